Context: an optimization exercise on an open-source flow, tuned for small area. The choices shown serve that exercise and are no tape-out recipe. Where RTL was checked, it was by simulation tests only, not by an equivalence proof against the original. The runs stand in the order in which they began. Some may have run side by side, so a run need not build on the results above it, and the first need not be the original design. Not every run is shown, and edits may drop behaviour that the tests do not exercise. No functional check of the RTL was part of runs 3 to 7, 9, 10 and 16.

==> design/flow/design.v <==
`default_nettype none
package swarq_pkg;
	localparam int WINDOW_SLOTS = 32;
	localparam int MAX_PAYLOAD  = 1400;
	localparam int MAX_RESULTS  = 32;
	localparam int SLOT_W  = $clog2(WINDOW_SLOTS);
	localparam int CNT_W   = $clog2(WINDOW_SLOTS + 1);
	localparam int RES_W   = $clog2(MAX_RESULTS);
	localparam int SEQ_W   = 16;
	localparam int SIZE_W  = 11;
	localparam int MAP_W   = 32;
	localparam int TOTAL_W = 32;
	localparam int KIND_W  = 2;
	localparam int OKIND_W = 3;
	localparam logic [KIND_W-1:0] KIND_SEND    = 2'd0;
	localparam logic [KIND_W-1:0] KIND_ACK     = 2'd1;
	localparam logic [KIND_W-1:0] KIND_FINISH  = 2'd2;
	localparam logic [KIND_W-1:0] KIND_TIMEOUT = 2'd3;
	localparam logic [OKIND_W-1:0] OUT_TX       = 3'd0;
	localparam logic [OKIND_W-1:0] OUT_RETX     = 3'd1;
	localparam logic [OKIND_W-1:0] OUT_REFUSED  = 3'd2;
	localparam logic [OKIND_W-1:0] OUT_FINISHED = 3'd3;
	localparam logic [OKIND_W-1:0] OUT_STATUS   = 3'd4;
endpackage
`default_nettype wire
`default_nettype none
module swarq_ram #(
	parameter int WIDTH = 11,
	parameter int DEPTH = 32
) (
	input  wire logic             clk,
	input  wire logic             we,
	input  wire logic [WIDTH-1:0] wdata,
	output logic      [WIDTH-1:0] rdata
);
	logic [WIDTH-1:0] ring [DEPTH];
	always_ff @(posedge clk) begin
		ring[0] <= we ? wdata : ring[DEPTH-1];
		for (int k = 1; k < DEPTH; k++) begin
			ring[k] <= ring[k-1];
		end
	end
	assign rdata = ring[0];
endmodule
`default_nettype wire
`default_nettype none
module sliding_window_arq_sender (
	input  wire logic                             clk,
	input  wire logic                             arst_n,
	input  wire logic                             start,
	output logic                                  busy,
	input  wire logic [swarq_pkg::KIND_W-1:0]     kind,
	input  wire logic [swarq_pkg::SIZE_W-1:0]     payload_size,
	input  wire logic [swarq_pkg::SEQ_W-1:0]      ack_seq,
	input  wire logic [swarq_pkg::MAP_W-1:0]      received_map,
	output logic                                  result_valid,
	output logic      [swarq_pkg::OKIND_W-1:0]    out_kind,
	output logic      [swarq_pkg::SEQ_W-1:0]      out_seq,
	output logic      [swarq_pkg::SIZE_W-1:0]     out_size,
	output logic      [swarq_pkg::TOTAL_W-1:0]    delivered_bytes,
	output logic                                  last
);
	localparam int SW = swarq_pkg::SLOT_W;
	localparam int CW = swarq_pkg::CNT_W;
	typedef enum logic [1:0] {
		ST_IDLE,
		ST_RET,
		ST_PA,
		ST_PB
	} state_t;
	state_t state_q;
	logic [swarq_pkg::SEQ_W-1:0]   base_q;
	logic [CW-1:0]                 count_q;
	logic [swarq_pkg::TOTAL_W-1:0] total_q;
	logic                          fin_q;
	logic [SW-1:0]                 ph_q;
	logic                          beat_q;
	logic [swarq_pkg::OKIND_W-1:0] okind_q;
	logic [swarq_pkg::MAP_W-1:0]   map_q;
	logic                          is_ack_q;
	logic [CW-1:0]                 rem_q;
	logic [SW-1:0]                 lastpos_q;
	logic                          any_q;
	logic                          accept;
	logic [SW-1:0]                 pos;
	logic                          refuse;
	logic [swarq_pkg::SEQ_W-1:0]   ahead;
	logic [CW-1:0]                 pops;
	logic                          cand;
	logic                          ret;
	logic                          we;
	logic [swarq_pkg::SIZE_W-1:0]  tap;
	logic [swarq_pkg::TOTAL_W:0]   sum;
	logic [CW-1:0]                 seq_off;
	assign pos    = ph_q - base_q[SW-1:0];
	assign busy   = (state_q != ST_IDLE) || (SW'(pos + 1'b1) != count_q[SW-1:0]);
	assign accept = start && !busy;
	assign refuse = count_q[CW-1] || (payload_size > swarq_pkg::SIZE_W'(swarq_pkg::MAX_PAYLOAD));
	assign ahead  = ack_seq - base_q;
	assign pops   = ahead[swarq_pkg::SEQ_W-1] ? '0 :
		((ahead > swarq_pkg::SEQ_W'(count_q)) ? count_q : ahead[CW-1:0]);
	assign we     = accept && !fin_q && (kind == swarq_pkg::KIND_SEND) && !refuse;
	assign cand   = (count_q[CW-1] || (pos < count_q[SW-1:0])) && !(is_ack_q && map_q[pos]);
	assign ret    = (state_q == ST_RET) && (pos == '0) && (rem_q != '0);
	assign sum    = {1'b0, total_q} + {{(swarq_pkg::TOTAL_W + 1 - swarq_pkg::SIZE_W){1'b0}},
		(ret ? tap : swarq_pkg::SIZE_W'(0))};
	swarq_ram #(
		.WIDTH(swarq_pkg::SIZE_W),
		.DEPTH(swarq_pkg::WINDOW_SLOTS)
	) u_size_ring (
		.clk  (clk),
		.we   (we),
		.wdata(payload_size),
		.rdata(tap)
	);
	always_ff @(posedge clk or negedge arst_n) begin
		if (!arst_n) begin
			ph_q    <= '0;
			base_q  <= '0;
			count_q <= '0;
			total_q <= '0;
		end else begin
			ph_q    <= ph_q + 1'b1;
			base_q  <= base_q + swarq_pkg::SEQ_W'(ret);
			total_q <= sum[swarq_pkg::TOTAL_W] ? '1 : sum[swarq_pkg::TOTAL_W-1:0];
			if (we) begin
				count_q <= count_q + 1'b1;
			end else if (ret) begin
				count_q <= count_q - 1'b1;
			end
		end
	end
	always_ff @(posedge clk or negedge arst_n) begin
		if (!arst_n) begin
			state_q <= ST_IDLE;
			fin_q   <= 1'b0;
			beat_q  <= 1'b0;
		end else begin
			beat_q <= 1'b0;
			case (state_q)
				ST_IDLE: begin
					if (accept) begin
						if (fin_q || (kind == swarq_pkg::KIND_SEND)) begin
							beat_q <= 1'b1;
						end else if (kind == swarq_pkg::KIND_FINISH) begin
							fin_q  <= 1'b1;
							beat_q <= 1'b1;
						end else begin
							state_q <= ST_RET;
						end
					end
				end
				ST_RET: begin
					if ((rem_q == '0) && (pos == '1)) begin
						state_q <= ST_PA;
					end
				end
				ST_PA: begin
					if (pos == '1) begin
						if (any_q || cand) begin
							state_q <= ST_PB;
						end else begin
							beat_q  <= is_ack_q;
							state_q <= ST_IDLE;
						end
					end
				end
				ST_PB: begin
					if (cand && (pos == lastpos_q)) begin
						state_q <= ST_IDLE;
					end
				end
				default: begin
					state_q <= ST_IDLE;
				end
			endcase
		end
	end
	always_ff @(posedge clk) begin
		if (accept) begin
			if (fin_q || (kind == swarq_pkg::KIND_FINISH)) begin
				okind_q <= swarq_pkg::OUT_FINISHED;
			end else if (kind == swarq_pkg::KIND_SEND) begin
				okind_q <= refuse ? swarq_pkg::OUT_REFUSED : swarq_pkg::OUT_TX;
			end else begin
				okind_q <= swarq_pkg::OUT_RETX;
			end
			map_q    <= received_map;
			is_ack_q <= (kind == swarq_pkg::KIND_ACK);
			rem_q    <= (kind == swarq_pkg::KIND_ACK) ? pops : '0;
			any_q    <= 1'b0;
		end else begin
			if (ret) begin
				rem_q <= rem_q - 1'b1;
			end
			if ((state_q == ST_PA) && cand) begin
				any_q     <= 1'b1;
				lastpos_q <= pos;
			end
			if ((state_q == ST_PA) && (pos == '1) && !any_q && !cand) begin
				okind_q <= swarq_pkg::OUT_STATUS;
			end
		end
	end
	always_comb begin
		seq_off = {1'b0, pos};
		if ((okind_q == swarq_pkg::OUT_FINISHED) || (okind_q == swarq_pkg::OUT_STATUS)) begin
			seq_off = '0;
		end else if (okind_q == swarq_pkg::OUT_REFUSED) begin
			seq_off = {count_q[CW-1], pos};
		end
	end
	assign result_valid    = beat_q || ((state_q == ST_PB) && cand);
	assign out_kind        = okind_q;
	assign out_seq         = base_q + swarq_pkg::SEQ_W'(seq_off);
	assign out_size        = ((okind_q == swarq_pkg::OUT_TX) || (okind_q == swarq_pkg::OUT_RETX)) ?
		tap : '0;
	assign delivered_bytes = total_q;
	assign last            = beat_q || (pos == lastpos_q);
endmodule
`default_nettype wire
==> design/flow/run.sh <==
#!/bin/bash
# synth_recipe.tcl (not shown) runs the flow's synth.tcl, then flattens the netlist and writes it again
# the make line also repeats each setting of config.mk as NAME=value (left out here)
make -C /OpenROAD-flow-scripts/flow DESIGN_CONFIG=/design/flow/config.mk WORK_HOME=/design/flow/orfs CLKGATE_MAP_FILE= SYNTH_SCRIPT=/design/flow/synth_recipe.tcl finish
==> design/flow/config.mk <==
export PLATFORM = sky130hd
export DESIGN_NAME = sliding_window_arq_sender
export DESIGN_NICKNAME = sliding_window_arq_sender
export VERILOG_FILES = /design/flow/design.v
export SDC_FILE = /design/flow/constraint.sdc
export NUM_CORES = 4
export LEC_CHECK = 0
export CAP_MARGIN = 20
export CORE_MARGIN = 2
export CORE_UTILIZATION = 40
export SLEW_MARGIN = 20
==> design/flow/constraint.sdc <==
create_clock -name core_clock -period 7.0 [get_ports {clk}]
set_input_delay 1.4000 -clock core_clock [delete_from_list [all_inputs] [get_ports {clk}]]
set_output_delay 1.4000 -clock core_clock [all_outputs]
set_load 0.01 [all_outputs]
==> impl_metrics.toml, run 1 <==
[cts]
cts_root_buf = "clkbuf_16"
clock_latency_ns = 0.57
cts.reportedPaths.clkPinSlew_ns = 0.06
clk_path_buf_depth = 3
cts_setup_buffers = 0
cts_hold_buf = 0
clock_sinks = 463
cts_tree = "built"
cts_max_level = 2
cts_made_buffers = 44
cts_resized = 0

[drt]
via_count = 8207
postRouteAntennaNets = 0
drt-pass1-iter-count = 4
drc = 0
drt_iter0_drc = 305
routedWlPerCell_um = 15.4
viasPerCell = 4.70
wl_mm = 26.9

[yosys]
synthXorXnorAreaFrac = 0.0434
synth_area_leaders = "dfxtp_1 (48%), dfrtp_1 (11%), edfxtp_1 (9.7%)"
synth_nets = 1217
synth.largest_area_cell = "dfxtp_1"
synth_ff_type = "dfxtp_1"
synthMostInstantiatedCell = "dfxtp_1"
syn_area_per_cell_um2 = 13.4
synth_compound_area_frac = 0.0643
syn_inst = 1086
netlist_top_cells_count = "dfxtp_1 (353), dfrtp_1 (63), ha_1 (62)"
yosysTopAreaCellShare = 0.484
synthArstFlopShare = 0.136
synth_fa_ha_area_frac = 0.0600
synthDistinctLibCells = 72
synthSimpleGateAreaFrac = 0.0886
muxShareOfSynthArea = 0.0364
ys_seq_area_frac = 0.689
ys_warn_count = 3
netlist_area_mm2 = 0.0146
synth_edf_count = 47
ys_ff_latch = 463
synth_comb_area_leader = "simple AND/OR/NAND/NOR gates"

[timing]
fmax_ghz = 0.163
slew_headroom = 0.337
worstMarginPinSlew_ns = 0.991
fin_crit_sh = 0.877
fin_tns_setup_ns = 0
finalSetupViolations = 0
fin_crit_ns = 6.14
slew_viol_final = 0
rsz0062_at_grt = "no"
finalClockSkew_ns = 0.0390
hold_viol = 0

[run]
maxCapViolations = 0

[status]
status = "no timing/DRC/antenna violations"

[final_layout]
seq_area_mm2 = 0.0101
synthToLayoutAreaGrowth_pct = 22.7
fin_area_mm2 = 0.0179
multi_input_area_mm2 = 0.00428
fillers = 3137
final_nets = 1382
drive_above_1_share = 0.0895

[setup_path]
critPathBufInv = 5
cp_top_family = "adder cells"
crit_slowest_cell = "fa_1"
crit_fanout = 15
start_kind = "flip-flop"
worstSetupPathType = "flip-flop to output pin"
path_cells = "inv_1 > ha_1 > inv_1 > fa_1 > nand2_1 > inv_1 > ha_1 > inv_1 > o41ai_1 > a21oi_1 > o211ai_1 > a21oi_1 > nor2_1 > nand3_1 > xnor2_1 > clkdlybuf4s50_1"
crit_arrival_ns = 4.74
cpMostUsedCell = "inv_1"
critical_path_required_ns = 5.60
max_stage_delay_ns = 0.96
endpoint_kind = "output pin"

[floorplan]
ioPinCount = 129
core_mm2 = 0.0357
die_x_um = 195
dieArea_mm2 = 0.0380
die_y_um = 195
row_count = 69
start_util = 0.408

[global_routing]
grt_pass1_wl_mm = 44.4
track_usage = 0.146
overflow = 0
antenna_found_initial = 4
grt_pass1_vias = 8347
grt_max_degree = 64

[placement]
portBuffers = 128
place_area_mm2 = 0.0164
gp_congestion = 0.823
dp_hpwl_mm = 18.5

[worst_hold_path]
hold_class = "flip-flop to flip-flop"
==> cell families after synthesis <==
family	count (synthesis)
simple gates	244
fa+ha+maj	67
xor+xnor	69
flops	463
compound gates	138
mux	40
buf+inv	65
==> state kept, by name, indices dropped and copies added, names as in the netlist <==
register / flops
fin_q: 1
state_q: 2
u_size_ring.ring: 352
base_q: 16
is_ack_q: 1
okind_q: 3
rem_q: 6
beat_q: 1
lastpos_q: 5
count_q: 6
map_q: 32
any_q: 1
ph_q: 5
total_q: 32
==> per-stage QoR <==
step                instances  hold slack [ns]  utilization  setup WS, ns
CTS                      1746            0.310        0.501         0.764
global placement         1666            0.310        0.459          1.37
floorplan                1086            0.310            -          2.09
finish                   1747            0.311        0.501         0.863
global route             1746            0.313        0.501         0.461
detailed placement       1666            0.312        0.459          1.37
==> cell type report <==
| type | instances | share of cell area |
|---|---|---|
| antenna | 1 | 0.000140 |
| clock buffer | 71 | 0.0757 |
| clock inverter | 9 | 0.00748 |
| inverter | 52 | 0.0110 |
| multi-input combinational | 558 | 0.239 |
| sequential | 463 | 0.562 |
| tap | 461 | 0.0322 |
| timing repair buffer | 132 | 0.0730 |
==> worst reg2reg max path: stages, from the launching register on <==
cell	delay [ns]
dfrtp_1	0.40
inv_1	0.10
ha_1	0.15
inv_1	0.08
fa_1	0.96
inv_1	0.10
ha_1	0.21
nand2_1	0.07
nor4_2	0.05
and2_1	0.22
ha_1	0.22
fa_1	0.42
a21o_1	0.18
a21oi_1	0.24
o21ai_0	0.15
a31o_2	0.28
a31oi_1	0.46
nand2b_1	0.79
nand2_1	0.12
mux2_2	0.28
==> metal layers <==
metal | vias up | share of wire | GRT usage
li1 | 4075 | - | -
met1 | 3946 | 0.48 | 0.201
met2 | 136 | 0.45 | 0.236
met3 | 50 | 0.043 | 0.0290
met4 | 0 | 0.020 | 0.0435
met5 | - | 0 | 0
==> final timing paths <==
kind	start	end	slack, ns	cells after the start
setup / recovery	ph_q[0]$_DFF_PN0_	out_seq[11]	0.86	16
hold / removal	u_size_ring.ring[5][9]$_DFF_P_	u_size_ring.ring[6][9]$_DFF_P_	0.31	0
setup reg to reg	ph_q[0]$_DFF_PN0_	total_q[16]$_DFF_PN0_	1.44	19
hold reg to reg	u_size_ring.ring[5][9]$_DFF_P_	u_size_ring.ring[6][9]$_DFF_P_	0.31	0
max in group asynchronous	arst_n	total_q[29]$_DFF_PN0_	5.32	2
min in group asynchronous	arst_n	ph_q[3]$_DFF_PN0_	1.05	2
==> cells in the final DEF (no fill, tap or decap), drive strengths merged, types with 7 or more instances in the layout <==
master,instances
mux4,8
clkbuf,71
and2,28
clkdlybuf4s50,127
and3,12
xnor2,48
a31oi,7
edfxtp,47
mux2,21
nand3,25
and4,7
nor2,40
o21a,10
clkinv,9
nor2b,7
ha,62
a21o,15
inv,51
dfxtp,353
xor2,19
o21ai,22
nand2,55
nand4,10
a21oi,37
mux2i,11
nand2b,17
dfrtp,63
nor3,21
o32ai,8
Power of run 1 is not shown: the default activity estimate is doubtful for this run.
==> inputs of run 2 (changes only) <==
==> design/flow/flow/run.sh (new file) <==
#!/bin/bash
# Standard ORFS layout with two knobs: port buffers use the smallest buffer, and the clock
# tree uses small clock buffers without dummy loads.
set -euo pipefail
export BUFFER_PORTS_ARGS="-buffer_cell sky130_fd_sc_hd__buf_1"
export CTS_ARGS="-sink_clustering_enable -repair_clock_nets -dont_use_dummy_load -buf_list {sky130_fd_sc_hd__clkbuf_2 sky130_fd_sc_hd__clkbuf_4 sky130_fd_sc_hd__clkbuf_8}"
bash standard.sh finish > standard.log 2>&1
==> design/flow/standard.sh (new file) <==
#!/bin/bash
# synth_recipe.tcl (not shown) runs the flow's synth.tcl, then flattens the netlist and writes it again
# the make line also repeats each setting of config.mk as NAME=value (left out here)
make -C /OpenROAD-flow-scripts/flow DESIGN_CONFIG=/design/flow/config.mk WORK_HOME=/design/flow/orfs CLKGATE_MAP_FILE= SYNTH_SCRIPT=/design/flow/synth_recipe.tcl "${@:-finish}"
--- a/design/flow/config.mk
+++ b/design/flow/config.mk
@@ -9,3 +9,3 @@
 export CORE_MARGIN = 2
-export CORE_UTILIZATION = 40
+export CORE_UTILIZATION = 60
 export SLEW_MARGIN = 20
removed: design/flow/run.sh
==> impl_metrics.toml, run 2 <==
[setup_path]
r2r_cells = 20
start_kind = "flip-flop"
critical_path_required_ns = 5.60
crit_arrival_ns = 4.23
worstSetupPathType = "flip-flop to output pin"
endpoint_kind = "output pin"
crit_fanout = 15

[final_layout]
synthToLayoutAreaGrowth_pct = 12.5
fin_util = 0.681
largest-register = "u_size_ring.ring"
final_nets = 1409
antenna_cells = 0
mostFrequentLayoutCell = "dfxtp_1"
largest_reg_flops = 352
fillers = 1847
reg_top3 = "u_size_ring.ring (352), map_q (32), total_q (32)"
final_cell_mix = "dfxtp_1 (353), buf_1 (127), clkbuf_8 (70), dfrtp_1 (63), ha_1 (62)"
drive_above_1_share = 0.0940

[cts]
cts.reportedPaths.clkPinSlew_ns = 0.06
clk_path_buf_depth = 3
cts_max_level = 3
cts_tree = "built"
cts_setup_buffers = 0
clock_latency_ns = 0.58
clock_sinks = 463
cts_hold_buf = 0
cts_root_buf = "clkbuf_8"
cts_made_buffers = 70
cts_resized = 0

[drt]
routedWlPerCell_um = 15.6
viasPerCell = 5.09
postRouteAntennaNets = 0
drc = 0
drt_iter0_drc = 356
via_count = 8140
drt-pass1-iter-count = 5
wl_mm = 25.0

[yosys]
synthMostInstantiatedCell = "dfxtp_1"
synth_nets = 1217
netlist_area_mm2 = 0.0146
syn_inst = 1086
synth_edf_count = 47
ys_ff_latch = 463
synth_area_leaders = "dfxtp_1 (48%), dfrtp_1 (11%), edfxtp_1 (9.7%)"
yosysTopAreaCellShare = 0.484
synthArstFlopShare = 0.136
ys_warn_count = 3
ys_seq_area_frac = 0.689
syn_area_per_cell_um2 = 13.4
netlist_top_cells_count = "dfxtp_1 (353), dfrtp_1 (63), ha_1 (62)"
synth.largest_area_cell = "dfxtp_1"
synthDistinctLibCells = 72
synth_ff_type = "dfxtp_1"

[floorplan]
start_util = 0.605
die_y_um = 160
row_count = 57
ioPinCount = 129
dieArea_mm2 = 0.0256
core_mm2 = 0.0241
die_x_um = 160

[timing]
fin_tns_setup_ns = 0
finalClockSkew_ns = 0.104
fmax_ghz = 0.178
fin_crit_sh = 0.804
slew_headroom = 0.393
slew_viol_final = 0
fin_crit_ns = 5.63
hold_viol = 0
worstMarginPinSlew_ns = 0.910
rsz0062_at_grt = "no"
finalSetupViolations = 0

[placement]
portBuffers = 128
gp_congestion = 0.864
dp_hpwl_mm = 17.2

[global_routing]
antenna_found_initial = 4
grt_pass1_wl_mm = 41.0
grt_max_degree = 64
track_usage = 0.202
grt_pass1_vias = 8311
overflow = 0

[worst_hold_path]
hold_depth = 0
hold_class = "flip-flop to flip-flop"

[run]
maxCapViolations = 0

[status]
status = "no timing/DRC/antenna violations"
run 2: cells by family after synthesis:
kind of cell | count (synthesis) | share of synthesized area
buffers and inverters | 65 | 0.0184
muxes | 40 | 0.0364
xor gates and xnor gates | 69 | 0.0434
AOI/OAI and AO/OA | 138 | 0.0643
and+or+nand+nor | 244 | 0.0886
DFF | 463 | 0.689
adders and majority gates | 67 | 0.0600
run 2: area by class of cell:
cell class,count,area [µm²],share of cell area
flip-flops and latches,463,10100,0.612
repair buffers,133,519,0.0316
clock buffers,70,963,0.0587
well taps,324,405,0.0247
inverters,52,196,0.0120
multi-input cells,558,4280,0.261
run 2: per-stage QoR:
stage | instance area [µm²] | std cells | hold slack, ns | setup WS (ns)
global route | 16400 | 1600 | 0.267 | 1.01
detailed placement | 15500 | 1530 | 0.312 | 1.49
CTS | 16400 | 1600 | 0.259 | 1.28
global placement | 15500 | 1530 | 0.310 | 1.61
finish | 16400 | 1600 | 0.267 | 1.37
floorplan | 14600 | 1086 | 0.310 | 2.09
run 2: critical path, stage by stage, from the launching register on:
cell and delay (ns):
dfrtp_1 0.45, ha_1 0.23, inv_1 0.12, fa_1 0.43, buf_4 0.22, nand2_1 0.12, inv_1 0.05, ha_1 0.26
inv_1 0.03, o41ai_1 0.46, a21oi_1 0.18, o211ai_1 0.31, a21oi_1 0.19, nor2_1 0.23, nand3_1 0.12, xnor2_1 0.14
buf_1 0.16
run 2: final timing paths:
path	start	end	slack [ns]
setup / recovery	base_q[0]$_DFF_PN0_	out_seq[11]	1.37
hold / removal	u_size_ring.ring[11][10]$_DFF_P_	u_size_ring.ring[12][10]$_DFF_P_	0.27
setup reg to reg	base_q[0]$_DFF_PN0_	total_q[18]$_DFF_PN0_	1.47
hold reg to reg	u_size_ring.ring[11][10]$_DFF_P_	u_size_ring.ring[12][10]$_DFF_P_	0.27
max in group asynchronous	arst_n	count_q[5]$_DFFE_PN0P_	5.33
min in group asynchronous	arst_n	base_q[10]$_DFF_PN0_	1.07
run 2: metal layers:
metal  global-route usage  routed length (µm)  up-vias
li1                     -                   -     4091
met1                0.271               11700     3808
met2                0.326               11500      185
met3               0.0439                1160       56
met4               0.0766                 623        0
met5                    0                   0        -
Power of run 2 is not shown: the default activity estimate is doubtful for this run.
==> inputs of run 3 (changes only) <==
--- a/design/flow/design.v
+++ b/design/flow/design.v
@@ -75,3 +75,3 @@
 	logic                          fin_q;
-	logic [SW-1:0]                 ph_q;
+	logic [SW-1:0]                 pos_q;
 	logic                          beat_q;
@@ -84,3 +84,2 @@
 	logic                          accept;
-	logic [SW-1:0]                 pos;
 	logic                          refuse;
@@ -94,4 +93,3 @@
 	logic [CW-1:0]                 seq_off;
-	assign pos    = ph_q - base_q[SW-1:0];
-	assign busy   = (state_q != ST_IDLE) || (SW'(pos + 1'b1) != count_q[SW-1:0]);
+	assign busy   = (state_q != ST_IDLE) || (SW'(pos_q + 1'b1) != count_q[SW-1:0]);
 	assign accept = start && !busy;
@@ -100,6 +98,6 @@
 	assign pops   = ahead[swarq_pkg::SEQ_W-1] ? '0 :
-		((ahead > swarq_pkg::SEQ_W'(count_q)) ? count_q : ahead[CW-1:0]);
+		((ahead[swarq_pkg::SEQ_W-2:CW] != '0) ? '1 : ahead[CW-1:0]);
 	assign we     = accept && !fin_q && (kind == swarq_pkg::KIND_SEND) && !refuse;
-	assign cand   = (count_q[CW-1] || (pos < count_q[SW-1:0])) && !(is_ack_q && map_q[pos]);
-	assign ret    = (state_q == ST_RET) && (pos == '0) && (rem_q != '0);
+	assign cand   = (count_q[CW-1] || (pos_q < count_q[SW-1:0])) && !(is_ack_q && map_q[pos_q]);
+	assign ret    = (state_q == ST_RET) && (pos_q == '0) && (rem_q != '0) && (count_q != '0);
 	assign sum    = {1'b0, total_q} + {{(swarq_pkg::TOTAL_W + 1 - swarq_pkg::SIZE_W){1'b0}},
@@ -117,3 +115,3 @@
 		if (!arst_n) begin
-			ph_q    <= '0;
+			pos_q   <= '0;
 			base_q  <= '0;
@@ -122,3 +120,3 @@
 		end else begin
-			ph_q    <= ph_q + 1'b1;
+			pos_q   <= pos_q + SW'(!ret);
 			base_q  <= base_q + swarq_pkg::SEQ_W'(ret);
@@ -153,3 +151,3 @@
 				ST_RET: begin
-					if ((rem_q == '0) && (pos == '1)) begin
+					if (((rem_q == '0) || (count_q == '0)) && (pos_q == '1)) begin
 						state_q <= ST_PA;
@@ -158,3 +156,3 @@
 				ST_PA: begin
-					if (pos == '1) begin
+					if (pos_q == '1) begin
 						if (any_q || cand) begin
@@ -168,3 +166,3 @@
 				ST_PB: begin
-					if (cand && (pos == lastpos_q)) begin
+					if (cand && (pos_q == lastpos_q)) begin
 						state_q <= ST_IDLE;
@@ -197,5 +195,5 @@
 				any_q     <= 1'b1;
-				lastpos_q <= pos;
-			end
-			if ((state_q == ST_PA) && (pos == '1) && !any_q && !cand) begin
+				lastpos_q <= pos_q;
+			end
+			if ((state_q == ST_PA) && (pos_q == '1) && !any_q && !cand) begin
 				okind_q <= swarq_pkg::OUT_STATUS;
@@ -205,3 +203,3 @@
 	always_comb begin
-		seq_off = {1'b0, pos};
+		seq_off = {1'b0, pos_q};
 		if ((okind_q == swarq_pkg::OUT_FINISHED) || (okind_q == swarq_pkg::OUT_STATUS)) begin
@@ -209,3 +207,3 @@
 		end else if (okind_q == swarq_pkg::OUT_REFUSED) begin
-			seq_off = {count_q[CW-1], pos};
+			seq_off = {count_q[CW-1], pos_q};
 		end
@@ -218,3 +216,3 @@
 	assign delivered_bytes = total_q;
-	assign last            = beat_q || (pos == lastpos_q);
+	assign last            = beat_q || (pos_q == lastpos_q);
 endmodule
==> design/flow/flow/run.sh (replaced) <==
#!/bin/bash
# Standard ORFS layout with two knobs: port buffers use the smallest buffer, and the clock
# tree uses smaller clock buffers without dummy loads.
set -euo pipefail
export BUFFER_PORTS_ARGS="-buffer_cell sky130_fd_sc_hd__buf_1"
export CTS_ARGS="-sink_clustering_enable -repair_clock_nets -dont_use_dummy_load -buf_list sky130_fd_sc_hd__clkbuf_4 -sink_clustering_size 10 -sink_clustering_max_diameter 40"
bash standard.sh finish > standard.log 2>&1
==> impl_metrics.toml, run 3 <==
[floorplan]
start_util = 0.612
dieArea_mm2 = 0.0253
die_x_um = 159
ioPinCount = 129
die_y_um = 159
row_count = 56
core_mm2 = 0.0235

[timing]
fin_crit_sh = 0.727
hold_viol = 0
fmax_ghz = 0.197
fin_crit_ns = 5.09
setup_ws_ns = 1.91
fin_tns_setup_ns = 0
worstMarginPinSlew_ns = 0.965
finalSetupViolations = 0
slew_headroom = 0.352
slew_viol_final = 0
finalClockSkew_ns = 0.118
rsz0062_at_grt = "no"

[final_layout]
drive_above_1_share = 0.0746
fillers = 1838
largest-register = "u_size_ring.ring"
reg_top3 = "u_size_ring.ring (352), map_q (32), total_q (32)"
synthToLayoutAreaGrowth_pct = 8.47
final_nets = 1370
final_cell_mix = "dfxtp_1 (353), buf_1 (127), dfrtp_1 (63), nand2_1 (59), clkbuf_4 (57)"
largest_reg_flops = 352
mostFrequentLayoutCell = "dfxtp_1"

[drt]
viasPerCell = 5.07
drc = 0
wl_mm = 24.0
drt-pass1-iter-count = 5
via_count = 7937
postRouteAntennaNets = 0
routedWlPerCell_um = 15.3
drt_iter0_drc = 356

[global_routing]
track_usage = 0.193
overflow = 0
grt_pass1_wl_mm = 39.3
grt_pass1_vias = 7727
antenna_found_initial = 1
grt_max_degree = 64

[cts]
cts_hold_buf = 0
cts_max_level = 2
cts_resized = 0
cts.reportedPaths.clkPinSlew_ns = 0.09
clock_latency_ns = 0.72
cts_root_buf = "clkbuf_4"
cts_made_buffers = 57
clk_path_buf_depth = 3
cts_setup_buffers = 0
clock_sinks = 463
cts_tree = "built"

[yosys]
synth_ff_type = "dfxtp_1"
netlist_top_cells_count = "dfxtp_1 (353), dfrtp_1 (63), nand2_1 (59)"
syn_area_per_cell_um2 = 13.3
synthMostInstantiatedCell = "dfxtp_1"
synthDistinctLibCells = 70
synth_edf_count = 47
ys_seq_area_frac = 0.698
synth_nets = 1202
synth.largest_area_cell = "dfxtp_1"
synth_area_leaders = "dfxtp_1 (49%), dfrtp_1 (11%), edfxtp_1 (9.8%)"
netlist_area_mm2 = 0.0144
ys_ff_latch = 463
ys_warn_count = 3
synthArstFlopShare = 0.136
syn_inst = 1081
yosysTopAreaCellShare = 0.491

[setup_path]
worstSetupPathType = "flip-flop to output pin"
start_kind = "flip-flop"
critical_path_required_ns = 5.60
crit_fanout = 5
endpoint_kind = "output pin"
crit_arrival_ns = 3.69

[placement]
portBuffers = 128
place_ws_ns = 2.25
gp_congestion = 0.818
dp_hpwl_mm = 16.4

[status]
status = "no timing/DRC/antenna violations"

[worst_hold_path]
hold_class = "flip-flop to flip-flop"

[run]
maxCapViolations = 0
## run 3: changes by cell type in the layout (fill, tap and decap cells not counted), moves of 7 or more
cell,change
mux2_2,-10
nor2_1,+9
nand2b_1,-10
xnor2_1,+7
ha_1,-9
clkbuf_4,+57
o32ai_1,-8
clkbuf_8,-70
## run 3: kinds of logic after synthesis
group / synth area share
buf+inv: 0.0205
mux: 0.0297
compound gates: 0.0648
simple gates: 0.0884
xor+xnor: 0.0466
flops: 0.698
fa+ha+maj: 0.0516
## run 3: final timing paths
| path | from | endpoint | slack (ns) | cells past startpoint |
|---|---|---|---|---|
| worst max-delay path | okind_q[1]$_SDFFCE_PP0P_ | out_seq[9] | 1.91 | 13 |
| worst min-delay path | u_size_ring.ring[25][8]$_DFF_P_ | u_size_ring.ring[26][8]$_DFF_P_ | 0.24 | 0 |
| worst max register to register | pos_q[1]$_DFF_PN0_ | total_q[27]$_DFF_PN0_ | 2.18 | 13 |
| worst min register to register | u_size_ring.ring[25][8]$_DFF_P_ | u_size_ring.ring[26][8]$_DFF_P_ | 0.24 | 0 |
| max in group asynchronous | arst_n | fin_q$_DFFE_PN0P_ | 5.46 | 2 |
| min in group asynchronous | arst_n | total_q[15]$_DFF_PN0_ | 0.94 | 2 |
## run 3: stage by stage
| stage | hold WS [ns] | std cells | util | instance area (µm²) |
|---|---|---|---|---|
| finish | 0.244 | 1567 | 0.663 | 15600 |
| global route | 0.221 | 1567 | 0.663 | 15600 |
| CTS | 0.223 | 1566 | 0.663 | 15600 |
| detailed placement | 0.312 | 1509 | 0.645 | 15200 |
| global placement | 0.311 | 1509 | 0.645 | 15200 |
| floorplan | 0.310 | 1081 | - | 14400 |
## run 3: final cells by class
| type | count | area, µm² | share of cell area |
|---|---|---|---|
| sequential | 463 | 10100 | 0.644 |
| inverter | 47 | 176 | 0.0113 |
| antenna | 1 | 2.50 | 0.000160 |
| tap | 319 | 399 | 0.0256 |
| timing repair buffer | 131 | 504 | 0.0323 |
| clock buffer | 57 | 428 | 0.0274 |
| multi-input combinational | 549 | 4050 | 0.259 |
## run 3: critical path: stages (launching register included)
cell and delay (ns):
edfxtp_1 0.43, nor2b_1 0.17, a21oi_1 0.32, nand2_1 0.18, inv_1 0.10, ha_1 0.23, a21o_1 0.16, a21oi_1 0.19
o21ai_0 0.10, a21o_1 0.20, a21oi_1 0.46, nand2b_1 0.19, xnor2_1 0.13, buf_1 0.17
## run 3: per-layer routing
metal / track usage / up-vias / share of wire
met5: 0 / - / 0
met4: 0.0591 / 0 / 0.021
met3: 0.0441 / 41 / 0.048
met2: 0.302 / 172 / 0.45
met1: 0.272 / 3699 / 0.48
li1: - / 4025 / -
Power of run 3 is not shown: the default activity estimate is doubtful for this run.
==> inputs of run 4 (changes only) <==
--- a/design/flow/config.mk
+++ b/design/flow/config.mk
@@ -7,2 +7,4 @@
 export LEC_CHECK = 0
+export ABC_AREA = 1
+export ABC_CLOCK_PERIOD_IN_PS = 7000
 export CAP_MARGIN = 20
==> impl_metrics.toml, run 4 <==
[final_layout]
fillers = 1986
largest-register = "u_size_ring.ring"
seq_area_mm2 = 0.0101
final_cell_mix = "dfxtp_1 (353), nand2_1 (247), inv_1 (146), buf_1 (127), nor2_1 (104)"
fin_cells = 1839
fin_util = 0.659
multi_input_area_mm2 = 0.00405
reg_top3 = "u_size_ring.ring (352), map_q (32), total_q (32)"
largest_reg_flops = 352
synthToLayoutAreaGrowth_pct = 8.40
mostFrequentLayoutCell = "dfxtp_1"
final_nets = 1637
drive_above_1_share = 0.0594

[yosys]
synthMostInstantiatedCell = "dfxtp_1"
synthDistinctLibCells = 47
yosysTopAreaCellShare = 0.479
synth_ff_type = "dfxtp_1"
synth_edf_count = 47
ys_seq_area_frac = 0.682
syn_inst = 1343
synthArstFlopShare = 0.136
ys_ff_latch = 463
ys_warn_count = 3
syn_area_per_cell_um2 = 11.0
netlist_top_cells_count = "dfxtp_1 (353), nand2_1 (247), inv_1 (146)"
synth_area_leaders = "dfxtp_1 (48%), dfrtp_1 (11%), edfxtp_1 (9.6%)"
synth.largest_area_cell = "dfxtp_1"
synth_nets = 1464
netlist_area_mm2 = 0.0147

[cts]
cts_resized = 0
cts_hold_buf = 0
clk_path_buf_depth = 3
cts_tree = "built"
cts_root_buf = "clkbuf_4"
clock_latency_ns = 0.69
cts_made_buffers = 56
cts.reportedPaths.clkPinSlew_ns = 0.10
cts_max_level = 2
clock_sinks = 463
cts_setup_buffers = 0

[drt]
postRouteAntennaNets = 0
drc = 0
viasPerCell = 4.95
drt_iter0_drc = 655
via_count = 9101
routedWlPerCell_um = 14.5
wl_mm = 26.7
drt-pass1-iter-count = 6

[timing]
fin_tns_setup_ns = 0
finalSetupViolations = 0
fin_crit_sh = 0.759
rsz0062_at_grt = "no"
fin_crit_ns = 5.31
worstMarginPinSlew_ns = 0.874
slew_headroom = 0.417
finalClockSkew_ns = 0.0755
hold_viol = 0
fmax_ghz = 0.188
slew_viol_final = 0

[global_routing]
antenna_found_initial = 1
grt_max_degree = 64
track_usage = 0.212
overflow = 0
grt_pass1_wl_mm = 44.0
grt_pass1_vias = 8988

[placement]
dp.cells = 1782
portBuffers = 128
dp_hpwl_mm = 19.2
gp_congestion = 0.884

[floorplan]
dieArea_mm2 = 0.0258
row_count = 57
die_x_um = 161
start_util = 0.608
core_mm2 = 0.0242
die_y_um = 161
ioPinCount = 129

[worst_hold_path]
hp-start = "u_size_ring.ring[2][3]$_DFF_P_"
hold_depth = 0
hold_class = "flip-flop to flip-flop"

[setup_path]
worstSetupPathType = "flip-flop to output pin"
endpoint_kind = "output pin"
critical_path_required_ns = 5.60
timing.rr.start = "pos_q[0]$_DFF_PN0_"
crit_start = "pos_q[0]$_DFF_PN0_"
crit_fanout = 22
crit_arrival_ns = 3.91
start_kind = "flip-flop"
r2r_cells = 19

[run]
maxCapViolations = 0

[status]
status = "no timing/DRC/antenna violations"
run 4: cell count changes after synthesis, moves of 32 or more:
cell / previous run / this run
nand2_1: 59 / 247
xnor2_1: 55 / 18
inv_1: 45 / 146
nand3_1: 20 / 77
nor2_1: 48 / 104
and2_1: 33 / 1
run 4: worst paths after layout:
check	endpoint	slack (ns)
worst max-delay path	out_seq[12]	1.69
worst min-delay path	u_size_ring.ring[3][3]$_DFF_P_	0.29
worst max register to register	total_q[22]$_DFF_PN0_	2.40
worst min register to register	u_size_ring.ring[3][3]$_DFF_P_	0.29
max in group asynchronous	base_q[14]$_DFF_PN0_	5.45
min in group asynchronous	count_q[5]$_DFFE_PN0P_	0.91
run 4: cell families (layout without fill, tap and decap cells):
kind of cell	Yosys count	after routing	synth area share
AND/OR/NAND/NOR	502	502	0.147
flip-flops	463	463	0.682
buffers and inverters	163	334	0.0436
AO/OA/AOI/OAI	86	86	0.0315
XOR/XNOR	63	63	0.0374
adder cells (fa/ha/maj)	57	57	0.0504
multiplexers	9	9	0.00815
other	0	1	0
run 4: critical path: stages, from the launching register on:
cell and delay (ns):
dfrtp_1 0.79, inv_2 0.31, nor2_1 0.17, ha_1 0.18, inv_1 0.05, fa_1 0.39
o21ai_0 0.31, nand2_1 0.09, nand2_1 0.07, a21oi_1 0.11, nor2_1 0.17, nand3_1 0.13
nor2_1 0.14, xor2_1 0.15, buf_1 0.16
run 4: routing by layer:
metal  share of wire  GRT usage
met1            0.48      0.299
met5               0          0
met4           0.019     0.0674
met3           0.064     0.0478
met2            0.44      0.329
run 4: through the flow:
| step | hold slack [ns] | instance area, µm² | worst slack (ns) |
|---|---|---|---|
| after floorplan | 0.310 | 14700 | 3.04 |
| after global placement | 0.310 | 15600 | 2.45 |
| after detailed placement | 0.312 | 15600 | 2.40 |
| after CTS | 0.275 | 16000 | 1.61 |
| after global routing | 0.284 | 16000 | 1.35 |
| final | 0.291 | 16000 | 1.69 |
run 4: layout make-up:
cell class | count | area share
Timing Repair Buffer | 130 | 0.0311
Inverter | 148 | 0.0348
Clock buffer | 56 | 0.0263
Tap cell | 324 | 0.0254
Antenna cell | 1 | 0.000157
Sequential cell | 463 | 0.629
Multi-Input combinational cell | 717 | 0.253
Power of run 4 is not shown: the default activity estimate is doubtful for this run.
==> inputs of run 5 (changes only) <==
==> design/flow/flow/run.sh (replaced) <==
#!/bin/bash
# Standard ORFS layout with two knobs: port buffers use the smallest buffer, and the clock
# tree uses smaller clock buffers without dummy loads.
set -euo pipefail
export BUFFER_PORTS_ARGS="-buffer_cell sky130_fd_sc_hd__buf_1"
export CTS_ARGS="-sink_clustering_enable -repair_clock_nets -dont_use_dummy_load -buf_list sky130_fd_sc_hd__clkbuf_8 -sink_clustering_size 20 -sink_clustering_max_diameter 50"
bash standard.sh finish > standard.log 2>&1
==> impl_metrics.toml, run 5 <==
[status]
status = "no timing/DRC/antenna violations"

[placement]
dp_hpwl_mm = 19.2
gp_congestion = 0.884
portBuffers = 128

[cts]
clk_path_buf_depth = 3
cts_hold_buf = 0
cts_tree = "built"
cts_max_level = 2
cts_made_buffers = 38
clock_sinks = 463
cts_root_buf = "clkbuf_8"
cts.reportedPaths.clkPinSlew_ns = 0.10
clock_latency_ns = 0.56
cts_setup_buffers = 0
cts_resized = 0

[final_layout]
final_nets = 1619
largest-register = "u_size_ring.ring"
synthToLayoutAreaGrowth_pct = 9.08
mostFrequentLayoutCell = "dfxtp_1"
fillers = 1971
final_cell_mix = "dfxtp_1 (353), nand2_1 (247), inv_1 (146), buf_1 (127), nor2_1 (104)"
largest_reg_flops = 352
drive_above_1_share = 0.0481
antenna_cells = 0
multi_input_area_mm2 = 0.00405
reg_top3 = "u_size_ring.ring (352), map_q (32), total_q (32)"
seq_area_mm2 = 0.0101

[drt]
via_count = 9000
postRouteAntennaNets = 0
drc = 0
wl_mm = 26.8
routedWlPerCell_um = 14.7
drt_iter0_drc = 644
viasPerCell = 4.95
drt-pass1-iter-count = 5

[floorplan]
dieArea_mm2 = 0.0258
die_x_um = 161
core_mm2 = 0.0242
row_count = 57
start_util = 0.608
die_y_um = 161
ioPinCount = 129

[setup_path]
start_kind = "flip-flop"
crit_fanout = 22
timing.rr.start = "pos_q[0]$_DFF_PN0_"
cpMostUsedCell = "nor2_1"
r2r_cells = 19
critical_path_required_ns = 5.60
cp-endpoint = "out_seq[12]"
path_cells = "inv_2 > nor2_1 > ha_1 > inv_1 > fa_1 > o21ai_0 > nand2_1 > nand2_1 > a21oi_1 > nor2_1 > nand3_1 > nor2_1 > xor2_1 > buf_1"
crit_start = "pos_q[0]$_DFF_PN0_"
r2r_slack_ns = 2.39
worstSetupPathType = "flip-flop to output pin"
max_stage_delay_ns = 0.78
crit_slowest_cell = "dfrtp_1"
r2r_end = "total_q[15]$_DFF_PN0_"
crit_arrival_ns = 3.77
endpoint_kind = "output pin"

[timing]
rsz0062_at_grt = "no"
fin_tns_setup_ns = 0
fmax_ghz = 0.194
hold_viol = 0
finalSetupViolations = 0
slew_headroom = 0.405
fin_crit_ns = 5.17
worstMarginPinSlew_ns = 0.893
slew_viol_final = 0
fin_crit_sh = 0.738
finalClockSkew_ns = 0.0712

[yosys]
syn_area_per_cell_um2 = 11.0
netlist_top_cells_count = "dfxtp_1 (353), nand2_1 (247), inv_1 (146)"
ys_seq_area_frac = 0.682
ys_warn_count = 3
synth_nets = 1464
syn_inst = 1343
ys_ff_latch = 463
synth_area_leaders = "dfxtp_1 (48%), dfrtp_1 (11%), edfxtp_1 (9.6%)"
synthArstFlopShare = 0.136
synth.largest_area_cell = "dfxtp_1"
synthDistinctLibCells = 47
netlist_area_mm2 = 0.0147
synthMostInstantiatedCell = "dfxtp_1"
yosysTopAreaCellShare = 0.479
synth_edf_count = 47
synth_ff_type = "dfxtp_1"

[global_routing]
antenna_found_initial = 0
grt_pass1_wl_mm = 43.6
overflow = 0
grt_max_degree = 64
grt_pass1_vias = 8806
track_usage = 0.211

[run]
maxCapViolations = 0

[worst_hold_path]
hold_class = "flip-flop to flip-flop"
-- run 5: kinds of logic after synthesis --
logic type,share of synthesized area
and+or+nand+nor,0.147
xor gates and xnor gates,0.0374
DFF,0.682
AOI/OAI and AO/OA,0.0315
adders and majority gates,0.0504
muxes,0.00815
buffers and inverters,0.0436
-- run 5: through the flow --
stage	hold WS [ns]	area, µm²	util	cells	worst slack, ns
floorplan	0.310	14700	-	1343	3.04
CTS	0.251	16100	0.663	1820	1.77
detailed placement	0.312	15600	0.642	1782	2.40
finish	0.255	16100	0.663	1820	1.83
global placement	0.310	15600	0.642	1782	2.45
global route	0.265	16100	0.663	1820	1.53
-- run 5: critical path: cells and delay by family (launching register included) --
kind / cells / cell delay, ns
XOR/XNOR: 1 / 0.15
flip-flops: 1 / 0.78
AO/OA/AOI/OAI: 2 / 0.42
AND/OR/NAND/NOR: 6 / 0.77
buffers and inverters: 3 / 0.52
adder cells (fa/ha/maj): 2 / 0.57
-- run 5: worst min-delay path by stage --
stage / start / end / slack (ns) / depth (start not counted)
after floorplan: u_size_ring.ring[9][0]$_DFF_P_ / u_size_ring.ring[10][0]$_DFF_P_ / 0.31 / 0
after global placement: u_size_ring.ring[28][1]$_DFF_P_ / u_size_ring.ring[29][1]$_DFF_P_ / 0.31 / 0
after detailed placement: u_size_ring.ring[9][6]$_DFF_P_ / u_size_ring.ring[10][6]$_DFF_P_ / 0.31 / 0
after CTS: u_size_ring.ring[2][3]$_DFF_P_ / u_size_ring.ring[3][3]$_DFF_P_ / 0.25 / 0
after global routing: u_size_ring.ring[2][3]$_DFF_P_ / u_size_ring.ring[3][3]$_DFF_P_ / 0.27 / 0
final: u_size_ring.ring[2][3]$_DFF_P_ / u_size_ring.ring[3][3]$_DFF_P_ / 0.25 / 0
-- run 5: per-layer routing --
layer	GRT usage	part of all wire	vias to the layer above	wire, µm
met3	0.0424	0.068	44	1830
met4	0.0617	0.021	0	557
li1	-	-	4571	-
met5	0	0	-	0
met1	0.302	0.47	4154	12700
met2	0.328	0.44	231	11700
-- run 5: final cells by class --
cell class / instances / share of cell area
multi-input combinational: 717 / 0.252
inverter: 148 / 0.0346
timing repair buffer: 130 / 0.0309
sequential: 463 / 0.625
clock buffer: 38 / 0.0325
tap: 324 / 0.0252
Power of run 5 is not shown: the default activity estimate is doubtful for this run.
==> inputs of run 6 (changes only) <==
==> design/flow/flow/run.sh (replaced) <==
#!/bin/bash
# The standard ORFS layout with these changes:
#  - synthesis maps logic with an area-oriented ABC script (flow/abc.script) and without the
#    half/full-adder cell mapping and the Kogge-Stone carry lookahead (registers unchanged);
#  - port buffers use the smallest buffer cell;
#  - the clock tree uses small clock buffers and no dummy loads.
# ORFS's own output goes to standard.log; each step's log is under orfs/logs/.
set -euo pipefail
work=$(pwd)
sd=$work/scripts_abc
rm -rf "$sd"
mkdir -p "$sd"
for f in "$FLOW_HOME"/scripts/*; do ln -s "$f" "$sd/"; done
rm "$sd/abc_speed.script"
cp flow/abc.script "$sd/abc_speed.script"
bash standard.sh "SCRIPTS_DIR=$sd" "ADDER_MAP_FILE=" "SYNTH_OPERATIONS_ARGS=-nofsm" \
	"BUFFER_PORTS_ARGS=-buffer_cell sky130_fd_sc_hd__buf_1" \
	"CTS_ARGS=-sink_clustering_enable -repair_clock_nets -dont_use_dummy_load -buf_list {sky130_fd_sc_hd__clkbuf_2 sky130_fd_sc_hd__clkbuf_4} -sink_clustering_size 8 -sink_clustering_max_diameter 30" \
	finish > standard.log 2>&1
==> design/flow/flow/abc.script (new file) <==
strash
ifraig
scorr
dc2
dretime
strash
&get -n
&dch -f
&nf -R 1000
&put
--- a/design/flow/config.mk
+++ b/design/flow/config.mk
@@ -7,4 +7,2 @@
 export LEC_CHECK = 0
-export ABC_AREA = 1
-export ABC_CLOCK_PERIOD_IN_PS = 7000
 export CAP_MARGIN = 20
==> impl_metrics.toml, run 6 <==
[status]
status = "no timing/DRC/antenna violations"

[drt]
postRouteAntennaNets = 0
drt-pass1-iter-count = 5
viasPerCell = 4.98
wl_mm = 21.4
via_count = 7198
drc = 0
drt_iter0_drc = 313
routedWlPerCell_um = 14.8

[yosys]
netlist_area_mm2 = 0.0130
synthDistinctLibCells = 36
synth.largest_area_cell = "dfxtp_1"
synth_nets = 1008
synth_ff_type = "dfxtp_1"
ys_ff_latch = 463
ys_seq_area_frac = 0.774
syn_inst = 944
ys_warn_count = 3
synth_edf_count = 47
synthArstFlopShare = 0.136
netlist_top_cells_count = "dfxtp_1 (353), nand2_1 (74), dfrtp_1 (63)"
syn_area_per_cell_um2 = 13.8
yosysTopAreaCellShare = 0.544
synth_area_leaders = "dfxtp_1 (54%), dfrtp_1 (12%), edfxtp_1 (11%)"
synthMostInstantiatedCell = "dfxtp_1"

[timing]
finalClockSkew_ns = 0.0866
fin_crit_ns = 6.35
hold_viol = 0
fin_crit_sh = 0.907
finalSetupViolations = 0
slew_headroom = 0.423
slew_viol_final = 0
fin_tns_setup_ns = 0
worstMarginPinSlew_ns = 0.866
setup_ws_ns = 0.649
rsz0062_at_grt = "no"
fmax_ghz = 0.157

[setup_path]
cp.depth = 33
crit_fanout = 30
critical_path_required_ns = 7.55
endpoint_kind = "flip-flop"
critPathBufInv = 1
r2r_cells = 33
cp_top_family = "simple AND/OR/NAND/NOR gates"
crit_arrival_ns = 6.90
worstSetupPathType = "flip-flop to flip-flop"
max_stage_delay_ns = 0.42
crit_slowest_cell = "maj3_1"
start_kind = "flip-flop"

[placement]
gp_congestion = 0.805
portBuffers = 128
dp_hpwl_mm = 13.7
place_ws_ns = 0.226

[cts]
cts_root_buf = "clkbuf_4"
cts_hold_buf = 0
clock_latency_ns = 0.68
cts_made_buffers = 79
clk_path_buf_depth = 3
cts_tree = "built"
clock_sinks = 463
cts_max_level = 3
cts.reportedPaths.clkPinSlew_ns = 0.08

[final_layout]
synthToLayoutAreaGrowth_pct = 12.3
final_nets = 1234
reg_top3 = "u_size_ring.ring (352), map_q (32), total_q (32)"
largest_reg_flops = 352
drive_above_1_share = 0.0925
final_cell_mix = "dfxtp_1 (353), buf_1 (127), clkbuf_4 (79), nand2_1 (74), dfrtp_1 (63)"
largest-register = "u_size_ring.ring"
mostFrequentLayoutCell = "dfxtp_1"
fin_util = 0.689

[global_routing]
antenna_found_initial = 1
grt_pass1_wl_mm = 34.0
overflow = 0
grt_pass1_vias = 6986
track_usage = 0.192
grt_max_degree = 64

[run]
maxCapViolations = 0

[worst_hold_path]
hold_class = "flip-flop to flip-flop"
hold_depth = 0

[floorplan]
dieArea_mm2 = 0.0228
row_count = 53
die_x_um = 151
start_util = 0.614
core_mm2 = 0.0212
ioPinCount = 129
die_y_um = 151
run 6: logic make-up after synthesis:
logic type / count (synthesis) / synth area share
buf+inv: 25 / 0.00723
simple gates: 226 / 0.0838
mux: 13 / 0.0112
xor+xnor: 89 / 0.0600
compound gates: 121 / 0.0579
fa+ha+maj: 7 / 0.00540
flops: 463 / 0.774
run 6: layout make-up:
class	count	area, µm²
sequential	463	10100
clock buffer	79	593
multi-input combinational	456	2870
antenna	1	2.50
timing repair buffer	145	613
fill	1572	6580
inverter	25	93.8
tap	275	344
run 6: repair_timing:
item	4_1_cts	5_1_grt
setup buffers	0	6
endpoints found under the setup margin	0	32
resized for setup	0	15
run 6: routing by layer:
metal  GRT usage  vias to the layer above  part of all wire
met3      0.0542                       64             0.057
met1       0.262                     3348              0.47
met5           0                        -                 0
met4      0.0790                        0             0.029
li1            -                     3627                 -
met2       0.292                      159              0.45
run 6: final timing paths:
| path | start | endpoint | slack [ns] |
|---|---|---|---|
| worst min register to register | u_size_ring.ring[6][4]$_DFF_P_ | u_size_ring.ring[7][4]$_DFF_P_ | 0.28 |
| worst min-delay path | u_size_ring.ring[6][4]$_DFF_P_ | u_size_ring.ring[7][4]$_DFF_P_ | 0.28 |
| max in group asynchronous | arst_n | base_q[3]$_DFF_PN0_ | 5.45 |
| min in group asynchronous | arst_n | total_q[30]$_DFF_PN0_ | 0.93 |
| worst max register to register | rem_q[0]$_DFFE_PP_ | total_q[11]$_DFF_PN0_ | 0.65 |
| worst max-delay path | rem_q[0]$_DFFE_PP_ | total_q[11]$_DFF_PN0_ | 0.65 |
run 6: metrics by stage:
step | hold slack (ns) | std cells | area, µm²
after global placement | 0.310 | 1358 | 13900
after detailed placement | 0.312 | 1358 | 13900
after CTS | 0.265 | 1437 | 14500
after floorplan | 0.310 | 944 | 13000
after global routing | 0.263 | 1444 | 14600
final | 0.278 | 1444 | 14600
Power of run 6 is not shown: the default activity estimate is doubtful for this run.
==> inputs of run 7 (changes only) <==
--- a/design/flow/flow/run.sh
+++ b/design/flow/flow/run.sh
@@ -17,3 +17,3 @@
 	"BUFFER_PORTS_ARGS=-buffer_cell sky130_fd_sc_hd__buf_1" \
-	"CTS_ARGS=-sink_clustering_enable -repair_clock_nets -dont_use_dummy_load -buf_list {sky130_fd_sc_hd__clkbuf_2 sky130_fd_sc_hd__clkbuf_4} -sink_clustering_size 8 -sink_clustering_max_diameter 30" \
+	"CTS_ARGS=-sink_clustering_enable -repair_clock_nets -dont_use_dummy_load -buf_list sky130_fd_sc_hd__clkbuf_4 -sink_clustering_size 10 -sink_clustering_max_diameter 40" \
 	finish > standard.log 2>&1
==> impl_metrics.toml, run 7 <==
[run]
maxCapViolations = 0

[global_routing]
overflow = 0
grt_pass1_vias = 6807
antenna_found_initial = 1
grt_max_degree = 64
grt_pass1_wl_mm = 33.5
track_usage = 0.188

[final_layout]
drive_above_1_share = 0.0750
mostFrequentLayoutCell = "dfxtp_1"
final_cell_mix = "dfxtp_1 (353), buf_1 (127), nand2_1 (74), dfrtp_1 (63), clkbuf_4 (56)"
synthToLayoutAreaGrowth_pct = 11.0
fillers = 1618
fin_cells = 1422
largest-register = "u_size_ring.ring"
largest_reg_flops = 352
reg_top3 = "u_size_ring.ring (352), map_q (32), total_q (32)"
final_nets = 1212

[drt]
viasPerCell = 4.98
via_count = 7076
routedWlPerCell_um = 14.9
drt_iter0_drc = 329
postRouteAntennaNets = 0
drc = 0
drt-pass1-iter-count = 5
wl_mm = 21.3

[timing]
finalSetupViolations = 0
fin_crit_ns = 6.37
whs_ns = 0.252
hold_viol = 0
fin_crit_sh = 0.910
rsz0062_at_grt = "no"
fmax_ghz = 0.157
finalClockSkew_ns = 0.103
setup_ws_ns = 0.629
slew_headroom = 0.429
fin_tns_setup_ns = 0
worstMarginPinSlew_ns = 0.857
slew_viol_final = 0

[yosys]
netlist_area_mm2 = 0.0130
netlist_top_cells_count = "dfxtp_1 (353), nand2_1 (74), dfrtp_1 (63)"
synth_area_leaders = "dfxtp_1 (54%), dfrtp_1 (12%), edfxtp_1 (11%)"
ys_ff_latch = 463
syn_area_per_cell_um2 = 13.8
synth_edf_count = 47
syn_inst = 944
synthArstFlopShare = 0.136
synth_ff_type = "dfxtp_1"
synthMostInstantiatedCell = "dfxtp_1"
synth_nets = 1008
synth.largest_area_cell = "dfxtp_1"
ys_warn_count = 3
synthDistinctLibCells = 36
yosysTopAreaCellShare = 0.544
ys_seq_area_frac = 0.774

[placement]
dp.cells = 1358
place_ws_ns = 0.226
portBuffers = 128
dp_hpwl_mm = 13.7
gp_congestion = 0.805

[floorplan]
ioPinCount = 129
start_util = 0.614
die_y_um = 151
die_x_um = 151
core_mm2 = 0.0212
row_count = 53
dieArea_mm2 = 0.0228

[setup_path]
worstSetupPathType = "flip-flop to flip-flop"
critical_path_required_ns = 7.55
max_stage_delay_ns = 0.42
crit_slowest_cell = "maj3_1"
crit_fanout = 30
endpoint_kind = "flip-flop"
crit_arrival_ns = 6.92
start_kind = "flip-flop"

[cts]
clock_sinks = 463
clk_path_buf_depth = 3
cts_made_buffers = 56
clock_latency_ns = 0.71
cts_root_buf = "clkbuf_4"
cts.reportedPaths.clkPinSlew_ns = 0.10
cts_max_level = 2
cts_tree = "built"

[status]
status = "no timing/DRC/antenna violations"

[worst_hold_path]
hold_class = "flip-flop to flip-flop"
## run 7: changes by cell type in the layout (fill, tap and decap cells not counted), sizes merged
cell and delta:
clkbuf -23, buf +1
## run 7: per-stage QoR
step,utilization,instance area (µm²)
6_report,0.681,14400
5_1_grt,0.681,14400
4_1_cts,0.677,14300
3_5_place_dp,0.657,13900
3_3_place_gp,0.657,13900
2_1_floorplan,-,13000
## run 7: cell families (layout without fill, tap and decap cells)
group | Yosys count | after routing | share of synthesized area
DFF | 463 | 463 | 0.774
and+or+nand+nor | 226 | 226 | 0.0838
AOI/OAI and AO/OA | 121 | 121 | 0.0579
xor gates and xnor gates | 89 | 89 | 0.0600
buffers and inverters | 25 | 227 | 0.00723
muxes | 13 | 13 | 0.0112
adders and majority gates | 7 | 7 | 0.00540
other | 0 | 1 | 0
## run 7: layout make-up
type / instances / area, µm² / area share
diodes: 1 / 2.50 / 0.000174
flip-flops and latches: 463 / 10100 / 0.698
well taps: 275 / 344 / 0.0239
clock buffers: 56 / 420 / 0.0292
multi-input cells: 456 / 2870 / 0.199
inverters: 25 / 93.8 / 0.00651
repair buffers: 146 / 621 / 0.0431
## run 7: worst max-delay path, delay by kind of cell, from the launching register on
family	cells	cell delay, ns
simple gates	21	3.81
compound gates	9	1.03
fa+ha+maj	2	0.81
flops	1	0.41
buf+inv	1	0.20
## run 7: what timing repair did
action                     4_1_cts  5_1_grt
setup endpoints to repair        0       32
resized for setup                0       15
hold buffers                     0        0
setup buffers                    0        7
## run 7: worst paths after layout
| path | start | end | slack (ns) | depth (start not counted) |
|---|---|---|---|---|
| max | rem_q[0]$_DFFE_PP_ | total_q[26]$_DFF_PN0_ | 0.63 | 33 |
| min | u_size_ring.ring[18][7]$_DFF_P_ | u_size_ring.ring[19][7]$_DFF_P_ | 0.25 | 0 |
| max reg2reg | rem_q[0]$_DFFE_PP_ | total_q[26]$_DFF_PN0_ | 0.63 | 33 |
| min reg2reg | u_size_ring.ring[18][7]$_DFF_P_ | u_size_ring.ring[19][7]$_DFF_P_ | 0.25 | 0 |
| max in group asynchronous | arst_n | base_q[8]$_DFF_PN0_ | 5.48 | 2 |
| min in group asynchronous | arst_n | total_q[6]$_DFF_PN0_ | 0.89 | 2 |
## run 7: routing by layer
layer | track usage | routed length (µm) | vias up
li1 | - | - | 3573
met1 | 0.264 | 10200 | 3325
met2 | 0.291 | 9520 | 135
met3 | 0.0467 | 1080 | 43
met4 | 0.0617 | 466 | 0
met5 | 0 | 0 | -
Power of run 7 is not shown: the default activity estimate is doubtful for this run.
==> inputs of run 8 (changes only) <==
--- a/design/flow/design.v
+++ b/design/flow/design.v
@@ -64,9 +64,11 @@
 	localparam int CW = swarq_pkg::CNT_W;
-	typedef enum logic [1:0] {
-		ST_IDLE,
-		ST_RET,
-		ST_PA,
-		ST_PB
-	} state_t;
-	state_t state_q;
+	localparam logic [2:0] S_TX   = 3'(swarq_pkg::OUT_TX);
+	localparam logic [2:0] S_PB   = 3'(swarq_pkg::OUT_RETX);      
+	localparam logic [2:0] S_REF  = 3'(swarq_pkg::OUT_REFUSED);
+	localparam logic [2:0] S_FIN  = 3'(swarq_pkg::OUT_FINISHED);
+	localparam logic [2:0] S_STAT = 3'(swarq_pkg::OUT_STATUS);
+	localparam logic [2:0] S_IDLE = 3'd5;
+	localparam logic [2:0] S_RET  = 3'd6;                          
+	localparam logic [2:0] S_PA   = 3'd7;                          
+	logic [2:0]                    state_q;
 	logic [swarq_pkg::SEQ_W-1:0]   base_q;
@@ -76,8 +78,5 @@
 	logic [SW-1:0]                 pos_q;
-	logic                          beat_q;
-	logic [swarq_pkg::OKIND_W-1:0] okind_q;
 	logic [swarq_pkg::MAP_W-1:0]   map_q;
 	logic                          is_ack_q;
-	logic [CW-1:0]                 rem_q;
-	logic [SW-1:0]                 lastpos_q;
+	logic [CW-1:0]                 aux_q;
 	logic                          any_q;
@@ -93,3 +92,3 @@
 	logic [CW-1:0]                 seq_off;
-	assign busy   = (state_q != ST_IDLE) || (SW'(pos_q + 1'b1) != count_q[SW-1:0]);
+	assign busy   = (state_q != S_IDLE) || (SW'(pos_q + 1'b1) != count_q[SW-1:0]);
 	assign accept = start && !busy;
@@ -101,3 +100,3 @@
 	assign cand   = (count_q[CW-1] || (pos_q < count_q[SW-1:0])) && !(is_ack_q && map_q[pos_q]);
-	assign ret    = (state_q == ST_RET) && (pos_q == '0) && (rem_q != '0) && (count_q != '0);
+	assign ret    = (state_q == S_RET) && (pos_q == '0) && (aux_q != '0) && (count_q != '0);
 	assign sum    = {1'b0, total_q} + {{(swarq_pkg::TOTAL_W + 1 - swarq_pkg::SIZE_W){1'b0}},
@@ -132,17 +131,15 @@
 		if (!arst_n) begin
-			state_q <= ST_IDLE;
+			state_q <= S_IDLE;
 			fin_q   <= 1'b0;
-			beat_q  <= 1'b0;
 		end else begin
-			beat_q <= 1'b0;
 			case (state_q)
-				ST_IDLE: begin
+				S_IDLE: begin
 					if (accept) begin
-						if (fin_q || (kind == swarq_pkg::KIND_SEND)) begin
-							beat_q <= 1'b1;
-						end else if (kind == swarq_pkg::KIND_FINISH) begin
-							fin_q  <= 1'b1;
-							beat_q <= 1'b1;
+						if (fin_q || (kind == swarq_pkg::KIND_FINISH)) begin
+							fin_q   <= 1'b1;
+							state_q <= S_FIN;
+						end else if (kind == swarq_pkg::KIND_SEND) begin
+							state_q <= refuse ? S_REF : S_TX;
 						end else begin
-							state_q <= ST_RET;
+							state_q <= S_RET;
 						end
@@ -150,14 +147,13 @@
 				end
-				ST_RET: begin
-					if (((rem_q == '0) || (count_q == '0)) && (pos_q == '1)) begin
-						state_q <= ST_PA;
-					end
-				end
-				ST_PA: begin
+				S_RET: begin
+					if (((aux_q == '0) || (count_q == '0)) && (pos_q == '1)) begin
+						state_q <= S_PA;
+					end
+				end
+				S_PA: begin
 					if (pos_q == '1) begin
 						if (any_q || cand) begin
-							state_q <= ST_PB;
+							state_q <= S_PB;
 						end else begin
-							beat_q  <= is_ack_q;
-							state_q <= ST_IDLE;
+							state_q <= is_ack_q ? S_STAT : S_IDLE;
 						end
@@ -165,5 +161,5 @@
 				end
-				ST_PB: begin
-					if (cand && (pos_q == lastpos_q)) begin
-						state_q <= ST_IDLE;
+				S_PB: begin
+					if (cand && (pos_q == aux_q[SW-1:0])) begin
+						state_q <= S_IDLE;
 					end
@@ -171,3 +167,3 @@
 				default: begin
-					state_q <= ST_IDLE;
+					state_q <= S_IDLE;
 				end
@@ -178,24 +174,11 @@
 		if (accept) begin
-			if (fin_q || (kind == swarq_pkg::KIND_FINISH)) begin
-				okind_q <= swarq_pkg::OUT_FINISHED;
-			end else if (kind == swarq_pkg::KIND_SEND) begin
-				okind_q <= refuse ? swarq_pkg::OUT_REFUSED : swarq_pkg::OUT_TX;
-			end else begin
-				okind_q <= swarq_pkg::OUT_RETX;
-			end
 			map_q    <= received_map;
 			is_ack_q <= (kind == swarq_pkg::KIND_ACK);
-			rem_q    <= (kind == swarq_pkg::KIND_ACK) ? pops : '0;
+			aux_q    <= (kind == swarq_pkg::KIND_ACK) ? pops : '0;
 			any_q    <= 1'b0;
-		end else begin
-			if (ret) begin
-				rem_q <= rem_q - 1'b1;
-			end
-			if ((state_q == ST_PA) && cand) begin
-				any_q     <= 1'b1;
-				lastpos_q <= pos_q;
-			end
-			if ((state_q == ST_PA) && (pos_q == '1) && !any_q && !cand) begin
-				okind_q <= swarq_pkg::OUT_STATUS;
-			end
+		end else if (ret) begin
+			aux_q <= aux_q - 1'b1;
+		end else if ((state_q == S_PA) && cand) begin
+			any_q            <= 1'b1;
+			aux_q[SW-1:0]    <= pos_q;
 		end
@@ -204,5 +187,5 @@
 		seq_off = {1'b0, pos_q};
-		if ((okind_q == swarq_pkg::OUT_FINISHED) || (okind_q == swarq_pkg::OUT_STATUS)) begin
+		if ((state_q == S_FIN) || (state_q == S_STAT)) begin
 			seq_off = '0;
-		end else if (okind_q == swarq_pkg::OUT_REFUSED) begin
+		end else if (state_q == S_REF) begin
 			seq_off = {count_q[CW-1], pos_q};
@@ -210,9 +193,9 @@
 	end
-	assign result_valid    = beat_q || ((state_q == ST_PB) && cand);
-	assign out_kind        = okind_q;
+	assign result_valid    = (state_q == S_TX) || (state_q == S_REF) || (state_q == S_FIN) ||
+		(state_q == S_STAT) || ((state_q == S_PB) && cand);
+	assign out_kind        = state_q;
 	assign out_seq         = base_q + swarq_pkg::SEQ_W'(seq_off);
-	assign out_size        = ((okind_q == swarq_pkg::OUT_TX) || (okind_q == swarq_pkg::OUT_RETX)) ?
-		tap : '0;
+	assign out_size        = ((state_q == S_TX) || (state_q == S_PB)) ? tap : '0;
 	assign delivered_bytes = total_q;
-	assign last            = beat_q || (pos_q == lastpos_q);
+	assign last            = (state_q != S_PB) || (pos_q == aux_q[SW-1:0]);
 endmodule
==> impl_metrics.toml, run 8 <==
[floorplan]
ioPinCount = 129
row_count = 53
dieArea_mm2 = 0.0224
start_util = 0.608
die_x_um = 150
die_y_um = 150
core_mm2 = 0.0210

[cts]
cts_max_level = 2
cts.reportedPaths.clkPinSlew_ns = 0.11
cts_root_buf = "clkbuf_4"
cts_hold_buf = 0
clk_path_buf_depth = 3
cts_tree = "built"
clock_sinks = 455
clock_latency_ns = 0.68
cts_made_buffers = 55

[yosys]
synthArstFlopShare = 0.138
yosysTopAreaCellShare = 0.555
synth_nets = 1024
synth.largest_area_cell = "dfxtp_1"
synth_area_leaders = "dfxtp_1 (55%), dfrtp_1 (12%), edfxtp_1 (9.2%)"
synth_edf_count = 39
syn_inst = 960
ys_seq_area_frac = 0.771
synthMostInstantiatedCell = "dfxtp_1"
ys_ff_latch = 455
synth_ff_type = "dfxtp_1"
synthDistinctLibCells = 41
netlist_top_cells_count = "dfxtp_1 (353), nand2_1 (98), dfrtp_1 (61)"
netlist_area_mm2 = 0.0127
syn_area_per_cell_um2 = 13.3
ys_warn_count = 3

[global_routing]
antenna_found_initial = 2
grt_pass1_vias = 7062
overflow = 0
grt_pass1_wl_mm = 34.8
track_usage = 0.198
grt_max_degree = 64

[setup_path]
r2r_cells = 35
crit_fanout = 15
start_kind = "flip-flop"
r2r_end = "total_q[30]$_DFF_PN0_"
timing.rr.start = "aux_q[0]$_DFFE_PP_"
critical_path_required_ns = 7.53
cpMostUsedCell = "nor2_1"
crit_arrival_ns = 7.20
endpoint_kind = "flip-flop"
worstSetupPathType = "flip-flop to flip-flop"
r2r_slack_ns = 0.33
crit_slowest_cell = "or4_4"
max_stage_delay_ns = 0.54

[final_layout]
reg_top3 = "u_size_ring.ring (352), map_q (32), total_q (32)"
largest-register = "u_size_ring.ring"
mostFrequentLayoutCell = "dfxtp_1"
largest_reg_flops = 352
final_cell_mix = "dfxtp_1 (353), buf_1 (127), nand2_1 (95), dfrtp_1 (60), xnor2_1 (58)"
drive_above_1_share = 0.0850
final_nets = 1231
fin_area_mm2 = 0.0142
synthToLayoutAreaGrowth_pct = 11.9

[timing]
finalClockSkew_ns = 0.0873
slew_viol_final = 0
fin_tns_setup_ns = 0
fin_crit_sh = 0.953
fin_crit_ns = 6.67
worstMarginPinSlew_ns = 0.865
slew_headroom = 0.423
fmax_ghz = 0.150
hold_viol = 0
finalSetupViolations = 0

[status]
status = "no timing/DRC/antenna violations"

[run]
maxCapViolations = 0

[drt]
routedWlPerCell_um = 15.3
postRouteAntennaNets = 0
drt_iter0_drc = 301
drc = 0
drt-pass1-iter-count = 5
via_count = 7220
viasPerCell = 5.01
wl_mm = 22.0

[placement]
place_area_mm2 = 0.0137
portBuffers = 128
gp_congestion = 0.890
dp_hpwl_mm = 14.5

[worst_hold_path]
hold_depth = 0
hold_end = "u_size_ring.ring[12][9]$_DFF_P_"
hp-start = "u_size_ring.ring[11][9]$_DFF_P_"
hold_class = "flip-flop to flip-flop"
run 8: cell count changes after synthesis, moves of 5 or more:
| cell | delta |
|---|---|
| a21oi_1 | +9 |
| edfxtp_1 | -8 |
| mux2_1 | -11 |
| nand2_1 | +24 |
| or2_0 | +5 |
| xnor2_1 | +6 |
| xor2_1 | -12 |
run 8: cell families (layout without fill, tap and decap cells):
family,after synthesis,in the layout,share of synthesized area
other cells,0,1,0
simple gates,258,259,0.0960
fa+ha+maj,6,6,0.00472
xor+xnor,83,83,0.0571
compound gates,128,128,0.0621
flops,455,455,0.771
mux,1,1,0.000884
buf+inv,29,233,0.00855
run 8: area by class of cell:
type	instances	area [µm²]
Fill cell	1613	6710
Antenna cell	1	2.50
Tap cell	275	344
Multi-Input combinational cell	477	2920
Clock buffer	55	413
Sequential cell	455	9820
Inverter	29	109
Timing Repair Buffer	149	639
run 8: routing by layer:
metal	share of wire	global-route usage	vias up	routed length, µm
li1	-	-	3634	-
met1	0.48	0.283	3372	10500
met2	0.44	0.296	170	9770
met3	0.057	0.0494	42	1250
met4	0.023	0.0708	2	501
met5	0.00054	0	-	12
run 8: per-stage QoR:
stage	worst slack [ns]	std cells	util	hold WS, ns
finish	0.329	1441	0.680	0.281
CTS	0.0992	1427	0.673	0.263
global placement	0.326	1372	0.653	0.310
floorplan	0.0337	960	-	0.310
global route	-0.153	1441	0.680	0.270
detailed placement	0.105	1372	0.653	0.312
run 8: worst max-delay path by stage:
stage,start,end,depth (start not counted)
2_1_floorplan,state_q[2]$_DFFE_PN1P_,total_q[28]$_DFF_PN0_,32
3_3_place_gp,aux_q[0]$_DFFE_PP_,total_q[8]$_DFF_PN0_,34
3_5_place_dp,aux_q[0]$_DFFE_PP_,total_q[28]$_DFF_PN0_,34
4_1_cts,aux_q[0]$_DFFE_PP_,total_q[28]$_DFF_PN0_,34
5_1_grt,aux_q[0]$_DFFE_PP_,total_q[28]$_DFF_PN0_,35
6_report,aux_q[0]$_DFFE_PP_,total_q[30]$_DFF_PN0_,35
run 8: timing repair:
action                     in CTS  in global routing
resized for setup               0                  9
setup endpoints to repair       0                 32
setup buffers                   0                 12
run 8: worst max-delay path: cells and delay by family (launching register included):
family / cells / cell delay, ns
AOI/OAI and AO/OA: 8 / 0.82
adders and majority gates: 2 / 0.71
buffers and inverters: 2 / 0.32
DFF: 1 / 0.41
and+or+nand+nor: 23 / 4.32
Power of run 8 is not shown: the default activity estimate is doubtful for this run.
==> inputs of run 9 (changes only) <==
--- a/design/flow/design.v
+++ b/design/flow/design.v
@@ -33,3 +33,4 @@
 	input  wire logic [WIDTH-1:0] wdata,
-	output logic      [WIDTH-1:0] rdata
+	output logic      [WIDTH-1:0] rdata,
+	output logic      [WIDTH-1:0] rdata_d1
 );
@@ -42,3 +43,4 @@
 	end
-	assign rdata = ring[0];
+	assign rdata    = ring[0];
+	assign rdata_d1 = ring[1];
 endmodule
@@ -88,2 +90,4 @@
 	logic                          ret;
+	logic                          ret_q;
+	logic [swarq_pkg::SIZE_W-1:0]  tap_d1;
 	logic                          we;
@@ -102,3 +106,3 @@
 	assign sum    = {1'b0, total_q} + {{(swarq_pkg::TOTAL_W + 1 - swarq_pkg::SIZE_W){1'b0}},
-		(ret ? tap : swarq_pkg::SIZE_W'(0))};
+		(ret_q ? tap_d1 : swarq_pkg::SIZE_W'(0))};
 	swarq_ram #(
@@ -107,6 +111,7 @@
 	) u_size_ring (
-		.clk  (clk),
-		.we   (we),
-		.wdata(payload_size),
-		.rdata(tap)
+		.clk     (clk),
+		.we      (we),
+		.wdata   (payload_size),
+		.rdata   (tap),
+		.rdata_d1(tap_d1)
 	);
@@ -118,3 +123,5 @@
 			total_q <= '0;
+			ret_q   <= 1'b0;
 		end else begin
+			ret_q   <= ret;
 			pos_q   <= pos_q + SW'(!ret);
==> impl_metrics.toml, run 9 <==
[yosys]
yosysTopAreaCellShare = 0.554
netlist_area_mm2 = 0.0128
ys_seq_area_frac = 0.772
muxShareOfSynthArea = 0.00971
synth_ff_type = "dfxtp_1"
synth_nets = 1006
netlist_top_cells_count = "dfxtp_1 (353), nand2_1 (69), xnor2_1 (64)"
ys_warn_count = 3
synth_fa_ha_area_frac = 0.00314
synthSimpleGateAreaFrac = 0.0863
synthXorXnorAreaFrac = 0.0556
synthMostInstantiatedCell = "dfxtp_1"
synth.largest_area_cell = "dfxtp_1"
syn_inst = 942
synth_compound_area_frac = 0.0656
syn_area_per_cell_um2 = 13.5
ys_ff_latch = 456
synthArstFlopShare = 0.140
synth_edf_count = 39
synth_area_leaders = "dfxtp_1 (55%), dfrtp_1 (12%), edfxtp_1 (9.2%)"
synthDistinctLibCells = 41
synth_comb_area_leader = "simple AND/OR/NAND/NOR gates"

[setup_path]
crit_slowest_cell = "dfstp_2"
worstSetupPathType = "flip-flop to output pin"
crit_arrival_ns = 4.66
endpoint_kind = "output pin"
cpMostUsedCell = "nor2_1"
start_kind = "flip-flop"
path_cells = "nor2_1 > nor2_1 > nand3_1 > nand3_1 > nand2_1 > o21ai_0 > nand3_1 > a21o_1 > a21oi_1 > a31oi_1 > nor2_1 > o21ai_0 > nor2_1 > and4_1 > nand4_1 > nor2_1 > xor2_1 > buf_1"
critical_path_required_ns = 5.60
crit_fanout = 10
max_stage_delay_ns = 0.63

[final_layout]
drive_above_1_share = 0.0575
reg_top3 = "u_size_ring.ring (352), map_q (32), total_q (32)"
final_nets = 1196
mostFrequentLayoutCell = "dfxtp_1"
largest_reg_flops = 352
largest-register = "u_size_ring.ring"
final_cell_mix = "dfxtp_1 (353), buf_1 (127), nand2_1 (69), xnor2_1 (64), dfrtp_1 (62)"
synthToLayoutAreaGrowth_pct = 10.1

[timing]
rsz0062_at_grt = "no"
fin_crit_sh = 0.866
finalSetupViolations = 0
slew_headroom = 0.379
fin_tns_setup_ns = 0
hold_viol = 0
worstMarginPinSlew_ns = 0.932
finalClockSkew_ns = 0.106
fmax_ghz = 0.165
slew_viol_final = 0
fin_crit_ns = 6.06

[cts]
cts_max_level = 2
clock_sinks = 456
cts_made_buffers = 55
cts_setup_buffers = 0
cts_resized = 0
clk_path_buf_depth = 3
cts_root_buf = "clkbuf_4"
cts.reportedPaths.clkPinSlew_ns = 0.09
clock_latency_ns = 0.69
cts_hold_buf = 0
cts_tree = "built"

[floorplan]
row_count = 53
start_util = 0.609
dieArea_mm2 = 0.0224
die_y_um = 150
core_mm2 = 0.0210
ioPinCount = 129
die_x_um = 150

[global_routing]
grt_pass1_wl_mm = 32.8
grt_pass1_vias = 6661
track_usage = 0.187
antenna_found_initial = 1
overflow = 0
grt_max_degree = 65

[drt]
drt-pass1-iter-count = 5
drt_iter0_drc = 397
routedWlPerCell_um = 14.8
viasPerCell = 5.01
wl_mm = 20.9
postRouteAntennaNets = 0
via_count = 7043
drc = 0

[placement]
gp_congestion = 0.777
dp_hpwl_mm = 14.1
portBuffers = 128

[run]
maxCapViolations = 0

[status]
status = "no timing/DRC/antenna violations"

[worst_hold_path]
hold_class = "flip-flop to flip-flop"
[run 9: cell count changes after synthesis, sizes merged, moves of 5 or more]
cell,before,now
a21o,3,14
nand3,17,26
or2,8,3
and2,23,15
a31oi,18,13
mux2,1,11
xnor2,58,64
nand2,98,69
and3,6,12
xor2,25,17
[run 9: kinds of logic after synthesis]
kind of cell               after synthesis
and+or+nand+nor                        229
muxes                                   11
adders and majority gates                4
DFF                                    456
buffers and inverters                   27
xor gates and xnor gates                81
AOI/OAI and AO/OA                      134
[run 9: path summary, 6_finish.rpt]
| path | cells past startpoint | start | endpoint | slack, ns |
|---|---|---|---|---|
| max | 18 | state_q[2]$_DFFE_PN1P_ | out_seq[15] | 0.94 |
| min reg2reg | 0 | u_size_ring.ring[2][1]$_DFF_P_ | u_size_ring.ring[3][1]$_DFF_P_ | 0.29 |
| max in group asynchronous | 2 | arst_n | base_q[15]$_DFF_PN0_ | 5.45 |
| min | 0 | u_size_ring.ring[2][1]$_DFF_P_ | u_size_ring.ring[3][1]$_DFF_P_ | 0.29 |
| min in group asynchronous | 2 | arst_n | count_q[1]$_DFFE_PN0P_ | 0.87 |
| max reg2reg | 26 | ret_q$_DFF_PN0_ | total_q[14]$_DFF_PN0_ | 1.17 |
[run 9: worst max-delay path, delay by kind of cell, from the launching register on]
kind	cells	cell delay, ns
AOI/OAI and AO/OA	5	0.95
xor gates and xnor gates	1	0.15
and+or+nand+nor	11	2.12
buffers and inverters	1	0.17
DFF	1	0.63
[run 9: metrics by stage]
| stage | setup slack (ns) | hold slack, ns | std cells | util | area (µm²) |
|---|---|---|---|---|---|
| 2_1_floorplan | 1.54 | 0.310 | 942 | - | 12800 |
| 3_3_place_gp | 1.46 | 0.310 | 1350 | 0.650 | 13600 |
| 3_5_place_dp | 1.27 | 0.312 | 1350 | 0.650 | 13600 |
| 4_1_cts | 0.862 | 0.271 | 1405 | 0.670 | 14000 |
| 5_1_grt | 0.487 | 0.266 | 1406 | 0.670 | 14000 |
| 6_report | 0.937 | 0.295 | 1406 | 0.670 | 14000 |
[run 9: cell type report]
cell class                      instances  area, µm²
Inverter                               27        101
Multi-Input combinational cell        459       2820
Timing Repair Buffer                  133        519
Fill cell                            1623       6910
Clock buffer                           55        413
Tap cell                              275        344
Antenna cell                            1       2.50
Sequential cell                       456       9840
[run 9: routing by layer]
layer / up-vias / global-route usage / part of all wire
li1: 3556 / - / -
met2: 137 / 0.292 / 0.46
met5: - / 0 / 0
met4: 0 / 0.0557 / 0.020
met1: 3312 / 0.261 / 0.47
met3: 38 / 0.0482 / 0.051
Power of run 9 is not shown: the default activity estimate is doubtful for this run.
==> inputs of run 10 (changes only) <==
--- a/design/flow/config.mk
+++ b/design/flow/config.mk
@@ -7,5 +7,5 @@
 export LEC_CHECK = 0
-export CAP_MARGIN = 20
+export CAP_MARGIN = 0
 export CORE_MARGIN = 2
 export CORE_UTILIZATION = 60
-export SLEW_MARGIN = 20
+export SLEW_MARGIN = 0
==> impl_metrics.toml, run 10 <==
[status]
status = "no timing/DRC/antenna violations"

[final_layout]
mostFrequentLayoutCell = "dfxtp_1"
synthToLayoutAreaGrowth_pct = 10.1
fillers = 1623
reg_top3 = "u_size_ring.ring (352), map_q (32), total_q (32)"
final_cell_mix = "dfxtp_1 (353), buf_1 (127), nand2_1 (69), xnor2_1 (64), dfrtp_1 (62)"
largest_reg_flops = 352
fin_area_mm2 = 0.0140
fin_cells = 1406
final_nets = 1196
drive_above_1_share = 0.0575
largest-register = "u_size_ring.ring"

[global_routing]
track_usage = 0.187
antenna_found_initial = 1
grt_pass1_vias = 6661
grt_pass1_wl_mm = 32.8
grt_max_degree = 65
overflow = 0

[yosys]
synth_edf_count = 39
yosysTopAreaCellShare = 0.554
syn_area_per_cell_um2 = 13.5
synth_ff_type = "dfxtp_1"
synth_area_leaders = "dfxtp_1 (55%), dfrtp_1 (12%), edfxtp_1 (9.2%)"
synthArstFlopShare = 0.140
ys_warn_count = 3
syn_inst = 942
synthDistinctLibCells = 41
ys_seq_area_frac = 0.772
synth_nets = 1006
netlist_area_mm2 = 0.0128
netlist_top_cells_count = "dfxtp_1 (353), nand2_1 (69), xnor2_1 (64)"
ys_ff_latch = 456
synthMostInstantiatedCell = "dfxtp_1"
synth.largest_area_cell = "dfxtp_1"

[cts]
cts_hold_buf = 0
clk_path_buf_depth = 3
cts_max_level = 2
clock_latency_ns = 0.69
cts_made_buffers = 55
cts_setup_buffers = 0
cts.reportedPaths.clkPinSlew_ns = 0.09
clock_sinks = 456
cts_resized = 0
cts_root_buf = "clkbuf_4"
cts_tree = "built"

[placement]
gp_congestion = 0.777
portBuffers = 128
place_area_mm2 = 0.0136
dp.cells = 1350
place_ws_ns = 1.27
dp_hpwl_mm = 14.1

[floorplan]
core_mm2 = 0.0210
ioPinCount = 129
die_x_um = 150
dieArea_mm2 = 0.0224
die_y_um = 150
start_util = 0.609
row_count = 53

[timing]
fin_crit_sh = 0.866
rsz0062_at_grt = "no"
fin_crit_ns = 6.06
fmax_ghz = 0.165
worstMarginPinSlew_ns = 0.932
finalClockSkew_ns = 0.106
setup_ws_ns = 0.937
slew_viol_final = 0
hold_viol = 0
fin_tns_setup_ns = 0
finalSetupViolations = 0
slew_headroom = 0.379

[setup_path]
endpoint_kind = "output pin"
r2r_cells = 26
timing.rr.start = "ret_q$_DFF_PN0_"
crit_start = "state_q[2]$_DFFE_PN1P_"
cp-endpoint = "out_seq[15]"
worstSetupPathType = "flip-flop to output pin"
start_kind = "flip-flop"
crit_fanout = 10
r2r_end = "total_q[14]$_DFF_PN0_"
critical_path_required_ns = 5.60
crit_arrival_ns = 4.66
r2r_slack_ns = 1.17

[drt]
drt_iter0_drc = 397
via_count = 7043
drc = 0
drt-pass1-iter-count = 5
wl_mm = 20.9
postRouteAntennaNets = 0
routedWlPerCell_um = 14.8
viasPerCell = 5.01

[run]
maxCapViolations = 0

[worst_hold_path]
hold_class = "flip-flop to flip-flop"
## run 10: cell counts after synthesis
Identical to the previous run, type by type.
## run 10: critical path, cell delays in order, from the launching register on
cell and delay [ns]:
dfstp_2 0.63, nor2_1 0.09, nor2_1 0.10, nand3_1 0.34, nand3_1 0.23, nand2_1 0.09
o21ai_0 0.31, nand3_1 0.16, a21o_1 0.23, a21oi_1 0.18, a31oi_1 0.09, nor2_1 0.14
o21ai_0 0.14, nor2_1 0.29, and4_1 0.36, nand4_1 0.17, nor2_1 0.15, xor2_1 0.15
buf_1 0.17
## run 10: per-layer routing
| layer | vias to the layer above | GRT usage | share of wire |
|---|---|---|---|
| met4 | 0 | 0.0557 | 0.020 |
| met3 | 38 | 0.0482 | 0.051 |
| met1 | 3312 | 0.261 | 0.47 |
| li1 | 3556 | - | - |
| met5 | - | 0 | 0 |
| met2 | 137 | 0.292 | 0.46 |
## run 10: logic make-up (layout without fill, tap and decap cells)
group                    after synthesis  count (layout)  share of synthesized area
AO/OA/AOI/OAI                        134             134                     0.0656
XOR/XNOR                              81              81                     0.0556
adder cells (fa/ha/maj)                4               4                    0.00314
buffers and inverters                 27             215                    0.00795
flip-flops                           456             456                      0.772
multiplexers                          11              11                    0.00971
other                                  0               1                          0
AND/OR/NAND/NOR                      229             229                     0.0863
## run 10: how the worst min path moves through the flow
stage	startpoint	cells after the start	slack, ns	endpoint
global placement	u_size_ring.ring[15][5]$_DFF_P_	0	0.31	u_size_ring.ring[16][5]$_DFF_P_
global route	u_size_ring.ring[29][9]$_DFF_P_	0	0.27	u_size_ring.ring[30][9]$_DFF_P_
finish	u_size_ring.ring[2][1]$_DFF_P_	0	0.29	u_size_ring.ring[3][1]$_DFF_P_
CTS	u_size_ring.ring[29][9]$_DFF_P_	0	0.27	u_size_ring.ring[30][9]$_DFF_P_
floorplan	u_size_ring.ring[9][0]$_DFF_P_	0	0.31	u_size_ring.ring[10][0]$_DFF_P_
detailed placement	u_size_ring.ring[15][5]$_DFF_P_	0	0.31	u_size_ring.ring[16][5]$_DFF_P_
## run 10: layout make-up
class                      count  area (µm²)  area share
antenna                        1        2.50    0.000178
clock buffer                  55         413      0.0294
inverter                      27         101     0.00722
multi-input combinational    459        2820       0.201
sequential                   456        9840       0.701
tap                          275         344      0.0245
timing repair buffer         133         519      0.0370
## run 10: stage by stage
step	util	hold WS, ns
global route	0.670	0.266
CTS	0.670	0.271
global placement	0.650	0.310
floorplan	-	0.310
finish	0.670	0.295
detailed placement	0.650	0.312
Power of run 10 is not shown: the default activity estimate is doubtful for this run.
==> inputs of run 11 (changes only) <==
--- a/design/flow/design.v
+++ b/design/flow/design.v
@@ -101,3 +101,3 @@
 	assign pops   = ahead[swarq_pkg::SEQ_W-1] ? '0 :
-		((ahead[swarq_pkg::SEQ_W-2:CW] != '0) ? '1 : ahead[CW-1:0]);
+		{(ahead[swarq_pkg::SEQ_W-2:SW] != '0), ahead[SW-1:0]};
 	assign we     = accept && !fin_q && (kind == swarq_pkg::KIND_SEND) && !refuse;
--- a/design/flow/flow/run.sh
+++ b/design/flow/flow/run.sh
@@ -17,3 +17,3 @@
 	"BUFFER_PORTS_ARGS=-buffer_cell sky130_fd_sc_hd__buf_1" \
-	"CTS_ARGS=-sink_clustering_enable -repair_clock_nets -dont_use_dummy_load -buf_list sky130_fd_sc_hd__clkbuf_4 -sink_clustering_size 10 -sink_clustering_max_diameter 40" \
+	"CTS_ARGS=-sink_clustering_enable -repair_clock_nets -dont_use_dummy_load -buf_list sky130_fd_sc_hd__clkbuf_4 -sink_clustering_size 12 -sink_clustering_max_diameter 30" \
 	finish > standard.log 2>&1
--- a/design/flow/config.mk
+++ b/design/flow/config.mk
@@ -7,5 +7,5 @@
 export LEC_CHECK = 0
-export CAP_MARGIN = 0
+export CAP_MARGIN = 20
 export CORE_MARGIN = 2
 export CORE_UTILIZATION = 60
-export SLEW_MARGIN = 0
+export SLEW_MARGIN = 20
==> impl_metrics.toml, run 11 <==
[yosys]
syn_inst = 937
synth_nets = 1001
netlist_area_mm2 = 0.0128
synth.largest_area_cell = "dfxtp_1"
ys_seq_area_frac = 0.772
syn_area_per_cell_um2 = 13.6
ys_warn_count = 3
synth_ff_type = "dfxtp_1"
ys_ff_latch = 456
synthDistinctLibCells = 43
synthArstFlopShare = 0.140
synth_edf_count = 39
netlist_top_cells_count = "dfxtp_1 (353), nand2_1 (68), xnor2_1 (67)"
synth_area_leaders = "dfxtp_1 (55%), dfrtp_1 (12%), edfxtp_1 (9.2%)"
synthMostInstantiatedCell = "dfxtp_1"
yosysTopAreaCellShare = 0.554

[final_layout]
drive_above_1_share = 0.0611
largest_reg_flops = 352
fin_area_mm2 = 0.0141
multi_input_area_mm2 = 0.00282
synthToLayoutAreaGrowth_pct = 10.3
final_nets = 1195
fillers = 1634
largest-register = "u_size_ring.ring"
seq_area_mm2 = 0.00984
reg_top3 = "u_size_ring.ring (352), map_q (32), total_q (32)"
mostFrequentLayoutCell = "dfxtp_1"
fin_cells = 1405
final_cell_mix = "dfxtp_1 (353), buf_1 (127), nand2_1 (68), xnor2_1 (67), dfrtp_1 (62)"

[floorplan]
row_count = 53
dieArea_mm2 = 0.0224
ioPinCount = 129
die_y_um = 150
start_util = 0.609
die_x_um = 150
core_mm2 = 0.0210

[drt]
viasPerCell = 5.05
routedWlPerCell_um = 14.9
wl_mm = 20.9
drt-pass1-iter-count = 6
drt_iter0_drc = 352
drc = 0
via_count = 7094
postRouteAntennaNets = 0

[timing]
fin_crit_ns = 6.25
slew_viol_final = 0
fin_tns_setup_ns = 0
hold_viol = 0
fmax_ghz = 0.160
rsz0062_at_grt = "no"
worstMarginPinSlew_ns = 0.992
slew_headroom = 0.339
fin_crit_sh = 0.893
finalClockSkew_ns = 0.0903
finalSetupViolations = 0

[cts]
cts_resized = 0
clock_latency_ns = 0.69
clk_path_buf_depth = 3
cts_made_buffers = 60
cts.reportedPaths.clkPinSlew_ns = 0.11
cts_tree = "built"
cts_max_level = 2
cts_root_buf = "clkbuf_4"
clock_sinks = 456
cts_hold_buf = 0
cts_setup_buffers = 0

[setup_path]
worstSetupPathType = "flip-flop to flip-flop"
timing.rr.start = "ret_q$_DFF_PN0_"
start_kind = "flip-flop"
crit_fanout = 31
crit_start = "ret_q$_DFF_PN0_"
critical_path_required_ns = 7.52
endpoint_kind = "flip-flop"
crit_arrival_ns = 6.77

[run]
maxCapViolations = 0

[placement]
dp_hpwl_mm = 13.9
gp_congestion = 0.809
portBuffers = 128
dp.cells = 1344
place_area_mm2 = 0.0136

[global_routing]
grt_pass1_wl_mm = 33.2
grt_pass1_vias = 6754
grt_max_degree = 65
overflow = 0
track_usage = 0.190
antenna_found_initial = 2

[worst_hold_path]
hold_class = "flip-flop to flip-flop"
hp-start = "u_size_ring.ring[16][10]$_DFF_P_"

[status]
status = "no timing/DRC/antenna violations"
[run 11: area by class of cell]
cell class / instances / area share
Sequential cell: 456 / 0.700
Multi-Input combinational cell: 454 / 0.200
Timing Repair Buffer: 132 / 0.0364
Clock buffer: 60 / 0.0320
Tap cell: 275 / 0.0245
Inverter: 27 / 0.00720
Antenna cell: 1 / 0.000178
[run 11: kinds of logic after synthesis]
group,count (synthesis),synth area share
compound gates,129,0.0639
xor+xnor,84,0.0577
fa+ha+maj,4,0.00314
buf+inv,27,0.00795
flops,456,0.772
mux,12,0.0106
simple gates,225,0.0851
[run 11: layer usage]
metal	up-vias	track usage	wire length (µm)
met5	-	0	0
li1	3558	-	-
met1	3339	0.271	10000
met2	160	0.291	9420
met3	37	0.0366	1010
met4	0	0.0698	429
[run 11: per-stage QoR]
stage / utilization / hold slack (ns) / setup slack (ns)
floorplan: - / 0.310 / 1.39
detailed placement: 0.650 / 0.312 / 0.831
global placement: 0.650 / 0.310 / 0.947
global route: 0.671 / 0.267 / 0.0222
CTS: 0.671 / 0.279 / 0.786
finish: 0.671 / 0.277 / 0.752
[run 11: worst max-delay path, stage by stage (launching register included)]
cell	delay (ns)
dfrtp_1	0.61
and3_1	0.27
nor2_1	0.16
a21oi_1	0.11
nor3_1	0.19
nor2_1	0.09
o21ai_0	0.30
a21o_1	0.21
a21o_1	0.15
a21o_1	0.14
a21o_1	0.14
and2_0	0.15
o21ai_0	0.14
nor2_1	0.16
o21a_1	0.20
and3_1	0.28
and4_1	0.31
and4_1	0.31
nand3_1	0.12
nor2_1	0.27
and4_1	0.33
nand3_1	0.13
nor2_1	0.28
and3_1	0.22
nand2_1	0.54
o21ai_0	0.28
[run 11: worst paths after layout]
check,endpoint,slack [ns],cells past startpoint
worst min register to register,u_size_ring.ring[17][10]$_DFF_P_,0.28,0
worst max-delay path,total_q[25]$_DFF_PN0_,0.75,25
worst min-delay path,u_size_ring.ring[17][10]$_DFF_P_,0.28,0
min in group asynchronous,count_q[5]$_DFFE_PN0P_,0.89,2
worst max register to register,total_q[25]$_DFF_PN0_,0.75,25
max in group asynchronous,base_q[15]$_DFF_PN0_,5.45,2
Power of run 11 is not shown: the default activity estimate is doubtful for this run.
==> inputs of run 12 (changes only) <==
--- a/design/flow/flow/run.sh
+++ b/design/flow/flow/run.sh
@@ -17,3 +17,3 @@
 	"BUFFER_PORTS_ARGS=-buffer_cell sky130_fd_sc_hd__buf_1" \
-	"CTS_ARGS=-sink_clustering_enable -repair_clock_nets -dont_use_dummy_load -buf_list sky130_fd_sc_hd__clkbuf_4 -sink_clustering_size 12 -sink_clustering_max_diameter 30" \
+	"CTS_ARGS=-sink_clustering_enable -repair_clock_nets -dont_use_dummy_load -buf_list sky130_fd_sc_hd__clkbuf_8 -sink_clustering_size 21 -sink_clustering_max_diameter 45" \
 	finish > standard.log 2>&1
==> impl_metrics.toml, run 12 <==
[status]
status = "no timing/DRC/antenna violations"

[timing]
slew_viol_final = 0
fin_crit_sh = 0.850
finalSetupViolations = 0
rsz0062_at_grt = "no"
slew_headroom = 0.351
finalClockSkew_ns = 0.0766
fin_tns_setup_ns = 0
fmax_ghz = 0.168
worstMarginPinSlew_ns = 0.974
hold_viol = 0
fin_crit_ns = 5.95

[yosys]
syn_area_per_cell_um2 = 13.6
synth_comb_area_leader = "simple AND/OR/NAND/NOR gates"
synthSimpleGateAreaFrac = 0.0851
netlist_top_cells_count = "dfxtp_1 (353), nand2_1 (68), xnor2_1 (67)"
ys_seq_area_frac = 0.772
synthMostInstantiatedCell = "dfxtp_1"
synth_area_leaders = "dfxtp_1 (55%), dfrtp_1 (12%), edfxtp_1 (9.2%)"
ys_ff_latch = 456
syn_inst = 937
yosysTopAreaCellShare = 0.554
synth.largest_area_cell = "dfxtp_1"
synth_fa_ha_area_frac = 0.00314
synth_ff_type = "dfxtp_1"
synthXorXnorAreaFrac = 0.0577
synth_compound_area_frac = 0.0639
synth_nets = 1001
ys_warn_count = 3
netlist_area_mm2 = 0.0128
synthDistinctLibCells = 43
muxShareOfSynthArea = 0.0106
synthArstFlopShare = 0.140
synth_edf_count = 39

[worst_hold_path]
hold_class = "flip-flop to flip-flop"

[final_layout]
largest_reg_flops = 352
mostFrequentLayoutCell = "dfxtp_1"
final_nets = 1169
final_cell_mix = "dfxtp_1 (353), buf_1 (127), nand2_1 (67), xnor2_1 (67), dfrtp_1 (62)"
synthToLayoutAreaGrowth_pct = 10.5
fin_cells = 1380
reg_top3 = "u_size_ring.ring (352), map_q (32), total_q (32)"
largest-register = "u_size_ring.ring"
drive_above_1_share = 0.0399
fin_area_mm2 = 0.0141

[cts]
cts_max_level = 2
clock_latency_ns = 0.55
cts_made_buffers = 34
cts_root_buf = "clkbuf_8"
cts.reportedPaths.clkPinSlew_ns = 0.10
clk_path_buf_depth = 3
cts_hold_buf = 0
cts_setup_buffers = 0
cts_resized = 0
cts_tree = "built"
clock_sinks = 456

[setup_path]
max_stage_delay_ns = 0.61
endpoint_kind = "flip-flop"
r2r_slack_ns = 1.05
crit_fanout = 31
cpMostUsedCell = "nor2_1"
worstSetupPathType = "flip-flop to flip-flop"
critPathBufInv = 0
critical_path_required_ns = 7.39
crit_slowest_cell = "dfrtp_1"
cp_top_family = "simple AND/OR/NAND/NOR gates"
crit_arrival_ns = 6.34
start_kind = "flip-flop"

[drt]
postRouteAntennaNets = 0
via_count = 6939
drc = 0
wl_mm = 20.6
drt-pass1-iter-count = 5
viasPerCell = 5.03
drt_iter0_drc = 295
routedWlPerCell_um = 14.9

[run]
maxCapViolations = 0

[global_routing]
grt_pass1_wl_mm = 32.8
grt_max_degree = 65
antenna_found_initial = 1
grt_pass1_vias = 6500
overflow = 0
track_usage = 0.188

[floorplan]
start_util = 0.609
row_count = 53
ioPinCount = 129
die_y_um = 150
core_mm2 = 0.0210
die_x_um = 150
dieArea_mm2 = 0.0224

[placement]
gp_congestion = 0.809
dp.cells = 1344
place_area_mm2 = 0.0136
portBuffers = 128
dp_hpwl_mm = 13.9
## run 12: cell counts after synthesis
No cell type changed its count.
## run 12: layer usage
metal,vias up,global-route usage,routed length (µm)
li1,3482,-,-
met4,0,0.0642,509
met3,42,0.0326,988
met5,-,0,0
met2,145,0.289,9170
met1,3270,0.274,9960
## run 12: layout make-up
type                            instances  area [µm²]
Fill cell                            1622        6860
Timing Repair Buffer                  132         512
Tap cell                              275         344
Sequential cell                       456        9840
Inverter                               27         101
Antenna cell                            2        5.00
Multi-Input combinational cell        454        2820
Clock buffer                           34         468
## run 12: worst paths after layout
| kind | from | endpoint | depth (start not counted) |
|---|---|---|---|
| worst max-delay path | ret_q$_DFF_PN0_ | total_q[25]$_DFF_PN0_ | 25 |
| worst max register to register | ret_q$_DFF_PN0_ | total_q[25]$_DFF_PN0_ | 25 |
| min in group asynchronous | arst_n | pos_q[1]$_DFF_PN0_ | 2 |
| worst min register to register | u_size_ring.ring[13][10]$_DFF_P_ | u_size_ring.ring[14][10]$_DFF_P_ | 0 |
| worst min-delay path | u_size_ring.ring[13][10]$_DFF_P_ | u_size_ring.ring[14][10]$_DFF_P_ | 0 |
| max in group asynchronous | arst_n | base_q[15]$_DFF_PN0_ | 2 |
## run 12: worst reg2reg max path, delay by kind of cell, from the launching register on
| kind | cells | cell delay, ns |
|---|---|---|
| and+or+nand+nor | 16 | 3.59 |
| AOI/OAI and AO/OA | 9 | 1.63 |
| DFF | 1 | 0.61 |
## run 12: cells by family (layout without fill, tap and decap cells)
| family | after synthesis | count (layout) |
|---|---|---|
| DFF | 456 | 456 |
| and+or+nand+nor | 225 | 225 |
| AOI/OAI and AO/OA | 129 | 129 |
| xor gates and xnor gates | 84 | 84 |
| buffers and inverters | 27 | 193 |
| muxes | 12 | 12 |
| adders and majority gates | 4 | 4 |
| other | 0 | 2 |
## run 12: metrics by stage
stage	hold WS, ns	util	worst slack, ns
6_report	0.251	0.672	1.05
2_1_floorplan	0.310	-	1.39
3_3_place_gp	0.310	0.650	0.947
5_1_grt	0.238	0.672	0.321
3_5_place_dp	0.312	0.650	0.831
4_1_cts	0.255	0.672	0.756
Power of run 12 is not shown: the default activity estimate is doubtful for this run.
==> inputs of run 13 (changes only) <==
--- a/design/flow/flow/run.sh
+++ b/design/flow/flow/run.sh
@@ -2,3 +2,4 @@
 # The standard ORFS layout with these changes:
-#  - synthesis maps logic with an area-oriented ABC script (flow/abc.script) and without the
+#  - synthesis maps logic with an area-oriented ABC script (flow/abc.script, with a 60 s
+#    &deepsyn restructuring pass) and without the
 #    half/full-adder cell mapping and the Kogge-Stone carry lookahead (registers unchanged);
@@ -17,3 +18,3 @@
 	"BUFFER_PORTS_ARGS=-buffer_cell sky130_fd_sc_hd__buf_1" \
-	"CTS_ARGS=-sink_clustering_enable -repair_clock_nets -dont_use_dummy_load -buf_list sky130_fd_sc_hd__clkbuf_8 -sink_clustering_size 21 -sink_clustering_max_diameter 45" \
+	"CTS_ARGS=-sink_clustering_enable -repair_clock_nets -dont_use_dummy_load -buf_list sky130_fd_sc_hd__clkbuf_4 -sink_clustering_size 10 -sink_clustering_max_diameter 40" \
 	finish > standard.log 2>&1
==> design/flow/flow/abc.script (replaced) <==
strash
ifraig
scorr
dc2
dretime
strash
&get -n
&deepsyn -T 60
&dch -f
&nf -R 1000
&put
==> impl_metrics.toml, run 13 <==
[yosys]
synth_ff_type = "dfxtp_1"
synth_edf_count = 39
syn_inst = 918
synth_nets = 982
netlist_area_mm2 = 0.0126
synth.largest_area_cell = "dfxtp_1"
ys_seq_area_frac = 0.780
synthMostInstantiatedCell = "dfxtp_1"
synthDistinctLibCells = 42
yosysTopAreaCellShare = 0.560
syn_area_per_cell_um2 = 13.7
synthArstFlopShare = 0.140
ys_ff_latch = 456
netlist_top_cells_count = "dfxtp_1 (353), dfrtp_1 (62), nand2_1 (59)"
ys_warn_count = 3
synth_area_leaders = "dfxtp_1 (56%), dfrtp_1 (12%), edfxtp_1 (9.3%)"

[drt]
drc = 0
drt_iter0_drc = 266
wl_mm = 21.2
routedWlPerCell_um = 15.2
viasPerCell = 4.95
drt-pass1-iter-count = 4
via_count = 6912
postRouteAntennaNets = 0

[worst_hold_path]
hold_class = "flip-flop to flip-flop"

[timing]
slew_headroom = 0.430
fmax_ghz = 0.153
slew_viol_final = 0
worstMarginPinSlew_ns = 0.856
finalSetupViolations = 0
finalClockSkew_ns = 0.0999
fin_crit_sh = 0.932
hold_viol = 0
setup_ws_ns = 0.474
fin_crit_ns = 6.53

[placement]
gp_congestion = 0.842
dp.cells = 1332
place_area_mm2 = 0.0135
place_ws_ns = -0.114
dp_hpwl_mm = 13.6
portBuffers = 128

[cts]
cts_hold_buf = 0
cts_made_buffers = 56
cts_tree = "built"
cts.reportedPaths.clkPinSlew_ns = 0.09
clock_sinks = 456
cts_max_level = 2
clk_path_buf_depth = 3
clock_latency_ns = 0.69
cts_root_buf = "clkbuf_4"

[final_layout]
drive_above_1_share = 0.0735
largest-register = "u_size_ring.ring"
synthToLayoutAreaGrowth_pct = 11.2
fin_util = 0.674
final_nets = 1182
mostFrequentLayoutCell = "dfxtp_1"
final_cell_mix = "dfxtp_1 (353), buf_1 (127), dfrtp_1 (62), nand2_1 (59), xnor2_1 (57)"
fin_area_mm2 = 0.0140
reg_top3 = "u_size_ring.ring (352), map_q (32), total_q (32)"
fin_cells = 1395
largest_reg_flops = 352

[setup_path]
max_stage_delay_ns = 0.40
critical_path_required_ns = 7.49
worstSetupPathType = "flip-flop to flip-flop"
cpMostUsedCell = "maj3_1"
crit_fanout = 6
crit_slowest_cell = "dfrtp_1"
start_kind = "flip-flop"
crit_arrival_ns = 7.01
endpoint_kind = "flip-flop"

[run]
maxCapViolations = 0

[floorplan]
die_y_um = 149
die_x_um = 149
ioPinCount = 129
row_count = 53
dieArea_mm2 = 0.0222
core_mm2 = 0.0208
start_util = 0.606

[global_routing]
grt_max_degree = 65
grt_pass1_wl_mm = 33.9
grt_pass1_vias = 6855
overflow = 0
track_usage = 0.194
antenna_found_initial = 1

[status]
status = "no timing/DRC/antenna violations"
==> run 13: cell count changes after synthesis, moves of 5 or more <==
cell / delta
a21o_1: -6
a21oi_1: -10
a222oi_1: -10
and3_1: -9
maj3_1: +5
nand2_1: -9
nand2b_1: +10
o21ai_0: +8
o22ai_1: +13
o32ai_1: -6
xnor2_1: -10
==> run 13: layout make-up <==
class / count / area, µm²
Clock buffer: 56 / 420
Tap cell: 275 / 344
Timing Repair Buffer: 140 / 572
Multi-Input combinational cell: 440 / 2750
Fill cell: 1620 / 6800
Inverter: 24 / 90.1
Antenna cell: 4 / 10.0
Sequential cell: 456 / 9840
==> run 13: cell families (layout without fill, tap and decap cells) <==
| group | after synthesis | after routing | synth area share |
|---|---|---|---|
| mux | 11 | 11 | 0.00982 |
| fa+ha+maj | 9 | 9 | 0.00714 |
| xor+xnor | 78 | 78 | 0.0542 |
| other cells | 0 | 4 | 0 |
| compound gates | 129 | 129 | 0.0615 |
| buf+inv | 24 | 220 | 0.00714 |
| simple gates | 211 | 213 | 0.0800 |
| flops | 456 | 456 | 0.780 |
==> run 13: critical path: cells and delay by family, from the launching register on <==
family          cells  cell delay [ns]
simple gates       17             2.70
fa+ha+maj           6             2.27
compound gates      6             0.92
flops               1             0.40
buf+inv             1             0.06
==> run 13: worst paths after layout <==
kind | startpoint | end | slack, ns | depth (start not counted)
max | total_q[0]$_DFF_PN0_ | total_q[30]$_DFF_PN0_ | 0.47 | 30
max reg2reg | total_q[0]$_DFF_PN0_ | total_q[30]$_DFF_PN0_ | 0.47 | 30
max in group asynchronous | arst_n | total_q[27]$_DFF_PN0_ | 5.45 | 2
min in group asynchronous | arst_n | count_q[5]$_DFFE_PN0P_ | 0.90 | 2
min | u_size_ring.ring[4][9]$_DFF_P_ | u_size_ring.ring[5][9]$_DFF_P_ | 0.29 | 0
min reg2reg | u_size_ring.ring[4][9]$_DFF_P_ | u_size_ring.ring[5][9]$_DFF_P_ | 0.29 | 0
==> run 13: timing repair <==
action,CTS,global route
pin swaps,1,4
resized for setup,3,14
cloned,2,0
setup buffers,0,1
endpoints found under the setup margin,30,33
==> run 13: per-stage QoR <==
step	setup TNS [ns]	hold WS, ns
after floorplan	0	0.310
after global placement	0	0.310
after detailed placement	-1.31	0.312
after CTS	0	0.275
after global routing	-0.0287	0.283
final	0	0.293
==> run 13: routing by layer <==
metal | GRT usage | wire [µm] | vias to the layer above
met2 | 0.297 | 9500 | 150
met4 | 0.0676 | 330 | 0
li1 | - | - | 3493
met1 | 0.271 | 10100 | 3242
met5 | 0 | 0 | -
met3 | 0.0523 | 1220 | 27
Power of run 13 is not shown: the default activity estimate is doubtful for this run.
==> inputs of run 14 (changes only) <==
--- a/design/flow/flow/run.sh
+++ b/design/flow/flow/run.sh
@@ -18,3 +18,3 @@
 	"BUFFER_PORTS_ARGS=-buffer_cell sky130_fd_sc_hd__buf_1" \
-	"CTS_ARGS=-sink_clustering_enable -repair_clock_nets -dont_use_dummy_load -buf_list sky130_fd_sc_hd__clkbuf_4 -sink_clustering_size 10 -sink_clustering_max_diameter 40" \
+	"CTS_ARGS=-sink_clustering_enable -repair_clock_nets -dont_use_dummy_load -buf_list sky130_fd_sc_hd__clkbuf_4 -sink_clustering_size 12 -sink_clustering_max_diameter 50" \
 	finish > standard.log 2>&1
==> design/flow/flow/abc.script (replaced) <==
strash
ifraig
scorr
dc2
dretime
strash
&get -n
&dch -f
&nf -R 1000
&put
==> impl_metrics.toml, run 14 <==
[status]
status = "no timing/DRC/antenna violations"

[timing]
fin_crit_sh = 0.883
slew_viol_final = 0
hold_viol = 0
finalClockSkew_ns = 0.0498
rsz0062_at_grt = "no"
fin_crit_ns = 6.18
finalSetupViolations = 0
fin_tns_setup_ns = 0
fmax_ghz = 0.162
whs_ns = 0.297
worstMarginPinSlew_ns = 0.982
slew_headroom = 0.345

[floorplan]
core_mm2 = 0.0210
die_y_um = 150
dieArea_mm2 = 0.0224
start_util = 0.609
ioPinCount = 129
row_count = 53
die_x_um = 150

[setup_path]
r2r_slack_ns = 0.82
cpMostUsedCell = "nor2_1"
critical_path_required_ns = 7.52
max_stage_delay_ns = 0.61
cp-endpoint = "total_q[25]$_DFF_PN0_"
crit_arrival_ns = 6.70
worstSetupPathType = "flip-flop to flip-flop"
r2r_cells = 25
cp.depth = 25
critPathBufInv = 0
cp_top_family = "simple AND/OR/NAND/NOR gates"
endpoint_kind = "flip-flop"
timing.rr.start = "ret_q$_DFF_PN0_"
start_kind = "flip-flop"
crit_slowest_cell = "dfrtp_1"
crit_start = "ret_q$_DFF_PN0_"
r2r_end = "total_q[25]$_DFF_PN0_"
crit_fanout = 31

[global_routing]
grt_pass1_wl_mm = 33.0
grt_max_degree = 65
track_usage = 0.189
overflow = 0
grt_pass1_vias = 6620
antenna_found_initial = 2

[yosys]
synthArstFlopShare = 0.140
synth_ff_type = "dfxtp_1"
synth_nets = 1001
syn_inst = 937
ys_warn_count = 3
syn_area_per_cell_um2 = 13.6
ys_seq_area_frac = 0.772
yosysTopAreaCellShare = 0.554
synthMostInstantiatedCell = "dfxtp_1"
synth_area_leaders = "dfxtp_1 (55%), dfrtp_1 (12%), edfxtp_1 (9.2%)"
synth.largest_area_cell = "dfxtp_1"
netlist_area_mm2 = 0.0128
synthDistinctLibCells = 43
synth_edf_count = 39
ys_ff_latch = 456
netlist_top_cells_count = "dfxtp_1 (353), nand2_1 (68), xnor2_1 (67)"

[drt]
wl_mm = 20.6
viasPerCell = 5.06
drc = 0
postRouteAntennaNets = 0
drt-pass1-iter-count = 5
drt_iter0_drc = 339
routedWlPerCell_um = 14.8
via_count = 7036

[cts]
clock_sinks = 456
cts_tree = "built"
cts_setup_buffers = 0
cts_max_level = 2
clock_latency_ns = 0.65
cts_hold_buf = 0
clk_path_buf_depth = 3
cts_made_buffers = 45
cts.reportedPaths.clkPinSlew_ns = 0.11
cts_resized = 0
cts_root_buf = "clkbuf_4"

[final_layout]
mostFrequentLayoutCell = "dfxtp_1"
reg_top3 = "u_size_ring.ring (352), map_q (32), total_q (32)"
largest-register = "u_size_ring.ring"
final_nets = 1180
synthToLayoutAreaGrowth_pct = 9.46
fin_util = 0.666
drive_above_1_share = 0.0485
fin_cells = 1391
largest_reg_flops = 352
final_cell_mix = "dfxtp_1 (353), buf_1 (127), nand2_1 (68), xnor2_1 (67), dfrtp_1 (62)"

[placement]
dp_hpwl_mm = 13.9
portBuffers = 128
gp_congestion = 0.809
dp.cells = 1344

[worst_hold_path]
hold_class = "flip-flop to flip-flop"

[run]
maxCapViolations = 0
==> run 14: per-stage QoR <==
step | setup slack [ns] | area, µm²
after global routing | 0.0585 | 14000
after floorplan | 1.39 | 12800
after CTS | 0.822 | 14000
final | 0.821 | 14000
after global placement | 0.947 | 13600
after detailed placement | 0.831 | 13600
==> run 14: how the worst min path moves through the flow <==
stage | from | slack, ns | to | depth (start not counted)
2_1_floorplan | u_size_ring.ring[9][0]$_DFF_P_ | 0.31 | u_size_ring.ring[10][0]$_DFF_P_ | 0
3_3_place_gp | u_size_ring.ring[19][9]$_DFF_P_ | 0.31 | u_size_ring.ring[20][9]$_DFF_P_ | 0
3_5_place_dp | u_size_ring.ring[25][3]$_DFF_P_ | 0.31 | u_size_ring.ring[26][3]$_DFF_P_ | 0
4_1_cts | u_size_ring.ring[4][0]$_DFF_P_ | 0.29 | u_size_ring.ring[5][0]$_DFF_P_ | 0
5_1_grt | u_size_ring.ring[28][8]$_DFF_P_ | 0.28 | u_size_ring.ring[29][8]$_DFF_P_ | 0
6_report | u_size_ring.ring[19][10]$_DFF_P_ | 0.30 | u_size_ring.ring[20][10]$_DFF_P_ | 0
==> run 14: cells by family (layout without fill, tap and decap cells) <==
group	after synthesis	in the layout	share of synthesized area
simple gates	225	225	0.0851
fa+ha+maj	4	4	0.00314
flops	456	456	0.772
other cells	0	2	0
mux	12	12	0.0106
buf+inv	27	204	0.00795
xor+xnor	84	84	0.0577
compound gates	129	129	0.0639
==> run 14: routing by layer <==
layer	share of wire	global-route usage	wire, µm	vias up
li1	-	-	-	3527
met3	0.049	0.0372	1010	36
met1	0.48	0.272	9910	3313
met5	0	0	0	-
met2	0.45	0.289	9240	160
met4	0.021	0.0646	441	0
==> run 14: worst reg2reg max path: cells and delay by family (launching register included) <==
family | cells | cell delay [ns]
flops | 1 | 0.61
simple gates | 16 | 3.81
compound gates | 9 | 1.68
==> run 14: layout make-up <==
class | count | area (µm²)
Antenna cell | 2 | 5.00
Clock buffer | 45 | 338
Fill cell | 1643 | 7000
Inverter | 27 | 101
Multi-Input combinational cell | 454 | 2820
Sequential cell | 456 | 9840
Tap cell | 275 | 344
Timing Repair Buffer | 132 | 512
Power of run 14 is not shown: the default activity estimate is doubtful for this run.
==> inputs of run 15 (changes only) <==
--- a/design/flow/design.v
+++ b/design/flow/design.v
@@ -94,3 +94,6 @@
 	logic [swarq_pkg::SIZE_W-1:0]  tap;
-	logic [swarq_pkg::TOTAL_W:0]   sum;
+	localparam int LO_W = swarq_pkg::SIZE_W;
+	logic [LO_W:0]                 lo_sum;
+	logic                          carry_q;
+	logic                          sat;
 	logic [CW-1:0]                 seq_off;
@@ -105,4 +108,4 @@
 	assign ret    = (state_q == S_RET) && (pos_q == '0) && (aux_q != '0) && (count_q != '0);
-	assign sum    = {1'b0, total_q} + {{(swarq_pkg::TOTAL_W + 1 - swarq_pkg::SIZE_W){1'b0}},
-		(ret_q ? tap_d1 : swarq_pkg::SIZE_W'(0))};
+	assign lo_sum = {1'b0, total_q[LO_W-1:0]} + {1'b0, (ret_q ? tap_d1 : swarq_pkg::SIZE_W'(0))};
+	assign sat    = carry_q && (&total_q[swarq_pkg::TOTAL_W-1:LO_W]);
 	swarq_ram #(
@@ -124,2 +127,3 @@
 			ret_q   <= 1'b0;
+			carry_q <= 1'b0;
 		end else begin
@@ -128,3 +132,9 @@
 			base_q  <= base_q + swarq_pkg::SEQ_W'(ret);
-			total_q <= sum[swarq_pkg::TOTAL_W] ? '1 : sum[swarq_pkg::TOTAL_W-1:0];
+			carry_q <= lo_sum[LO_W];
+			if (sat) begin
+				total_q <= '1;
+			end else begin
+				total_q <= {total_q[swarq_pkg::TOTAL_W-1:LO_W] + (swarq_pkg::TOTAL_W - LO_W)'(carry_q),
+					lo_sum[LO_W-1:0]};
+			end
 			if (we) begin
--- a/design/flow/flow/run.sh
+++ b/design/flow/flow/run.sh
@@ -18,3 +18,3 @@
 	"BUFFER_PORTS_ARGS=-buffer_cell sky130_fd_sc_hd__buf_1" \
-	"CTS_ARGS=-sink_clustering_enable -repair_clock_nets -dont_use_dummy_load -buf_list sky130_fd_sc_hd__clkbuf_4 -sink_clustering_size 12 -sink_clustering_max_diameter 50" \
+	"CTS_ARGS=-sink_clustering_enable -repair_clock_nets -dont_use_dummy_load -buf_list sky130_fd_sc_hd__clkbuf_4 -sink_clustering_size 10 -sink_clustering_max_diameter 40" \
 	finish > standard.log 2>&1
==> design/flow/flow/abc.script (replaced) <==
strash
ifraig
scorr
dc2
dretime
strash
&get -n
&deepsyn -T 60
&dch -f
&nf -R 1000
&put
==> impl_metrics.toml, run 15 <==
[final_layout]
synthToLayoutAreaGrowth_pct = 10.0
fillers = 1612
final_nets = 1163
mostFrequentLayoutCell = "dfxtp_1"
final_cell_mix = "dfxtp_1 (353), buf_1 (127), dfrtp_1 (63), nand2_1 (57), xnor2_1 (55)"
multi_input_area_mm2 = 0.00266
seq_area_mm2 = 0.00987
largest-register = "u_size_ring.ring"
largest_reg_flops = 352
reg_top3 = "u_size_ring.ring (352), map_q (32), total_q (32)"
drive_above_1_share = 0.0556

[cts]
cts_resized = 0
clock_sinks = 457
cts_hold_buf = 0
cts_setup_buffers = 0
cts.reportedPaths.clkPinSlew_ns = 0.10
cts_max_level = 2
clock_latency_ns = 0.68
cts_made_buffers = 54
cts_tree = "built"
clk_path_buf_depth = 3
cts_root_buf = "clkbuf_4"

[yosys]
yosysTopAreaCellShare = 0.560
syn_inst = 912
synth_edf_count = 39
synthDistinctLibCells = 44
synth_area_leaders = "dfxtp_1 (56%), dfrtp_1 (12%), edfxtp_1 (9.3%)"
netlist_area_mm2 = 0.0126
netlist_top_cells_count = "dfxtp_1 (353), dfrtp_1 (63), nand2_1 (57)"
synthArstFlopShare = 0.142
ys_warn_count = 3
ys_ff_latch = 457
ys_seq_area_frac = 0.782
synth_ff_type = "dfxtp_1"
synthMostInstantiatedCell = "dfxtp_1"
synth.largest_area_cell = "dfxtp_1"
synth_nets = 976
syn_area_per_cell_um2 = 13.8

[global_routing]
grt_pass1_vias = 6660
grt_pass1_wl_mm = 33.5
overflow = 0
track_usage = 0.191
antenna_found_initial = 2
grt_max_degree = 66

[timing]
slew_headroom = 0.400
finalSetupViolations = 0
hold_viol = 0
whs_ns = 0.263
fin_crit_sh = 0.903
rsz0062_at_grt = "no"
finalClockSkew_ns = 0.0981
worstMarginPinSlew_ns = 0.900
fmax_ghz = 0.158
fin_crit_ns = 6.32
fin_tns_setup_ns = 0
slew_viol_final = 0

[drt]
viasPerCell = 5.02
wl_mm = 21.0
routedWlPerCell_um = 15.3
drt_iter0_drc = 277
drt-pass1-iter-count = 5
wl_met2_mm = 9.22
wl_met1_mm = 10.1
route.met3.wl_mm = 1.22
top_layer = "met4"
via_count = 6903
postRouteAntennaNets = 0
drc = 0

[setup_path]
r2r_slack_ns = 1.89
timing.rr.start = "ret_q$_DFF_PN0_"
crit_arrival_ns = 4.92
r2r_cells = 18
crit_fanout = 13
critical_path_required_ns = 5.60
worstSetupPathType = "flip-flop to output pin"
start_kind = "flip-flop"
r2r_end = "total_q[10]$_DFF_PN0_"
endpoint_kind = "output pin"

[worst_hold_path]
hold_end = "u_size_ring.ring[5][8]$_DFF_P_"
hold_depth = 0
hold_class = "flip-flop to flip-flop"
hp-start = "u_size_ring.ring[4][8]$_DFF_P_"

[placement]
dp_hpwl_mm = 13.7
portBuffers = 128
gp_congestion = 0.873

[floorplan]
core_mm2 = 0.0208
ioPinCount = 129
row_count = 53
die_x_um = 149
die_y_um = 149
start_util = 0.606
dieArea_mm2 = 0.0222

[run]
maxCapViolations = 0

[status]
status = "no timing/DRC/antenna violations"
-- run 15: cell count changes after synthesis, moves of 8 or more --
| cell | delta |
|---|---|
| a21oi_1 | -16 |
| o21ai_0 | +12 |
| o22ai_1 | +12 |
| xnor2_1 | -12 |
| nand2_1 | -11 |
| a222oi_1 | -9 |
| and3_1 | -8 |
-- run 15: worst max-delay path by stage --
stage | depth (start not counted) | end | slack [ns] | from
global placement | 17 | out_seq[15] | 1.49 | pos_q[0]$_DFF_PN0_
finish | 17 | out_seq[15] | 0.68 | pos_q[0]$_DFF_PN0_
CTS | 17 | out_seq[15] | 0.62 | pos_q[0]$_DFF_PN0_
floorplan | 16 | out_seq[15] | 1.93 | pos_q[0]$_DFF_PN0_
global route | 17 | out_seq[15] | 0.16 | pos_q[0]$_DFF_PN0_
detailed placement | 17 | out_seq[15] | 1.36 | pos_q[0]$_DFF_PN0_
-- run 15: final cells by class --
type	instances	share of cell area
Timing Repair Buffer	131	0.0363
Sequential cell	457	0.711
Clock buffer	54	0.0292
Inverter	25	0.00676
Antenna cell	2	0.000360
Tap cell	275	0.0248
Multi-Input combinational cell	430	0.192
-- run 15: logic make-up (layout without fill, tap and decap cells) --
group | after synthesis | in the layout | synth area share
DFF | 457 | 457 | 0.782
and+or+nand+nor | 206 | 206 | 0.0796
AOI/OAI and AO/OA | 131 | 131 | 0.0634
xor gates and xnor gates | 72 | 72 | 0.0500
buffers and inverters | 25 | 210 | 0.00744
muxes | 11 | 11 | 0.00982
adders and majority gates | 10 | 10 | 0.00793
other | 0 | 2 | 0
-- run 15: stage by stage --
stage / cell area [µm²] / util / cells / setup slack, ns
floorplan: 12600 / - / 912 / 1.93
global placement: 13500 / 0.647 / 1318 / 1.49
detailed placement: 13500 / 0.647 / 1318 / 1.36
CTS: 13900 / 0.666 / 1372 / 0.616
global route: 13900 / 0.667 / 1374 / 0.156
finish: 13900 / 0.667 / 1374 / 0.676
-- run 15: metal layers --
metal | vias to the layer above | GRT usage
met5 | - | 0
met4 | 0 | 0.0657
met3 | 38 | 0.0498
met2 | 164 | 0.286
met1 | 3230 | 0.272
li1 | 3471 | -
-- run 15: worst max-delay path, cell delays in order, from the launching register on --
cell       delay (ns)
dfrtp_1          0.51
and2_0           0.34
o2bb2ai_1        0.21
maj3_1           0.40
maj3_1           0.38
o21ai_0          0.28
a21oi_1          0.11
and2_0           0.20
nor3_1           0.21
a41oi_1          0.12
nor2b_1          0.32
nand3_1          0.16
nor2_1           0.23
nand3_1          0.16
nor2_1           0.21
nand3_1          0.13
xnor2_1          0.15
buf_1            0.16
Power of run 15 is not shown: the default activity estimate is doubtful for this run.
==> inputs of run 16 (changes only) <==
--- a/design/flow/design.v
+++ b/design/flow/design.v
@@ -33,4 +33,3 @@
 	input  wire logic [WIDTH-1:0] wdata,
-	output logic      [WIDTH-1:0] rdata,
-	output logic      [WIDTH-1:0] rdata_d1
+	output logic      [WIDTH-1:0] rdata
 );
@@ -43,4 +42,3 @@
 	end
-	assign rdata    = ring[0];
-	assign rdata_d1 = ring[1];
+	assign rdata = ring[0];
 endmodule
@@ -90,4 +88,2 @@
 	logic                          ret;
-	logic                          ret_q;
-	logic [swarq_pkg::SIZE_W-1:0]  tap_d1;
 	logic                          we;
@@ -108,3 +104,3 @@
 	assign ret    = (state_q == S_RET) && (pos_q == '0) && (aux_q != '0) && (count_q != '0);
-	assign lo_sum = {1'b0, total_q[LO_W-1:0]} + {1'b0, (ret_q ? tap_d1 : swarq_pkg::SIZE_W'(0))};
+	assign lo_sum = {1'b0, total_q[LO_W-1:0]} + {1'b0, (ret ? tap : swarq_pkg::SIZE_W'(0))};
 	assign sat    = carry_q && (&total_q[swarq_pkg::TOTAL_W-1:LO_W]);
@@ -117,4 +113,3 @@
 		.wdata   (payload_size),
-		.rdata   (tap),
-		.rdata_d1(tap_d1)
+		.rdata   (tap)
 	);
@@ -126,6 +121,4 @@
 			total_q <= '0;
-			ret_q   <= 1'b0;
 			carry_q <= 1'b0;
 		end else begin
-			ret_q   <= ret;
 			pos_q   <= pos_q + SW'(!ret);
==> impl_metrics.toml, run 16 <==
[timing]
fin_tns_setup_ns = 0
slew_viol_final = 0
fin_crit_sh = 0.852
finalClockSkew_ns = 0.0871
finalSetupViolations = 0
rsz0062_at_grt = "no"
worstMarginPinSlew_ns = 0.979
slew_headroom = 0.345
fin_crit_ns = 5.96
fmax_ghz = 0.168
hold_viol = 0

[cts]
cts_hold_buf = 0
clk_path_buf_depth = 3
cts_setup_buffers = 0
cts_tree = "built"
cts.reportedPaths.clkPinSlew_ns = 0.09
clock_latency_ns = 0.67
cts_made_buffers = 55
cts_resized = 0
clock_sinks = 456
cts_max_level = 2
cts_root_buf = "clkbuf_4"

[setup_path]
crit_fanout = 6
crit_arrival_ns = 4.56
cp-endpoint = "out_seq[15]"
r2r_end = "total_q[10]$_DFF_PN0_"
r2r_cells = 17
start_kind = "flip-flop"
crit_start = "pos_q[1]$_DFF_PN0_"
timing.rr.start = "total_q[0]$_DFF_PN0_"
critical_path_required_ns = 5.60
worstSetupPathType = "flip-flop to output pin"
endpoint_kind = "output pin"
r2r_slack_ns = 2.39

[final_layout]
largest-register = "u_size_ring.ring"
fin_cells = 1389
mostFrequentLayoutCell = "dfxtp_1"
final_cell_mix = "dfxtp_1 (353), buf_1 (127), nand2_1 (68), dfrtp_1 (62), xnor2_1 (61)"
drive_above_1_share = 0.0567
largest_reg_flops = 352
fin_area_mm2 = 0.0139
final_nets = 1178
synthToLayoutAreaGrowth_pct = 10.1
reg_top3 = "u_size_ring.ring (352), map_q (32), total_q (32)"

[global_routing]
antenna_found_initial = 1
track_usage = 0.189
grt_pass1_wl_mm = 33.3
grt_use_met3 = 0.0428
gr-usage-met2 = 0.285
grt_max_degree = 65
busiest_layer = "met2"
grt_pass1_vias = 6697
overflow = 0
use_met1 = 0.273

[yosys]
synth_area_leaders = "dfxtp_1 (56%), dfrtp_1 (12%), edfxtp_1 (9.3%)"
synth_nets = 989
synth_ff_type = "dfxtp_1"
syn_area_per_cell_um2 = 13.7
yosysTopAreaCellShare = 0.559
ys_ff_latch = 456
syn_inst = 925
synthArstFlopShare = 0.140
synth.largest_area_cell = "dfxtp_1"
netlist_top_cells_count = "dfxtp_1 (353), nand2_1 (68), dfrtp_1 (62)"
netlist_area_mm2 = 0.0126
synthMostInstantiatedCell = "dfxtp_1"
ys_warn_count = 3
ys_seq_area_frac = 0.779
synth_edf_count = 39
synthDistinctLibCells = 46

[drt]
drt_iter0_drc = 288
routedWlPerCell_um = 14.8
viasPerCell = 4.98
drt-pass1-iter-count = 6
postRouteAntennaNets = 0
wl_mm = 20.5
via_count = 6914
drc = 0

[worst_hold_path]
hold_class = "flip-flop to flip-flop"
hp-start = "u_size_ring.ring[19][7]$_DFF_P_"

[floorplan]
die_x_um = 149
core_mm2 = 0.0208
start_util = 0.607
row_count = 53
die_y_um = 149
ioPinCount = 129
dieArea_mm2 = 0.0222

[status]
status = "no timing/DRC/antenna violations"

[placement]
place_area_mm2 = 0.0135
dp_hpwl_mm = 13.3
dp.cells = 1332
portBuffers = 128
gp_congestion = 0.871

[run]
maxCapViolations = 0
-- run 16: cell types whose count changed in the layout (fill, tap and decap cells not counted), moves of 3 or more --
cell / change
nand2b_1: +4
xor2_1: -3
a21o_1: -5
nor2_1: +7
nor4_1: -5
a22oi_1: -3
nand2_1: +11
or2_0: -3
xnor2_1: +6
-- run 16: area by class of cell --
cell class | instances | area [µm²]
multi-input combinational | 445 | 2710
clock buffer | 55 | 413
inverter | 24 | 90.1
timing repair buffer | 132 | 514
fill | 1612 | 6900
antenna | 2 | 5.00
tap | 275 | 344
sequential | 456 | 9840
-- run 16: metrics by stage --
step / hold slack (ns) / worst slack (ns) / util
5_1_grt: 0.264 / 0.586 / 0.669
2_1_floorplan: 0.310 / 2.18 / -
6_report: 0.292 / 1.04 / 0.669
3_3_place_gp: 0.310 / 1.86 / 0.649
3_5_place_dp: 0.312 / 1.71 / 0.649
4_1_cts: 0.272 / 1.01 / 0.668
-- run 16: worst max-delay path, cell delays in order (launching register included) --
cell	delay, ns
dfrtp_1	0.45
clkinv_1	0.14
nor2_1	0.12
a21oi_1	0.16
nor2_1	0.07
maj3_1	0.37
o21ai_0	0.25
a21oi_1	0.11
and2_0	0.18
or3_1	0.38
a21oi_1	0.25
o211ai_1	0.16
clkinv_1	0.09
and3_1	0.19
and2_0	0.25
and3_1	0.31
nand4_1	0.14
xnor2_1	0.17
buf_1	0.16
-- run 16: routing by layer --
metal | vias to the layer above | part of all wire
li1 | 3486 | -
met1 | 3227 | 0.48
met2 | 154 | 0.44
met3 | 47 | 0.059
met4 | 0 | 0.024
met5 | - | 0
-- run 16: kinds of logic after synthesis --
group / after synthesis / synth area share
DFF: 456 / 0.779
and+or+nand+nor: 221 / 0.0837
AOI/OAI and AO/OA: 129 / 0.0616
xor gates and xnor gates: 75 / 0.0520
buffers and inverters: 24 / 0.00713
muxes: 11 / 0.00980
adders and majority gates: 9 / 0.00713
-- run 16: how the worst min path moves through the flow --
stage                                 endpoint  slack, ns  cells after the start
4_1_cts        u_size_ring.ring[21][5]$_DFF_P_       0.27                      0
6_report       u_size_ring.ring[20][7]$_DFF_P_       0.29                      0
2_1_floorplan  u_size_ring.ring[10][0]$_DFF_P_       0.31                      0
3_3_place_gp   u_size_ring.ring[31][3]$_DFF_P_       0.31                      0
3_5_place_dp   u_size_ring.ring[14][4]$_DFF_P_       0.31                      0
5_1_grt        u_size_ring.ring[19][5]$_DFF_P_       0.26                      0
Power of run 16 is not shown: the default activity estimate is doubtful for this run.
==> inputs of run 17 (changes only) <==
--- a/design/flow/design.v
+++ b/design/flow/design.v
@@ -33,3 +33,4 @@
 	input  wire logic [WIDTH-1:0] wdata,
-	output logic      [WIDTH-1:0] rdata
+	output logic      [WIDTH-1:0] rdata,
+	output logic      [WIDTH-1:0] rdata_d1
 );
@@ -42,3 +43,4 @@
 	end
-	assign rdata = ring[0];
+	assign rdata    = ring[0];
+	assign rdata_d1 = ring[1];
 endmodule
@@ -88,2 +90,4 @@
 	logic                          ret;
+	logic                          ret_q;
+	logic [swarq_pkg::SIZE_W-1:0]  tap_d1;
 	logic                          we;
@@ -104,3 +108,3 @@
 	assign ret    = (state_q == S_RET) && (pos_q == '0) && (aux_q != '0) && (count_q != '0);
-	assign lo_sum = {1'b0, total_q[LO_W-1:0]} + {1'b0, (ret ? tap : swarq_pkg::SIZE_W'(0))};
+	assign lo_sum = {1'b0, total_q[LO_W-1:0]} + {1'b0, (ret_q ? tap_d1 : swarq_pkg::SIZE_W'(0))};
 	assign sat    = carry_q && (&total_q[swarq_pkg::TOTAL_W-1:LO_W]);
@@ -113,3 +117,4 @@
 		.wdata   (payload_size),
-		.rdata   (tap)
+		.rdata   (tap),
+		.rdata_d1(tap_d1)
 	);
@@ -121,4 +126,6 @@
 			total_q <= '0;
+			ret_q   <= 1'b0;
 			carry_q <= 1'b0;
 		end else begin
+			ret_q   <= ret;
 			pos_q   <= pos_q + SW'(!ret);
--- a/design/flow/config.mk
+++ b/design/flow/config.mk
@@ -9,3 +9,3 @@
 export CORE_MARGIN = 2
-export CORE_UTILIZATION = 60
+export CORE_UTILIZATION = 70
 export SLEW_MARGIN = 20
==> impl_metrics.toml, run 17 <==
[status]
status = "no timing/DRC/antenna violations"

[global_routing]
grt_pass1_wl_mm = 34.2
antenna_found_initial = 2
grt_max_degree = 66
overflow = 0
grt_pass1_vias = 7016
track_usage = 0.223

[run]
maxCapViolations = 0

[final_layout]
final_cell_mix = "dfxtp_1 (353), buf_1 (127), dfrtp_1 (63), xnor2_1 (55)"
mostFrequentLayoutCell = "dfxtp_1"
drive_above_1_share = 0.0565
largest_reg_flops = 352
reg_top3 = "u_size_ring.ring (352), map_q (32), total_q (32)"
final_nets = 1163
largest-register = "u_size_ring.ring"
synthToLayoutAreaGrowth_pct = 9.56
fillers = 1129

[drt]
drt-pass1-iter-count = 4
drt_iter0_drc = 364
drc = 0
via_count = 6971
routedWlPerCell_um = 15.8
viasPerCell = 5.25
postRouteAntennaNets = 0
wl_mm = 21.0

[timing]
fmax_ghz = 0.162
fin_crit_ns = 6.18
slew_viol_final = 0
finalSetupViolations = 0
finalClockSkew_ns = 0.0712
fin_crit_sh = 0.883
hold_viol = 0
rsz0062_at_grt = "no"
fin_tns_setup_ns = 0
worstMarginPinSlew_ns = 0.879
slew_headroom = 0.414

[cts]
cts_max_level = 2
cts.reportedPaths.clkPinSlew_ns = 0.10
clk_path_buf_depth = 3
cts_made_buffers = 54
clock_sinks = 457
clock_latency_ns = 0.66
cts_setup_buffers = 0
cts_root_buf = "clkbuf_4"
cts_tree = "built"
cts_hold_buf = 0
cts_resized = 0

[yosys]
synthArstFlopShare = 0.142
synth_ff_type = "dfxtp_1"
ys_seq_area_frac = 0.782
yosysTopAreaCellShare = 0.560
synth_nets = 976
synthDistinctLibCells = 42
synth.largest_area_cell = "dfxtp_1"
ys_warn_count = 3
synthMostInstantiatedCell = "dfxtp_1"
netlist_top_cells_count = "dfxtp_1 (353), dfrtp_1 (63), xnor2_1 (55)"
syn_area_per_cell_um2 = 13.8
netlist_area_mm2 = 0.0126
synth_area_leaders = "dfxtp_1 (56%), dfrtp_1 (12%), edfxtp_1 (9.3%)"
ys_ff_latch = 457
synth_edf_count = 39
syn_inst = 912

[floorplan]
start_util = 0.707
die_y_um = 138
row_count = 49
die_x_um = 138
dieArea_mm2 = 0.0191
core_mm2 = 0.0178
ioPinCount = 129

[setup_path]
r2r_cells = 15
max_stage_delay_ns = 0.48
critical_path_required_ns = 5.60
worstSetupPathType = "flip-flop to output pin"
crit_start = "pos_q[0]$_DFF_PN0_"
path_cells = "and2_0 > a21oi_1 > nor2_1 > maj3_1 > maj3_1 > o21ai_0 > a21oi_1 > a21oi_1 > maj3_1 > and3_1 > and2_0 > nand3_1 > nor2_1 > nand4_1 > xnor2_1 > buf_1"
timing.rr.start = "ret_q$_DFF_PN0_"
crit_fanout = 10
crit_slowest_cell = "dfrtp_1"
crit_arrival_ns = 4.78
start_kind = "flip-flop"
endpoint_kind = "output pin"

[worst_hold_path]
hold_class = "flip-flop to flip-flop"
hp-start = "u_size_ring.ring[13][9]$_DFF_P_"
hold_depth = 0

[placement]
gp_congestion = 0.848
dp_hpwl_mm = 13.9
portBuffers = 128
[run 17: cell types whose count changed after synthesis, sizes merged, moves of 3 or more]
cell    delta
nand2     -14
a21o      +11
nand2b     -6
xnor2      -6
xor2       +6
a31oi      -4
and2       -4
clkinv     -4
nand3      +4
a221oi     +3
nor2b      +3
o211ai     -3
[run 17: worst max-delay path: cells and delay by family, from the launching register on]
kind / cells / cell delay, ns
buffers and inverters: 1 / 0.16
flip-flops: 1 / 0.48
adder cells (fa/ha/maj): 3 / 1.05
XOR/XNOR: 1 / 0.16
AO/OA/AOI/OAI: 4 / 0.79
AND/OR/NAND/NOR: 7 / 1.51
[run 17: final cells by class]
cell class                 count  area (µm²)  share of cell area
antenna                        1        2.50            0.000181
clock buffer                  54         405              0.0293
inverter                      20        75.1             0.00543
multi-input combinational    435        2690               0.194
sequential                   457        9870               0.714
tap                          229         287              0.0207
timing repair buffer         131         504              0.0365
[run 17: worst paths after layout]
check,to,slack (ns)
worst min register to register,u_size_ring.ring[14][9]$_DFF_P_,0.28
worst min-delay path,u_size_ring.ring[14][9]$_DFF_P_,0.28
min in group asynchronous,pos_q[4]$_DFF_PN0_,0.92
worst max-delay path,out_seq[15],0.82
max in group asynchronous,base_q[10]$_DFF_PN0_,5.42
worst max register to register,total_q[10]$_DFF_PN0_,2.00
[run 17: cell families after synthesis]
logic type / Yosys count / share of synthesized area
xor+xnor: 75 / 0.0521
simple gates: 206 / 0.0785
flops: 457 / 0.782
fa+ha+maj: 10 / 0.00793
buf+inv: 20 / 0.00595
compound gates: 133 / 0.0639
mux: 11 / 0.00982
[run 17: stage by stage]
step	instance area [µm²]	cells	utilization	worst slack (ns)	hold slack, ns
after CTS	13800	1326	0.774	0.760	0.277
after global placement	13400	1272	0.752	1.60	0.310
after floorplan	12600	912	-	1.96	0.310
after detailed placement	13400	1272	0.752	1.50	0.312
final	13800	1327	0.775	0.820	0.275
after global routing	13800	1327	0.775	0.274	0.287
[run 17: routing by layer]
metal	routed length, µm	vias to the layer above	track usage
li1	-	3461	-
met1	9840	3274	0.322
met2	9620	204	0.339
met3	1150	32	0.0485
met4	376	0	0.0811
met5	0	-	0
Power of run 17 is not shown: the default activity estimate is doubtful for this run.
==> inputs of run 18 (changes only) <==
--- a/design/flow/design.v
+++ b/design/flow/design.v
@@ -33,4 +33,3 @@
 	input  wire logic [WIDTH-1:0] wdata,
-	output logic      [WIDTH-1:0] rdata,
-	output logic      [WIDTH-1:0] rdata_d1
+	output logic      [WIDTH-1:0] rdata
 );
@@ -43,4 +42,3 @@
 	end
-	assign rdata    = ring[0];
-	assign rdata_d1 = ring[1];
+	assign rdata = ring[0];
 endmodule
@@ -83,3 +81,3 @@
 	logic [CW-1:0]                 aux_q;
-	logic                          any_q;
+	logic                          any;
 	logic                          accept;
@@ -90,4 +88,2 @@
 	logic                          ret;
-	logic                          ret_q;
-	logic [swarq_pkg::SIZE_W-1:0]  tap_d1;
 	logic                          we;
@@ -108,3 +104,4 @@
 	assign ret    = (state_q == S_RET) && (pos_q == '0) && (aux_q != '0) && (count_q != '0);
-	assign lo_sum = {1'b0, total_q[LO_W-1:0]} + {1'b0, (ret_q ? tap_d1 : swarq_pkg::SIZE_W'(0))};
+	assign any    = aux_q[CW-1] && (count_q != '0);
+	assign lo_sum = {1'b0, total_q[LO_W-1:0]} + {1'b0, (ret ? tap : swarq_pkg::SIZE_W'(0))};
 	assign sat    = carry_q && (&total_q[swarq_pkg::TOTAL_W-1:LO_W]);
@@ -117,4 +114,3 @@
 		.wdata   (payload_size),
-		.rdata   (tap),
-		.rdata_d1(tap_d1)
+		.rdata   (tap)
 	);
@@ -126,6 +122,4 @@
 			total_q <= '0;
-			ret_q   <= 1'b0;
 			carry_q <= 1'b0;
 		end else begin
-			ret_q   <= ret;
 			pos_q   <= pos_q + SW'(!ret);
@@ -171,3 +165,3 @@
 					if (pos_q == '1) begin
-						if (any_q || cand) begin
+						if (any || cand) begin
 							state_q <= S_PB;
@@ -194,3 +188,2 @@
 			aux_q    <= (kind == swarq_pkg::KIND_ACK) ? pops : '0;
-			any_q    <= 1'b0;
 		end else if (ret) begin
@@ -198,4 +191,3 @@
 		end else if ((state_q == S_PA) && cand) begin
-			any_q            <= 1'b1;
-			aux_q[SW-1:0]    <= pos_q;
+			aux_q <= {1'b1, pos_q};
 		end
--- a/design/flow/config.mk
+++ b/design/flow/config.mk
@@ -9,3 +9,3 @@
 export CORE_MARGIN = 2
-export CORE_UTILIZATION = 70
+export CORE_UTILIZATION = 60
 export SLEW_MARGIN = 20
==> impl_metrics.toml, run 18 <==
[yosys]
synth_compound_area_frac = 0.0607
synth_fa_ha_area_frac = 0.00714
synth.largest_area_cell = "dfxtp_1"
netlist_area_mm2 = 0.0126
syn_inst = 913
syn_area_per_cell_um2 = 13.8
synthSimpleGateAreaFrac = 0.0836
yosysTopAreaCellShare = 0.559
netlist_top_cells_count = "dfxtp_1 (352), dfrtp_1 (62), nand2_1 (61)"
synth_nets = 977
synthDistinctLibCells = 45
ys_ff_latch = 455
synthMostInstantiatedCell = "dfxtp_1"
synthArstFlopShare = 0.141
synth_ff_type = "dfxtp_1"
synth_comb_area_leader = "simple AND/OR/NAND/NOR gates"
synth_area_leaders = "dfxtp_1 (56%), dfrtp_1 (12%), edfxtp_1 (9.3%)"
muxShareOfSynthArea = 0.0106
synthXorXnorAreaFrac = 0.0535
ys_seq_area_frac = 0.779
ys_warn_count = 3
synth_edf_count = 39

[cts]
clock_sinks = 455
clock_latency_ns = 0.69
clk_path_buf_depth = 3
cts_made_buffers = 54
cts_setup_buffers = 0
cts_root_buf = "clkbuf_4"
cts.reportedPaths.clkPinSlew_ns = 0.10
cts_max_level = 2
cts_tree = "built"

[floorplan]
die_x_um = 149
dieArea_mm2 = 0.0222
start_util = 0.606
die_y_um = 149
ioPinCount = 129
row_count = 53
core_mm2 = 0.0208

[placement]
portBuffers = 128
dp_hpwl_mm = 13.7
gp_congestion = 0.861
dp.cells = 1322
place_ws_ns = 0.739
place_area_mm2 = 0.0135

[global_routing]
antenna_found_initial = 2
use_met1 = 0.290
overflow = 0
busiest_layer = "met1"
gr-usage-met2 = 0.275
track_usage = 0.192
grt_pass1_vias = 6572
grt_use_met3 = 0.0419
grt_pass1_wl_mm = 33.6
grt_max_degree = 65

[setup_path]
crit_arrival_ns = 5.20
timing.rr.start = "u_size_ring.ring[0][0]$_DFF_P_"
worstSetupPathType = "flip-flop to output pin"
start_kind = "flip-flop"
crit_fanout = 14
crit_start = "state_q[1]$_DFFE_PN0P_"
r2r_slack_ns = 2.42
endpoint_kind = "output pin"
critical_path_required_ns = 5.60

[drt]
drc = 0
routedWlPerCell_um = 15.2
drt_iter0_drc = 308
wl_mm = 20.9
via_count = 6926
viasPerCell = 5.03
drt-pass1-iter-count = 5
postRouteAntennaNets = 0

[final_layout]
fin_area_mm2 = 0.0139
final_nets = 1167
mostFrequentLayoutCell = "dfxtp_1"
largest-register = "u_size_ring.ring"
seq_area_mm2 = 0.00982
drive_above_1_share = 0.0609
final_cell_mix = "dfxtp_1 (352), buf_1 (127), dfrtp_1 (62), nand2_1 (61), xnor2_1 (55)"
synthToLayoutAreaGrowth_pct = 10.4
multi_input_area_mm2 = 0.00274
largest_reg_flops = 352
fillers = 1606
fin_cells = 1378
reg_top3 = "u_size_ring.ring (352), map_q (32), total_q (32)"

[timing]
fin_tns_setup_ns = 0
hold_viol = 0
fin_crit_ns = 6.60
fin_crit_sh = 0.943
rsz0062_at_grt = "no"
finalSetupViolations = 0
slew_viol_final = 0
worstMarginPinSlew_ns = 0.887
setup_ws_ns = 0.397
fmax_ghz = 0.151
slew_headroom = 0.402
finalClockSkew_ns = 0.0873

[status]
status = "no timing/DRC/antenna violations"

[run]
maxCapViolations = 0

[worst_hold_path]
hp-start = "u_size_ring.ring[18][9]$_DFF_P_"
hold_class = "flip-flop to flip-flop"
run 18: final cells by class:
class	count	area share
inverters	20	0.00539
flip-flops and latches	455	0.705
repair buffers	134	0.0378
well taps	275	0.0247
diodes	2	0.000359
multi-input cells	438	0.197
clock buffers	54	0.0291
run 18: worst paths after layout:
| path | endpoint | cells after the start |
|---|---|---|
| min reg2reg | u_size_ring.ring[19][9]$_DFF_P_ | 0 |
| max reg2reg | total_q[10]$_DFF_PN0_ | 18 |
| max in group asynchronous | total_q[28]$_DFF_PN0_ | 2 |
| max | out_seq[15] | 19 |
| min in group asynchronous | total_q[8]$_DFF_PN0_ | 2 |
| min | u_size_ring.ring[19][9]$_DFF_P_ | 0 |
run 18: worst max-delay path: stages (launching register included):
cell	delay [ns]
dfrtp_1	0.56
nor2_1	0.09
buf_4	0.20
or3_1	0.47
nand3_1	0.15
a22oi_1	0.13
maj3_1	0.40
maj3_1	0.38
o21ai_1	0.20
a21oi_1	0.10
and2_0	0.21
nor3_1	0.20
a41oi_1	0.14
nor2b_2	0.23
nand3_1	0.20
nor3_4	0.22
and3_1	0.26
nand3_1	0.11
xnor2_1	0.14
buf_1	0.16
run 18: repair_timing:
item	4_1_cts	5_1_grt
setup endpoints to repair	0	4
gates resized for setup	0	5
endpoints found under the hold margin	0	0
hold buffers	0	0
run 18: cells by family (layout without fill, tap and decap cells):
| family | after synthesis | count (layout) |
|---|---|---|
| AO/OA/AOI/OAI | 126 | 126 |
| XOR/XNOR | 77 | 77 |
| adder cells (fa/ha/maj) | 9 | 9 |
| buffers and inverters | 20 | 208 |
| flip-flops | 455 | 455 |
| multiplexers | 12 | 12 |
| other | 0 | 2 |
| AND/OR/NAND/NOR | 214 | 214 |
run 18: routing by layer:
| layer | wire, µm | share of wire |
|---|---|---|
| met1 | 10300 | 0.49 |
| met2 | 8840 | 0.42 |
| met3 | 1230 | 0.059 |
| met4 | 516 | 0.025 |
| met5 | 0 | 0 |
run 18: stage by stage:
step,hold WS [ns],utilization
floorplan,0.310,-
global placement,0.310,0.648
detailed placement,0.312,0.648
CTS,0.269,0.667
global route,0.270,0.669
finish,0.259,0.669
Power of run 18 is not shown: the default activity estimate is doubtful for this run.
==> inputs of run 19 (changes only) <==
==> design/flow/flow/abc.script (replaced) <==
strash
ifraig
scorr
dc2
strash
&get -n
&deepsyn -T 60
&dch -f
&nf -R 1000
&put
==> impl_metrics.toml, run 19 <==
[setup_path]
r2r_slack_ns = 2.42
cpMostUsedCell = "nand3_1"
timing.rr.start = "u_size_ring.ring[0][0]$_DFF_P_"
r2r_end = "total_q[10]$_DFF_PN0_"
start_kind = "flip-flop"
crit_arrival_ns = 5.20
r2r_cells = 18
critPathBufInv = 2
path_cells = "nor2_1 > buf_4 > or3_1 > nand3_1 > a22oi_1 > maj3_1 > maj3_1 > o21ai_1 > a21oi_1 > and2_0 > nor3_1 > a41oi_1 > nor2b_2 > nand3_1 > nor3_4 > and3_1 > nand3_1 > xnor2_1 > buf_1"
endpoint_kind = "output pin"
worstSetupPathType = "flip-flop to output pin"
crit_slowest_cell = "dfrtp_1"
max_stage_delay_ns = 0.56
critical_path_required_ns = 5.60
crit_fanout = 14
cp_top_family = "simple AND/OR/NAND/NOR gates"

[yosys]
netlist_top_cells_count = "dfxtp_1 (352), dfrtp_1 (62), nand2_1 (61)"
synth.largest_area_cell = "dfxtp_1"
yosysTopAreaCellShare = 0.559
ys_warn_count = 3
syn_area_per_cell_um2 = 13.8
ys_seq_area_frac = 0.779
ys_ff_latch = 455
synthDistinctLibCells = 45
synth_ff_type = "dfxtp_1"
synth_area_leaders = "dfxtp_1 (56%), dfrtp_1 (12%), edfxtp_1 (9.3%)"
synth_nets = 977
synthMostInstantiatedCell = "dfxtp_1"
synthArstFlopShare = 0.141
syn_inst = 913
synth_edf_count = 39
netlist_area_mm2 = 0.0126

[final_layout]
fin_util = 0.669
synthToLayoutAreaGrowth_pct = 10.4
drive_above_1_share = 0.0609
reg_top3 = "u_size_ring.ring (352), map_q (32), total_q (32)"
largest_reg_flops = 352
final_cell_mix = "dfxtp_1 (352), buf_1 (127), dfrtp_1 (62), nand2_1 (61), xnor2_1 (55)"
largest-register = "u_size_ring.ring"
mostFrequentLayoutCell = "dfxtp_1"
final_nets = 1167
fin_cells = 1378

[cts]
cts_max_level = 2
cts_setup_buffers = 0
cts_root_buf = "clkbuf_4"
cts_tree = "built"
clock_sinks = 455
cts_made_buffers = 54
clk_path_buf_depth = 3
clock_latency_ns = 0.69
cts_resized = 0
cts_hold_buf = 0
cts.reportedPaths.clkPinSlew_ns = 0.10

[global_routing]
overflow = 0
grt_max_degree = 65
track_usage = 0.192
grt_pass1_vias = 6572
grt_pass1_wl_mm = 33.6
antenna_found_initial = 2

[floorplan]
dieArea_mm2 = 0.0222
row_count = 53
start_util = 0.606
ioPinCount = 129
core_mm2 = 0.0208
die_x_um = 149
die_y_um = 149

[placement]
portBuffers = 128
dp.cells = 1322
dp_hpwl_mm = 13.7
gp_congestion = 0.861

[status]
status = "no timing/DRC/antenna violations"

[timing]
finalClockSkew_ns = 0.0873
slew_headroom = 0.402
worstMarginPinSlew_ns = 0.887
slew_viol_final = 0
hold_viol = 0
fin_crit_ns = 6.60
whs_ns = 0.259
fin_tns_setup_ns = 0
finalSetupViolations = 0
fin_crit_sh = 0.943
fmax_ghz = 0.151
rsz0062_at_grt = "no"

[drt]
wl_mm = 20.9
via_count = 6926
viasPerCell = 5.03
postRouteAntennaNets = 0
drc = 0
routedWlPerCell_um = 15.2
drt-pass1-iter-count = 5
drt_iter0_drc = 308

[worst_hold_path]
hp-start = "u_size_ring.ring[18][9]$_DFF_P_"
hold_end = "u_size_ring.ring[19][9]$_DFF_P_"
hold_class = "flip-flop to flip-flop"
hold_depth = 0

[run]
maxCapViolations = 0
[run 19: cell counts after synthesis]
No cell type changed its count.
[run 19: layout make-up]
class	instances	area, µm²
Antenna cell	2	5.00
Clock buffer	54	405
Timing Repair Buffer	134	527
Multi-Input combinational cell	438	2740
Tap cell	275	344
Inverter	20	75.1
Sequential cell	455	9820
Fill cell	1606	6900
[run 19: worst reg2reg max path: cells and delay by family (launching register included)]
family | cells | cell delay, ns
adder cells (fa/ha/maj) | 4 | 1.63
AO/OA/AOI/OAI | 7 | 1.45
AND/OR/NAND/NOR | 5 | 0.58
XOR/XNOR | 2 | 0.35
flip-flops | 1 | 0.40
[run 19: worst max-delay path by stage]
stage / slack [ns] / cells after the start / endpoint / startpoint
after floorplan: 1.15 / 18 / out_seq[15] / state_q[1]$_DFFE_PN0P_
after global placement: 0.90 / 20 / out_seq[15] / state_q[1]$_DFFE_PN0P_
after detailed placement: 0.74 / 20 / out_seq[15] / state_q[1]$_DFFE_PN0P_
after CTS: 0.01 / 20 / out_seq[15] / state_q[1]$_DFFE_PN0P_
after global routing: 0.03 / 20 / out_seq[15] / state_q[1]$_DFFE_PN0P_
final: 0.40 / 19 / out_seq[15] / state_q[1]$_DFFE_PN0P_
[run 19: routing by layer]
metal  share of wire  vias up  GRT usage  wire, µm
met5               0        -          0         0
met4           0.025        0     0.0681       516
met3           0.059       47     0.0419      1230
met2            0.42      187      0.275      8840
met1            0.49     3227      0.290     10300
li1                -     3465          -         -
[run 19: cell families (layout without fill, tap and decap cells)]
| logic type | after synthesis | after routing | synth area share |
|---|---|---|---|
| AOI/OAI and AO/OA | 126 | 126 | 0.0607 |
| adders and majority gates | 9 | 9 | 0.00714 |
| other | 0 | 2 | 0 |
| and+or+nand+nor | 214 | 214 | 0.0836 |
| xor gates and xnor gates | 77 | 77 | 0.0535 |
| muxes | 12 | 12 | 0.0106 |
| DFF | 455 | 455 | 0.779 |
| buffers and inverters | 20 | 208 | 0.00595 |
[run 19: per-stage QoR]
step | area (µm²) | worst slack [ns]
floorplan | 12600 | 1.15
global placement | 13500 | 0.902
detailed placement | 13500 | 0.739
CTS | 13900 | 0.0132
global route | 13900 | 0.0329
finish | 13900 | 0.397
Power of run 19 is not shown: the default activity estimate is doubtful for this run.
==> inputs of run 20 (changes only) <==
--- a/design/flow/design.v
+++ b/design/flow/design.v
@@ -33,3 +33,4 @@
 	input  wire logic [WIDTH-1:0] wdata,
-	output logic      [WIDTH-1:0] rdata
+	output logic      [WIDTH-1:0] rdata,
+	output logic      [WIDTH-1:0] rdata_d1
 );
@@ -42,3 +43,4 @@
 	end
-	assign rdata = ring[0];
+	assign rdata    = ring[0];
+	assign rdata_d1 = ring[1];
 endmodule
@@ -81,3 +83,3 @@
 	logic [CW-1:0]                 aux_q;
-	logic                          any;
+	logic                          any_q;
 	logic                          accept;
@@ -88,2 +90,4 @@
 	logic                          ret;
+	logic                          ret_q;
+	logic [swarq_pkg::SIZE_W-1:0]  tap_d1;
 	logic                          we;
@@ -104,4 +108,3 @@
 	assign ret    = (state_q == S_RET) && (pos_q == '0) && (aux_q != '0) && (count_q != '0);
-	assign any    = aux_q[CW-1] && (count_q != '0);
-	assign lo_sum = {1'b0, total_q[LO_W-1:0]} + {1'b0, (ret ? tap : swarq_pkg::SIZE_W'(0))};
+	assign lo_sum = {1'b0, total_q[LO_W-1:0]} + {1'b0, (ret_q ? tap_d1 : swarq_pkg::SIZE_W'(0))};
 	assign sat    = carry_q && (&total_q[swarq_pkg::TOTAL_W-1:LO_W]);
@@ -114,3 +117,4 @@
 		.wdata   (payload_size),
-		.rdata   (tap)
+		.rdata   (tap),
+		.rdata_d1(tap_d1)
 	);
@@ -122,4 +126,6 @@
 			total_q <= '0;
+			ret_q   <= 1'b0;
 			carry_q <= 1'b0;
 		end else begin
+			ret_q   <= ret;
 			pos_q   <= pos_q + SW'(!ret);
@@ -165,3 +171,3 @@
 					if (pos_q == '1) begin
-						if (any || cand) begin
+						if (any_q || cand) begin
 							state_q <= S_PB;
@@ -188,2 +194,3 @@
 			aux_q    <= (kind == swarq_pkg::KIND_ACK) ? pops : '0;
+			any_q    <= 1'b0;
 		end else if (ret) begin
@@ -191,3 +198,4 @@
 		end else if ((state_q == S_PA) && cand) begin
-			aux_q <= {1'b1, pos_q};
+			any_q            <= 1'b1;
+			aux_q[SW-1:0]    <= pos_q;
 		end
==> design/flow/flow/abc.script (replaced) <==
strash
ifraig
scorr
dc2
dretime
strash
&get -n
&deepsyn -T 60
&dch -f
&nf -R 1000
&put
--- a/design/flow/config.mk
+++ b/design/flow/config.mk
@@ -10,2 +10,3 @@
 export CORE_UTILIZATION = 60
+export PLACE_DENSITY = 0.9
 export SLEW_MARGIN = 20
==> impl_metrics.toml, run 20 <==
[final_layout]
largest-register = "u_size_ring.ring"
synthToLayoutAreaGrowth_pct = 10.1
mostFrequentLayoutCell = "dfxtp_1"
drive_above_1_share = 0.0565
largest_reg_flops = 352
fin_area_mm2 = 0.0139
reg_top3 = "u_size_ring.ring (352), map_q (32), total_q (32)"
final_cell_mix = "dfxtp_1 (353), buf_1 (127), dfrtp_1 (63), xnor2_1 (55), clkbuf_4 (55)"
fin_util = 0.667
final_nets = 1164

[yosys]
syn_area_per_cell_um2 = 13.8
ys_warn_count = 3
synth_ff_type = "dfxtp_1"
ys_ff_latch = 457
ys_seq_area_frac = 0.782
synthMostInstantiatedCell = "dfxtp_1"
synthArstFlopShare = 0.142
netlist_top_cells_count = "dfxtp_1 (353), dfrtp_1 (63), xnor2_1 (55)"
yosysTopAreaCellShare = 0.560
synth_area_leaders = "dfxtp_1 (56%), dfrtp_1 (12%), edfxtp_1 (9.3%)"
syn_inst = 912
synth.largest_area_cell = "dfxtp_1"
netlist_area_mm2 = 0.0126
synthDistinctLibCells = 42
synth_edf_count = 39
synth_nets = 976

[timing]
fin_tns_setup_ns = 0
worstMarginPinSlew_ns = 0.866
rsz0062_at_grt = "no"
slew_headroom = 0.423
finalSetupViolations = 0
slew_viol_final = 0
finalClockSkew_ns = 0.0764
fin_crit_sh = 0.886
hold_viol = 0
fmax_ghz = 0.161
fin_crit_ns = 6.20

[cts]
cts_made_buffers = 55
clock_sinks = 457
cts.reportedPaths.clkPinSlew_ns = 0.10
clk_path_buf_depth = 3
cts_max_level = 2
clock_latency_ns = 0.70
cts_hold_buf = 0
cts_tree = "built"
cts_setup_buffers = 0
cts_resized = 0
cts_root_buf = "clkbuf_4"

[setup_path]
r2r_cells = 15
r2r_end = "total_q[10]$_DFF_PN0_"
crit_fanout = 10
crit_arrival_ns = 4.80
start_kind = "flip-flop"
endpoint_kind = "output pin"
r2r_slack_ns = 2.07
timing.rr.start = "ret_q$_DFF_PN0_"
worstSetupPathType = "flip-flop to output pin"
critical_path_required_ns = 5.60

[floorplan]
core_mm2 = 0.0208
die_y_um = 149
start_util = 0.606
ioPinCount = 129
row_count = 53
dieArea_mm2 = 0.0222
die_x_um = 149

[drt]
routedWlPerCell_um = 15.7
postRouteAntennaNets = 0
viasPerCell = 5.15
drt_iter0_drc = 521
wl_mm = 21.6
drc = 0
drt-pass1-iter-count = 5
via_count = 7080

[run]
maxCapViolations = 0

[placement]
portBuffers = 128
dp_hpwl_mm = 14.5
place_area_mm2 = 0.0135
gp_congestion = 0.882

[worst_hold_path]
hp-start = "u_size_ring.ring[30][10]$_DFF_P_"
hold_end = "u_size_ring.ring[31][10]$_DFF_P_"
hold_class = "flip-flop to flip-flop"
hold_depth = 0

[global_routing]
grt_pass1_vias = 7135
overflow = 0
grt_pass1_wl_mm = 34.7
grt_max_degree = 66
track_usage = 0.198
antenna_found_initial = 1

[status]
status = "no timing/DRC/antenna violations"
## run 20: cell count changes after synthesis, sizes merged, moves of 5 or more
cell    before  now
a22oi        8    2
nand2b      19    9
nor3         5   10
and2        19   14
a21o         5   13
nand2       61   54
o22ai        7   15
nor2        42   54
## run 20: worst max-delay path by stage
stage,depth (start not counted),startpoint,endpoint
floorplan,15,pos_q[0]$_DFF_PN0_,out_seq[15]
finish,16,pos_q[0]$_DFF_PN0_,out_seq[15]
global route,16,pos_q[0]$_DFF_PN0_,out_seq[15]
detailed placement,16,pos_q[0]$_DFF_PN0_,out_seq[15]
CTS,16,pos_q[0]$_DFF_PN0_,out_seq[15]
global placement,16,pos_q[0]$_DFF_PN0_,out_seq[15]
## run 20: cells by family (layout without fill, tap and decap cells)
group	after synthesis	in the layout	synth area share
DFF	457	457	0.782
and+or+nand+nor	206	206	0.0785
AOI/OAI and AO/OA	133	133	0.0639
xor gates and xnor gates	75	75	0.0521
buffers and inverters	20	206	0.00595
muxes	11	11	0.00982
adders and majority gates	10	10	0.00793
other	0	1	0
## run 20: area by class of cell
cell class              instances  area (µm²)
multi-input cells             435        2680
diodes                          1        2.50
fillers                      1506        6930
well taps                     275         344
inverters                      20        75.1
flip-flops and latches        457        9870
clock buffers                  55         413
repair buffers                131         504
## run 20: layer usage
layer  global-route usage  routed length (µm)  vias up
met5                    0                   0        -
met4               0.0714                 477        0
met3               0.0474                1180       44
met2                0.319               10300      198
met1                0.264                9730     3380
li1                     -                   -     3458
## run 20: worst max-delay path, cell delays in order (launching register included)
cell and delay [ns]:
dfrtp_1 0.49, and2_0 0.38, a21oi_1 0.22, nor2_1 0.08, maj3_1 0.41, maj3_1 0.38
o21ai_0 0.23, a21oi_1 0.10, a21oi_1 0.26, maj3_1 0.26, and3_1 0.23, and2_0 0.26
nand3_1 0.15, nor2_1 0.24, nand4_1 0.16, xnor2_1 0.17, buf_1 0.16
## run 20: stage by stage
step / hold WS (ns) / setup WS, ns / instances
after global placement: 0.310 / 1.66 / 1318
after detailed placement: 0.312 / 1.47 / 1318
after floorplan: 0.310 / 1.96 / 912
final: 0.283 / 0.798 / 1374
after CTS: 0.269 / 0.730 / 1373
after global routing: 0.265 / 0.308 / 1374
Power of run 20 is not shown: the default activity estimate is doubtful for this run.
==> inputs of run 21 (changes only) <==
--- a/design/flow/flow/run.sh
+++ b/design/flow/flow/run.sh
@@ -18,3 +18,3 @@
 	"BUFFER_PORTS_ARGS=-buffer_cell sky130_fd_sc_hd__buf_1" \
-	"CTS_ARGS=-sink_clustering_enable -repair_clock_nets -dont_use_dummy_load -buf_list sky130_fd_sc_hd__clkbuf_4 -sink_clustering_size 10 -sink_clustering_max_diameter 40" \
+	"CTS_ARGS=-sink_clustering_enable -repair_clock_nets -dont_use_dummy_load -buf_list sky130_fd_sc_hd__clkbuf_4 -sink_clustering_size 12 -sink_clustering_max_diameter 30" \
 	finish > standard.log 2>&1
==> impl_metrics.toml, run 21 <==
[setup_path]
cp_top_family = "simple AND/OR/NAND/NOR gates"
critPathBufInv = 1
timing.rr.start = "ret_q$_DFF_PN0_"
crit_slowest_cell = "dfrtp_1"
endpoint_kind = "output pin"
worstSetupPathType = "flip-flop to output pin"
start_kind = "flip-flop"
crit_start = "pos_q[0]$_DFF_PN0_"
path_cells = "and2_0 > a21oi_1 > nor2_1 > maj3_1 > maj3_1 > o21ai_0 > a21oi_1 > a21oi_1 > maj3_1 > and3_1 > and2_0 > nand3_1 > nor2_1 > nand4_1 > xnor2_1 > buf_1"
crit_fanout = 10
crit_arrival_ns = 4.80
critical_path_required_ns = 5.60
max_stage_delay_ns = 0.48

[cts]
clock_sinks = 457
cts_hold_buf = 0
clk_path_buf_depth = 3
cts_setup_buffers = 0
cts_tree = "built"
cts_made_buffers = 61
cts.reportedPaths.clkPinSlew_ns = 0.11
cts_root_buf = "clkbuf_4"
clock_latency_ns = 0.71
cts_max_level = 2
cts_resized = 0

[status]
status = "no timing/DRC/antenna violations"

[floorplan]
die_x_um = 149
row_count = 53
die_y_um = 149
dieArea_mm2 = 0.0222
start_util = 0.606
core_mm2 = 0.0208
ioPinCount = 129

[global_routing]
gr-usage-met2 = 0.317
use_met1 = 0.257
grt_use_met3 = 0.0456
busiest_layer = "met2"
antenna_found_initial = 1
grt_pass1_wl_mm = 34.4
track_usage = 0.196
grt_pass1_vias = 7151
grt_max_degree = 66
overflow = 0

[drt]
drt_iter0_drc = 417
drc = 0
wl_mm = 21.4
routedWlPerCell_um = 15.5
drt-pass1-iter-count = 5
via_count = 7095
viasPerCell = 5.14
postRouteAntennaNets = 0

[timing]
rsz0062_at_grt = "no"
finalSetupViolations = 0
setup_ws_ns = 0.795
finalClockSkew_ns = 0.0899
whs_ns = 0.282
worstMarginPinSlew_ns = 0.856
slew_headroom = 0.429
fmax_ghz = 0.161
fin_crit_ns = 6.20
hold_viol = 0
fin_crit_sh = 0.886
fin_tns_setup_ns = 0
slew_viol_final = 0

[final_layout]
largest_reg_flops = 352
largest-register = "u_size_ring.ring"
final_nets = 1170
synthToLayoutAreaGrowth_pct = 10.4
mostFrequentLayoutCell = "dfxtp_1"
final_cell_mix = "dfxtp_1 (353), buf_1 (127), dfrtp_1 (63), clkbuf_4 (61), xnor2_1 (55)"
fin_area_mm2 = 0.0139
reg_top3 = "u_size_ring.ring (352), map_q (32), total_q (32)"
drive_above_1_share = 0.0616

[worst_hold_path]
hp-start = "u_size_ring.ring[6][5]$_DFF_P_"
hold_class = "flip-flop to flip-flop"

[placement]
portBuffers = 128
place_ws_ns = 1.47
dp_hpwl_mm = 14.5
gp_congestion = 0.882
place_area_mm2 = 0.0135

[yosys]
syn_inst = 912
synthArstFlopShare = 0.142
synthDistinctLibCells = 42
synth.largest_area_cell = "dfxtp_1"
synth_area_leaders = "dfxtp_1 (56%), dfrtp_1 (12%), edfxtp_1 (9.3%)"
ys_ff_latch = 457
ys_warn_count = 3
syn_area_per_cell_um2 = 13.8
synth_edf_count = 39
synth_ff_type = "dfxtp_1"
ys_seq_area_frac = 0.782
synth_nets = 976
netlist_area_mm2 = 0.0126
netlist_top_cells_count = "dfxtp_1 (353), dfrtp_1 (63), xnor2_1 (55)"
synthMostInstantiatedCell = "dfxtp_1"
yosysTopAreaCellShare = 0.560

[run]
maxCapViolations = 0
run 21: cell counts after synthesis:
No cell type changed its count.
run 21: routing by layer:
| metal | up-vias | share of wire |
|---|---|---|
| li1 | 3482 | - |
| met1 | 3369 | 0.44 |
| met2 | 196 | 0.47 |
| met3 | 48 | 0.056 |
| met4 | 0 | 0.026 |
| met5 | - | 0 |
run 21: worst register-to-register path, delay by kind of cell, from the launching register on:
family / cells / cell delay [ns]
fa+ha+maj: 7 / 2.80
compound gates: 2 / 0.40
simple gates: 6 / 1.13
flops: 1 / 0.53
run 21: logic make-up after synthesis:
group	after synthesis	synth area share
AOI/OAI and AO/OA	133	0.0639
xor gates and xnor gates	75	0.0521
adders and majority gates	10	0.00793
buffers and inverters	20	0.00595
DFF	457	0.782
muxes	11	0.00982
and+or+nand+nor	206	0.0785
run 21: metrics by stage:
stage / utilization / instances
after floorplan: - / 912
after global placement: 0.647 / 1318
after detailed placement: 0.647 / 1318
after CTS: 0.669 / 1379
after global routing: 0.669 / 1380
final: 0.669 / 1380
run 21: path summary, 6_finish.rpt:
path                                                   to  slack, ns  depth (start not counted)
max in group asynchronous           total_q[28]$_DFF_PN0_       5.45                          2
min in group asynchronous          count_q[3]$_DFFE_PN0P_       0.87                          2
setup / recovery                              out_seq[15]       0.80                         16
hold reg to reg            u_size_ring.ring[7][5]$_DFF_P_       0.28                          0
hold / removal             u_size_ring.ring[7][5]$_DFF_P_       0.28                          0
setup reg to reg                    total_q[10]$_DFF_PN0_       2.07                         15
run 21: layout make-up:
| class | instances | area [µm²] |
|---|---|---|
| multi-input combinational | 435 | 2680 |
| antenna | 1 | 2.50 |
| sequential | 457 | 9870 |
| tap | 275 | 344 |
| timing repair buffer | 131 | 504 |
| inverter | 20 | 75.1 |
| clock buffer | 61 | 458 |
| fill | 1509 | 6890 |
Power of run 21 is not shown: the default activity estimate is doubtful for this run.

what the ideal ports hide:
In the flow no input, the clock included, has a driving cell. The finished layouts below were timed again as built, in two steps.
Step 1 assumes that a clkbuf_16 drives the clock port and a buf_2 every other input.
Step 2 moves the port delays by t, midway between the first and last clock arrival at a register: inputs arrive t later, outputs are due t later. That takes back most of the time a late clock gives input paths.
a / b / c = ideal ports / drivers / drivers and shift; a / b = the first two.
run	shift t [ns]	setup slack, ns	hold WS [ns]	worst register clock-pin slew, ns	worst data-port slew with drivers (ns)
run 1	0.598	0.863 / 0.815 / 1.340	0.311 / 0.311 / 0.311	0.06 / 0.06	0.09
run 2	0.579	1.370 / 1.323 / 1.472	0.267 / 0.267 / 0.267	0.06 / 0.06	0.06
run 3	0.700	1.912 / 1.872 / 2.185	0.244 / 0.244 / 0.244	0.10 / 0.10	0.07
run 4	0.703	1.689 / 1.642 / 2.345	0.291 / 0.291 / 0.291	0.11 / 0.11	0.09
run 5	0.575	1.833 / 1.786 / 2.361	0.255 / 0.255 / 0.255	0.11 / 0.11	0.09
run 6	0.676	0.649 / 0.649 / 0.649	0.278 / 0.278 / 0.278	0.09 / 0.09	0.07
run 7	0.701	0.629 / 0.629 / 0.629	0.252 / 0.252 / 0.252	0.10 / 0.10	0.07
run 8	0.680	0.329 / 0.329 / 0.329	0.281 / 0.281 / 0.281	0.11 / 0.11	0.08
run 9	0.681	0.937 / 0.896 / 1.171	0.295 / 0.295 / 0.295	0.11 / 0.11	0.07
run 10	0.681	0.937 / 0.896 / 1.171	0.295 / 0.295 / 0.295	0.11 / 0.11	0.07
run 11	0.692	0.752 / 0.752 / 0.752	0.277 / 0.277 / 0.277	0.11 / 0.11	0.05
run 12	0.549	1.050 / 1.050 / 0.736	0.251 / 0.251 / 0.251	0.11 / 0.11	0.05
run 13	0.686	0.474 / 0.474 / 0.474	0.293 / 0.293 / 0.293	0.11 / 0.11	0.04
run 14	0.670	0.821 / 0.821 / 0.787	0.297 / 0.297 / 0.297	0.12 / 0.12	0.05
run 15	0.677	0.676 / 0.636 / 1.313	0.263 / 0.263 / 0.263	0.10 / 0.10	0.09
run 16	0.668	1.037 / 0.997 / 1.665	0.292 / 0.292 / 0.292	0.10 / 0.10	0.05
run 17	0.670	0.820 / 0.779 / 1.449	0.275 / 0.275 / 0.275	0.11 / 0.11	0.07
run 18	0.686	0.397 / 0.356 / 1.042	0.259 / 0.259 / 0.259	0.10 / 0.10	0.08
run 19	0.686	0.397 / 0.356 / 1.042	0.259 / 0.259 / 0.259	0.10 / 0.10	0.08
run 20	0.692	0.798 / 0.755 / 1.446	0.283 / 0.283 / 0.283	0.11 / 0.11	0.06
run 21	0.699	0.795 / 0.753 / 1.452	0.282 / 0.282 / 0.282	0.12 / 0.12	0.06
After both steps setup and hold are still met in every run listed. The setup slack of run 12, which loses most, moves by 0.000 ns with the drivers and by -0.314 ns with both steps.
